This is an optimization exercise on Yosys and OpenROAD, whose aim is small area, a short achievable clock period and few clock cycles, not a production implementation. At most, simulation tests tie the RTL to the original design; equivalence was not proved. The runs stand in the order in which they began. Some may have run side by side, so a run need not build on the results above it, and the first need not be the original design. Some runs may be left out. An edit can pass the tests and still lose a function that they never use. No functional check of the RTL was part of run 2.

### flow/run.sh
#!/bin/bash
# synth_recipe.tcl (not shown) runs the flow's synth.tcl, then flattens the netlist and writes it again
# the make line also repeats each setting of config.mk as NAME=value (left out here)
make -C /OpenROAD-flow-scripts/flow DESIGN_CONFIG=/design/flow/config.mk WORK_HOME=/design/flow/orfs CLKGATE_MAP_FILE= SYNTH_SCRIPT=/design/flow/synth_recipe.tcl finish
### flow/config.mk
export PLATFORM = sky130hd
export DESIGN_NAME = multicycle_cpu_core
export DESIGN_NICKNAME = multicycle_cpu_core
export VERILOG_FILES = /design/flow/design.v
export SDC_FILE = /design/flow/constraint.sdc
export NUM_CORES = 8
export LEC_CHECK = 0
export CAP_MARGIN = 20
export CORE_MARGIN = 2
export CORE_UTILIZATION = 45
export SLEW_MARGIN = 20
### flow/constraint.sdc
create_clock -name core_clock -period 10.0 [get_ports {clk}]
set_input_delay 2.0000 -clock core_clock [delete_from_list [all_inputs] [get_ports {clk}]]
set_output_delay 2.0000 -clock core_clock [all_outputs]
set_load 0.01 [all_outputs]
### flow/design.v
module multicycle_cpu_core #(
  parameter int unsigned DATA_W = 32,
  parameter int unsigned PC_W   = 5,
  parameter int unsigned NREG   = 32
) (
  input  logic              clk,
  input  logic              rst,
  input  logic              load_en,
  input  logic [PC_W-1:0]   load_addr,
  input  logic [31:0]       load_data,
  input  logic              start,
  input  logic [4:0]        dbg_addr,
  output logic [DATA_W-1:0] dbg_data,
  output logic [DATA_W-1:0] result,
  output logic [PC_W-1:0]   pc,
  output logic              busy,
  output logic              halted,
  output logic              retire,
  output logic              illegal
);
  localparam int unsigned DEPTH = 2**PC_W;
  logic [31:0]       imem [DEPTH];
  logic [DEPTH-1:0]  pbit;             
  logic [31:0]       rfd  [NREG];
  logic [NREG-1:0]   rfz;
  function automatic logic [31:0] rd_reg(input logic [4:0] idx);
    if (rfz[idx]) rd_reg = {27'd0, idx};
    else rd_reg = rfd[idx];
  endfunction
  function automatic logic pred_init(input logic [31:0] w);
    pred_init = (w[31:26] == 6'd11) || w[4];
  endfunction
  function automatic logic [4:0] pred_next(input logic [31:0] w, input logic [4:0] a,
                                           input logic pb);
    logic [5:0] op;
    op = w[31:26];
    if (op == 6'd17) pred_next = w[4:0];
    else if (op == 6'd63) pred_next = a;
    else if (((op == 6'd10) || (op == 6'd11)) && pb) pred_next = a + 5'd1 + w[4:0];
    else pred_next = a + 5'd1;
  endfunction
  logic        active;        
  logic        pend;          
  logic        fresh;         
  logic [4:0]  fpc;
  logic        dv;
  logic [31:0] dir;
  logic [4:0]  dpc;
  logic        dpred;
  logic        ev;
  logic [4:0]  epc;
  logic [31:0] ea, eb;        
  logic        e_sub, e_add, e_and, e_or, e_xor, e_slt, e_sll, e_srl, e_br, e_keep;
  logic        e_bne, e_pred, e_wen, e_halt, e_ill;
  logic [4:0]  e_wa, e_alt, e_sh;
  logic        w_wen, w_halt;
  logic [4:0]  w_wa;
  logic load_we, go, adv;
  assign load_we = load_en && !busy;
  assign go      = pend && fresh;
  assign adv     = active || go;
  logic [31:0] sum, e_res;
  logic        e_eq, e_taken, e_mis, kill;
  logic        lt;
  assign sum     = ea + eb + {31'd0, e_sub};
  assign e_eq    = (ea == eb);
  assign e_taken = e_eq ^ e_bne;
  assign lt      = (ea[31] == eb[31]) ? ea[31] : sum[31];   
  assign e_mis   = ev && e_br && (e_taken != e_pred);
  assign kill    = ev && (e_halt || e_mis);
  always_comb begin
    e_res = '0;
    if (e_add) e_res = e_res | sum;
    if (e_and) e_res = e_res | (ea & eb);
    if (e_or)  e_res = e_res | (ea | eb);
    if (e_xor) e_res = e_res | (ea ^ eb);
    if (e_slt) e_res = e_res | {31'd0, lt};
    if (e_sll) e_res = e_res | (ea << e_sh);
    if (e_srl) e_res = e_res | (ea >> e_sh);
    if (e_br)  e_res = e_res | {31'd0, e_taken};
  end
  logic [31:0] fword;
  logic        fpb;
  logic [4:0]  fnext, h_next;
  assign fword  = imem[fpc];
  assign fpb    = pbit[fpc];
  assign fnext  = pred_next(fword, fpc, fpb);
  assign h_next = pred_next(imem[0], 5'd0, pbit[0]);
  logic [5:0]  d_op, d_fn;
  logic [4:0]  d_rs, d_rt, d_rd;
  logic [31:0] d_a, d_b, d_imm;
  logic        d_r, d_i, d_legal_r, d_sub, d_slt, d_isbr;
  logic [4:0]  d_wa, d_pc1, d_tgt;
  logic        d_wen;
  assign d_op = dir[31:26];
  assign d_fn = dir[5:0];
  assign d_rs = dir[25:21];
  assign d_rt = dir[20:16];
  assign d_rd = dir[15:11];
  assign d_r  = (d_op == 6'd0);
  assign d_i  = (d_op == 6'd12) || (d_op == 6'd13) || (d_op == 6'd14) || (d_op == 6'd15);
  assign d_isbr = (d_op == 6'd10) || (d_op == 6'd11);
  assign d_legal_r = (d_fn == 6'd32) || (d_fn == 6'd34) || (d_fn == 6'd36) || (d_fn == 6'd37) ||
                     (d_fn == 6'd38) || (d_fn == 6'd42) || (d_fn == 6'd0) || (d_fn == 6'd2);
  assign d_sub = d_r && ((d_fn == 6'd34) || (d_fn == 6'd42));
  assign d_slt = d_r && (d_fn == 6'd42);
  assign d_imm = (d_op == 6'd15) ? {{16{dir[15]}}, dir[15:0]} : {16'd0, dir[15:0]};
  assign d_wa  = d_r ? d_rd : d_rt;
  assign d_wen = ((d_r && d_legal_r) || d_i) && (d_wa != 5'd0);
  assign d_pc1 = dpc + 5'd1;
  assign d_tgt = dpc + 5'd1 + dir[4:0];
  always_comb begin
    d_a = rd_reg(busy ? d_rs : dbg_addr);
    if (ev && e_wen && (e_wa == d_rs)) d_a = e_res;
    else if (w_wen && (w_wa == d_rs)) d_a = result;
    d_b = rd_reg(d_rt);
    if (ev && e_wen && (e_wa == d_rt)) d_b = e_res;
    else if (w_wen && (w_wa == d_rt)) d_b = result;
    if (d_i) d_b = d_imm;
    if (d_sub) d_b = ~d_b;
  end
  assign dbg_data = ea;
  always_ff @(posedge clk) begin
    if (load_we) imem[load_addr] <= load_data;
    if (load_we) pbit[load_addr] <= pred_init(load_data);
    else if (ev && e_br) pbit[epc] <= e_taken;
  end
  always_ff @(posedge clk) begin
    for (int unsigned i = 1; i < NREG; i++)
      if (w_wen && (w_wa == 5'(i))) rfd[i] <= result;
  end
  assign rfd[0] = '0;
  assign rfz[0] = 1'b1;
  always_ff @(posedge clk or posedge rst) begin
    if (rst) rfz[NREG-1:1] <= '1;
    else for (int unsigned i = 1; i < NREG; i++)
      if (w_wen && (w_wa == 5'(i))) rfz[i] <= 1'b0;
  end
  always_ff @(posedge clk) begin
    if (ev && e_mis) begin
      fpc <= e_alt;
    end else if (adv) begin
      dir   <= fword;
      dpc   <= fpc;
      dpred <= fpb;
      fpc   <= fnext;
    end else begin
      dir   <= imem[0];
      dpc   <= 5'd0;
      dpred <= pbit[0];
      fpc   <= h_next;
    end
    epc    <= dpc;
    ea     <= d_a;
    eb     <= d_b;
    e_sub  <= d_sub;
    e_add  <= (d_r && ((d_fn == 6'd32) || (d_fn == 6'd34))) || (d_op == 6'd15);
    e_and  <= (d_r && (d_fn == 6'd36)) || (d_op == 6'd12);
    e_or   <= (d_r && (d_fn == 6'd37)) || (d_op == 6'd13);
    e_xor  <= (d_r && (d_fn == 6'd38)) || (d_op == 6'd14);
    e_slt  <= d_slt;
    e_sll  <= d_r && (d_fn == 6'd0);
    e_srl  <= d_r && (d_fn == 6'd2);
    e_sh   <= d_b[4:0];
    e_br   <= d_isbr;
    e_bne  <= d_op[0];
    e_pred <= dpred;
    e_alt  <= dpred ? d_pc1 : d_tgt;
    e_wen  <= d_wen;
    e_wa   <= d_wa;
    e_halt <= (d_op == 6'd63);
    e_ill  <= (d_r && !d_legal_r) ||
              !(d_r || d_i || d_isbr || (d_op == 6'd17) || (d_op == 6'd63));
    e_keep <= !(d_r && d_legal_r) && !d_i && !d_isbr;
  end
  always_ff @(posedge clk or posedge rst) begin
    if (rst) begin
      busy    <= 1'b0;
      halted  <= 1'b0;
      retire  <= 1'b0;
      illegal <= 1'b0;
      pc      <= '0;
      result  <= '0;
      active  <= 1'b0;
      pend    <= 1'b0;
      fresh   <= 1'b0;
      dv      <= 1'b0;
      ev      <= 1'b0;
      w_wen   <= 1'b0;
      w_wa    <= '0;
      w_halt  <= 1'b0;
    end else begin
      fresh  <= !(load_we && (load_addr == 5'd0));
      retire <= ev;
      w_wen  <= ev && e_wen;
      w_wa   <= e_wa;
      w_halt <= ev && e_halt;
      if (ev) begin
        pc <= epc;
        if (!e_keep) result <= e_res;
        if (e_ill) illegal <= 1'b1;
      end
      if (active) begin
        ev <= dv && !kill;
        dv <= !kill;
        if (ev && e_halt) active <= 1'b0;
      end else begin
        ev <= go;
        dv <= 1'b1;
        if (go) begin
          active <= 1'b1;
          pend   <= 1'b0;
        end
      end
      if (!busy) begin
        if (start) begin
          busy    <= 1'b1;
          halted  <= 1'b0;
          illegal <= 1'b0;
          pend    <= 1'b1;
        end
      end else begin
        if (w_halt) begin
          busy   <= 1'b0;
          halted <= 1'b1;
        end
      end
    end
  end
endmodule
==> flow_summary.html, run 1 <==
<table>
<tr><th>Metric</th><th>Value</th></tr>
<tr><th colspan="2">Status</th></tr>
<tr><td>Outcome</td><td>finished clean</td></tr>
<tr><th colspan="2">Global routing</th></tr>
<tr><td>Pin count of the biggest net entering global routing</td><td>117</td></tr>
<tr><td>Vias in the first global route</td><td>68200</td></tr>
<tr><td>Wire length of the first global-routing pass</td><td>548000 microns</td></tr>
<tr><td>Antenna violations before repair</td><td>19</td></tr>
<tr><td>GRT Resource Usage Total</td><td>0.345</td></tr>
<tr><td>Leftover overflow at the end of global routing</td><td>0</td></tr>
<tr><th colspan="2">Drt</th></tr>
<tr><td>WL per Instance</td><td>between 40 and 50 microns</td></tr>
<tr><td>Remaining antenna violation count after routing</td><td>0</td></tr>
<tr><td>Starting DRT DRC Count</td><td>14600</td></tr>
<tr><td>Via density</td><td>about 7</td></tr>
<tr><td>Via count</td><td>71300</td></tr>
<tr><td>DR DRC count</td><td>0</td></tr>
<tr><td>Routed WL</td><td>403000 microns</td></tr>
<tr><td>Pre-Repair DR Iteration Count</td><td>13</td></tr>
<tr><th colspan="2">Setup path</th></tr>
<tr><td>Kind of launch point of the worst setup path</td><td>primary input</td></tr>
<tr><td>Worst-path maximum fanout</td><td>22</td></tr>
<tr><td>Worst path arrival time</td><td>6.70 ns</td></tr>
<tr><td>Reg-to-reg startpoint</td><td>ea[12]</td></tr>
<tr><td>CP Class</td><td>in -&gt; reg</td></tr>
<tr><td>Reg-to-reg slack, setup</td><td>4.57 ns</td></tr>
<tr><td>Cells on worst reg2reg path</td><td>14</td></tr>
<tr><td>Endpoint kind of the worst setup timing path</td><td>flop</td></tr>
<tr><td>Required time worst endpoint</td><td>10.79 ns</td></tr>
<tr><th colspan="2">Min path</th></tr>
<tr><td>Number of cells on the worst hold path</td><td>0</td></tr>
<tr><td>Hold path startpoint</td><td>e_wa[3]</td></tr>
<tr><td>Worst hold path type</td><td>reg -&gt; reg</td></tr>
<tr><td>End of the worst hold path</td><td>w_wa[3]</td></tr>
<tr><th colspan="2">Cells and area</th></tr>
<tr><td>Layout overhead on the synthesized area</td><td>13.4%</td></tr>
<tr><td>Fraction of final layout cells sized beyond drive strength 1</td><td>0.176</td></tr>
<tr><td>Count of filler cells inserted in the layout</td><td>18300</td></tr>
<tr><td>Net count reported at finish</td><td>6871</td></tr>
<tr><th colspan="2">Floorplanning</th></tr>
<tr><td>Effective utilization at floorplan</td><td>0.453</td></tr>
<tr><td>I/O pin count</td><td>119</td></tr>
<tr><td>Horizontal die dimension</td><td>477 microns</td></tr>
<tr><td>Total die area</td><td>228000 sq um</td></tr>
<tr><td>Vert. Die Dim</td><td>477 microns</td></tr>
<tr><td>Std-Cell Rows</td><td>173</td></tr>
<tr><td>Standard cell core area</td><td>222000 sq um</td></tr>
<tr><th colspan="2">Synthesis</th></tr>
<tr><td>Ranking of synthesized cells by area</td><td>sky130_fd_sc_hd__edfxtp_1, sky130_fd_sc_hd__mux4_2, sky130_fd_sc_hd__a22oi_1</td></tr>
<tr><td>Syn_nets</td><td>between 6000 and 7000</td></tr>
<tr><td>Most common cell in the netlist</td><td>sky130_fd_sc_hd__edfxtp_1</td></tr>
<tr><td>Post-Synthesis Cells</td><td>6613</td></tr>
<tr><td>Synth top cells by count</td><td>sky130_fd_sc_hd__edfxtp_1, sky130_fd_sc_hd__a22oi_1, sky130_fd_sc_hd__nand2_1</td></tr>
<tr><td>Post-synthesis cell type with the largest combined area</td><td>sky130_fd_sc_hd__edfxtp_1</td></tr>
<tr><td>FF+latch count, synth</td><td>2274</td></tr>
<tr><td>Cell area after synthesis</td><td>about 100000 sq um</td></tr>
<tr><td>Flip-flop cell with the highest count after synthesis</td><td>sky130_fd_sc_hd__edfxtp_1</td></tr>
<tr><td>Post-synthesis sequential area ratio</td><td>0.664</td></tr>
<tr><td>Number of synthesized flops with an enable pin</td><td>roughly 2100</td></tr>
<tr><td>Syn avg cell area</td><td>15.2 sq um</td></tr>
<tr><td>Number of unique standard cell types used by synthesis</td><td>96</td></tr>
<tr><td>Fraction of synthesized cell area taken by the top area cell type</td><td>0.623</td></tr>
<tr><td>Fraction of registers with async set or reset after synthesis</td><td>0.0369</td></tr>
<tr><td>Warning count from the yosys run</td><td>3</td></tr>
<tr><th colspan="2">Clock network</th></tr>
<tr><td>Post-CTS setup-driven buffer insertion count</td><td>0</td></tr>
<tr><td>Number of buffers inserted during clock tree synthesis</td><td>231</td></tr>
<tr><td>Maximum buffer depth of the clock tree</td><td>3</td></tr>
<tr><td>Total number of clock tree sinks</td><td>2274</td></tr>
<tr><td>H-tree depth reported by CTS</td><td>4</td></tr>
<tr><td>Hold-fix buffers at CTS</td><td>0</td></tr>
<tr><td>CTS clock-pin slew for the worst setup and hold paths</td><td>0.06 ns</td></tr>
<tr><td>TritonCTS clock tree</td><td>done</td></tr>
<tr><td>Worst-skew pair later-pin latency</td><td>just over 0.9 ns</td></tr>
<tr><td>CTS resizes</td><td>0</td></tr>
<tr><td>Root cell of the clock tree</td><td>sky130_fd_sc_hd__clkbuf_16</td></tr>
<tr><th colspan="2">STA</th></tr>
<tr><td>Final max-slew violation count</td><td>0</td></tr>
<tr><td>Post-layout min period</td><td>5.91 ns</td></tr>
<tr><td>Setup repair after global routing missed its margin</td><td>no</td></tr>
<tr><td>Summed negative setup slack over all endpoints</td><td>0 ns</td></tr>
<tr><td>Maximum achievable frequency</td><td>0.169 GHz</td></tr>
<tr><td>Hold violation count in the final report</td><td>0</td></tr>
<tr><td>Worst hold slack</td><td>0.397 ns</td></tr>
<tr><td>Transition at the pin with the smallest max-transition slack</td><td>roughly 1.3 ns</td></tr>
<tr><td>Final setup violation count</td><td>0</td></tr>
<tr><td>Share of the clock period used by the worst path</td><td>0.591</td></tr>
<tr><td>Worst max-slew margin expressed relative to the limit</td><td>0.113</td></tr>
<tr><td>Max Clock Skew</td><td>0.0621 ns</td></tr>
<tr><th colspan="2">Place</th></tr>
<tr><td>Hpwl dp</td><td>226000 microns</td></tr>
<tr><td>Port Buffer Count</td><td>118</td></tr>
<tr><td>Routability cong.</td><td>around 0.98</td></tr>
<tr><th colspan="2">Job</th></tr>
<tr><td>Max-cap violations</td><td>0</td></tr>
</table>
## critical path, stage by stage
cell                              delay (ns)
sky130_fd_sc_hd__clkdlybuf4s50_1        0.55
sky130_fd_sc_hd__nand3b_1               0.72
sky130_fd_sc_hd__a221oi_4               1.30
sky130_fd_sc_hd__buf_4                  0.73
sky130_fd_sc_hd__a22o_1                 0.25
sky130_fd_sc_hd__a221oi_1               0.05
sky130_fd_sc_hd__nand4_1                0.17
sky130_fd_sc_hd__nor3_1                 0.06
sky130_fd_sc_hd__nor3_1                 0.59
sky130_fd_sc_hd__a21oi_1                0.09
sky130_fd_sc_hd__mux2i_1                0.16
## placed cells by master (no fill, tap or decap), types with 148 or more instances in the layout
cell type / count
sky130_fd_sc_hd__a22o_1: 149
sky130_fd_sc_hd__a221oi_1: 183
sky130_fd_sc_hd__clkbuf_16: 232
sky130_fd_sc_hd__a21oi_1: 167
sky130_fd_sc_hd__nand3_1: 163
sky130_fd_sc_hd__mux4_2: 351
sky130_fd_sc_hd__mux2i_1: 202
sky130_fd_sc_hd__nor2_1: 195
sky130_fd_sc_hd__buf_4: 244
sky130_fd_sc_hd__a22oi_1: 626
sky130_fd_sc_hd__nand2_1: 406
sky130_fd_sc_hd__o21ai_0: 148
sky130_fd_sc_hd__edfxtp_1: 2091
## registers in the layout (all words and copies together) (netlist names), 28 cells and up, named ones only
name    flops
imem     1024
rfd       992
dir        32
ea         32
pbit       32
result     32
rfz        31
eb         28
## stage by stage
step | worst slack [ns] | cell area, sq um | util | instances
floorplan | 5.56 | 101000 | - | 6613
global placement | 3.78 | 106000 | 0.478 | 9477
detailed placement | 3.72 | 106000 | 0.478 | 9478
CTS | 4.62 | 114000 | 0.513 | 9909
global route | 4.28 | 114000 | 0.514 | 9915
finish | 4.09 | 114000 | 0.514 | 9923
## how the worst max path moves through the flow
stage                  from          end  slack, ns  cells past startpoint
2_1_floorplan  load_addr[1]  imem[13][0]       5.56                      5
3_3_place_gp    dbg_addr[1]       ea[20]       3.78                     11
3_5_place_dp    dbg_addr[1]       ea[20]       3.72                     11
4_1_cts         dbg_addr[1]       ea[20]       4.62                     11
5_1_grt         dbg_addr[0]       ea[20]       4.28                     11
6_report        dbg_addr[1]       ea[20]       4.09                     11
## cell type report
| cell class | instances | area [sq um] | share of cell area |
|---|---|---|---|
| flip-flops and latches | 2274 | 66900 | 0.586 |
| multi-input cells | 3751 | 32200 | 0.282 |
| clock buffers | 282 | 6060 | 0.0531 |
| well taps | 2975 | 3720 | 0.0326 |
| repair buffers | 365 | 3060 | 0.0268 |
| clock inverters | 149 | 1700 | 0.0149 |
| inverters | 114 | 430 | 0.00377 |
| diodes | 13 | 32.5 | 0.000285 |
## kinds of logic after synthesis
| group | Yosys count | share of synthesized area |
|---|---|---|
| AO/OA/AOI/OAI | 1628 | 0.122 |
| XOR/XNOR | 81 | 0.00704 |
| adder cells (fa/ha/maj) | 88 | 0.0112 |
| buffers and inverters | 588 | 0.0253 |
| flip-flops | 2274 | 0.664 |
| multiplexers | 609 | 0.105 |
| AND/OR/NAND/NOR | 1345 | 0.0649 |
## metal layers
layer / GRT usage / wire length [microns] / up-vias
met1: 0.437 / 141000 / 36000
met4: 0.214 / 33000 / 16
met3: 0.0999 / 51100 / 1752
met5: 0.00294 / 181 / -
met2: 0.523 / 177000 / 6179
li1: - / - / 27400
Testbench counts, summed over its fixed seeds: cycles 11,394.
Power of run 1 is not shown: the default activity estimate is doubtful for this run.
==> run 2, diff against run 1 <==
==> flow/design.v (replaced) <==
module multicycle_cpu_core #(
  parameter int unsigned DATA_W = 32,
  parameter int unsigned PC_W   = 5,
  parameter int unsigned NREG   = 32
) (
  input  logic              clk,
  input  logic              rst,
  input  logic              load_en,
  input  logic [PC_W-1:0]   load_addr,
  input  logic [31:0]       load_data,
  input  logic              start,
  input  logic [4:0]        dbg_addr,
  output logic [DATA_W-1:0] dbg_data,
  output logic [DATA_W-1:0] result,
  output logic [PC_W-1:0]   pc,
  output logic              busy,
  output logic              halted,
  output logic              retire,
  output logic              illegal
);
  localparam int unsigned DEPTH = 2**PC_W;
  localparam int unsigned IW    = 29;
  logic [IW-1:0]     imem [DEPTH];
  logic [31:0]       rf   [NREG];      
  function automatic logic [31:0] dec32(input logic [4:0] a);
    dec32 = 32'd1 << a;
  endfunction
  function automatic logic [IW-1:0] enc(input logic [31:0] w);
    logic [5:0] op, fn;
    op  = w[31:26];
    fn  = w[5:0];
    enc = {3'd3, 26'd0};                        
    case (op)
      6'd0: begin
        enc = {3'd0, w[25:11], 2'd0, 3'd0, 6'd0};
        case (fn)
          6'd32: enc[8:6] = 3'd0;
          6'd34: enc[8:6] = 3'd1;
          6'd36: enc[8:6] = 3'd2;
          6'd37: enc[8:6] = 3'd3;
          6'd38: enc[8:6] = 3'd4;
          6'd42: enc[8:6] = 3'd5;
          6'd0:  enc[8:6] = 3'd6;
          6'd2:  enc[8:6] = 3'd7;
          default: enc = {3'd3, 26'd0};
        endcase
      end
      6'd10, 6'd11: enc = {3'd1, w[25:16], 9'd0, (op == 6'd11) || w[4], op[0], w[4:0]};
      6'd17: enc = {3'd2, 21'd0, w[4:0]};
      6'd63: enc = {3'd3, 25'd0, 1'b1};
      6'd15: enc = {3'd4, w[25:0]};
      6'd12: enc = {3'd5, w[25:0]};
      6'd13: enc = {3'd6, w[25:0]};
      6'd14: enc = {3'd7, w[25:0]};
      default: ;
    endcase
  endfunction
  function automatic logic [4:0] pred_next(input logic [IW-1:0] w, input logic [4:0] a);
    if (w[28:26] == 3'd2) pred_next = w[4:0];
    else if ((w[28:26] == 3'd1) && w[6]) pred_next = a + 5'd1 + w[4:0];
    else pred_next = a + 5'd1;
  endfunction
  logic          active;      
  logic          pend;        
  logic          fresh;       
  logic [4:0]    fpc;
  logic [31:0]   fpc_oh;
  logic          dv;
  logic [IW-1:0] dir;
  logic [4:0]    dpc;
  logic [31:0]   rs_oh, rt_oh;
  logic          ev;
  logic [4:0]    epc;
  logic [31:0]   ea, eb;      
  logic          e_sub, e_add, e_and, e_or, e_xor, e_slt, e_sll, e_srl, e_br, e_keep;
  logic          e_bne, e_pred, e_wen, e_halt, e_ill;
  logic [4:0]    e_wa, e_alt, e_sh;
  logic          w_wen, w_halt;
  logic [4:0]    w_wa;
  logic load_we, go, adv;
  assign load_we = load_en && !busy;
  assign go      = pend && fresh;
  assign adv     = active || go;
  logic [31:0] sum, e_res;
  logic        e_eq, e_taken, e_mis, kill;
  logic        lt;
  assign sum     = ea + eb + {31'd0, e_sub};
  assign e_eq    = (ea == eb);
  assign e_taken = e_eq ^ e_bne;
  assign lt      = (ea[31] == eb[31]) ? ea[31] : sum[31];   
  assign e_mis   = ev && e_br && (e_taken != e_pred);
  assign kill    = ev && (e_halt || e_mis);
  logic [31:0] shi, sho, shv;
  always_comb begin
    for (int i = 0; i < 32; i++) shi[i] = e_sll ? ea[31-i] : ea[i];
    sho = shi >> e_sh;
    for (int i = 0; i < 32; i++) shv[i] = e_sll ? sho[31-i] : sho[i];
  end
  always_comb begin
    e_res = '0;
    if (e_add) e_res = e_res | sum;
    if (e_and) e_res = e_res | (ea & eb);
    if (e_or)  e_res = e_res | (ea | eb);
    if (e_xor) e_res = e_res | (ea ^ eb);
    if (e_slt) e_res = e_res | {31'd0, lt};
    if (e_sll || e_srl) e_res = e_res | shv;
    if (e_br)  e_res = e_res | {31'd0, e_taken};
  end
  logic [IW-1:0] fword, dsrc;
  logic [4:0]    fnext, h_next, nf;
  always_comb begin
    fword = '0;
    for (int i = 0; i < DEPTH; i++) fword = fword | ({IW{fpc_oh[i]}} & imem[i]);
  end
  assign fnext  = pred_next(fword, fpc);
  assign h_next = pred_next(imem[0], 5'd0);
  assign dsrc   = adv ? fword : imem[0];
  assign nf     = e_mis ? e_alt : adv ? fnext : h_next;
  logic [2:0]  d_cls, d_rop;
  logic [4:0]  d_rs, d_rt, d_rd;
  logic [31:0] d_a, d_b, d_imm, ra_sel, rd_a, rd_b;
  logic        d_r, d_i, d_sub, d_isbr;
  logic [4:0]  d_wa, d_pc1, d_tgt;
  assign d_cls  = dir[28:26];
  assign d_rop  = dir[8:6];
  assign d_rs   = dir[25:21];
  assign d_rt   = dir[20:16];
  assign d_rd   = dir[15:11];
  assign d_r    = (d_cls == 3'd0);
  assign d_i    = d_cls[2];
  assign d_isbr = (d_cls == 3'd1);
  assign d_sub  = d_r && ((d_rop == 3'd1) || (d_rop == 3'd5));
  assign d_imm  = (d_cls == 3'd4) ? {{16{dir[15]}}, dir[15:0]} : {16'd0, dir[15:0]};
  assign d_wa   = d_r ? d_rd : d_rt;
  assign d_pc1  = dpc + 5'd1;
  assign d_tgt  = dpc + 5'd1 + dir[4:0];
  assign ra_sel = busy ? rs_oh : dec32(dbg_addr);
  always_comb begin
    rd_a = '0;
    rd_b = '0;
    for (int i = 1; i < NREG; i++) begin
      rd_a = rd_a | ({32{ra_sel[i]}} & rf[i]);
      rd_b = rd_b | ({32{rt_oh[i]}} & rf[i]);
    end
  end
  always_comb begin
    d_a = rd_a;
    if (ev && e_wen && (e_wa == d_rs)) d_a = e_res;
    else if (w_wen && (w_wa == d_rs)) d_a = result;
    d_b = rd_b;
    if (ev && e_wen && (e_wa == d_rt)) d_b = e_res;
    else if (w_wen && (w_wa == d_rt)) d_b = result;
    if (d_i) d_b = d_imm;
    if (d_sub) d_b = ~d_b;
  end
  assign dbg_data = ea;
  always_ff @(posedge clk) begin
    for (int i = 0; i < DEPTH; i++) begin
      if (load_we && (load_addr == 5'(i))) imem[i] <= enc(load_data);
      else if (ev && e_br && (epc == 5'(i))) imem[i][6] <= e_taken;
    end
  end
  logic [31:0] wd1, wd0;
  assign wd0 = result & {32{!rst}};
  assign wd1 = result | {32{rst}};
  always_ff @(posedge clk) begin
    for (int unsigned i = 1; i < NREG; i++) begin
      if (rst || (w_wen && (w_wa == 5'(i))))
        for (int unsigned b = 0; b < 32; b++) rf[i][b] <= ((i >> b) & 1) != 0 ? wd1[b] : wd0[b];
    end
  end
  always_ff @(posedge clk) begin
    fpc    <= nf;
    fpc_oh <= dec32(nf);
    dir    <= dsrc;
    rs_oh  <= dec32(dsrc[25:21]);
    rt_oh  <= dec32(dsrc[20:16]);
    dpc    <= adv ? fpc : 5'd0;
    epc    <= dpc;
    ea     <= d_a;
    eb     <= d_b;
    e_sub  <= d_sub;
    e_add  <= (d_r && ((d_rop == 3'd0) || (d_rop == 3'd1))) || (d_cls == 3'd4);
    e_and  <= (d_r && (d_rop == 3'd2)) || (d_cls == 3'd5);
    e_or   <= (d_r && (d_rop == 3'd3)) || (d_cls == 3'd6);
    e_xor  <= (d_r && (d_rop == 3'd4)) || (d_cls == 3'd7);
    e_slt  <= d_r && (d_rop == 3'd5);
    e_sll  <= d_r && (d_rop == 3'd6);
    e_srl  <= d_r && (d_rop == 3'd7);
    e_sh   <= d_b[4:0];
    e_br   <= d_isbr;
    e_bne  <= dir[5];
    e_pred <= dir[6];
    e_alt  <= dir[6] ? d_pc1 : d_tgt;
    e_wen  <= (d_r || d_i) && (d_wa != 5'd0);
    e_wa   <= d_wa;
    e_halt <= (d_cls == 3'd3) && dir[0];
    e_ill  <= (d_cls == 3'd3) && !dir[0];
    e_keep <= (d_cls == 3'd2) || (d_cls == 3'd3);
  end
  always_ff @(posedge clk or posedge rst) begin
    if (rst) begin
      busy    <= 1'b0;
      halted  <= 1'b0;
      retire  <= 1'b0;
      illegal <= 1'b0;
      pc      <= '0;
      result  <= '0;
      active  <= 1'b0;
      pend    <= 1'b0;
      fresh   <= 1'b0;
      dv      <= 1'b0;
      ev      <= 1'b0;
      w_wen   <= 1'b0;
      w_wa    <= '0;
      w_halt  <= 1'b0;
    end else begin
      fresh  <= !(load_we && (load_addr == 5'd0));
      retire <= ev;
      w_wen  <= ev && e_wen;
      w_wa   <= e_wa;
      w_halt <= ev && e_halt;
      if (ev) begin
        pc <= epc;
        if (!e_keep) result <= e_res;
        if (e_ill) illegal <= 1'b1;
      end
      if (active) begin
        ev <= dv && !kill;
        dv <= !kill;
        if (ev && e_halt) active <= 1'b0;
      end else begin
        ev <= go;
        dv <= 1'b1;
        if (go) begin
          active <= 1'b1;
          pend   <= 1'b0;
        end
      end
      if (!busy) begin
        if (start) begin
          busy    <= 1'b1;
          halted  <= 1'b0;
          illegal <= 1'b0;
          pend    <= 1'b1;
        end
      end else if (w_halt) begin
        busy   <= 1'b0;
        halted <= 1'b1;
      end
    end
  end
endmodule
--- a/flow/config.mk
+++ b/flow/config.mk
@@ -8,4 +8,5 @@
 export CAP_MARGIN = 20
 export CORE_MARGIN = 2
 export CORE_UTILIZATION = 45
+export SETUP_SLACK_MARGIN = 5
 export SLEW_MARGIN = 20
==> flow_summary.html, run 2 <==
<table>
<tr><th>Metric</th><th>Value</th></tr>
<tr><th colspan="2">Setup path</th></tr>
<tr><td>Endpoint kind of the worst setup timing path</td><td>flop</td></tr>
<tr><td>CP Class</td><td>reg -&gt; reg</td></tr>
<tr><td>Worst path cell trace</td><td>inv_1, ha_1, a21o_1, a221oi_1, nor3_1, a211oi_1, o21ai_0, a211oi_1, nor2b_1, o21ai_0</td></tr>
<tr><td>Worst path arrival time</td><td>between 5 and 6 ns</td></tr>
<tr><td>Max stage delay on crit path</td><td>around 0.91 ns</td></tr>
<tr><td>Required time worst endpoint</td><td>10.75 ns</td></tr>
<tr><td>Standard cell with the maximum stage delay on the critical path</td><td>sky130_fd_sc_hd__dfxtp_1</td></tr>
<tr><td>Worst-path maximum fanout</td><td>11</td></tr>
<tr><td>Kind of launch point of the worst setup path</td><td>flop</td></tr>
<tr><th colspan="2">Drt</th></tr>
<tr><td>Via density</td><td>roughly 7.6</td></tr>
<tr><td>Starting DRT DRC Count</td><td>15600</td></tr>
<tr><td>Via count</td><td>71800</td></tr>
<tr><td>Pre-Repair DR Iteration Count</td><td>13</td></tr>
<tr><td>Routed WL</td><td>410000 microns</td></tr>
<tr><td>WL per Instance</td><td>roughly 44 microns</td></tr>
<tr><td>DR DRC count</td><td>0</td></tr>
<tr><td>Remaining antenna violation count after routing</td><td>0</td></tr>
<tr><th colspan="2">Cells and area</th></tr>
<tr><td>Final design utilization</td><td>0.519</td></tr>
<tr><td>Largest register FFs</td><td>992</td></tr>
<tr><td>Fraction of final layout cells sized beyond drive strength 1</td><td>0.137</td></tr>
<tr><td>Commonest non-fill, non-tap cells in the layout</td><td>sky130_fd_sc_hd__edfxtp_1, sky130_fd_sc_hd__a22oi_1, sky130_fd_sc_hd__a221oi_1</td></tr>
<tr><td>Net count reported at finish</td><td>6650</td></tr>
<tr><td>Layout overhead on the synthesized area</td><td>14.4%</td></tr>
<tr><td>Reg with most FFs</td><td>rf</td></tr>
<tr><td>Largest registers</td><td>rf: 992 flops, imem: 928 flops</td></tr>
<tr><td>Leading cell type in the layout, fill and taps excluded</td><td>sky130_fd_sc_hd__edfxtp_1</td></tr>
<tr><th colspan="2">Clock network</th></tr>
<tr><td>CTS clock-pin slew for the worst setup and hold paths</td><td>0.06 ns</td></tr>
<tr><td>Total number of clock tree sinks</td><td>between 2000 and 2500</td></tr>
<tr><td>TritonCTS clock tree</td><td>done</td></tr>
<tr><td>Number of buffers inserted during clock tree synthesis</td><td>219</td></tr>
<tr><td>Worst-skew pair later-pin latency</td><td>a little over 0.9 ns</td></tr>
<tr><td>Post-CTS setup-driven buffer insertion count</td><td>0</td></tr>
<tr><td>H-tree depth reported by CTS</td><td>4</td></tr>
<tr><td>Root cell of the clock tree</td><td>sky130_fd_sc_hd__clkbuf_16</td></tr>
<tr><td>Maximum buffer depth of the clock tree</td><td>3</td></tr>
<tr><th colspan="2">STA</th></tr>
<tr><td>Post-layout min period</td><td>about 5.1 ns</td></tr>
<tr><td>Max Clock Skew</td><td>0.117 ns</td></tr>
<tr><td>Maximum achievable frequency</td><td>0.197 GHz</td></tr>
<tr><td>Worst max-slew margin expressed relative to the limit</td><td>0.175</td></tr>
<tr><td>Transition at the pin with the smallest max-transition slack</td><td>1.24 ns</td></tr>
<tr><td>Summed negative setup slack over all endpoints</td><td>0 ns</td></tr>
<tr><td>Setup repair after global routing missed its margin</td><td>no</td></tr>
<tr><td>Worst hold slack</td><td>~0.35 ns</td></tr>
<tr><td>Hold violation count in the final report</td><td>0</td></tr>
<tr><td>Final max-slew violation count</td><td>0</td></tr>
<tr><td>Share of the clock period used by the worst path</td><td>0.509</td></tr>
<tr><td>Final setup violation count</td><td>0</td></tr>
<tr><th colspan="2">Synthesis</th></tr>
<tr><td>Number of synthesized flops with an enable pin</td><td>between 1500 and 2000</td></tr>
<tr><td>Fraction of registers with async set or reset after synthesis</td><td>0.0241</td></tr>
<tr><td>Flip-flop cell with the highest count after synthesis</td><td>sky130_fd_sc_hd__edfxtp_1</td></tr>
<tr><td>Post-synthesis cell type with the largest combined area</td><td>sky130_fd_sc_hd__edfxtp_1</td></tr>
<tr><td>Post-Synthesis Cells</td><td>6376</td></tr>
<tr><td>FF+latch count, synth</td><td>2200</td></tr>
<tr><td>Cell area after synthesis</td><td>just over 90000 sq um</td></tr>
<tr><td>Post-synthesis sequential area ratio</td><td>0.691</td></tr>
<tr><td>Syn avg cell area</td><td>14.4 sq um</td></tr>
<tr><td>Synth top cells by count</td><td>sky130_fd_sc_hd__edfxtp_1, sky130_fd_sc_hd__a22oi_1, sky130_fd_sc_hd__a22o_1</td></tr>
<tr><td>Syn_nets</td><td>6501</td></tr>
<tr><td>Ranking of synthesized cells by area</td><td>sky130_fd_sc_hd__edfxtp_1, sky130_fd_sc_hd__dfxtp_1, sky130_fd_sc_hd__a22oi_1</td></tr>
<tr><td>Number of unique standard cell types used by synthesis</td><td>between 90 and 100</td></tr>
<tr><td>Warning count from the yosys run</td><td>3</td></tr>
<tr><td>Fraction of synthesized cell area taken by the top area cell type</td><td>0.627</td></tr>
<tr><td>Most common cell in the netlist</td><td>sky130_fd_sc_hd__edfxtp_1</td></tr>
<tr><th colspan="2">Floorplanning</th></tr>
<tr><td>Std-Cell Rows</td><td>~170</td></tr>
<tr><td>Vert. Die Dim</td><td>456 microns</td></tr>
<tr><td>Standard cell core area</td><td>203000 sq um</td></tr>
<tr><td>Total die area</td><td>slightly above 200000 sq um</td></tr>
<tr><td>Effective utilization at floorplan</td><td>0.454</td></tr>
<tr><td>Horizontal die dimension</td><td>456 microns</td></tr>
<tr><td>I/O pin count</td><td>119</td></tr>
<tr><th colspan="2">Place</th></tr>
<tr><td>Hpwl dp</td><td>between 200000 and 250000 microns</td></tr>
<tr><td>Routability cong.</td><td>around 0.99</td></tr>
<tr><td>Port Buffer Count</td><td>about 120</td></tr>
<tr><th colspan="2">Global routing</th></tr>
<tr><td>GRT Resource Usage Total</td><td>0.383</td></tr>
<tr><td>Wire length of the first global-routing pass</td><td>551000 microns</td></tr>
<tr><td>Leftover overflow at the end of global routing</td><td>0</td></tr>
<tr><td>Pin count of the biggest net entering global routing</td><td>between 60 and 70</td></tr>
<tr><td>Vias in the first global route</td><td>66100</td></tr>
<tr><td>Antenna violations before repair</td><td>17</td></tr>
<tr><th colspan="2">Job</th></tr>
<tr><td>Max-cap violations</td><td>0</td></tr>
<tr><th colspan="2">Min path</th></tr>
<tr><td>Worst hold path type</td><td>reg -&gt; reg</td></tr>
<tr><th colspan="2">Status</th></tr>
<tr><td>Outcome</td><td>finished clean</td></tr>
</table>
run 2: cell count changes in the layout (fill, tap and decap cells not counted), sizes merged, moves of 72 or more:
cell	before	now
a221oi	204	432
a22o	149	436
dfxtp	99	227
edfxtp	2091	1920
mux2i	206	86
mux4	351	44
nand2	407	315
nand3	165	93
nand4	93	246
run 2: final timing paths:
| check | start | to | slack, ns | cells after the start |
|---|---|---|---|---|
| setup reg to reg | ea[24] | ea[27] | 4.91 | 10 |
| setup / recovery | ea[24] | ea[27] | 4.91 | 10 |
| min in group asynchronous | rst | result[14] | 1.39 | 2 |
| max in group asynchronous | rst | dv | 7.20 | 3 |
| hold reg to reg | dir[5] | e_bne | 0.35 | 0 |
| hold / removal | dir[5] | e_bne | 0.35 | 0 |
run 2: through the flow:
step | cells | cell area, sq um | worst slack [ns]
after floorplan | 6376 | 91900 | 5.42
after global placement | 8970 | 97500 | 4.40
after detailed placement | 8972 | 97500 | 4.51
after CTS | 9387 | 105000 | 5.14
after global routing | 9395 | 105000 | 5.00
final | 9412 | 105000 | 4.91
run 2: repair_timing:
| action | in CTS | in global routing |
|---|---|---|
| hold buffers | 0 | 0 |
| setup endpoints to repair | 39 | 4 |
| gates resized for setup | 2 | 3 |
run 2: cell families (layout without fill, tap and decap cells):
family | Yosys count | after routing | synth area share
AO/OA/AOI/OAI | 2072 | 2072 | 0.176
XOR/XNOR | 62 | 62 | 0.00607
adder cells (fa/ha/maj) | 79 | 79 | 0.0110
buffers and inverters | 553 | 896 | 0.0232
flip-flops | 2200 | 2200 | 0.691
multiplexers | 162 | 162 | 0.0241
other | 0 | 21 | 0
AND/OR/NAND/NOR | 1248 | 1248 | 0.0688
run 2: cell type report:
type	instances	area [sq um]
multi-input combinational	3623	27100
sequential	2200	63600
timing repair buffer	376	3150
antenna	21	52.6
tap	2672	3340
fill	16600	97400
clock inverter	125	1380
inverter	105	399
clock buffer	290	6020
run 2: critical path, delay by kind of cell, from the launching register on:
family / cells / cell delay [ns]
buffers and inverters: 1 / 0.11
and+or+nand+nor: 2 / 0.90
adders and majority gates: 1 / 0.49
DFF: 1 / 0.91
AOI/OAI and AO/OA: 6 / 2.49
run 2: metal layers:
layer | vias to the layer above | wire (microns) | track usage
li1 | 26700 | - | -
met1 | 35600 | 144000 | 0.512
met2 | 7684 | 165000 | 0.530
met3 | 1822 | 71000 | 0.157
met4 | 14 | 29600 | 0.201
met5 | - | 108 | 0.000689
Power of run 2 is not shown: the default activity estimate is doubtful for this run.
==> run 3, diff against run 2 <==
--- a/flow/design.v
+++ b/flow/design.v
@@ -25,7 +25,7 @@
   function automatic logic [31:0] dec32(input logic [4:0] a);
     dec32 = 32'd1 << a;
   endfunction
-  function automatic logic [IW-1:0] enc(input logic [31:0] w);
+  function automatic logic [IW-1:0] enc(input logic [31:0] w, input logic [4:0] a);
     logic [5:0] op, fn;
     op  = w[31:26];
     fn  = w[5:0];
@@ -45,7 +45,7 @@
           default: enc = {3'd3, 26'd0};
         endcase
       end
-      6'd10, 6'd11: enc = {3'd1, w[25:16], 9'd0, (op == 6'd11) || w[4], op[0], w[4:0]};
+      6'd10, 6'd11: enc = {3'd1, w[25:16], 9'd0, (op == 6'd11) || w[4], op[0], a + 5'd1 + w[4:0]};
       6'd17: enc = {3'd2, 21'd0, w[4:0]};
       6'd63: enc = {3'd3, 25'd0, 1'b1};
       6'd15: enc = {3'd4, w[25:0]};
@@ -55,10 +55,8 @@
       default: ;
     endcase
   endfunction
-  function automatic logic [4:0] pred_next(input logic [IW-1:0] w, input logic [4:0] a);
-    if (w[28:26] == 3'd2) pred_next = w[4:0];
-    else if ((w[28:26] == 3'd1) && w[6]) pred_next = a + 5'd1 + w[4:0];
-    else pred_next = a + 5'd1;
+  function automatic logic use_tgt(input logic [IW-1:0] w);
+    use_tgt = (w[28:26] == 3'd2) || ((w[28:26] == 3'd1) && w[6]);
   endfunction
   logic          active;      
   logic          pend;        
@@ -71,30 +69,46 @@
   logic [31:0]   rs_oh, rt_oh;
   logic          ev;
   logic [4:0]    epc;
-  logic [31:0]   ea, eb;      
+  logic [31:0]   ea, eb;
+  logic [3:0]    e_slo;       
+  logic [7:0]    e_shi;       
   logic          e_sub, e_add, e_and, e_or, e_xor, e_slt, e_sll, e_srl, e_br, e_keep;
   logic          e_bne, e_pred, e_wen, e_halt, e_ill;
-  logic [4:0]    e_wa, e_alt, e_sh;
-  logic          w_wen, w_halt;
-  logic [4:0]    w_wa;
+  logic [4:0]    e_wa, e_alt;
+  logic          w_halt;
+  logic          run;         
   logic load_we, go, adv;
-  assign load_we = load_en && !busy;
+  assign run     = pend || active || w_halt;
+  assign load_we = load_en && !run;
   assign go      = pend && fresh;
   assign adv     = active || go;
   logic [31:0] sum, e_res;
   logic        e_eq, e_taken, e_mis, kill;
   logic        lt;
-  assign sum     = ea + eb + {31'd0, e_sub};
+  assign sum     = ea + (eb ^ {32{e_sub}}) + {31'd0, e_sub};
   assign e_eq    = (ea == eb);
   assign e_taken = e_eq ^ e_bne;
-  assign lt      = (ea[31] == eb[31]) ? ea[31] : sum[31];   
+  assign lt      = (ea[31] != eb[31]) ? ea[31] : sum[31];
   assign e_mis   = ev && e_br && (e_taken != e_pred);
   assign kill    = ev && (e_halt || e_mis);
-  logic [31:0] shi, sho, shv;
-  always_comb begin
-    for (int i = 0; i < 32; i++) shi[i] = e_sll ? ea[31-i] : ea[i];
-    sho = shi >> e_sh;
-    for (int i = 0; i < 32; i++) shv[i] = e_sll ? sho[31-i] : sho[i];
+  logic [31:0] srt, slt1, srr, sll_r;
+  always_comb begin
+    for (int i = 0; i < 32; i++) begin
+      srt[i]  = 1'b0;
+      slt1[i] = 1'b0;
+      for (int k = 0; k < 4; k++) begin
+        if (i + k < 32) srt[i]  = srt[i]  | (e_slo[k] & ea[i+k]);
+        if (i - k >= 0) slt1[i] = slt1[i] | (e_slo[k] & ea[i-k]);
+      end
+    end
+    for (int i = 0; i < 32; i++) begin
+      srr[i]   = 1'b0;
+      sll_r[i] = 1'b0;
+      for (int m = 0; m < 8; m++) begin
+        if (i + 4*m < 32)  srr[i]   = srr[i]   | (e_shi[m] & srt[i+4*m]);
+        if (i - 4*m >= 0)  sll_r[i] = sll_r[i] | (e_shi[m] & slt1[i-4*m]);
+      end
+    end
   end
   always_comb begin
     e_res = '0;
@@ -103,7 +117,8 @@
     if (e_or)  e_res = e_res | (ea | eb);
     if (e_xor) e_res = e_res | (ea ^ eb);
     if (e_slt) e_res = e_res | {31'd0, lt};
-    if (e_sll || e_srl) e_res = e_res | shv;
+    if (e_sll) e_res = e_res | sll_r;
+    if (e_srl) e_res = e_res | srr;
     if (e_br)  e_res = e_res | {31'd0, e_taken};
   end
   logic [IW-1:0] fword, dsrc;
@@ -112,15 +127,15 @@
     fword = '0;
     for (int i = 0; i < DEPTH; i++) fword = fword | ({IW{fpc_oh[i]}} & imem[i]);
   end
-  assign fnext  = pred_next(fword, fpc);
-  assign h_next = pred_next(imem[0], 5'd0);
+  assign fnext  = use_tgt(fword) ? fword[4:0] : fpc + 5'd1;
+  assign h_next = use_tgt(imem[0]) ? imem[0][4:0] : 5'd1;
   assign dsrc   = adv ? fword : imem[0];
   assign nf     = e_mis ? e_alt : adv ? fnext : h_next;
   logic [2:0]  d_cls, d_rop;
   logic [4:0]  d_rs, d_rt, d_rd;
-  logic [31:0] d_a, d_b, d_imm, ra_sel, rd_a, rd_b;
+  logic [31:0] d_a, d_b, d_bf, d_imm, ra_sel, rd_a, rd_b;
   logic        d_r, d_i, d_sub, d_isbr;
-  logic [4:0]  d_wa, d_pc1, d_tgt;
+  logic [4:0]  d_wa, d_pc1;
   assign d_cls  = dir[28:26];
   assign d_rop  = dir[8:6];
   assign d_rs   = dir[25:21];
@@ -133,8 +148,7 @@
   assign d_imm  = (d_cls == 3'd4) ? {{16{dir[15]}}, dir[15:0]} : {16'd0, dir[15:0]};
   assign d_wa   = d_r ? d_rd : d_rt;
   assign d_pc1  = dpc + 5'd1;
-  assign d_tgt  = dpc + 5'd1 + dir[4:0];
-  assign ra_sel = busy ? rs_oh : dec32(dbg_addr);
+  assign ra_sel = run ? rs_oh : dec32(dbg_addr);
   always_comb begin
     rd_a = '0;
     rd_b = '0;
@@ -143,29 +157,33 @@
       rd_b = rd_b | ({32{rt_oh[i]}} & rf[i]);
     end
   end
-  always_comb begin
-    d_a = rd_a;
+  logic [31:0] rd_a_r;
+  assign rd_a_r = rst_q ? {27'd0, dbg_addr} : rd_a;
+  always_comb begin
+    d_a = rd_a_r;
     if (ev && e_wen && (e_wa == d_rs)) d_a = e_res;
-    else if (w_wen && (w_wa == d_rs)) d_a = result;
     d_b = rd_b;
     if (ev && e_wen && (e_wa == d_rt)) d_b = e_res;
-    else if (w_wen && (w_wa == d_rt)) d_b = result;
+    d_bf = d_b;
     if (d_i) d_b = d_imm;
-    if (d_sub) d_b = ~d_b;
-  end
-  assign dbg_data = ea;
+  end
+  logic [31:0] dbg_q;
+  always_ff @(posedge clk) dbg_q <= rd_a_r;
+  assign dbg_data = dbg_q;
   always_ff @(posedge clk) begin
     for (int i = 0; i < DEPTH; i++) begin
-      if (load_we && (load_addr == 5'(i))) imem[i] <= enc(load_data);
+      if (load_we && (load_addr == 5'(i))) imem[i] <= enc(load_data, load_addr);
       else if (ev && e_br && (epc == 5'(i))) imem[i][6] <= e_taken;
     end
   end
+  logic        rst_q;
   logic [31:0] wd1, wd0;
-  assign wd0 = result & {32{!rst}};
-  assign wd1 = result | {32{rst}};
+  always_ff @(posedge clk) rst_q <= rst;
+  assign wd0 = e_res & {32{!rst_q}};
+  assign wd1 = e_res | {32{rst_q}};
   always_ff @(posedge clk) begin
     for (int unsigned i = 1; i < NREG; i++) begin
-      if (rst || (w_wen && (w_wa == 5'(i))))
+      if (rst_q || (ev && e_wen && (e_wa == 5'(i))))
         for (int unsigned b = 0; b < 32; b++) rf[i][b] <= ((i >> b) & 1) != 0 ? wd1[b] : wd0[b];
     end
   end
@@ -187,11 +205,12 @@
     e_slt  <= d_r && (d_rop == 3'd5);
     e_sll  <= d_r && (d_rop == 3'd6);
     e_srl  <= d_r && (d_rop == 3'd7);
-    e_sh   <= d_b[4:0];
+    e_slo  <= 4'd1 << d_bf[1:0];
+    e_shi  <= 8'd1 << d_bf[4:2];
     e_br   <= d_isbr;
     e_bne  <= dir[5];
     e_pred <= dir[6];
-    e_alt  <= dir[6] ? d_pc1 : d_tgt;
+    e_alt  <= dir[6] ? d_pc1 : dir[4:0];
     e_wen  <= (d_r || d_i) && (d_wa != 5'd0);
     e_wa   <= d_wa;
     e_halt <= (d_cls == 3'd3) && dir[0];
@@ -200,31 +219,15 @@
   end
   always_ff @(posedge clk or posedge rst) begin
     if (rst) begin
-      busy    <= 1'b0;
-      halted  <= 1'b0;
-      retire  <= 1'b0;
-      illegal <= 1'b0;
-      pc      <= '0;
-      result  <= '0;
       active  <= 1'b0;
       pend    <= 1'b0;
       fresh   <= 1'b0;
       dv      <= 1'b0;
       ev      <= 1'b0;
-      w_wen   <= 1'b0;
-      w_wa    <= '0;
       w_halt  <= 1'b0;
     end else begin
       fresh  <= !(load_we && (load_addr == 5'd0));
-      retire <= ev;
-      w_wen  <= ev && e_wen;
-      w_wa   <= e_wa;
       w_halt <= ev && e_halt;
-      if (ev) begin
-        pc <= epc;
-        if (!e_keep) result <= e_res;
-        if (e_ill) illegal <= 1'b1;
-      end
       if (active) begin
         ev <= dv && !kill;
         dv <= !kill;
@@ -237,12 +240,29 @@
           pend   <= 1'b0;
         end
       end
-      if (!busy) begin
+      if (!run && start) pend <= 1'b1;
+    end
+  end
+  always_ff @(posedge clk) begin
+    if (rst) begin
+      busy    <= 1'b0;
+      halted  <= 1'b0;
+      retire  <= 1'b0;
+      illegal <= 1'b0;
+      pc      <= '0;
+      result  <= '0;
+    end else begin
+      retire <= ev;
+      if (ev) begin
+        pc <= epc;
+        if (!e_keep) result <= e_res;
+        if (e_ill) illegal <= 1'b1;
+      end
+      if (!run) begin
         if (start) begin
           busy    <= 1'b1;
           halted  <= 1'b0;
           illegal <= 1'b0;
-          pend    <= 1'b1;
         end
       end else if (w_halt) begin
         busy   <= 1'b0;
==> flow_summary.html, run 3 <==
<table>
<tr><th>Metric</th><th>Value</th></tr>
<tr><th colspan="2">Global routing</th></tr>
<tr><td>Global routing's busiest layer</td><td>met2</td></tr>
<tr><td>Met1 track demand over resource in global routing</td><td>0.480</td></tr>
<tr><td>Leftover overflow at the end of global routing</td><td>0</td></tr>
<tr><td>GRT Resource Usage Total</td><td>0.377</td></tr>
<tr><td>Pin count of the biggest net entering global routing</td><td>63</td></tr>
<tr><td>Grt met3 use</td><td>0.139</td></tr>
<tr><td>GR met2 Demand/Resource</td><td>0.546</td></tr>
<tr><td>Antenna violations before repair</td><td>14</td></tr>
<tr><td>Vias in the first global route</td><td>66500</td></tr>
<tr><td>Wire length of the first global-routing pass</td><td>around 550000 microns</td></tr>
<tr><th colspan="2">Synthesis</th></tr>
<tr><td>Post-synthesis sequential area ratio</td><td>0.693</td></tr>
<tr><td>Flip-flop cell with the highest count after synthesis</td><td>sky130_fd_sc_hd__edfxtp_1</td></tr>
<tr><td>Syn_nets</td><td>6605</td></tr>
<tr><td>Fraction of registers with async set or reset after synthesis</td><td>0.00268</td></tr>
<tr><td>Number of synthesized flops with an enable pin</td><td>1920</td></tr>
<tr><td>Most common cell in the netlist</td><td>sky130_fd_sc_hd__edfxtp_1</td></tr>
<tr><td>Cell area after synthesis</td><td>92400 sq um</td></tr>
<tr><td>Post-synthesis cell type with the largest combined area</td><td>sky130_fd_sc_hd__edfxtp_1</td></tr>
<tr><td>Synth top cells by count</td><td>sky130_fd_sc_hd__edfxtp_1, sky130_fd_sc_hd__a22oi_1, sky130_fd_sc_hd__a22o_1</td></tr>
<tr><td>Fraction of synthesized cell area taken by the top area cell type</td><td>0.624</td></tr>
<tr><td>Warning count from the yosys run</td><td>3</td></tr>
<tr><td>Number of unique standard cell types used by synthesis</td><td>slightly below 100</td></tr>
<tr><td>FF+latch count, synth</td><td>2239</td></tr>
<tr><td>Syn avg cell area</td><td>14.3 sq um</td></tr>
<tr><td>Post-Synthesis Cells</td><td>approximately 6500</td></tr>
<tr><td>Ranking of synthesized cells by area</td><td>sky130_fd_sc_hd__edfxtp_1, sky130_fd_sc_hd__dfxtp_1, sky130_fd_sc_hd__a22oi_1</td></tr>
<tr><th colspan="2">Floorplanning</th></tr>
<tr><td>I/O pin count</td><td>119</td></tr>
<tr><td>Effective utilization at floorplan</td><td>0.452</td></tr>
<tr><td>Horizontal die dimension</td><td>457 microns</td></tr>
<tr><td>Vert. Die Dim</td><td>457 microns</td></tr>
<tr><td>Std-Cell Rows</td><td>166</td></tr>
<tr><td>Standard cell core area</td><td>204000 sq um</td></tr>
<tr><td>Total die area</td><td>209000 sq um</td></tr>
<tr><th colspan="2">STA</th></tr>
<tr><td>Final setup violation count</td><td>0</td></tr>
<tr><td>Share of the clock period used by the worst path</td><td>0.519</td></tr>
<tr><td>Final max-slew violation count</td><td>0</td></tr>
<tr><td>Transition at the pin with the smallest max-transition slack</td><td>1.32 ns</td></tr>
<tr><td>Hold violation count in the final report</td><td>0</td></tr>
<tr><td>Maximum achievable frequency</td><td>around 0.19 GHz</td></tr>
<tr><td>Worst max-slew margin expressed relative to the limit</td><td>0.111</td></tr>
<tr><td>Max Clock Skew</td><td>between 0.03 and 0.04 ns</td></tr>
<tr><td>Setup repair after global routing missed its margin</td><td>yes</td></tr>
<tr><td>Post-layout min period</td><td>5.19 ns</td></tr>
<tr><td>Summed negative setup slack over all endpoints</td><td>0 ns</td></tr>
<tr><th colspan="2">Clock network</th></tr>
<tr><td>H-tree depth reported by CTS</td><td>4</td></tr>
<tr><td>TritonCTS clock tree</td><td>done</td></tr>
<tr><td>Number of buffers inserted during clock tree synthesis</td><td>roughly 220</td></tr>
<tr><td>Worst-skew pair later-pin latency</td><td>between 0.8 and 0.9 ns</td></tr>
<tr><td>Root cell of the clock tree</td><td>sky130_fd_sc_hd__clkbuf_16</td></tr>
<tr><td>Hold-fix buffers at CTS</td><td>0</td></tr>
<tr><td>Total number of clock tree sinks</td><td>2239</td></tr>
<tr><td>Maximum buffer depth of the clock tree</td><td>3</td></tr>
<tr><td>CTS clock-pin slew for the worst setup and hold paths</td><td>0.06 ns</td></tr>
<tr><th colspan="2">Job</th></tr>
<tr><td>Max-cap violations</td><td>0</td></tr>
<tr><th colspan="2">Min path</th></tr>
<tr><td>Hold path startpoint</td><td>dpc[4]</td></tr>
<tr><td>Worst hold path type</td><td>reg -&gt; reg</td></tr>
<tr><td>End of the worst hold path</td><td>epc[4]</td></tr>
<tr><td>Number of cells on the worst hold path</td><td>0</td></tr>
<tr><th colspan="2">Setup path</th></tr>
<tr><td>Endpoint kind of the worst setup timing path</td><td>flop</td></tr>
<tr><td>Worst-path maximum fanout</td><td>23</td></tr>
<tr><td>Cells on worst reg2reg path</td><td>10</td></tr>
<tr><td>Standard cell with the maximum stage delay on the critical path</td><td>sky130_fd_sc_hd__o31ai_4</td></tr>
<tr><td>Worst path arrival time</td><td>5.99 ns</td></tr>
<tr><td>Max stage delay on crit path</td><td>1.16 ns</td></tr>
<tr><td>Required time worst endpoint</td><td>roughly 11 ns</td></tr>
<tr><td>Reg-to-reg slack, setup</td><td>roughly 5.2 ns</td></tr>
<tr><td>CP Class</td><td>in -&gt; reg</td></tr>
<tr><td>Kind of launch point of the worst setup path</td><td>primary input</td></tr>
<tr><td>Reg-to-reg startpoint</td><td>e_sub</td></tr>
<tr><td>Worst reg2reg path endpoint</td><td>rf[3][0]</td></tr>
<tr><td>Worst path cell trace</td><td>clkdlybuf4s50_1, nand2b_1, o31ai_4, buf_4, a22oi_1, nand4_1, o31a_1, nand2_1, o21ai_0</td></tr>
<tr><th colspan="2">Cells and area</th></tr>
<tr><td>Final instance area</td><td>105000 sq um</td></tr>
<tr><td>Leading cell type in the layout, fill and taps excluded</td><td>sky130_fd_sc_hd__edfxtp_1</td></tr>
<tr><td>Largest register FFs</td><td>992</td></tr>
<tr><td>Layout overhead on the synthesized area</td><td>13.8%</td></tr>
<tr><td>Fraction of final layout cells sized beyond drive strength 1</td><td>0.125</td></tr>
<tr><td>Commonest non-fill, non-tap cells in the layout</td><td>sky130_fd_sc_hd__edfxtp_1, sky130_fd_sc_hd__a22oi_1, sky130_fd_sc_hd__a22o_1</td></tr>
<tr><td>Count of filler cells inserted in the layout</td><td>17000</td></tr>
<tr><td>Largest registers</td><td>rf: 992 flops, imem: 928 flops</td></tr>
<tr><td>Net count reported at finish</td><td>a little under 7000</td></tr>
<tr><td>Reg with most FFs</td><td>rf</td></tr>
<tr><th colspan="2">Drt</th></tr>
<tr><td>Routed WL</td><td>407000 microns</td></tr>
<tr><td>Via density</td><td>7.58</td></tr>
<tr><td>Starting DRT DRC Count</td><td>16600</td></tr>
<tr><td>Via count</td><td>71900</td></tr>
<tr><td>DR DRC count</td><td>0</td></tr>
<tr><td>WL per Instance</td><td>43.0 microns</td></tr>
<tr><td>Pre-Repair DR Iteration Count</td><td>15</td></tr>
<tr><td>Remaining antenna violation count after routing</td><td>0</td></tr>
<tr><th colspan="2">Place</th></tr>
<tr><td>Routability cong.</td><td>0.971</td></tr>
<tr><td>Port Buffer Count</td><td>118</td></tr>
<tr><td>Hpwl dp</td><td>215000 microns</td></tr>
<tr><td>Instance area at placement</td><td>98000 sq um</td></tr>
<tr><th colspan="2">Status</th></tr>
<tr><td>Outcome</td><td>finished clean</td></tr>
</table>
==> run 3: cell count changes in the layout (fill, tap and decap cells not counted), moves of 34 or more <==
| cell | before | now |
|---|---|---|
| sky130_fd_sc_hd__dfxtp_1 | 160 | 243 |
| sky130_fd_sc_hd__mux2i_1 | 86 | 43 |
| sky130_fd_sc_hd__nand3_1 | 89 | 123 |
| sky130_fd_sc_hd__a222oi_1 | 33 | 84 |
| sky130_fd_sc_hd__o21ai_0 | 133 | 98 |
| sky130_fd_sc_hd__a22oi_1 | 575 | 626 |
| sky130_fd_sc_hd__dfrtp_1 | 52 | 6 |
| sky130_fd_sc_hd__mux4_2 | 44 | 0 |
| sky130_fd_sc_hd__o31ai_1 | 3 | 40 |
| sky130_fd_sc_hd__nor2b_1 | 59 | 20 |
| sky130_fd_sc_hd__o31ai_4 | 2 | 44 |
==> run 3: repair_timing <==
| item | 4_1_cts | 5_1_grt |
|---|---|---|
| endpoints found under the setup margin | 93 | 48 |
| pin swaps | 0 | 1 |
| resized for setup | 2 | 2 |
| setup buffers | 0 | 2 |
==> run 3: worst max-delay path by stage <==
| stage | to | cells after the start | start |
|---|---|---|---|
| after detailed placement | ea[5] | 10 | dbg_addr[3] |
| after floorplan | rf[20][0] | 4 | ev |
| after global routing | rf[11][0] | 10 | e_sub |
| after global placement | ea[5] | 10 | dbg_addr[1] |
| after CTS | rf[27][30] | 10 | e_sub |
| final | ea[5] | 9 | dbg_addr[0] |
==> run 3: logic make-up (layout without fill, tap and decap cells) <==
logic type,count (synthesis),in the layout,synth area share
flip-flops,2239,2239,0.693
AO/OA/AOI/OAI,2179,2179,0.188
buffers and inverters,563,890,0.0248
XOR/XNOR,66,66,0.00625
other,0,14,0
AND/OR/NAND/NOR,1256,1256,0.0678
multiplexers,52,52,0.00578
adder cells (fa/ha/maj),102,102,0.0140
==> run 3: layout make-up <==
cell class	count	area [sq um]	share of cell area
inverter	104	393	0.00373
antenna	14	35.0	0.000333
sequential	2239	64200	0.610
clock buffer	290	5970	0.0567
timing repair buffer	378	3160	0.0301
multi-input combinational	3655	27100	0.257
clock inverter	118	1020	0.00968
tap	2688	3360	0.0320
==> run 3: per-layer routing <==
layer  up-vias  wire (microns)  part of all wire
met5         -             212           0.00052
met3      2006           64600              0.16
li1      27200               -                 -
met4        14           33500             0.082
met2      7457          170000              0.42
met1     35200          139000              0.34
==> run 3: through the flow <==
stage                      util  hold slack (ns)  setup slack [ns]  std cells
after floorplan               -            0.331              5.01       6457
after global placement    0.479            0.388              4.19       9057
after detailed placement  0.480            0.387              4.17       9058
after CTS                 0.514            0.394              5.05       9466
after global routing      0.515            0.390              4.99       9475
final                     0.515            0.393              4.81       9486
==> run 3: critical path, delay by kind of cell <==
family	cells	cell delay, ns
AOI/OAI and AO/OA	4	1.87
buffers and inverters	2	1.22
and+or+nand+nor	3	0.83
Testbench counts for the RTL of run 3, summed over its fixed seeds: cycles 11,394.
Power of run 3 is not shown: the default activity estimate is doubtful for this run.
==> run 4, diff against run 3 <==
--- a/flow/design.v
+++ b/flow/design.v
@@ -219,6 +219,12 @@
   end
   always_ff @(posedge clk or posedge rst) begin
     if (rst) begin
+      busy    <= 1'b0;
+      halted  <= 1'b0;
+      retire  <= 1'b0;
+      illegal <= 1'b0;
+      pc      <= '0;
+      result  <= '0;
       active  <= 1'b0;
       pend    <= 1'b0;
       fresh   <= 1'b0;
@@ -227,7 +233,13 @@
       w_halt  <= 1'b0;
     end else begin
       fresh  <= !(load_we && (load_addr == 5'd0));
+      retire <= ev;
       w_halt <= ev && e_halt;
+      if (ev) begin
+        pc <= epc;
+        if (!e_keep) result <= e_res;
+        if (e_ill) illegal <= 1'b1;
+      end
       if (active) begin
         ev <= dv && !kill;
         dv <= !kill;
@@ -240,29 +252,12 @@
           pend   <= 1'b0;
         end
       end
-      if (!run && start) pend <= 1'b1;
-    end
-  end
-  always_ff @(posedge clk) begin
-    if (rst) begin
-      busy    <= 1'b0;
-      halted  <= 1'b0;
-      retire  <= 1'b0;
-      illegal <= 1'b0;
-      pc      <= '0;
-      result  <= '0;
-    end else begin
-      retire <= ev;
-      if (ev) begin
-        pc <= epc;
-        if (!e_keep) result <= e_res;
-        if (e_ill) illegal <= 1'b1;
-      end
       if (!run) begin
         if (start) begin
           busy    <= 1'b1;
           halted  <= 1'b0;
           illegal <= 1'b0;
+          pend    <= 1'b1;
         end
       end else if (w_halt) begin
         busy   <= 1'b0;
==> flow/flow/run.sh (new file) <==
#!/bin/bash
set -euo pipefail
bash standard.sh SETUP_SLACK_MARGIN=6.3 MATCH_CELL_FOOTPRINT=0 finish > orfs_make.log 2>&1
==> flow/standard.sh (new file) <==
#!/bin/bash
# synth_recipe.tcl (not shown) runs the flow's synth.tcl, then flattens the netlist and writes it again
# the make line also repeats each setting of config.mk as NAME=value (left out here)
make -C /OpenROAD-flow-scripts/flow DESIGN_CONFIG=/design/flow/config.mk WORK_HOME=/design/flow/orfs CLKGATE_MAP_FILE= SYNTH_SCRIPT=/design/flow/synth_recipe.tcl "${@:-finish}"
--- a/flow/config.mk
+++ b/flow/config.mk
@@ -8,5 +8,6 @@
 export CAP_MARGIN = 20
 export CORE_MARGIN = 2
 export CORE_UTILIZATION = 45
-export SETUP_SLACK_MARGIN = 5
+export CTS_CLUSTER_DIAMETER = 50
+export CTS_CLUSTER_SIZE = 25
 export SLEW_MARGIN = 20
removed: flow/run.sh
==> flow_summary.html, run 4 <==
<table>
<tr><th>Metric</th><th>Value</th></tr>
<tr><th colspan="2">Drt</th></tr>
<tr><td>Remaining antenna violation count after routing</td><td>0</td></tr>
<tr><td>Via count</td><td>71200</td></tr>
<tr><td>Pre-Repair DR Iteration Count</td><td>12</td></tr>
<tr><td>WL per Instance</td><td>43.5 microns</td></tr>
<tr><td>Routed WL</td><td>410000 microns</td></tr>
<tr><td>Via density</td><td>~7.6</td></tr>
<tr><td>DR DRC count</td><td>0</td></tr>
<tr><td>Starting DRT DRC Count</td><td>between 15000 and 20000</td></tr>
<tr><th colspan="2">Cells and area</th></tr>
<tr><td>Layout overhead on the synthesized area</td><td>15.8%</td></tr>
<tr><td>Count of filler cells inserted in the layout</td><td>16700</td></tr>
<tr><td>Final instance area</td><td>107000 sq um</td></tr>
<tr><td>Largest registers</td><td>rf: 992 flops, imem: 928 flops</td></tr>
<tr><td>Sequential cell area</td><td>64500 sq um</td></tr>
<tr><td>Net count reported at finish</td><td>6709</td></tr>
<tr><td>Reg with most FFs</td><td>rf</td></tr>
<tr><td>Area taken by multi-input logic gates</td><td>~28000 sq um</td></tr>
<tr><td>Commonest non-fill, non-tap cells in the layout</td><td>sky130_fd_sc_hd__edfxtp_1, sky130_fd_sc_hd__a22oi_1, sky130_fd_sc_hd__a22o_1</td></tr>
<tr><td>Leading cell type in the layout, fill and taps excluded</td><td>sky130_fd_sc_hd__edfxtp_1</td></tr>
<tr><td>Fraction of final layout cells sized beyond drive strength 1</td><td>0.156</td></tr>
<tr><td>Number of standard cells in the layout, taps in and fillers out</td><td>9408</td></tr>
<tr><td>Largest register FFs</td><td>992</td></tr>
<tr><th colspan="2">STA</th></tr>
<tr><td>Transition at the pin with the smallest max-transition slack</td><td>1.31 ns</td></tr>
<tr><td>Post-layout min period</td><td>3.80 ns</td></tr>
<tr><td>Final max-slew violation count</td><td>0</td></tr>
<tr><td>Hold violation count in the final report</td><td>0</td></tr>
<tr><td>Share of the clock period used by the worst path</td><td>0.380</td></tr>
<tr><td>Worst max-slew margin expressed relative to the limit</td><td>0.120</td></tr>
<tr><td>Setup repair after global routing missed its margin</td><td>yes</td></tr>
<tr><td>Max Clock Skew</td><td>0.0581 ns</td></tr>
<tr><td>Maximum achievable frequency</td><td>0.263 GHz</td></tr>
<tr><td>Summed negative setup slack over all endpoints</td><td>0 ns</td></tr>
<tr><td>Final setup violation count</td><td>0</td></tr>
<tr><th colspan="2">Place</th></tr>
<tr><td>Port Buffer Count</td><td>118</td></tr>
<tr><td>Hpwl dp</td><td>around 210000 microns</td></tr>
<tr><td>Post-Place Cells</td><td>8959</td></tr>
<tr><td>Instance area at placement</td><td>a little under 100000 sq um</td></tr>
<tr><td>Routability cong.</td><td>0.970</td></tr>
<tr><th colspan="2">Synthesis</th></tr>
<tr><td>Flip-flop cell with the highest count after synthesis</td><td>sky130_fd_sc_hd__edfxtp_1</td></tr>
<tr><td>Synth top cells by count</td><td>sky130_fd_sc_hd__edfxtp_1, sky130_fd_sc_hd__a22oi_1, sky130_fd_sc_hd__a221oi_1</td></tr>
<tr><td>Syn avg cell area</td><td>around 14 sq um</td></tr>
<tr><td>Ranking of synthesized cells by area</td><td>sky130_fd_sc_hd__edfxtp_1, sky130_fd_sc_hd__dfxtp_1, sky130_fd_sc_hd__a22oi_1</td></tr>
<tr><td>Cell area after synthesis</td><td>approximately 92000 sq um</td></tr>
<tr><td>Warning count from the yosys run</td><td>3</td></tr>
<tr><td>Most common cell in the netlist</td><td>sky130_fd_sc_hd__edfxtp_1</td></tr>
<tr><td>Fraction of synthesized cell area taken by the top area cell type</td><td>0.627</td></tr>
<tr><td>Number of synthesized flops with an enable pin</td><td>between 1500 and 2000</td></tr>
<tr><td>Fraction of registers with async set or reset after synthesis</td><td>0.0210</td></tr>
<tr><td>Post-synthesis sequential area ratio</td><td>0.698</td></tr>
<tr><td>FF+latch count, synth</td><td>2239</td></tr>
<tr><td>Syn_nets</td><td>6552</td></tr>
<tr><td>Post-synthesis cell type with the largest combined area</td><td>sky130_fd_sc_hd__edfxtp_1</td></tr>
<tr><td>Post-Synthesis Cells</td><td>6404</td></tr>
<tr><td>Number of unique standard cell types used by synthesis</td><td>between 90 and 100</td></tr>
<tr><th colspan="2">Clock network</th></tr>
<tr><td>Maximum buffer depth of the clock tree</td><td>3</td></tr>
<tr><td>H-tree depth reported by CTS</td><td>4</td></tr>
<tr><td>CTS clock-pin slew for the worst setup and hold paths</td><td>0.09 ns</td></tr>
<tr><td>Number of buffers inserted during clock tree synthesis</td><td>approximately 180</td></tr>
<tr><td>Total number of clock tree sinks</td><td>2239</td></tr>
<tr><td>TritonCTS clock tree</td><td>done</td></tr>
<tr><td>Worst-skew pair later-pin latency</td><td>0.89 ns</td></tr>
<tr><td>Root cell of the clock tree</td><td>sky130_fd_sc_hd__clkbuf_16</td></tr>
<tr><th colspan="2">Setup path</th></tr>
<tr><td>Reg-to-reg startpoint</td><td>rst_q</td></tr>
<tr><td>Worst path arrival time</td><td>approximately 4.3 ns</td></tr>
<tr><td>Kind of launch point of the worst setup path</td><td>flop</td></tr>
<tr><td>Cells on worst reg2reg path</td><td>4</td></tr>
<tr><td>Max stage delay on crit path</td><td>0.89 ns</td></tr>
<tr><td>Worst reg2reg path endpoint</td><td>rf[7][0]</td></tr>
<tr><td>Library cell appearing most often on the critical path</td><td>sky130_fd_sc_hd__buf_4</td></tr>
<tr><td>Worst-path maximum fanout</td><td>30</td></tr>
<tr><td>Endpoint kind of the worst setup timing path</td><td>flop</td></tr>
<tr><td>Worst path cell trace</td><td>inv_4, buf_4, nand2_2, buf_4</td></tr>
<tr><td>Reg-to-reg slack, setup</td><td>between 6 and 7 ns</td></tr>
<tr><td>Top delay family on crit path</td><td>buffers and inverters</td></tr>
<tr><td>CP Class</td><td>reg -&gt; reg</td></tr>
<tr><td>Buf+Inv Stages, Crit Path</td><td>3</td></tr>
<tr><td>Required time worst endpoint</td><td>10.49 ns</td></tr>
<tr><td>Standard cell with the maximum stage delay on the critical path</td><td>sky130_fd_sc_hd__dfxtp_4</td></tr>
<tr><th colspan="2">Global routing</th></tr>
<tr><td>Global routing's busiest layer</td><td>met2</td></tr>
<tr><td>Met1 track demand over resource in global routing</td><td>0.477</td></tr>
<tr><td>Vias in the first global route</td><td>65800</td></tr>
<tr><td>Leftover overflow at the end of global routing</td><td>0</td></tr>
<tr><td>Wire length of the first global-routing pass</td><td>546000 microns</td></tr>
<tr><td>Grt met3 use</td><td>0.141</td></tr>
<tr><td>GR met2 Demand/Resource</td><td>0.551</td></tr>
<tr><td>Antenna violations before repair</td><td>22</td></tr>
<tr><td>GRT Resource Usage Total</td><td>0.378</td></tr>
<tr><td>Pin count of the biggest net entering global routing</td><td>65</td></tr>
<tr><th colspan="2">Min path</th></tr>
<tr><td>Hold path startpoint</td><td>dpc[4]</td></tr>
<tr><td>End of the worst hold path</td><td>epc[4]</td></tr>
<tr><td>Worst hold path type</td><td>reg -&gt; reg</td></tr>
<tr><td>Number of cells on the worst hold path</td><td>0</td></tr>
<tr><th colspan="2">Floorplanning</th></tr>
<tr><td>Std-Cell Rows</td><td>about 170</td></tr>
<tr><td>Horizontal die dimension</td><td>456 microns</td></tr>
<tr><td>Vert. Die Dim</td><td>456 microns</td></tr>
<tr><td>Standard cell core area</td><td>just over 200000 sq um</td></tr>
<tr><td>Effective utilization at floorplan</td><td>0.454</td></tr>
<tr><td>I/O pin count</td><td>119</td></tr>
<tr><td>Total die area</td><td>208000 sq um</td></tr>
<tr><th colspan="2">Job</th></tr>
<tr><td>Max-cap violations</td><td>0</td></tr>
<tr><th colspan="2">Status</th></tr>
<tr><td>Outcome</td><td>finished clean</td></tr>
</table>
[run 4: cell types whose count changed in the layout (fill, tap and decap cells not counted), moves of 32 or more]
cell | before | now
sky130_fd_sc_hd__clkinv_2 | 49 | 6
sky130_fd_sc_hd__nor2_4 | 22 | 60
sky130_fd_sc_hd__clkdlybuf4s50_1 | 118 | 31
sky130_fd_sc_hd__a21oi_1 | 132 | 98
sky130_fd_sc_hd__buf_4 | 255 | 192
sky130_fd_sc_hd__clkbuf_1 | 49 | 9
sky130_fd_sc_hd__clkbuf_16 | 222 | 179
sky130_fd_sc_hd__dlymetal6s2s_1 | 0 | 78
sky130_fd_sc_hd__dfrtp_1 | 6 | 47
sky130_fd_sc_hd__buf_6 | 1 | 34
sky130_fd_sc_hd__nor2_1 | 242 | 210
sky130_fd_sc_hd__nand2_1 | 299 | 350
sky130_fd_sc_hd__dfxtp_4 | 7 | 40
sky130_fd_sc_hd__dfxtp_1 | 243 | 165
[run 4: cells by family after synthesis]
group | Yosys count | synth area share
AND/OR/NAND/NOR | 1267 | 0.0677
buffers and inverters | 549 | 0.0246
flip-flops | 2239 | 0.698
adder cells (fa/ha/maj) | 102 | 0.0140
multiplexers | 61 | 0.00691
XOR/XNOR | 72 | 0.00700
AO/OA/AOI/OAI | 2114 | 0.181
[run 4: cell type report]
type	instances	share of cell area
diodes	23	0.000540
well taps	2672	0.0314
flip-flops and latches	2239	0.605
clock inverters	143	0.0184
inverters	106	0.00385
clock buffers	186	0.0419
repair buffers	395	0.0385
multi-input cells	3644	0.260
[run 4: how the worst max path moves through the flow]
| stage | from | end | slack (ns) | depth (start not counted) |
|---|---|---|---|---|
| 3_3_place_gp | load_data[31] | imem[9][6] | 4.08 | 5 |
| 3_5_place_dp | dbg_addr[2] | ea[26] | 4.28 | 10 |
| 5_1_grt | load_data[30] | imem[0][0] | 6.21 | 4 |
| 2_1_floorplan | ev | rf[24][0] | 5.30 | 3 |
| 6_report | rst_q | rf[7][0] | 6.20 | 4 |
| 4_1_cts | ea[23] | fpc_oh[19] | 6.26 | 11 |
[run 4: per-stage QoR]
stage,hold slack (ns),utilization,worst slack [ns]
final,0.384,0.526,6.20
after global routing,0.392,0.525,6.21
after CTS,0.386,0.520,6.26
after detailed placement,0.373,0.482,4.28
after global placement,0.375,0.482,4.08
after floorplan,0.331,-,5.30
[run 4: metal layers]
layer  vias up  share of wire  routed length (microns)
met5         -        0.00044                      180
met2      7208           0.42                   173000
met3      1933           0.16                    64200
met4        16          0.084                    34200
met1     35100           0.34                   138000
li1      26900              -                        -
[run 4: timing repair]
item,CTS,global route
setup endpoints to repair,2525,1590
pin swaps,22,36
gates resized for setup,297,142
setup buffers,24,41
hold buffers,0,0
gates cloned,17,15
Testbench counts for the RTL of run 4, summed over its fixed seeds: cycles 11,394.
Power of run 4 is not shown: the default activity estimate is doubtful for this run.
==> run 5, diff against run 4 <==
==> flow/flow/run.sh (replaced) <==
#!/bin/bash
set -euo pipefail
bash standard.sh SETUP_SLACK_MARGIN=6.6 MATCH_CELL_FOOTPRINT=0 \
  "BUFFER_PORTS_ARGS=-buffer_cell sky130_fd_sc_hd__buf_4" finish > orfs_make.log 2>&1
==> flow_summary.html, run 5 <==
<table>
<tr><th>Metric</th><th>Value</th></tr>
<tr><th colspan="2">Floorplanning</th></tr>
<tr><td>I/O pin count</td><td>119</td></tr>
<tr><td>Horizontal die dimension</td><td>456 microns</td></tr>
<tr><td>Std-Cell Rows</td><td>165</td></tr>
<tr><td>Vert. Die Dim</td><td>roughly 460 microns</td></tr>
<tr><td>Total die area</td><td>208000 sq um</td></tr>
<tr><td>Standard cell core area</td><td>just over 200000 sq um</td></tr>
<tr><td>Effective utilization at floorplan</td><td>0.454</td></tr>
<tr><th colspan="2">Clock network</th></tr>
<tr><td>Number of buffers inserted during clock tree synthesis</td><td>approximately 160</td></tr>
<tr><td>Root cell of the clock tree</td><td>sky130_fd_sc_hd__clkbuf_16</td></tr>
<tr><td>Total number of clock tree sinks</td><td>roughly 2200</td></tr>
<tr><td>TritonCTS clock tree</td><td>done</td></tr>
<tr><td>Hold-fix buffers at CTS</td><td>0</td></tr>
<tr><td>H-tree depth reported by CTS</td><td>4</td></tr>
<tr><td>Worst-skew pair later-pin latency</td><td>0.89 ns</td></tr>
<tr><td>Maximum buffer depth of the clock tree</td><td>3</td></tr>
<tr><td>CTS clock-pin slew for the worst setup and hold paths</td><td>0.07 ns</td></tr>
<tr><th colspan="2">Global routing</th></tr>
<tr><td>Pin count of the biggest net entering global routing</td><td>65</td></tr>
<tr><td>Antenna violations before repair</td><td>23</td></tr>
<tr><td>Met1 track demand over resource in global routing</td><td>0.490</td></tr>
<tr><td>GR met2 Demand/Resource</td><td>0.563</td></tr>
<tr><td>Grt met3 use</td><td>0.147</td></tr>
<tr><td>Vias in the first global route</td><td>roughly 67000</td></tr>
<tr><td>Global routing's busiest layer</td><td>met2</td></tr>
<tr><td>Leftover overflow at the end of global routing</td><td>0</td></tr>
<tr><td>Wire length of the first global-routing pass</td><td>563000 microns</td></tr>
<tr><td>GRT Resource Usage Total</td><td>0.391</td></tr>
<tr><th colspan="2">Cells and area</th></tr>
<tr><td>Reg with most FFs</td><td>rf</td></tr>
<tr><td>Fraction of final layout cells sized beyond drive strength 1</td><td>0.226</td></tr>
<tr><td>Number of standard cells in the layout, taps in and fillers out</td><td>approximately 9600</td></tr>
<tr><td>Commonest non-fill, non-tap cells in the layout</td><td>sky130_fd_sc_hd__edfxtp_1, sky130_fd_sc_hd__a22oi_1, sky130_fd_sc_hd__a22o_1</td></tr>
<tr><td>Largest register FFs</td><td>just under 1000</td></tr>
<tr><td>Leading cell type in the layout, fill and taps excluded</td><td>sky130_fd_sc_hd__edfxtp_1</td></tr>
<tr><td>Final instance area</td><td>110000 sq um</td></tr>
<tr><td>Layout overhead on the synthesized area</td><td>19.6%</td></tr>
<tr><td>Net count reported at finish</td><td>between 6000 and 7000</td></tr>
<tr><td>Largest registers</td><td>rf: 992 flops, imem: 928 flops</td></tr>
<tr><th colspan="2">Place</th></tr>
<tr><td>Instance area at placement</td><td>just under 100000 sq um</td></tr>
<tr><td>Routability cong.</td><td>around 0.96</td></tr>
<tr><td>Port Buffer Count</td><td>118</td></tr>
<tr><td>Hpwl dp</td><td>~210000 microns</td></tr>
<tr><td>Post-Place Cells</td><td>about 9000</td></tr>
<tr><th colspan="2">Drt</th></tr>
<tr><td>Via count</td><td>between 70000 and 80000</td></tr>
<tr><td>WL per Instance</td><td>44.3 microns</td></tr>
<tr><td>Via density</td><td>about 7.6</td></tr>
<tr><td>Routed WL</td><td>426000 microns</td></tr>
<tr><td>DR DRC count</td><td>0</td></tr>
<tr><td>Pre-Repair DR Iteration Count</td><td>12</td></tr>
<tr><td>Remaining antenna violation count after routing</td><td>0</td></tr>
<tr><td>Starting DRT DRC Count</td><td>15500</td></tr>
<tr><th colspan="2">STA</th></tr>
<tr><td>Hold violation count in the final report</td><td>0</td></tr>
<tr><td>Setup repair after global routing missed its margin</td><td>yes</td></tr>
<tr><td>Final setup violation count</td><td>0</td></tr>
<tr><td>Maximum achievable frequency</td><td>0.281 GHz</td></tr>
<tr><td>Worst max-slew margin expressed relative to the limit</td><td>0.183</td></tr>
<tr><td>Transition at the pin with the smallest max-transition slack</td><td>1.23 ns</td></tr>
<tr><td>Summed negative setup slack over all endpoints</td><td>0 ns</td></tr>
<tr><td>Share of the clock period used by the worst path</td><td>0.356</td></tr>
<tr><td>Max Clock Skew</td><td>0.0439 ns</td></tr>
<tr><td>Post-layout min period</td><td>3.56 ns</td></tr>
<tr><td>Final max-slew violation count</td><td>0</td></tr>
<tr><td>Worst hold slack</td><td>0.386 ns</td></tr>
<tr><th colspan="2">Min path</th></tr>
<tr><td>Hold path startpoint</td><td>dpc[4]</td></tr>
<tr><td>Number of cells on the worst hold path</td><td>0</td></tr>
<tr><td>End of the worst hold path</td><td>epc[4]</td></tr>
<tr><td>Worst hold path type</td><td>reg -&gt; reg</td></tr>
<tr><th colspan="2">Setup path</th></tr>
<tr><td>Required time worst endpoint</td><td>10.78 ns</td></tr>
<tr><td>Worst path arrival time</td><td>around 4.3 ns</td></tr>
<tr><td>Cells on worst reg2reg path</td><td>11</td></tr>
<tr><td>Kind of launch point of the worst setup path</td><td>primary input</td></tr>
<tr><td>Endpoint kind of the worst setup timing path</td><td>flop</td></tr>
<tr><td>Reg-to-reg slack, setup</td><td>6.47 ns</td></tr>
<tr><td>Reg-to-reg startpoint</td><td>ea[17]</td></tr>
<tr><td>CP Class</td><td>in -&gt; reg</td></tr>
<tr><td>Worst-path maximum fanout</td><td>17</td></tr>
<tr><td>Worst reg2reg path endpoint</td><td>fpc_oh[31]</td></tr>
<tr><th colspan="2">Synthesis</th></tr>
<tr><td>Warning count from the yosys run</td><td>3</td></tr>
<tr><td>Flip-flop cell with the highest count after synthesis</td><td>sky130_fd_sc_hd__edfxtp_1</td></tr>
<tr><td>Number of synthesized flops with an enable pin</td><td>1920</td></tr>
<tr><td>Syn_nets</td><td>6552</td></tr>
<tr><td>Most common cell in the netlist</td><td>sky130_fd_sc_hd__edfxtp_1</td></tr>
<tr><td>Number of unique standard cell types used by synthesis</td><td>92</td></tr>
<tr><td>Post-Synthesis Cells</td><td>6404</td></tr>
<tr><td>Fraction of registers with async set or reset after synthesis</td><td>0.0210</td></tr>
<tr><td>Post-synthesis sequential area ratio</td><td>0.698</td></tr>
<tr><td>FF+latch count, synth</td><td>2239</td></tr>
<tr><td>Synth top cells by count</td><td>sky130_fd_sc_hd__edfxtp_1, sky130_fd_sc_hd__a22oi_1, sky130_fd_sc_hd__a221oi_1</td></tr>
<tr><td>Post-synthesis cell type with the largest combined area</td><td>sky130_fd_sc_hd__edfxtp_1</td></tr>
<tr><td>Fraction of synthesized cell area taken by the top area cell type</td><td>0.627</td></tr>
<tr><td>Ranking of synthesized cells by area</td><td>sky130_fd_sc_hd__edfxtp_1, sky130_fd_sc_hd__dfxtp_1, sky130_fd_sc_hd__a22oi_1</td></tr>
<tr><td>Syn avg cell area</td><td>approximately 14 sq um</td></tr>
<tr><td>Cell area after synthesis</td><td>between 90000 and 100000 sq um</td></tr>
<tr><th colspan="2">Job</th></tr>
<tr><td>Max-cap violations</td><td>0</td></tr>
<tr><th colspan="2">Status</th></tr>
<tr><td>Outcome</td><td>finished clean</td></tr>
</table>
-- run 5: cell counts after synthesis --
No cell type changed its count.
-- run 5: critical path, cell delays in order --
cell	delay, ns
sky130_fd_sc_hd__buf_12	0.12
sky130_fd_sc_hd__nand2b_4	0.15
sky130_fd_sc_hd__buf_12	0.13
sky130_fd_sc_hd__or2_4	0.30
sky130_fd_sc_hd__o31ai_4	0.26
sky130_fd_sc_hd__clkbuf_16	0.36
sky130_fd_sc_hd__a22oi_1	0.11
sky130_fd_sc_hd__nand4_1	0.13
sky130_fd_sc_hd__nor2_1	0.06
sky130_fd_sc_hd__a41oi_2	0.38
sky130_fd_sc_hd__a21o_4	0.27
-- run 5: cells by family (layout without fill, tap and decap cells) --
group	Yosys count	after routing	share of synthesized area
DFF	2239	2239	0.698
AOI/OAI and AO/OA	2114	2115	0.181
and+or+nand+nor	1267	1300	0.0677
buffers and inverters	549	1022	0.0246
adders and majority gates	102	102	0.0140
xor gates and xnor gates	72	72	0.00700
muxes	61	61	0.00691
other	0	19	0
-- run 5: worst max-delay path by stage --
stage / startpoint / to / slack [ns] / cells past startpoint
detailed placement: dbg_addr[3] / ea[3] / 4.90 / 10
floorplan: ev / rf[24][0] / 5.30 / 3
global route: e_sub / rf[24][27] / 6.45 / 15
finish: dbg_addr[4] / ea[10] / 6.44 / 11
CTS: dbg_q[13] / dbg_data[13] / 6.53 / 1
global placement: dbg_addr[3] / ea[3] / 4.83 / 10
-- run 5: cell type report --
type	instances	area [sq um]
clock buffer	172	4260
tap	2672	3340
timing repair buffer	610	6720
clock inverter	134	1690
inverter	106	444
multi-input combinational	3650	29000
antenna	19	47.5
sequential	2239	64600
fill	16300	92700
-- run 5: metal layers --
layer,vias to the layer above,wire [microns]
met5,-,204
met3,2135,69400
met2,7782,177000
li1,27300,-
met4,19,38200
met1,36000,141000
-- run 5: repair_timing --
action	4_1_cts	5_1_grt
hold endpoints to repair	0	0
setup endpoints to repair	2514	1020
gates cloned	49	17
setup buffers	113	120
pin swaps	72	110
gates resized for setup	467	230
-- run 5: per-stage QoR --
stage               utilization  worst slack (ns)
floorplan                     -              5.30
global placement          0.484              4.83
detailed placement        0.484              4.90
CTS                       0.530              6.53
global route              0.543              6.45
finish                    0.543              6.44
Power of run 5 is not shown: the default activity estimate is doubtful for this run.
==> run 6, diff against run 5 <==
--- a/flow/design.v
+++ b/flow/design.v
@@ -75,6 +75,7 @@
   logic          e_sub, e_add, e_and, e_or, e_xor, e_slt, e_sll, e_srl, e_br, e_keep;
   logic          e_bne, e_pred, e_wen, e_halt, e_ill;
   logic [4:0]    e_wa, e_alt;
+  logic [31:0]   e_alt_oh;    
   logic          w_halt;
   logic          run;         
   logic load_we, go, adv;
@@ -131,6 +132,8 @@
   assign h_next = use_tgt(imem[0]) ? imem[0][4:0] : 5'd1;
   assign dsrc   = adv ? fword : imem[0];
   assign nf     = e_mis ? e_alt : adv ? fnext : h_next;
+  logic [31:0]   nf_oh;
+  assign nf_oh  = e_mis ? e_alt_oh : dec32(adv ? fnext : h_next);
   logic [2:0]  d_cls, d_rop;
   logic [4:0]  d_rs, d_rt, d_rd;
   logic [31:0] d_a, d_b, d_bf, d_imm, ra_sel, rd_a, rd_b;
@@ -148,7 +151,7 @@
   assign d_imm  = (d_cls == 3'd4) ? {{16{dir[15]}}, dir[15:0]} : {16'd0, dir[15:0]};
   assign d_wa   = d_r ? d_rd : d_rt;
   assign d_pc1  = dpc + 5'd1;
-  assign ra_sel = run ? rs_oh : dec32(dbg_addr);
+  assign ra_sel = rs_oh | (dec32(dbg_addr) & {32{!run}});
   always_comb begin
     rd_a = '0;
     rd_b = '0;
@@ -157,10 +160,10 @@
       rd_b = rd_b | ({32{rt_oh[i]}} & rf[i]);
     end
   end
-  logic [31:0] rd_a_r;
-  assign rd_a_r = rst_q ? {27'd0, dbg_addr} : rd_a;
-  always_comb begin
-    d_a = rd_a_r;
+  logic [31:0] dbg_val;
+  assign dbg_val = rst_q ? {27'd0, dbg_addr} : rd_a;
+  always_comb begin
+    d_a = rd_a;
     if (ev && e_wen && (e_wa == d_rs)) d_a = e_res;
     d_b = rd_b;
     if (ev && e_wen && (e_wa == d_rt)) d_b = e_res;
@@ -168,7 +171,7 @@
     if (d_i) d_b = d_imm;
   end
   logic [31:0] dbg_q;
-  always_ff @(posedge clk) dbg_q <= rd_a_r;
+  always_ff @(posedge clk) dbg_q <= dbg_val;
   assign dbg_data = dbg_q;
   always_ff @(posedge clk) begin
     for (int i = 0; i < DEPTH; i++) begin
@@ -176,22 +179,26 @@
       else if (ev && e_br && (epc == 5'(i))) imem[i][6] <= e_taken;
     end
   end
-  logic        rst_q;
+  logic        rst_q, rst_qa;
   logic [31:0] wd1, wd0;
   always_ff @(posedge clk) rst_q <= rst;
+  always_ff @(posedge clk or posedge rst) begin
+    if (rst) rst_qa <= 1'b1;
+    else rst_qa <= 1'b0;
+  end
   assign wd0 = e_res & {32{!rst_q}};
   assign wd1 = e_res | {32{rst_q}};
   always_ff @(posedge clk) begin
     for (int unsigned i = 1; i < NREG; i++) begin
-      if (rst_q || (ev && e_wen && (e_wa == 5'(i))))
+      if (rst_qa || (ev && e_wen && (e_wa == 5'(i))))
         for (int unsigned b = 0; b < 32; b++) rf[i][b] <= ((i >> b) & 1) != 0 ? wd1[b] : wd0[b];
     end
   end
   always_ff @(posedge clk) begin
     fpc    <= nf;
-    fpc_oh <= dec32(nf);
+    fpc_oh <= nf_oh;
     dir    <= dsrc;
-    rs_oh  <= dec32(dsrc[25:21]);
+    rs_oh  <= dec32(dsrc[25:21]) & {32{run ? !w_halt : start}};
     rt_oh  <= dec32(dsrc[20:16]);
     dpc    <= adv ? fpc : 5'd0;
     epc    <= dpc;
@@ -211,6 +218,7 @@
     e_bne  <= dir[5];
     e_pred <= dir[6];
     e_alt  <= dir[6] ? d_pc1 : dir[4:0];
+    e_alt_oh <= dec32(dir[6] ? d_pc1 : dir[4:0]);
     e_wen  <= (d_r || d_i) && (d_wa != 5'd0);
     e_wa   <= d_wa;
     e_halt <= (d_cls == 3'd3) && dir[0];
==> flow_summary.html, run 6 <==
<table>
<tr><th>Metric</th><th>Value</th></tr>
<tr><th colspan="2">Floorplanning</th></tr>
<tr><td>Vert. Die Dim</td><td>458 microns</td></tr>
<tr><td>Standard cell core area</td><td>205000 sq um</td></tr>
<tr><td>Horizontal die dimension</td><td>~460 microns</td></tr>
<tr><td>Total die area</td><td>210000 sq um</td></tr>
<tr><td>Std-Cell Rows</td><td>166</td></tr>
<tr><td>I/O pin count</td><td>~120</td></tr>
<tr><td>Effective utilization at floorplan</td><td>0.453</td></tr>
<tr><th colspan="2">Global routing</th></tr>
<tr><td>Vias in the first global route</td><td>approximately 70000</td></tr>
<tr><td>Antenna violations before repair</td><td>24</td></tr>
<tr><td>Pin count of the biggest net entering global routing</td><td>65</td></tr>
<tr><td>GRT Resource Usage Total</td><td>0.418</td></tr>
<tr><td>Leftover overflow at the end of global routing</td><td>0</td></tr>
<tr><td>Wire length of the first global-routing pass</td><td>598000 microns</td></tr>
<tr><th colspan="2">Setup path</th></tr>
<tr><td>Kind of launch point of the worst setup path</td><td>primary input</td></tr>
<tr><td>CP Class</td><td>in -&gt; reg</td></tr>
<tr><td>Worst path cell trace</td><td>buf_12, and3b_4, buf_6, a31o_4, buf_12, a221oi_2, nand3_1, or4_4, nor2_4, a21oi_4</td></tr>
<tr><td>Required time worst endpoint</td><td>10.67 ns</td></tr>
<tr><td>Worst-path maximum fanout</td><td>8</td></tr>
<tr><td>Max stage delay on crit path</td><td>~0.53 ns</td></tr>
<tr><td>Endpoint kind of the worst setup timing path</td><td>flop</td></tr>
<tr><td>Library cell appearing most often on the critical path</td><td>sky130_fd_sc_hd__buf_12</td></tr>
<tr><td>Worst path arrival time</td><td>between 4 and 5 ns</td></tr>
<tr><td>Buf+Inv Stages, Crit Path</td><td>3</td></tr>
<tr><td>Top delay family on crit path</td><td>simple AND/OR/NAND/NOR gates</td></tr>
<tr><td>Standard cell with the maximum stage delay on the critical path</td><td>sky130_fd_sc_hd__or4_4</td></tr>
<tr><th colspan="2">Synthesis</th></tr>
<tr><td>Flip-flop cell with the highest count after synthesis</td><td>sky130_fd_sc_hd__edfxtp_1</td></tr>
<tr><td>Ranking of synthesized cells by area</td><td>sky130_fd_sc_hd__edfxtp_1, sky130_fd_sc_hd__dfxtp_1, sky130_fd_sc_hd__a22oi_1</td></tr>
<tr><td>Post-Synthesis Cells</td><td>around 6500</td></tr>
<tr><td>Fraction of registers with async set or reset after synthesis</td><td>0.0211</td></tr>
<tr><td>Number of synthesized flops with an enable pin</td><td>1920</td></tr>
<tr><td>FF+latch count, synth</td><td>2272</td></tr>
<tr><td>Most common cell in the netlist</td><td>sky130_fd_sc_hd__edfxtp_1</td></tr>
<tr><td>Post-synthesis sequential area ratio</td><td>0.700</td></tr>
<tr><td>Fraction of synthesized cell area taken by the top area cell type</td><td>0.622</td></tr>
<tr><td>Syn_nets</td><td>6642</td></tr>
<tr><td>Warning count from the yosys run</td><td>3</td></tr>
<tr><td>Synth top cells by count</td><td>sky130_fd_sc_hd__edfxtp_1, sky130_fd_sc_hd__a22oi_1, sky130_fd_sc_hd__a22o_1</td></tr>
<tr><td>Syn avg cell area</td><td>14.3 sq um</td></tr>
<tr><td>Post-synthesis cell type with the largest combined area</td><td>sky130_fd_sc_hd__edfxtp_1</td></tr>
<tr><td>Number of unique standard cell types used by synthesis</td><td>90</td></tr>
<tr><td>Cell area after synthesis</td><td>a little over 90000 sq um</td></tr>
<tr><th colspan="2">STA</th></tr>
<tr><td>Transition at the pin with the smallest max-transition slack</td><td>between 1 and 1.5 ns</td></tr>
<tr><td>Worst Slack Setup Final</td><td>approximately 6.3 ns</td></tr>
<tr><td>Hold violation count in the final report</td><td>0</td></tr>
<tr><td>Final max-slew violation count</td><td>0</td></tr>
<tr><td>Summed negative setup slack over all endpoints</td><td>0 ns</td></tr>
<tr><td>Post-layout min period</td><td>3.74 ns</td></tr>
<tr><td>Final setup violation count</td><td>0</td></tr>
<tr><td>Maximum achievable frequency</td><td>0.267 GHz</td></tr>
<tr><td>Worst max-slew margin expressed relative to the limit</td><td>0.0927</td></tr>
<tr><td>Share of the clock period used by the worst path</td><td>0.374</td></tr>
<tr><td>Setup repair after global routing missed its margin</td><td>yes</td></tr>
<tr><td>Max Clock Skew</td><td>0.0613 ns</td></tr>
<tr><th colspan="2">Drt</th></tr>
<tr><td>Pre-Repair DR Iteration Count</td><td>14</td></tr>
<tr><td>Via density</td><td>7.68</td></tr>
<tr><td>Remaining antenna violation count after routing</td><td>0</td></tr>
<tr><td>Routed WL</td><td>462000 microns</td></tr>
<tr><td>Starting DRT DRC Count</td><td>16700</td></tr>
<tr><td>WL per Instance</td><td>46.3 microns</td></tr>
<tr><td>Via count</td><td>76700</td></tr>
<tr><td>DR DRC count</td><td>0</td></tr>
<tr><th colspan="2">Place</th></tr>
<tr><td>DP Worst Slack</td><td>4.21 ns</td></tr>
<tr><td>Port Buffer Count</td><td>118</td></tr>
<tr><td>Routability cong.</td><td>0.980</td></tr>
<tr><td>Hpwl dp</td><td>~240000 microns</td></tr>
<tr><th colspan="2">Cells and area</th></tr>
<tr><td>Net count reported at finish</td><td>7240</td></tr>
<tr><td>Largest register FFs</td><td>approximately 1000</td></tr>
<tr><td>Count of filler cells inserted in the layout</td><td>16200</td></tr>
<tr><td>Fraction of final layout cells sized beyond drive strength 1</td><td>0.260</td></tr>
<tr><td>Sequential cell area</td><td>roughly 65000 sq um</td></tr>
<tr><td>Layout overhead on the synthesized area</td><td>24.2%</td></tr>
<tr><td>Reg with most FFs</td><td>rf</td></tr>
<tr><td>Largest registers</td><td>rf: 992 flops, imem: 928 flops</td></tr>
<tr><td>Leading cell type in the layout, fill and taps excluded</td><td>sky130_fd_sc_hd__edfxtp_1</td></tr>
<tr><td>Area taken by multi-input logic gates</td><td>29600 sq um</td></tr>
<tr><td>Commonest non-fill, non-tap cells in the layout</td><td>sky130_fd_sc_hd__edfxtp_1, sky130_fd_sc_hd__a22oi_1, sky130_fd_sc_hd__buf_4</td></tr>
<tr><th colspan="2">Clock network</th></tr>
<tr><td>Worst-skew pair later-pin latency</td><td>0.91 ns</td></tr>
<tr><td>Maximum buffer depth of the clock tree</td><td>3</td></tr>
<tr><td>H-tree depth reported by CTS</td><td>4</td></tr>
<tr><td>Hold-fix buffers at CTS</td><td>0</td></tr>
<tr><td>Number of buffers inserted during clock tree synthesis</td><td>200</td></tr>
<tr><td>Total number of clock tree sinks</td><td>between 2000 and 2500</td></tr>
<tr><td>Root cell of the clock tree</td><td>sky130_fd_sc_hd__clkbuf_16</td></tr>
<tr><td>TritonCTS clock tree</td><td>done</td></tr>
<tr><td>CTS clock-pin slew for the worst setup and hold paths</td><td>0.08 ns</td></tr>
<tr><th colspan="2">Status</th></tr>
<tr><td>Outcome</td><td>finished clean</td></tr>
<tr><th colspan="2">Job</th></tr>
<tr><td>Max-cap violations</td><td>0</td></tr>
<tr><th colspan="2">Min path</th></tr>
<tr><td>Worst hold path type</td><td>reg -&gt; reg</td></tr>
</table>
==> run 6: path summary, 6_finish.rpt <==
path / from / endpoint / slack [ns] / cells after the start
hold / removal: dpc[4] / epc[4] / 0.37 / 0
min in group asynchronous: rst / result[15] / 1.16 / 3
setup reg to reg: e_sub / rf[30][28] / 6.39 / 14
max in group asynchronous: rst / result[26] / 8.12 / 4
setup / recovery: dbg_addr[3] / ea[4] / 6.26 / 10
hold reg to reg: dpc[4] / epc[4] / 0.37 / 0
==> run 6: final cells by class <==
type | instances | share of cell area
sequential | 2272 | 0.566
multi-input combinational | 3714 | 0.257
timing repair buffer | 794 | 0.0782
clock buffer | 221 | 0.0452
tap | 2688 | 0.0292
clock inverter | 160 | 0.0192
inverter | 110 | 0.00379
antenna | 37 | 0.000804
==> run 6: worst register-to-register path: cells and delay by family (launching register included) <==
family / cells / cell delay [ns]
xor gates and xnor gates: 1 / 0.18
and+or+nand+nor: 2 / 0.41
buffers and inverters: 3 / 0.42
AOI/OAI and AO/OA: 6 / 1.34
adders and majority gates: 1 / 0.38
muxes: 1 / 0.40
DFF: 1 / 0.37
==> run 6: logic make-up after synthesis <==
family,share of synthesized area
AND/OR/NAND/NOR,0.0732
flip-flops,0.700
multiplexers,0.00697
XOR/XNOR,0.00670
buffers and inverters,0.0228
AO/OA/AOI/OAI,0.176
other,0.0000404
adder cells (fa/ha/maj),0.0139
==> run 6: repair_timing <==
item	4_1_cts	5_1_grt
endpoints found under the hold margin	0	0
setup buffers	197	190
resized for setup	559	332
gates cloned	48	27
pin swaps	115	184
endpoints found under the setup margin	2095	1400
==> run 6: routing by layer <==
metal  track usage  wire length (microns)
met1         0.511                 150000
met2         0.603                 192000
met3         0.152                  73400
met4         0.319                  46700
met5             0                    114
==> run 6: per-stage QoR <==
stage	cells	instance area [sq um]	hold WS (ns)	util
finish	9996	115000	0.368	0.562
global route	9963	115000	0.372	0.562
CTS	9737	111000	0.368	0.543
detailed placement	9111	98800	0.357	0.483
global placement	9111	98800	0.355	0.483
floorplan	6494	94300	0.331	-
Testbench counts for the RTL of run 6, summed over its fixed seeds: cycles 11,394.
Power of run 6 is not shown: the default activity estimate is doubtful for this run.
==> run 7, diff against run 6 <==
--- a/flow/design.v
+++ b/flow/design.v
@@ -75,7 +75,6 @@
   logic          e_sub, e_add, e_and, e_or, e_xor, e_slt, e_sll, e_srl, e_br, e_keep;
   logic          e_bne, e_pred, e_wen, e_halt, e_ill;
   logic [4:0]    e_wa, e_alt;
-  logic [31:0]   e_alt_oh;    
   logic          w_halt;
   logic          run;         
   logic load_we, go, adv;
@@ -132,8 +131,6 @@
   assign h_next = use_tgt(imem[0]) ? imem[0][4:0] : 5'd1;
   assign dsrc   = adv ? fword : imem[0];
   assign nf     = e_mis ? e_alt : adv ? fnext : h_next;
-  logic [31:0]   nf_oh;
-  assign nf_oh  = e_mis ? e_alt_oh : dec32(adv ? fnext : h_next);
   logic [2:0]  d_cls, d_rop;
   logic [4:0]  d_rs, d_rt, d_rd;
   logic [31:0] d_a, d_b, d_bf, d_imm, ra_sel, rd_a, rd_b;
@@ -151,7 +148,7 @@
   assign d_imm  = (d_cls == 3'd4) ? {{16{dir[15]}}, dir[15:0]} : {16'd0, dir[15:0]};
   assign d_wa   = d_r ? d_rd : d_rt;
   assign d_pc1  = dpc + 5'd1;
-  assign ra_sel = rs_oh | (dec32(dbg_addr) & {32{!run}});
+  assign ra_sel = run ? rs_oh : dec32(dbg_addr);
   always_comb begin
     rd_a = '0;
     rd_b = '0;
@@ -160,8 +157,6 @@
       rd_b = rd_b | ({32{rt_oh[i]}} & rf[i]);
     end
   end
-  logic [31:0] dbg_val;
-  assign dbg_val = rst_q ? {27'd0, dbg_addr} : rd_a;
   always_comb begin
     d_a = rd_a;
     if (ev && e_wen && (e_wa == d_rs)) d_a = e_res;
@@ -170,55 +165,63 @@
     d_bf = d_b;
     if (d_i) d_b = d_imm;
   end
-  logic [31:0] dbg_q;
-  always_ff @(posedge clk) dbg_q <= dbg_val;
-  assign dbg_data = dbg_q;
+  assign dbg_data = ea;
   always_ff @(posedge clk) begin
     for (int i = 0; i < DEPTH; i++) begin
       if (load_we && (load_addr == 5'(i))) imem[i] <= enc(load_data, load_addr);
       else if (ev && e_br && (epc == 5'(i))) imem[i][6] <= e_taken;
     end
   end
-  logic        rst_q, rst_qa;
-  logic [31:0] wd1, wd0;
-  always_ff @(posedge clk) rst_q <= rst;
+  logic        rst_r;
+  logic [31:0] wd1;
   always_ff @(posedge clk or posedge rst) begin
-    if (rst) rst_qa <= 1'b1;
-    else rst_qa <= 1'b0;
-  end
-  assign wd0 = e_res & {32{!rst_q}};
-  assign wd1 = e_res | {32{rst_q}};
+    if (rst) rst_r <= 1'b1;
+    else rst_r <= 1'b0;
+  end
+  assign wd1 = e_res | {32{rst_r}};
   always_ff @(posedge clk) begin
     for (int unsigned i = 1; i < NREG; i++) begin
-      if (rst_qa || (ev && e_wen && (e_wa == 5'(i))))
-        for (int unsigned b = 0; b < 32; b++) rf[i][b] <= ((i >> b) & 1) != 0 ? wd1[b] : wd0[b];
+      if (rst_r || (ev && e_wen && (e_wa == 5'(i))))
+        for (int unsigned b = 0; b < 32; b++) rf[i][b] <= ((i >> b) & 1) != 0 ? wd1[b] : e_res[b];
+    end
+  end
+  always_ff @(posedge clk or posedge rst) begin
+    if (rst) begin
+      e_add <= 1'b0;
+      e_and <= 1'b0;
+      e_or  <= 1'b0;
+      e_xor <= 1'b0;
+      e_slt <= 1'b0;
+      e_sll <= 1'b0;
+      e_srl <= 1'b0;
+      e_br  <= 1'b0;
+    end else begin
+      e_add <= (d_r && ((d_rop == 3'd0) || (d_rop == 3'd1))) || (d_cls == 3'd4);
+      e_and <= (d_r && (d_rop == 3'd2)) || (d_cls == 3'd5);
+      e_or  <= (d_r && (d_rop == 3'd3)) || (d_cls == 3'd6);
+      e_xor <= (d_r && (d_rop == 3'd4)) || (d_cls == 3'd7);
+      e_slt <= d_r && (d_rop == 3'd5);
+      e_sll <= d_r && (d_rop == 3'd6);
+      e_srl <= d_r && (d_rop == 3'd7);
+      e_br  <= d_isbr;
     end
   end
   always_ff @(posedge clk) begin
     fpc    <= nf;
-    fpc_oh <= nf_oh;
+    fpc_oh <= dec32(nf);
     dir    <= dsrc;
-    rs_oh  <= dec32(dsrc[25:21]) & {32{run ? !w_halt : start}};
+    rs_oh  <= dec32(dsrc[25:21]);
     rt_oh  <= dec32(dsrc[20:16]);
     dpc    <= adv ? fpc : 5'd0;
     epc    <= dpc;
     ea     <= d_a;
     eb     <= d_b;
     e_sub  <= d_sub;
-    e_add  <= (d_r && ((d_rop == 3'd0) || (d_rop == 3'd1))) || (d_cls == 3'd4);
-    e_and  <= (d_r && (d_rop == 3'd2)) || (d_cls == 3'd5);
-    e_or   <= (d_r && (d_rop == 3'd3)) || (d_cls == 3'd6);
-    e_xor  <= (d_r && (d_rop == 3'd4)) || (d_cls == 3'd7);
-    e_slt  <= d_r && (d_rop == 3'd5);
-    e_sll  <= d_r && (d_rop == 3'd6);
-    e_srl  <= d_r && (d_rop == 3'd7);
     e_slo  <= 4'd1 << d_bf[1:0];
     e_shi  <= 8'd1 << d_bf[4:2];
-    e_br   <= d_isbr;
     e_bne  <= dir[5];
     e_pred <= dir[6];
     e_alt  <= dir[6] ? d_pc1 : dir[4:0];
-    e_alt_oh <= dec32(dir[6] ? d_pc1 : dir[4:0]);
     e_wen  <= (d_r || d_i) && (d_wa != 5'd0);
     e_wa   <= d_wa;
     e_halt <= (d_cls == 3'd3) && dir[0];
==> flow_summary.html, run 7 <==
<table>
<tr><th>Metric</th><th>Value</th></tr>
<tr><th colspan="2">Global routing</th></tr>
<tr><td>Pin count of the biggest net entering global routing</td><td>62</td></tr>
<tr><td>GRT Resource Usage Total</td><td>0.387</td></tr>
<tr><td>Vias in the first global route</td><td>66900</td></tr>
<tr><td>Antenna violations before repair</td><td>11</td></tr>
<tr><td>Wire length of the first global-routing pass</td><td>551000 microns</td></tr>
<tr><td>Leftover overflow at the end of global routing</td><td>0</td></tr>
<tr><th colspan="2">Setup path</th></tr>
<tr><td>Max stage delay on crit path</td><td>slightly below 0.4 ns</td></tr>
<tr><td>CP Class</td><td>reg -&gt; reg</td></tr>
<tr><td>Worst path cell trace</td><td>buf_12, xor2_1, ha_2, nand4_1, a211oi_2, o211ai_4, buf_6, a211o_1, a31oi_2, nor3b_2, nor2_1, buf_6, clkinvlp_4, buf_12</td></tr>
<tr><td>Standard cell with the maximum stage delay on the critical path</td><td>sky130_fd_sc_hd__dfxtp_4</td></tr>
<tr><td>Worst-path maximum fanout</td><td>16</td></tr>
<tr><td>Kind of launch point of the worst setup path</td><td>flop</td></tr>
<tr><td>Worst path arrival time</td><td>4.15 ns</td></tr>
<tr><td>Endpoint kind of the worst setup timing path</td><td>flop</td></tr>
<tr><td>Required time worst endpoint</td><td>10.59 ns</td></tr>
<tr><th colspan="2">Drt</th></tr>
<tr><td>Via count</td><td>72700</td></tr>
<tr><td>Remaining antenna violation count after routing</td><td>0</td></tr>
<tr><td>Via density</td><td>7.59</td></tr>
<tr><td>Pre-Repair DR Iteration Count</td><td>10</td></tr>
<tr><td>Routed WL</td><td>414000 microns</td></tr>
<tr><td>Detail Route met3 WL</td><td>65200 microns</td></tr>
<tr><td>Top layer in use</td><td>met5</td></tr>
<tr><td>Starting DRT DRC Count</td><td>approximately 15000</td></tr>
<tr><td>WL per Instance</td><td>approximately 43 microns</td></tr>
<tr><td>Total met2 wirelength after detailed routing</td><td>174000 microns</td></tr>
<tr><td>DR DRC count</td><td>0</td></tr>
<tr><td>Detailed-routing wirelength on met1</td><td>~140000 microns</td></tr>
<tr><th colspan="2">STA</th></tr>
<tr><td>Transition at the pin with the smallest max-transition slack</td><td>1.24 ns</td></tr>
<tr><td>Hold violation count in the final report</td><td>0</td></tr>
<tr><td>Post-layout min period</td><td>3.56 ns</td></tr>
<tr><td>Maximum achievable frequency</td><td>0.281 GHz</td></tr>
<tr><td>Worst max-slew margin expressed relative to the limit</td><td>0.176</td></tr>
<tr><td>Final setup violation count</td><td>0</td></tr>
<tr><td>Final max-slew violation count</td><td>0</td></tr>
<tr><td>Max Clock Skew</td><td>0.0765 ns</td></tr>
<tr><td>Setup repair after global routing missed its margin</td><td>yes</td></tr>
<tr><td>Summed negative setup slack over all endpoints</td><td>0 ns</td></tr>
<tr><td>Share of the clock period used by the worst path</td><td>0.356</td></tr>
<tr><th colspan="2">Synthesis</th></tr>
<tr><td>Most common cell in the netlist</td><td>sky130_fd_sc_hd__edfxtp_1</td></tr>
<tr><td>Ranking of synthesized cells by area</td><td>sky130_fd_sc_hd__edfxtp_1, sky130_fd_sc_hd__a22oi_1, sky130_fd_sc_hd__dfxtp_1</td></tr>
<tr><td>FF+latch count, synth</td><td>2207</td></tr>
<tr><td>Syn_nets</td><td>6539</td></tr>
<tr><td>Syn avg cell area</td><td>14.3 sq um</td></tr>
<tr><td>Number of unique standard cell types used by synthesis</td><td>89</td></tr>
<tr><td>Synth top cells by count</td><td>sky130_fd_sc_hd__edfxtp_1, sky130_fd_sc_hd__a22oi_1, sky130_fd_sc_hd__a22o_1</td></tr>
<tr><td>Post-synthesis sequential area ratio</td><td>0.698</td></tr>
<tr><td>Flip-flop cell with the highest count after synthesis</td><td>sky130_fd_sc_hd__edfxtp_1</td></tr>
<tr><td>Post-synthesis cell type with the largest combined area</td><td>sky130_fd_sc_hd__edfxtp_1</td></tr>
<tr><td>Cell area after synthesis</td><td>just over 90000 sq um</td></tr>
<tr><td>Fraction of registers with async set or reset after synthesis</td><td>0.0254</td></tr>
<tr><td>Warning count from the yosys run</td><td>3</td></tr>
<tr><td>Fraction of synthesized cell area taken by the top area cell type</td><td>0.632</td></tr>
<tr><td>Post-Synthesis Cells</td><td>6391</td></tr>
<tr><td>Number of synthesized flops with an enable pin</td><td>1920</td></tr>
<tr><th colspan="2">Cells and area</th></tr>
<tr><td>Net count reported at finish</td><td>slightly below 7000</td></tr>
<tr><td>Layout overhead on the synthesized area</td><td>18.7%</td></tr>
<tr><td>Commonest non-fill, non-tap cells in the layout</td><td>sky130_fd_sc_hd__edfxtp_1, sky130_fd_sc_hd__a22oi_1, sky130_fd_sc_hd__a22o_1</td></tr>
<tr><td>Largest register FFs</td><td>992</td></tr>
<tr><td>Sequential cell area</td><td>around 64000 sq um</td></tr>
<tr><td>Reg with most FFs</td><td>rf</td></tr>
<tr><td>Fraction of final layout cells sized beyond drive strength 1</td><td>0.216</td></tr>
<tr><td>Count of filler cells inserted in the layout</td><td>approximately 16000</td></tr>
<tr><td>Final instance area</td><td>roughly 110000 sq um</td></tr>
<tr><td>Area taken by multi-input logic gates</td><td>28200 sq um</td></tr>
<tr><td>Leading cell type in the layout, fill and taps excluded</td><td>sky130_fd_sc_hd__edfxtp_1</td></tr>
<tr><td>Largest registers</td><td>rf: 992 flops, imem: 928 flops</td></tr>
<tr><th colspan="2">Place</th></tr>
<tr><td>Port Buffer Count</td><td>118</td></tr>
<tr><td>Hpwl dp</td><td>211000 microns</td></tr>
<tr><td>Routability cong.</td><td>0.954</td></tr>
<tr><td>Instance area at placement</td><td>97100 sq um</td></tr>
<tr><th colspan="2">Clock network</th></tr>
<tr><td>Maximum buffer depth of the clock tree</td><td>3</td></tr>
<tr><td>TritonCTS clock tree</td><td>done</td></tr>
<tr><td>H-tree depth reported by CTS</td><td>4</td></tr>
<tr><td>Total number of clock tree sinks</td><td>2207</td></tr>
<tr><td>Number of buffers inserted during clock tree synthesis</td><td>around 190</td></tr>
<tr><td>Worst-skew pair later-pin latency</td><td>0.91 ns</td></tr>
<tr><td>Hold-fix buffers at CTS</td><td>0</td></tr>
<tr><td>Root cell of the clock tree</td><td>sky130_fd_sc_hd__clkbuf_16</td></tr>
<tr><td>CTS clock-pin slew for the worst setup and hold paths</td><td>approximately 0.080 ns</td></tr>
<tr><th colspan="2">Job</th></tr>
<tr><td>Max-cap violations</td><td>0</td></tr>
<tr><th colspan="2">Floorplanning</th></tr>
<tr><td>Std-Cell Rows</td><td>165</td></tr>
<tr><td>Vert. Die Dim</td><td>454 microns</td></tr>
<tr><td>I/O pin count</td><td>between 100 and 150</td></tr>
<tr><td>Effective utilization at floorplan</td><td>0.452</td></tr>
<tr><td>Horizontal die dimension</td><td>approximately 450 microns</td></tr>
<tr><td>Standard cell core area</td><td>between 200000 and 250000 sq um</td></tr>
<tr><td>Total die area</td><td>a little over 200000 sq um</td></tr>
<tr><th colspan="2">Status</th></tr>
<tr><td>Outcome</td><td>finished clean</td></tr>
<tr><th colspan="2">Min path</th></tr>
<tr><td>Worst hold path type</td><td>reg -&gt; reg</td></tr>
</table>
-- run 7: cell types whose count changed after synthesis, sizes merged, moves of 48 or more --
cell,delta
a21oi,+51
a221oi,+51
a22oi,-95
dfxtp,-73
nand3,-48
nor2,-95
-- run 7: kinds of logic after synthesis --
group,synth area share
xor gates and xnor gates,0.00672
other,0.0000411
DFF,0.698
buffers and inverters,0.0248
AOI/OAI and AO/OA,0.181
muxes,0.00651
adders and majority gates,0.0141
and+or+nand+nor,0.0692
-- run 7: worst max-delay path, delay by kind of cell, from the launching register on --
kind                     cells  cell delay, ns
AND/OR/NAND/NOR              3            0.42
AO/OA/AOI/OAI                4            1.05
adder cells (fa/ha/maj)      1            0.35
XOR/XNOR                     1            0.16
buffers and inverters        5            0.88
flip-flops                   1            0.39
-- run 7: final timing paths --
kind	slack, ns	cells after the start	from	end
setup / recovery	6.44	14	e_sub	rf[26][31]
max in group asynchronous	7.99	3	rst	result[9]
hold / removal	0.37	0	dir[5]	e_bne
hold reg to reg	0.37	0	dir[5]	e_bne
min in group asynchronous	1.37	3	rst	result[3]
setup reg to reg	6.44	14	e_sub	rf[26][31]
-- run 7: cell type report --
cell class | count | area share
Sequential cell | 2207 | 0.589
Multi-Input combinational cell | 3623 | 0.260
Timing Repair Buffer | 559 | 0.0478
Clock buffer | 201 | 0.0448
Tap cell | 2672 | 0.0308
Clock inverter | 151 | 0.0189
Inverter | 140 | 0.00631
Timing Repair inverter | 28 | 0.00192
Antenna cell | 5 | 0.000115
-- run 7: metal layers --
layer | up-vias | GRT usage
met4 | 4 | 0.260
met3 | 2069 | 0.126
met2 | 7626 | 0.564
met5 | - | 0
met1 | 35800 | 0.492
li1 | 27200 | -
-- run 7: through the flow --
step | hold WS, ns | utilization | worst slack, ns | cells
global route | 0.381 | 0.537 | 6.39 | 9582
CTS | 0.371 | 0.527 | 6.45 | 9472
finish | 0.367 | 0.537 | 6.44 | 9586
detailed placement | 0.358 | 0.481 | 4.91 | 8977
floorplan | 0.329 | - | 5.92 | 6391
global placement | 0.343 | 0.481 | 4.91 | 8977
-- run 7: repair_timing --
action / 4_1_cts / 5_1_grt
setup endpoints to repair: 1525 / 1297
gates resized for setup: 333 / 229
gates cloned: 23 / 22
setup buffers: 120 / 84
pin swaps: 31 / 67
Testbench counts for the RTL of run 7, summed over its fixed seeds: cycles 11,394.
Power of run 7 is not shown: the default activity estimate is doubtful for this run.
==> run 8, diff against run 7 <==
--- a/flow/design.v
+++ b/flow/design.v
@@ -69,7 +69,7 @@
   logic [31:0]   rs_oh, rt_oh;
   logic          ev;
   logic [4:0]    epc;
-  logic [31:0]   ea, eb;
+  logic [31:0]   ea, eb;      
   logic [3:0]    e_slo;       
   logic [7:0]    e_shi;       
   logic          e_sub, e_add, e_and, e_or, e_xor, e_slt, e_sll, e_srl, e_br, e_keep;
@@ -85,10 +85,10 @@
   logic [31:0] sum, e_res;
   logic        e_eq, e_taken, e_mis, kill;
   logic        lt;
-  assign sum     = ea + (eb ^ {32{e_sub}}) + {31'd0, e_sub};
+  assign sum     = ea + eb + {31'd0, e_sub};
   assign e_eq    = (ea == eb);
   assign e_taken = e_eq ^ e_bne;
-  assign lt      = (ea[31] != eb[31]) ? ea[31] : sum[31];
+  assign lt      = (ea[31] == eb[31]) ? ea[31] : sum[31];   
   assign e_mis   = ev && e_br && (e_taken != e_pred);
   assign kill    = ev && (e_halt || e_mis);
   logic [31:0] srt, slt1, srr, sll_r;
@@ -164,6 +164,7 @@
     if (ev && e_wen && (e_wa == d_rt)) d_b = e_res;
     d_bf = d_b;
     if (d_i) d_b = d_imm;
+    if (d_sub) d_b = ~d_b;
   end
   assign dbg_data = ea;
   always_ff @(posedge clk) begin
==> flow_summary.html, run 8 <==
<table>
<tr><th>Metric</th><th>Value</th></tr>
<tr><th colspan="2">Drt</th></tr>
<tr><td>DR DRC count</td><td>0</td></tr>
<tr><td>Starting DRT DRC Count</td><td>15900</td></tr>
<tr><td>Via count</td><td>72900</td></tr>
<tr><td>Routed WL</td><td>between 400000 and 500000 microns</td></tr>
<tr><td>WL per Instance</td><td>43.2 microns</td></tr>
<tr><td>Remaining antenna violation count after routing</td><td>0</td></tr>
<tr><td>Pre-Repair DR Iteration Count</td><td>13</td></tr>
<tr><td>Via density</td><td>7.62</td></tr>
<tr><th colspan="2">Synthesis</th></tr>
<tr><td>Syn avg cell area</td><td>14.2 sq um</td></tr>
<tr><td>Post-synthesis cell type with the largest combined area</td><td>sky130_fd_sc_hd__edfxtp_1</td></tr>
<tr><td>Flip-flop cell with the highest count after synthesis</td><td>sky130_fd_sc_hd__edfxtp_1</td></tr>
<tr><td>Post-synthesis sequential area ratio</td><td>0.701</td></tr>
<tr><td>Number of unique standard cell types used by synthesis</td><td>92</td></tr>
<tr><td>Most common cell in the netlist</td><td>sky130_fd_sc_hd__edfxtp_1</td></tr>
<tr><td>Post-synthesis adder-cell area fraction</td><td>0.0103</td></tr>
<tr><td>Warning count from the yosys run</td><td>3</td></tr>
<tr><td>Number of synthesized flops with an enable pin</td><td>1920</td></tr>
<tr><td>Ranking of synthesized cells by area</td><td>sky130_fd_sc_hd__edfxtp_1, sky130_fd_sc_hd__a22oi_1, sky130_fd_sc_hd__dfxtp_1</td></tr>
<tr><td>Synth top cells by count</td><td>sky130_fd_sc_hd__edfxtp_1, sky130_fd_sc_hd__a22oi_1, sky130_fd_sc_hd__a22o_1</td></tr>
<tr><td>Dominant combinational cell family by area after synthesis</td><td>compound AO/OA/AOI/OAI gates</td></tr>
<tr><td>Area fraction in compound gates after synthesis</td><td>0.181</td></tr>
<tr><td>Post-Synthesis Cells</td><td>6410</td></tr>
<tr><td>Fraction of synthesized cell area taken by the top area cell type</td><td>0.634</td></tr>
<tr><td>Xor and xnor fraction of the mapped netlist area</td><td>0.00461</td></tr>
<tr><td>Syn_nets</td><td>6529</td></tr>
<tr><td>FF+latch count, synth</td><td>2207</td></tr>
<tr><td>Fraction of registers with async set or reset after synthesis</td><td>0.0254</td></tr>
<tr><td>Cell area after synthesis</td><td>90900 sq um</td></tr>
<tr><td>Multiplexer share of the synthesized area</td><td>0.00450</td></tr>
<tr><td>Post-synthesis share of cell area spent on and, or, nand and nor gates</td><td>0.0728</td></tr>
<tr><th colspan="2">Global routing</th></tr>
<tr><td>Vias in the first global route</td><td>just under 70000</td></tr>
<tr><td>GRT Resource Usage Total</td><td>0.389</td></tr>
<tr><td>Pin count of the biggest net entering global routing</td><td>61</td></tr>
<tr><td>Wire length of the first global-routing pass</td><td>roughly 550000 microns</td></tr>
<tr><td>GR met2 Demand/Resource</td><td>0.562</td></tr>
<tr><td>Met1 track demand over resource in global routing</td><td>0.492</td></tr>
<tr><td>Leftover overflow at the end of global routing</td><td>0</td></tr>
<tr><td>Global routing's busiest layer</td><td>met2</td></tr>
<tr><td>Antenna violations before repair</td><td>11</td></tr>
<tr><td>Grt met3 use</td><td>0.137</td></tr>
<tr><th colspan="2">Place</th></tr>
<tr><td>Routability cong.</td><td>0.978</td></tr>
<tr><td>Port Buffer Count</td><td>118</td></tr>
<tr><td>Hpwl dp</td><td>212000 microns</td></tr>
<tr><th colspan="2">Min path</th></tr>
<tr><td>Number of cells on the worst hold path</td><td>0</td></tr>
<tr><td>Hold path startpoint</td><td>dpc[4]</td></tr>
<tr><td>Worst hold path type</td><td>reg -&gt; reg</td></tr>
<tr><th colspan="2">Clock network</th></tr>
<tr><td>H-tree depth reported by CTS</td><td>4</td></tr>
<tr><td>Total number of clock tree sinks</td><td>2207</td></tr>
<tr><td>Root cell of the clock tree</td><td>sky130_fd_sc_hd__clkbuf_16</td></tr>
<tr><td>Hold-fix buffers at CTS</td><td>0</td></tr>
<tr><td>Number of buffers inserted during clock tree synthesis</td><td>approximately 180</td></tr>
<tr><td>Worst-skew pair later-pin latency</td><td>0.89 ns</td></tr>
<tr><td>Maximum buffer depth of the clock tree</td><td>3</td></tr>
<tr><td>CTS clock-pin slew for the worst setup and hold paths</td><td>0.07 ns</td></tr>
<tr><td>TritonCTS clock tree</td><td>done</td></tr>
<tr><th colspan="2">Setup path</th></tr>
<tr><td>Reg-to-reg startpoint</td><td>ea[7]</td></tr>
<tr><td>Required time worst endpoint</td><td>approximately 8 ns</td></tr>
<tr><td>Worst-path maximum fanout</td><td>2</td></tr>
<tr><td>Top delay family on crit path</td><td>flip-flops</td></tr>
<tr><td>Standard cell with the maximum stage delay on the critical path</td><td>sky130_fd_sc_hd__dfrtp_4</td></tr>
<tr><td>Worst path arrival time</td><td>between 1.5 and 2 ns</td></tr>
<tr><td>Number of stages on the worst setup path</td><td>1</td></tr>
<tr><td>Crit path launch</td><td>result[24]</td></tr>
<tr><td>Worst path cell trace</td><td>buf_6</td></tr>
<tr><td>Kind of launch point of the worst setup path</td><td>flop</td></tr>
<tr><td>Cells on worst reg2reg path</td><td>14</td></tr>
<tr><td>Endpoint kind of the worst setup timing path</td><td>output port</td></tr>
<tr><td>Buf+Inv Stages, Crit Path</td><td>1</td></tr>
<tr><td>CP Class</td><td>reg -&gt; out</td></tr>
<tr><td>Max stage delay on crit path</td><td>0.58 ns</td></tr>
<tr><th colspan="2">Floorplanning</th></tr>
<tr><td>Effective utilization at floorplan</td><td>0.454</td></tr>
<tr><td>Standard cell core area</td><td>between 200000 and 250000 sq um</td></tr>
<tr><td>Std-Cell Rows</td><td>164</td></tr>
<tr><td>Horizontal die dimension</td><td>453 microns</td></tr>
<tr><td>Vert. Die Dim</td><td>roughly 450 microns</td></tr>
<tr><td>I/O pin count</td><td>119</td></tr>
<tr><td>Total die area</td><td>206000 sq um</td></tr>
<tr><th colspan="2">Cells and area</th></tr>
<tr><td>Reg with most FFs</td><td>rf</td></tr>
<tr><td>Leading cell type in the layout, fill and taps excluded</td><td>sky130_fd_sc_hd__edfxtp_1</td></tr>
<tr><td>Fraction of final layout cells sized beyond drive strength 1</td><td>0.207</td></tr>
<tr><td>Commonest non-fill, non-tap cells in the layout</td><td>sky130_fd_sc_hd__edfxtp_1, sky130_fd_sc_hd__a22oi_1, sky130_fd_sc_hd__a22o_1</td></tr>
<tr><td>Count of filler cells inserted in the layout</td><td>about 16000</td></tr>
<tr><td>Layout overhead on the synthesized area</td><td>17.8%</td></tr>
<tr><td>Largest registers</td><td>rf: 992 flops, imem: 928 flops</td></tr>
<tr><td>Net count reported at finish</td><td>6846</td></tr>
<tr><td>Largest register FFs</td><td>approximately 990</td></tr>
<tr><th colspan="2">STA</th></tr>
<tr><td>Setup repair after global routing missed its margin</td><td>yes</td></tr>
<tr><td>Worst max-slew margin expressed relative to the limit</td><td>0.211</td></tr>
<tr><td>Transition at the pin with the smallest max-transition slack</td><td>around 1.2 ns</td></tr>
<tr><td>Summed negative setup slack over all endpoints</td><td>0 ns</td></tr>
<tr><td>Post-layout min period</td><td>3.62 ns</td></tr>
<tr><td>Share of the clock period used by the worst path</td><td>0.362</td></tr>
<tr><td>Hold violation count in the final report</td><td>0</td></tr>
<tr><td>Maximum achievable frequency</td><td>between 0.2 and 0.3 GHz</td></tr>
<tr><td>Max Clock Skew</td><td>around 0.054 ns</td></tr>
<tr><td>Final setup violation count</td><td>0</td></tr>
<tr><td>Final max-slew violation count</td><td>0</td></tr>
<tr><th colspan="2">Status</th></tr>
<tr><td>Outcome</td><td>finished clean</td></tr>
<tr><th colspan="2">Job</th></tr>
<tr><td>Max-cap violations</td><td>0</td></tr>
</table>
-- run 8: cell families (layout without fill, tap and decap cells) --
family | count (synthesis) | count (layout)
multiplexers | 39 | 39
adder cells (fa/ha/maj) | 73 | 73
flip-flops | 2207 | 2207
buffers and inverters | 584 | 1045
other | 1 | 22
AND/OR/NAND/NOR | 1336 | 1347
AO/OA/AOI/OAI | 2123 | 2128
XOR/XNOR | 47 | 47
-- run 8: worst paths after layout --
| check | endpoint | slack [ns] |
|---|---|---|
| max in group asynchronous | result[24] | 7.98 |
| min in group asynchronous | result[13] | 1.32 |
| max reg2reg | rf[18][28] | 6.50 |
| max | result[24] | 6.38 |
| min reg2reg | epc[4] | 0.39 |
| min | epc[4] | 0.39 |
-- run 8: area by class of cell --
type                       instances  area (sq um)  area share
timing repair inverter            32           240     0.00224
clock inverter                   146          1910      0.0179
multi-input combinational       3635         27400       0.256
antenna                           21          52.6    0.000491
clock buffer                     197          4670      0.0436
tap                             2656          3320      0.0310
sequential                      2207         63900       0.597
timing repair buffer             531          4970      0.0464
inverter                         139           648     0.00605
-- run 8: what timing repair did --
item                       4_1_cts  5_1_grt
setup buffers                  119       55
gates resized for setup        394      138
pin swaps                       48       51
setup endpoints to repair     1546     1013
gates cloned                    38       13
-- run 8: stage by stage --
stage	std cells	util	setup slack [ns]	hold WS [ns]	cell area (sq um)
6_report	9564	0.535	6.38	0.390	107000
5_1_grt	9544	0.535	6.39	0.392	107000
4_1_cts	9475	0.529	6.38	0.394	106000
3_5_place_dp	8975	0.482	4.52	0.392	96600
3_3_place_gp	8972	0.482	4.51	0.384	96500
2_1_floorplan	6410	-	5.90	0.331	92200
-- run 8: routing by layer --
layer	vias up	wire length [microns]
met2	7724	171000
li1	27100	-
met1	35800	138000
met4	12	37200
met5	-	144
met3	2136	65900
Testbench counts for the RTL of run 8, summed over its fixed seeds: cycles 11,394.
Power of run 8 is not shown: the default activity estimate is doubtful for this run.
==> run 9, diff against run 8 <==
--- a/flow/design.v
+++ b/flow/design.v
@@ -231,12 +231,6 @@
   end
   always_ff @(posedge clk or posedge rst) begin
     if (rst) begin
-      busy    <= 1'b0;
-      halted  <= 1'b0;
-      retire  <= 1'b0;
-      illegal <= 1'b0;
-      pc      <= '0;
-      result  <= '0;
       active  <= 1'b0;
       pend    <= 1'b0;
       fresh   <= 1'b0;
@@ -245,13 +239,7 @@
       w_halt  <= 1'b0;
     end else begin
       fresh  <= !(load_we && (load_addr == 5'd0));
-      retire <= ev;
       w_halt <= ev && e_halt;
-      if (ev) begin
-        pc <= epc;
-        if (!e_keep) result <= e_res;
-        if (e_ill) illegal <= 1'b1;
-      end
       if (active) begin
         ev <= dv && !kill;
         dv <= !kill;
@@ -264,12 +252,29 @@
           pend   <= 1'b0;
         end
       end
+      if (!run && start) pend <= 1'b1;
+    end
+  end
+  always_ff @(posedge clk) begin
+    if (rst) begin
+      busy    <= 1'b0;
+      halted  <= 1'b0;
+      retire  <= 1'b0;
+      illegal <= 1'b0;
+      pc      <= '0;
+      result  <= '0;
+    end else begin
+      retire <= ev;
+      if (ev) begin
+        pc <= epc;
+        if (!e_keep) result <= e_res;
+        if (e_ill) illegal <= 1'b1;
+      end
       if (!run) begin
         if (start) begin
           busy    <= 1'b1;
           halted  <= 1'b0;
           illegal <= 1'b0;
-          pend    <= 1'b1;
         end
       end else if (w_halt) begin
         busy   <= 1'b0;
==> flow_summary.html, run 9 <==
<table>
<tr><th>Metric</th><th>Value</th></tr>
<tr><th colspan="2">Setup path</th></tr>
<tr><td>Worst reg2reg path endpoint</td><td>eb[13]</td></tr>
<tr><td>Endpoint kind of the worst setup timing path</td><td>flop</td></tr>
<tr><td>Reg-to-reg slack, setup</td><td>6.50 ns</td></tr>
<tr><td>Required time worst endpoint</td><td>roughly 11 ns</td></tr>
<tr><td>Cells on worst reg2reg path</td><td>14</td></tr>
<tr><td>Worst-path maximum fanout</td><td>16</td></tr>
<tr><td>Reg-to-reg startpoint</td><td>ea[31]</td></tr>
<tr><td>CP Class</td><td>in -&gt; reg</td></tr>
<tr><td>Kind of launch point of the worst setup path</td><td>primary input</td></tr>
<tr><td>Crit path launch</td><td>dbg_addr[1]</td></tr>
<tr><td>Worst path arrival time</td><td>4.24 ns</td></tr>
<tr><th colspan="2">Synthesis</th></tr>
<tr><td>Post-synthesis cell type with the largest combined area</td><td>sky130_fd_sc_hd__edfxtp_1</td></tr>
<tr><td>Synth top cells by count</td><td>sky130_fd_sc_hd__edfxtp_1, sky130_fd_sc_hd__a22oi_1, sky130_fd_sc_hd__a22o_1</td></tr>
<tr><td>Fraction of synthesized cell area taken by the top area cell type</td><td>0.635</td></tr>
<tr><td>Post-synthesis sequential area ratio</td><td>0.699</td></tr>
<tr><td>Fraction of registers with async set or reset after synthesis</td><td>0.00680</td></tr>
<tr><td>Warning count from the yosys run</td><td>3</td></tr>
<tr><td>Cell area after synthesis</td><td>90800 sq um</td></tr>
<tr><td>Syn avg cell area</td><td>14.2 sq um</td></tr>
<tr><td>Flip-flop cell with the highest count after synthesis</td><td>sky130_fd_sc_hd__edfxtp_1</td></tr>
<tr><td>FF+latch count, synth</td><td>2207</td></tr>
<tr><td>Most common cell in the netlist</td><td>sky130_fd_sc_hd__edfxtp_1</td></tr>
<tr><td>Ranking of synthesized cells by area</td><td>sky130_fd_sc_hd__edfxtp_1, sky130_fd_sc_hd__a22oi_1, sky130_fd_sc_hd__dfxtp_1</td></tr>
<tr><td>Number of synthesized flops with an enable pin</td><td>between 1500 and 2000</td></tr>
<tr><td>Syn_nets</td><td>6521</td></tr>
<tr><td>Post-Synthesis Cells</td><td>approximately 6400</td></tr>
<tr><td>Number of unique standard cell types used by synthesis</td><td>94</td></tr>
<tr><th colspan="2">Place</th></tr>
<tr><td>Port Buffer Count</td><td>118</td></tr>
<tr><td>Post-Place Cells</td><td>8957</td></tr>
<tr><td>Routability cong.</td><td>0.988</td></tr>
<tr><td>Hpwl dp</td><td>208000 microns</td></tr>
<tr><th colspan="2">Drt</th></tr>
<tr><td>Pre-Repair DR Iteration Count</td><td>10</td></tr>
<tr><td>Via density</td><td>7.55</td></tr>
<tr><td>Remaining antenna violation count after routing</td><td>0</td></tr>
<tr><td>DR DRC count</td><td>0</td></tr>
<tr><td>Via count</td><td>a little over 70000</td></tr>
<tr><td>Starting DRT DRC Count</td><td>16600</td></tr>
<tr><td>Routed WL</td><td>416000 microns</td></tr>
<tr><td>WL per Instance</td><td>43.4 microns</td></tr>
<tr><th colspan="2">Cells and area</th></tr>
<tr><td>Largest register FFs</td><td>992</td></tr>
<tr><td>Leading cell type in the layout, fill and taps excluded</td><td>sky130_fd_sc_hd__edfxtp_1</td></tr>
<tr><td>Largest registers</td><td>rf: 992 flops, imem: 928 flops</td></tr>
<tr><td>Fraction of final layout cells sized beyond drive strength 1</td><td>0.212</td></tr>
<tr><td>Number of standard cells in the layout, taps in and fillers out</td><td>9582</td></tr>
<tr><td>Layout overhead on the synthesized area</td><td>18.7%</td></tr>
<tr><td>Reg with most FFs</td><td>rf</td></tr>
<tr><td>Net count reported at finish</td><td>6870</td></tr>
<tr><td>Commonest non-fill, non-tap cells in the layout</td><td>sky130_fd_sc_hd__edfxtp_1, sky130_fd_sc_hd__a22oi_1, sky130_fd_sc_hd__buf_4</td></tr>
<tr><th colspan="2">Global routing</th></tr>
<tr><td>Pin count of the biggest net entering global routing</td><td>65</td></tr>
<tr><td>Wire length of the first global-routing pass</td><td>549000 microns</td></tr>
<tr><td>Leftover overflow at the end of global routing</td><td>0</td></tr>
<tr><td>Vias in the first global route</td><td>66700</td></tr>
<tr><td>Antenna violations before repair</td><td>10</td></tr>
<tr><td>GRT Resource Usage Total</td><td>0.387</td></tr>
<tr><th colspan="2">Clock network</th></tr>
<tr><td>H-tree depth reported by CTS</td><td>4</td></tr>
<tr><td>CTS clock-pin slew for the worst setup and hold paths</td><td>roughly 0.080 ns</td></tr>
<tr><td>Number of buffers inserted during clock tree synthesis</td><td>between 150 and 200</td></tr>
<tr><td>Root cell of the clock tree</td><td>sky130_fd_sc_hd__clkbuf_16</td></tr>
<tr><td>TritonCTS clock tree</td><td>done</td></tr>
<tr><td>Worst-skew pair later-pin latency</td><td>between 0.8 and 0.9 ns</td></tr>
<tr><td>Maximum buffer depth of the clock tree</td><td>3</td></tr>
<tr><td>Total number of clock tree sinks</td><td>2207</td></tr>
<tr><th colspan="2">Floorplanning</th></tr>
<tr><td>Std-Cell Rows</td><td>164</td></tr>
<tr><td>Horizontal die dimension</td><td>about 450 microns</td></tr>
<tr><td>Standard cell core area</td><td>200000 sq um</td></tr>
<tr><td>Vert. Die Dim</td><td>around 450 microns</td></tr>
<tr><td>Effective utilization at floorplan</td><td>0.454</td></tr>
<tr><td>Total die area</td><td>between 200000 and 250000 sq um</td></tr>
<tr><td>I/O pin count</td><td>119</td></tr>
<tr><th colspan="2">Job</th></tr>
<tr><td>Max-cap violations</td><td>0</td></tr>
<tr><th colspan="2">STA</th></tr>
<tr><td>Final setup violation count</td><td>0</td></tr>
<tr><td>Final max-slew violation count</td><td>0</td></tr>
<tr><td>Summed negative setup slack over all endpoints</td><td>0 ns</td></tr>
<tr><td>Transition at the pin with the smallest max-transition slack</td><td>1.27 ns</td></tr>
<tr><td>Max Clock Skew</td><td>approximately 0.046 ns</td></tr>
<tr><td>Hold violation count in the final report</td><td>0</td></tr>
<tr><td>Share of the clock period used by the worst path</td><td>0.355</td></tr>
<tr><td>Worst max-slew margin expressed relative to the limit</td><td>0.153</td></tr>
<tr><td>Maximum achievable frequency</td><td>0.281 GHz</td></tr>
<tr><td>Setup repair after global routing missed its margin</td><td>yes</td></tr>
<tr><td>Post-layout min period</td><td>3.55 ns</td></tr>
<tr><th colspan="2">Min path</th></tr>
<tr><td>Hold path startpoint</td><td>dir[5]</td></tr>
<tr><td>End of the worst hold path</td><td>e_bne</td></tr>
<tr><td>Worst hold path type</td><td>reg -&gt; reg</td></tr>
<tr><td>Number of cells on the worst hold path</td><td>0</td></tr>
<tr><th colspan="2">Status</th></tr>
<tr><td>Outcome</td><td>finished clean</td></tr>
</table>
run 9: cell count changes after synthesis, moves of 13 or more:
| cell | previous run | this run |
|---|---|---|
| sky130_fd_sc_hd__a22oi_1 | 711 | 731 |
| sky130_fd_sc_hd__nand2_1 | 366 | 329 |
| sky130_fd_sc_hd__dfxtp_1 | 231 | 272 |
| sky130_fd_sc_hd__buf_2 | 79 | 50 |
| sky130_fd_sc_hd__nor3_1 | 100 | 87 |
| sky130_fd_sc_hd__o21ai_0 | 103 | 85 |
| sky130_fd_sc_hd__a211oi_1 | 10 | 37 |
| sky130_fd_sc_hd__clkbuf_1 | 275 | 311 |
| sky130_fd_sc_hd__dfrtp_1 | 55 | 14 |
| sky130_fd_sc_hd__mux2i_1 | 24 | 49 |
run 9: timing repair:
action                                  4_1_cts  5_1_grt
cloned                                       43       19
gates resized for setup                     385      190
pin swaps                                    28       63
endpoints found under the setup margin     1294     1316
hold buffers                                  0        0
setup buffers                                99       97
run 9: kinds of logic after synthesis:
kind of cell,count (synthesis),synth area share
flip-flops,2207,0.699
adder cells (fa/ha/maj),73,0.0103
AND/OR/NAND/NOR,1306,0.0726
buffers and inverters,578,0.0253
other,1,0.0000413
multiplexers,61,0.00689
AO/OA/AOI/OAI,2130,0.182
XOR/XNOR,46,0.00444
run 9: worst max-delay path by stage:
stage,to,slack (ns),cells after the start
after CTS,imem[0][0],6.39,4
after global placement,ea[13],4.45,8
final,ea[13],6.45,10
after detailed placement,ea[13],4.44,8
after floorplan,imem[0][4],6.02,9
after global routing,eb[13],6.47,14
run 9: stage by stage:
step | utilization | instance area (sq um) | setup WS (ns) | hold slack (ns)
after floorplan | - | 91900 | 6.02 | 0.331
after global placement | 0.481 | 96400 | 4.45 | 0.342
after detailed placement | 0.481 | 96400 | 4.44 | 0.354
after CTS | 0.528 | 106000 | 6.39 | 0.365
after global routing | 0.538 | 108000 | 6.47 | 0.377
final | 0.538 | 108000 | 6.45 | 0.364
run 9: routing by layer:
layer,part of all wire,track usage,vias up
li1,-,-,27200
met1,0.33,0.497,35800
met2,0.42,0.563,7398
met3,0.16,0.126,1957
met4,0.089,0.251,4
met5,0.000050,0,-
run 9: area by class of cell:
type	instances	area (sq um)
timing repair buffer	554	5300
tap	2656	3320
clock inverter	146	1890
fill	16300	92400
multi-input combinational	3630	27700
sequential	2207	63700
inverter	130	623
antenna	11	27.5
clock buffer	209	5020
timing repair inverter	39	285
run 9: critical path, cell delays in order:
cell and delay, ns:
sky130_fd_sc_hd__buf_4 0.13, sky130_fd_sc_hd__or4b_4 0.25, sky130_fd_sc_hd__buf_4 0.13, sky130_fd_sc_hd__o21ai_4 0.06, sky130_fd_sc_hd__buf_12 0.20, sky130_fd_sc_hd__a22o_1 0.29, sky130_fd_sc_hd__a221oi_2 0.22, sky130_fd_sc_hd__nand3_1 0.17
sky130_fd_sc_hd__nor4_4 0.61, sky130_fd_sc_hd__a21oi_4 0.14
Testbench counts for the RTL of run 9, summed over its fixed seeds: cycles 11,394.
Power of run 9 is not shown: the default activity estimate is doubtful for this run.
==> run 10, diff against run 9 <==
--- a/flow/config.mk
+++ b/flow/config.mk
@@ -8,6 +8,6 @@
 export CAP_MARGIN = 20
 export CORE_MARGIN = 2
 export CORE_UTILIZATION = 45
-export CTS_CLUSTER_DIAMETER = 50
-export CTS_CLUSTER_SIZE = 25
+export CTS_CLUSTER_DIAMETER = 60
+export CTS_CLUSTER_SIZE = 30
 export SLEW_MARGIN = 20
==> flow_summary.html, run 10 <==
<table>
<tr><th>Metric</th><th>Value</th></tr>
<tr><th colspan="2">Status</th></tr>
<tr><td>Outcome</td><td>finished clean</td></tr>
<tr><th colspan="2">Clock network</th></tr>
<tr><td>Worst-skew pair later-pin latency</td><td>0.90 ns</td></tr>
<tr><td>Maximum buffer depth of the clock tree</td><td>3</td></tr>
<tr><td>Hold-fix buffers at CTS</td><td>0</td></tr>
<tr><td>CTS clock-pin slew for the worst setup and hold paths</td><td>0.08 ns</td></tr>
<tr><td>H-tree depth reported by CTS</td><td>4</td></tr>
<tr><td>Total number of clock tree sinks</td><td>2207</td></tr>
<tr><td>Number of buffers inserted during clock tree synthesis</td><td>146</td></tr>
<tr><td>Root cell of the clock tree</td><td>sky130_fd_sc_hd__clkbuf_16</td></tr>
<tr><td>TritonCTS clock tree</td><td>done</td></tr>
<tr><th colspan="2">Setup path</th></tr>
<tr><td>Endpoint kind of the worst setup timing path</td><td>flop</td></tr>
<tr><td>Worst reg2reg path endpoint</td><td>eb[13]</td></tr>
<tr><td>Required time worst endpoint</td><td>10.69 ns</td></tr>
<tr><td>Crit path launch</td><td>dbg_addr[0]</td></tr>
<tr><td>Worst-path maximum fanout</td><td>32</td></tr>
<tr><td>Reg-to-reg startpoint</td><td>rt_oh[15]</td></tr>
<tr><td>Setup crit end</td><td>ea[13]</td></tr>
<tr><td>Reg-to-reg slack, setup</td><td>between 6 and 7 ns</td></tr>
<tr><td>CP Class</td><td>in -&gt; reg</td></tr>
<tr><td>Kind of launch point of the worst setup path</td><td>primary input</td></tr>
<tr><td>Worst path arrival time</td><td>4.24 ns</td></tr>
<tr><td>Cells on worst reg2reg path</td><td>8</td></tr>
<tr><th colspan="2">Global routing</th></tr>
<tr><td>Global routing's busiest layer</td><td>met2</td></tr>
<tr><td>GR met2 Demand/Resource</td><td>0.558</td></tr>
<tr><td>GRT Resource Usage Total</td><td>0.385</td></tr>
<tr><td>Antenna violations before repair</td><td>9</td></tr>
<tr><td>Leftover overflow at the end of global routing</td><td>0</td></tr>
<tr><td>Wire length of the first global-routing pass</td><td>between 500000 and 600000 microns</td></tr>
<tr><td>Grt met3 use</td><td>0.123</td></tr>
<tr><td>Met1 track demand over resource in global routing</td><td>0.495</td></tr>
<tr><td>Vias in the first global route</td><td>66000</td></tr>
<tr><td>Pin count of the biggest net entering global routing</td><td>65</td></tr>
<tr><th colspan="2">Floorplanning</th></tr>
<tr><td>I/O pin count</td><td>119</td></tr>
<tr><td>Effective utilization at floorplan</td><td>0.454</td></tr>
<tr><td>Total die area</td><td>around 210000 sq um</td></tr>
<tr><td>Vert. Die Dim</td><td>around 450 microns</td></tr>
<tr><td>Std-Cell Rows</td><td>164</td></tr>
<tr><td>Horizontal die dimension</td><td>453 microns</td></tr>
<tr><td>Standard cell core area</td><td>200000 sq um</td></tr>
<tr><th colspan="2">Drt</th></tr>
<tr><td>Via count</td><td>71500</td></tr>
<tr><td>Via density</td><td>about 7.6</td></tr>
<tr><td>Starting DRT DRC Count</td><td>about 16000</td></tr>
<tr><td>Pre-Repair DR Iteration Count</td><td>11</td></tr>
<tr><td>WL per Instance</td><td>43.3 microns</td></tr>
<tr><td>DR DRC count</td><td>0</td></tr>
<tr><td>Routed WL</td><td>~400000 microns</td></tr>
<tr><td>Remaining antenna violation count after routing</td><td>0</td></tr>
<tr><th colspan="2">STA</th></tr>
<tr><td>Worst Slack Setup Final</td><td>6.45 ns</td></tr>
<tr><td>Hold violation count in the final report</td><td>0</td></tr>
<tr><td>Post-layout min period</td><td>3.55 ns</td></tr>
<tr><td>Summed negative setup slack over all endpoints</td><td>0 ns</td></tr>
<tr><td>Transition at the pin with the smallest max-transition slack</td><td>1.25 ns</td></tr>
<tr><td>Max Clock Skew</td><td>approximately 0.056 ns</td></tr>
<tr><td>Maximum achievable frequency</td><td>between 0.2 and 0.3 GHz</td></tr>
<tr><td>Share of the clock period used by the worst path</td><td>0.355</td></tr>
<tr><td>Final max-slew violation count</td><td>0</td></tr>
<tr><td>Setup repair after global routing missed its margin</td><td>yes</td></tr>
<tr><td>Final setup violation count</td><td>0</td></tr>
<tr><td>Worst max-slew margin expressed relative to the limit</td><td>0.160</td></tr>
<tr><th colspan="2">Synthesis</th></tr>
<tr><td>FF+latch count, synth</td><td>2207</td></tr>
<tr><td>Post-synthesis cell type with the largest combined area</td><td>sky130_fd_sc_hd__edfxtp_1</td></tr>
<tr><td>Multiplexer share of the synthesized area</td><td>0.00689</td></tr>
<tr><td>Area fraction in compound gates after synthesis</td><td>0.182</td></tr>
<tr><td>Cell area after synthesis</td><td>90800 sq um</td></tr>
<tr><td>Flip-flop cell with the highest count after synthesis</td><td>sky130_fd_sc_hd__edfxtp_1</td></tr>
<tr><td>Syn avg cell area</td><td>14.2 sq um</td></tr>
<tr><td>Post-Synthesis Cells</td><td>6402</td></tr>
<tr><td>Xor and xnor fraction of the mapped netlist area</td><td>0.00444</td></tr>
<tr><td>Synth top cells by count</td><td>sky130_fd_sc_hd__edfxtp_1, sky130_fd_sc_hd__a22oi_1, sky130_fd_sc_hd__a22o_1</td></tr>
<tr><td>Warning count from the yosys run</td><td>3</td></tr>
<tr><td>Number of synthesized flops with an enable pin</td><td>roughly 1900</td></tr>
<tr><td>Number of unique standard cell types used by synthesis</td><td>94</td></tr>
<tr><td>Dominant combinational cell family by area after synthesis</td><td>compound AO/OA/AOI/OAI gates</td></tr>
<tr><td>Post-synthesis share of cell area spent on and, or, nand and nor gates</td><td>0.0726</td></tr>
<tr><td>Most common cell in the netlist</td><td>sky130_fd_sc_hd__edfxtp_1</td></tr>
<tr><td>Post-synthesis sequential area ratio</td><td>0.699</td></tr>
<tr><td>Ranking of synthesized cells by area</td><td>sky130_fd_sc_hd__edfxtp_1, sky130_fd_sc_hd__a22oi_1, sky130_fd_sc_hd__dfxtp_1</td></tr>
<tr><td>Fraction of synthesized cell area taken by the top area cell type</td><td>0.635</td></tr>
<tr><td>Syn_nets</td><td>approximately 6500</td></tr>
<tr><td>Fraction of registers with async set or reset after synthesis</td><td>0.00680</td></tr>
<tr><td>Post-synthesis adder-cell area fraction</td><td>0.0103</td></tr>
<tr><th colspan="2">Place</th></tr>
<tr><td>Hpwl dp</td><td>around 210000 microns</td></tr>
<tr><td>Instance area at placement</td><td>around 96000 sq um</td></tr>
<tr><td>DP Worst Slack</td><td>around 4.4 ns</td></tr>
<tr><td>Routability cong.</td><td>0.988</td></tr>
<tr><td>Port Buffer Count</td><td>118</td></tr>
<tr><th colspan="2">Min path</th></tr>
<tr><td>Worst hold path type</td><td>reg -&gt; reg</td></tr>
<tr><th colspan="2">Cells and area</th></tr>
<tr><td>Net count reported at finish</td><td>6791</td></tr>
<tr><td>Fraction of final layout cells sized beyond drive strength 1</td><td>0.198</td></tr>
<tr><td>Reg with most FFs</td><td>rf</td></tr>
<tr><td>Layout overhead on the synthesized area</td><td>16.5%</td></tr>
<tr><td>Commonest non-fill, non-tap cells in the layout</td><td>sky130_fd_sc_hd__edfxtp_1, sky130_fd_sc_hd__a22oi_1, sky130_fd_sc_hd__a22o_1</td></tr>
<tr><td>Final design utilization</td><td>0.529</td></tr>
<tr><td>Largest register FFs</td><td>992</td></tr>
<tr><td>Largest registers</td><td>rf: 992 flops, imem: 928 flops</td></tr>
<tr><td>Count of filler cells inserted in the layout</td><td>16400</td></tr>
<tr><td>Leading cell type in the layout, fill and taps excluded</td><td>sky130_fd_sc_hd__edfxtp_1</td></tr>
<tr><td>Final instance area</td><td>106000 sq um</td></tr>
<tr><th colspan="2">Job</th></tr>
<tr><td>Max-cap violations</td><td>0</td></tr>
</table>
-- run 10: cell types whose count changed in the layout (fill, tap and decap cells not counted), sizes merged --
cell      delta
clkbuf      -59
bufinv       -8
nand2        -1
inv         -10
clkinv       -6
diode        +6
buf         -31
clkinvlp     -3
-- run 10: metal layers --
layer,wire length (microns),up-vias
li1,-,27000
met3,65400,1968
met4,35400,8
met5,102,-
met1,137000,35200
met2,172000,7417
-- run 10: what timing repair did --
item / CTS / global route
endpoints found under the hold margin: 0 / 0
cloned: 35 / 20
setup buffers: 90 / 77
endpoints found under the setup margin: 1296 / 1266
pin swaps: 26 / 50
gates resized for setup: 387 / 163
-- run 10: cell families after synthesis --
family	after synthesis
XOR/XNOR	46
multiplexers	61
AND/OR/NAND/NOR	1306
other	1
adder cells (fa/ha/maj)	73
flip-flops	2207
buffers and inverters	578
AO/OA/AOI/OAI	2130
-- run 10: how the worst min path moves through the flow --
stage                       from    end  slack (ns)  cells past startpoint
final                     dir[5]  e_bne        0.37                      0
after global routing      dir[5]  e_bne        0.38                      0
after CTS                 dir[5]  e_bne        0.37                      0
after detailed placement  dir[5]  e_bne        0.35                      0
after global placement    dir[5]  e_bne        0.34                      0
after floorplan           dir[5]  e_bne        0.33                      0
-- run 10: cell type report --
| class | count | area, sq um | share of cell area |
|---|---|---|---|
| Clock buffer | 153 | 3740 | 0.0354 |
| Clock inverter | 120 | 1630 | 0.0154 |
| Tap cell | 2656 | 3320 | 0.0314 |
| Timing Repair inverter | 38 | 283 | 0.00267 |
| Multi-Input combinational cell | 3629 | 27600 | 0.261 |
| Timing Repair Buffer | 520 | 4920 | 0.0465 |
| Antenna cell | 17 | 42.5 | 0.000402 |
| Sequential cell | 2207 | 63700 | 0.602 |
| Inverter | 130 | 621 | 0.00586 |
-- run 10: worst max-delay path, cell delays in order --
cell and delay, ns:
sky130_fd_sc_hd__buf_4 0.14, sky130_fd_sc_hd__or2_4 0.28, sky130_fd_sc_hd__o21ai_4 0.09, sky130_fd_sc_hd__clkbuf_16 0.27
sky130_fd_sc_hd__a22o_1 0.31, sky130_fd_sc_hd__a221oi_1 0.25, sky130_fd_sc_hd__nand3_1 0.17, sky130_fd_sc_hd__nor4_4 0.52
sky130_fd_sc_hd__a21oi_4 0.15
-- run 10: through the flow --
stage          hold slack [ns]  std cells
4_1_cts                  0.366       9355
5_1_grt                  0.379       9457
3_5_place_dp             0.354       8957
2_1_floorplan            0.331       6402
3_3_place_gp             0.342       8957
6_report                 0.370       9470
Power of run 10 is not shown: the default activity estimate is doubtful for this run.
==> run 11, diff against run 10 <==
--- a/flow/config.mk
+++ b/flow/config.mk
@@ -7,7 +7,7 @@
 export LEC_CHECK = 0
 export CAP_MARGIN = 20
 export CORE_MARGIN = 2
-export CORE_UTILIZATION = 45
+export CORE_UTILIZATION = 50
 export CTS_CLUSTER_DIAMETER = 60
 export CTS_CLUSTER_SIZE = 30
 export SLEW_MARGIN = 20
==> flow_summary.html, run 11 <==
<table>
<tr><th>Metric</th><th>Value</th></tr>
<tr><th colspan="2">Floorplanning</th></tr>
<tr><td>Std-Cell Rows</td><td>156</td></tr>
<tr><td>Standard cell core area</td><td>181000 sq um</td></tr>
<tr><td>I/O pin count</td><td>119</td></tr>
<tr><td>Total die area</td><td>around 190000 sq um</td></tr>
<tr><td>Vert. Die Dim</td><td>430 microns</td></tr>
<tr><td>Horizontal die dimension</td><td>~430 microns</td></tr>
<tr><td>Effective utilization at floorplan</td><td>0.503</td></tr>
<tr><th colspan="2">STA</th></tr>
<tr><td>Final setup violation count</td><td>0</td></tr>
<tr><td>Worst max-slew margin expressed relative to the limit</td><td>0.191</td></tr>
<tr><td>Transition at the pin with the smallest max-transition slack</td><td>between 1 and 1.5 ns</td></tr>
<tr><td>Maximum achievable frequency</td><td>roughly 0.28 GHz</td></tr>
<tr><td>Share of the clock period used by the worst path</td><td>0.353</td></tr>
<tr><td>Setup repair after global routing missed its margin</td><td>yes</td></tr>
<tr><td>Summed negative setup slack over all endpoints</td><td>0 ns</td></tr>
<tr><td>Final max-slew violation count</td><td>0</td></tr>
<tr><td>Hold violation count in the final report</td><td>0</td></tr>
<tr><td>Worst Slack Setup Final</td><td>6.47 ns</td></tr>
<tr><td>Max Clock Skew</td><td>0.0412 ns</td></tr>
<tr><td>Post-layout min period</td><td>3.53 ns</td></tr>
<tr><th colspan="2">Cells and area</th></tr>
<tr><td>Final design utilization</td><td>0.588</td></tr>
<tr><td>Count of filler cells inserted in the layout</td><td>13900</td></tr>
<tr><td>Commonest non-fill, non-tap cells in the layout</td><td>sky130_fd_sc_hd__edfxtp_1, sky130_fd_sc_hd__a22oi_1, sky130_fd_sc_hd__buf_4</td></tr>
<tr><td>Net count reported at finish</td><td>approximately 6800</td></tr>
<tr><td>Reg with most FFs</td><td>rf</td></tr>
<tr><td>Layout overhead on the synthesized area</td><td>16.9%</td></tr>
<tr><td>Largest register FFs</td><td>between 900 and 1000</td></tr>
<tr><td>Fraction of final layout cells sized beyond drive strength 1</td><td>0.205</td></tr>
<tr><td>Largest registers</td><td>rf: 992 flops, imem: 928 flops</td></tr>
<tr><td>Leading cell type in the layout, fill and taps excluded</td><td>sky130_fd_sc_hd__edfxtp_1</td></tr>
<tr><th colspan="2">Setup path</th></tr>
<tr><td>Kind of launch point of the worst setup path</td><td>flop</td></tr>
<tr><td>Max stage delay on crit path</td><td>0.42 ns</td></tr>
<tr><td>Required time worst endpoint</td><td>8.00 ns</td></tr>
<tr><td>Top delay family on crit path</td><td>flip-flops</td></tr>
<tr><td>Standard cell with the maximum stage delay on the critical path</td><td>sky130_fd_sc_hd__dfxtp_4</td></tr>
<tr><td>CP Class</td><td>reg -&gt; out</td></tr>
<tr><td>Reg-to-reg startpoint</td><td>ea[31]</td></tr>
<tr><td>Worst path arrival time</td><td>1.53 ns</td></tr>
<tr><td>Worst path cell trace</td><td>buf_12, buf_6</td></tr>
<tr><td>Buf+Inv Stages, Crit Path</td><td>2</td></tr>
<tr><td>Endpoint kind of the worst setup timing path</td><td>output port</td></tr>
<tr><td>Worst-path maximum fanout</td><td>2</td></tr>
<tr><td>Crit path launch</td><td>ea[31]</td></tr>
<tr><th colspan="2">Global routing</th></tr>
<tr><td>GRT Resource Usage Total</td><td>0.426</td></tr>
<tr><td>Wire length of the first global-routing pass</td><td>544000 microns</td></tr>
<tr><td>Pin count of the biggest net entering global routing</td><td>65</td></tr>
<tr><td>Antenna violations before repair</td><td>14</td></tr>
<tr><td>Vias in the first global route</td><td>65800</td></tr>
<tr><td>Leftover overflow at the end of global routing</td><td>0</td></tr>
<tr><th colspan="2">Drt</th></tr>
<tr><td>Remaining antenna violation count after routing</td><td>0</td></tr>
<tr><td>Via density</td><td>approximately 7.8</td></tr>
<tr><td>WL per Instance</td><td>approximately 45 microns</td></tr>
<tr><td>DR DRC count</td><td>0</td></tr>
<tr><td>Starting DRT DRC Count</td><td>16000</td></tr>
<tr><td>Pre-Repair DR Iteration Count</td><td>17</td></tr>
<tr><td>Via count</td><td>72000</td></tr>
<tr><td>Routed WL</td><td>414000 microns</td></tr>
<tr><th colspan="2">Clock network</th></tr>
<tr><td>Number of buffers inserted during clock tree synthesis</td><td>154</td></tr>
<tr><td>TritonCTS clock tree</td><td>done</td></tr>
<tr><td>Root cell of the clock tree</td><td>sky130_fd_sc_hd__clkbuf_16</td></tr>
<tr><td>Worst-skew pair later-pin latency</td><td>~0.87 ns</td></tr>
<tr><td>H-tree depth reported by CTS</td><td>4</td></tr>
<tr><td>Maximum buffer depth of the clock tree</td><td>3</td></tr>
<tr><td>Total number of clock tree sinks</td><td>2207</td></tr>
<tr><td>CTS clock-pin slew for the worst setup and hold paths</td><td>0.08 ns</td></tr>
<tr><th colspan="2">Synthesis</th></tr>
<tr><td>Most common cell in the netlist</td><td>sky130_fd_sc_hd__edfxtp_1</td></tr>
<tr><td>Syn avg cell area</td><td>14.2 sq um</td></tr>
<tr><td>Syn_nets</td><td>6521</td></tr>
<tr><td>Warning count from the yosys run</td><td>3</td></tr>
<tr><td>Number of synthesized flops with an enable pin</td><td>1920</td></tr>
<tr><td>Post-synthesis sequential area ratio</td><td>0.699</td></tr>
<tr><td>Cell area after synthesis</td><td>90800 sq um</td></tr>
<tr><td>FF+latch count, synth</td><td>2207</td></tr>
<tr><td>Fraction of registers with async set or reset after synthesis</td><td>0.00680</td></tr>
<tr><td>Synth top cells by count</td><td>sky130_fd_sc_hd__edfxtp_1, sky130_fd_sc_hd__a22oi_1, sky130_fd_sc_hd__a22o_1</td></tr>
<tr><td>Post-synthesis cell type with the largest combined area</td><td>sky130_fd_sc_hd__edfxtp_1</td></tr>
<tr><td>Flip-flop cell with the highest count after synthesis</td><td>sky130_fd_sc_hd__edfxtp_1</td></tr>
<tr><td>Ranking of synthesized cells by area</td><td>sky130_fd_sc_hd__edfxtp_1, sky130_fd_sc_hd__a22oi_1, sky130_fd_sc_hd__dfxtp_1</td></tr>
<tr><td>Fraction of synthesized cell area taken by the top area cell type</td><td>0.635</td></tr>
<tr><td>Number of unique standard cell types used by synthesis</td><td>94</td></tr>
<tr><td>Post-Synthesis Cells</td><td>between 6000 and 7000</td></tr>
<tr><th colspan="2">Min path</th></tr>
<tr><td>Hold path startpoint</td><td>dir[5]</td></tr>
<tr><td>Worst hold path type</td><td>reg -&gt; reg</td></tr>
<tr><th colspan="2">Job</th></tr>
<tr><td>Max-cap violations</td><td>0</td></tr>
<tr><th colspan="2">Place</th></tr>
<tr><td>Hpwl dp</td><td>about 210000 microns</td></tr>
<tr><td>Routability cong.</td><td>1.01</td></tr>
<tr><td>DP Worst Slack</td><td>4.48 ns</td></tr>
<tr><td>Port Buffer Count</td><td>between 100 and 150</td></tr>
<tr><th colspan="2">Status</th></tr>
<tr><td>Outcome</td><td>finished clean</td></tr>
</table>
==> run 11: cell count changes in the layout (fill, tap and decap cells not counted), moves of 7 or more <==
cell                         before  now
sky130_fd_sc_hd__inv_16          16    8
sky130_fd_sc_hd__buf_6           75   58
sky130_fd_sc_hd__buf_12          40   52
sky130_fd_sc_hd__ha_1            38   47
sky130_fd_sc_hd__buf_4          382  423
sky130_fd_sc_hd__clkbuf_16      156  170
sky130_fd_sc_hd__ha_4            19   12
sky130_fd_sc_hd__nor3_1          74   63
sky130_fd_sc_hd__clkinvlp_4      77   68
==> run 11: final timing paths <==
path | depth (start not counted) | end | slack (ns)
setup / recovery | 2 | dbg_data[31] | 6.47
hold / removal | 0 | e_bne | 0.37
setup reg to reg | 15 | eb[5] | 6.51
hold reg to reg | 0 | e_bne | 0.37
max in group asynchronous | 2 | rst_r | 8.21
min in group asynchronous | 2 | w_halt | 1.44
==> run 11: cells by family after synthesis <==
family | after synthesis | synth area share
buf+inv | 578 | 0.0253
compound gates | 2130 | 0.182
simple gates | 1306 | 0.0726
other cells | 1 | 0.0000413
xor+xnor | 46 | 0.00444
fa+ha+maj | 73 | 0.0103
flops | 2207 | 0.699
mux | 61 | 0.00689
==> run 11: area by class of cell <==
| class | instances | area, sq um | area share |
|---|---|---|---|
| Timing Repair Buffer | 565 | 5510 | 0.0519 |
| Timing Repair inverter | 28 | 208 | 0.00196 |
| Clock buffer | 167 | 3990 | 0.0375 |
| Antenna cell | 15 | 37.5 | 0.000353 |
| Multi-Input combinational cell | 3632 | 27700 | 0.261 |
| Inverter | 130 | 619 | 0.00583 |
| Clock inverter | 118 | 1490 | 0.0141 |
| Tap cell | 2370 | 2970 | 0.0279 |
| Sequential cell | 2207 | 63700 | 0.600 |
==> run 11: metrics by stage <==
| step | instance area (sq um) | hold WS (ns) | instances |
|---|---|---|---|
| 2_1_floorplan | 91900 | 0.331 | 6402 |
| 3_3_place_gp | 96000 | 0.347 | 8669 |
| 3_5_place_dp | 96000 | 0.359 | 8671 |
| 4_1_cts | 104000 | 0.371 | 9082 |
| 5_1_grt | 106000 | 0.375 | 9219 |
| 6_report | 106000 | 0.368 | 9232 |
==> run 11: timing repair <==
item | 4_1_cts | 5_1_grt
hold buffers | 0 | 0
endpoints found under the hold margin | 0 | 0
resized for setup | 331 | 199
setup buffers | 88 | 114
pin swaps | 28 | 62
endpoints found under the setup margin | 1431 | 1091
gates cloned | 38 | 19
==> run 11: per-layer routing <==
layer,vias to the layer above,wire [microns],GRT usage
li1,27100,-,-
met4,12,37600,0.275
met5,-,129,0
met3,1991,63700,0.130
met2,7302,175000,0.629
met1,35600,138000,0.547
Power of run 11 is not shown: the default activity estimate is doubtful for this run.
==> run 12, diff against run 11 <==
--- a/flow/design.v
+++ b/flow/design.v
@@ -136,6 +136,8 @@
   logic [31:0] d_a, d_b, d_bf, d_imm, ra_sel, rd_a, rd_b;
   logic        d_r, d_i, d_sub, d_isbr;
   logic [4:0]  d_wa, d_pc1;
+  logic        d_wen;
+  logic        f_a, f_b;
   assign d_cls  = dir[28:26];
   assign d_rop  = dir[8:6];
   assign d_rs   = dir[25:21];
@@ -147,6 +149,7 @@
   assign d_sub  = d_r && ((d_rop == 3'd1) || (d_rop == 3'd5));
   assign d_imm  = (d_cls == 3'd4) ? {{16{dir[15]}}, dir[15:0]} : {16'd0, dir[15:0]};
   assign d_wa   = d_r ? d_rd : d_rt;
+  assign d_wen  = (d_r || d_i) && (d_wa != 5'd0);
   assign d_pc1  = dpc + 5'd1;
   assign ra_sel = run ? rs_oh : dec32(dbg_addr);
   always_comb begin
@@ -159,9 +162,9 @@
   end
   always_comb begin
     d_a = rd_a;
-    if (ev && e_wen && (e_wa == d_rs)) d_a = e_res;
+    if (ev && f_a) d_a = e_res;
     d_b = rd_b;
-    if (ev && e_wen && (e_wa == d_rt)) d_b = e_res;
+    if (ev && f_b) d_b = e_res;
     d_bf = d_b;
     if (d_i) d_b = d_imm;
     if (d_sub) d_b = ~d_b;
@@ -223,7 +226,9 @@
     e_bne  <= dir[5];
     e_pred <= dir[6];
     e_alt  <= dir[6] ? d_pc1 : dir[4:0];
-    e_wen  <= (d_r || d_i) && (d_wa != 5'd0);
+    e_wen  <= d_wen;
+    f_a    <= d_wen && (d_wa == dsrc[25:21]);
+    f_b    <= d_wen && (d_wa == dsrc[20:16]);
     e_wa   <= d_wa;
     e_halt <= (d_cls == 3'd3) && dir[0];
     e_ill  <= (d_cls == 3'd3) && !dir[0];
--- a/flow/config.mk
+++ b/flow/config.mk
@@ -7,7 +7,7 @@
 export LEC_CHECK = 0
 export CAP_MARGIN = 20
 export CORE_MARGIN = 2
-export CORE_UTILIZATION = 50
+export CORE_UTILIZATION = 45
 export CTS_CLUSTER_DIAMETER = 60
 export CTS_CLUSTER_SIZE = 30
 export SLEW_MARGIN = 20
==> flow_summary.html, run 12 <==
<table>
<tr><th>Metric</th><th>Value</th></tr>
<tr><th colspan="2">Cells and area</th></tr>
<tr><td>Net count reported at finish</td><td>6714</td></tr>
<tr><td>Layout overhead on the synthesized area</td><td>16.9%</td></tr>
<tr><td>Leading cell type in the layout, fill and taps excluded</td><td>sky130_fd_sc_hd__edfxtp_1</td></tr>
<tr><td>Commonest non-fill, non-tap cells in the layout</td><td>sky130_fd_sc_hd__edfxtp_1, sky130_fd_sc_hd__a22oi_1, sky130_fd_sc_hd__a221oi_1</td></tr>
<tr><td>Fraction of final layout cells sized beyond drive strength 1</td><td>0.197</td></tr>
<tr><td>Largest registers</td><td>rf: 992 flops, imem: 928 flops</td></tr>
<tr><td>Reg with most FFs</td><td>rf</td></tr>
<tr><td>Largest register FFs</td><td>992</td></tr>
<tr><th colspan="2">Synthesis</th></tr>
<tr><td>Syn_nets</td><td>6456</td></tr>
<tr><td>Post-synthesis cell type with the largest combined area</td><td>sky130_fd_sc_hd__edfxtp_1</td></tr>
<tr><td>Cell area after synthesis</td><td>around 90000 sq um</td></tr>
<tr><td>Number of unique standard cell types used by synthesis</td><td>83</td></tr>
<tr><td>Fraction of registers with async set or reset after synthesis</td><td>0.00681</td></tr>
<tr><td>Warning count from the yosys run</td><td>3</td></tr>
<tr><td>Post-Synthesis Cells</td><td>6337</td></tr>
<tr><td>Fraction of synthesized cell area taken by the top area cell type</td><td>0.638</td></tr>
<tr><td>FF+latch count, synth</td><td>between 2000 and 2500</td></tr>
<tr><td>Number of synthesized flops with an enable pin</td><td>1920</td></tr>
<tr><td>Post-synthesis sequential area ratio</td><td>0.702</td></tr>
<tr><td>Synth top cells by count</td><td>sky130_fd_sc_hd__edfxtp_1, sky130_fd_sc_hd__a22oi_1, sky130_fd_sc_hd__a221oi_1</td></tr>
<tr><td>Flip-flop cell with the highest count after synthesis</td><td>sky130_fd_sc_hd__edfxtp_1</td></tr>
<tr><td>Ranking of synthesized cells by area</td><td>sky130_fd_sc_hd__edfxtp_1, sky130_fd_sc_hd__dfxtp_1, sky130_fd_sc_hd__a22oi_1</td></tr>
<tr><td>Syn avg cell area</td><td>14.3 sq um</td></tr>
<tr><td>Most common cell in the netlist</td><td>sky130_fd_sc_hd__edfxtp_1</td></tr>
<tr><th colspan="2">Setup path</th></tr>
<tr><td>Crit path launch</td><td>ea[3]</td></tr>
<tr><td>Reg-to-reg startpoint</td><td>ea[0]</td></tr>
<tr><td>Endpoint kind of the worst setup timing path</td><td>output port</td></tr>
<tr><td>Kind of launch point of the worst setup path</td><td>flop</td></tr>
<tr><td>Required time worst endpoint</td><td>about 8 ns</td></tr>
<tr><td>Worst-path maximum fanout</td><td>4</td></tr>
<tr><td>Worst path arrival time</td><td>approximately 1.6 ns</td></tr>
<tr><td>CP Class</td><td>reg -&gt; out</td></tr>
<tr><th colspan="2">Drt</th></tr>
<tr><td>Routed WL</td><td>around 410000 microns</td></tr>
<tr><td>Pre-Repair DR Iteration Count</td><td>13</td></tr>
<tr><td>Remaining antenna violation count after routing</td><td>0</td></tr>
<tr><td>WL per Instance</td><td>43.3 microns</td></tr>
<tr><td>Via density</td><td>7.54</td></tr>
<tr><td>Via count</td><td>slightly above 70000</td></tr>
<tr><td>DR DRC count</td><td>0</td></tr>
<tr><td>Starting DRT DRC Count</td><td>15500</td></tr>
<tr><th colspan="2">Clock network</th></tr>
<tr><td>CTS clock-pin slew for the worst setup and hold paths</td><td>~0.090 ns</td></tr>
<tr><td>Number of buffers inserted during clock tree synthesis</td><td>150</td></tr>
<tr><td>Root cell of the clock tree</td><td>sky130_fd_sc_hd__clkbuf_16</td></tr>
<tr><td>Total number of clock tree sinks</td><td>around 2200</td></tr>
<tr><td>Maximum buffer depth of the clock tree</td><td>3</td></tr>
<tr><td>TritonCTS clock tree</td><td>done</td></tr>
<tr><td>H-tree depth reported by CTS</td><td>4</td></tr>
<tr><td>Worst-skew pair later-pin latency</td><td>0.88 ns</td></tr>
<tr><th colspan="2">Global routing</th></tr>
<tr><td>GRT Resource Usage Total</td><td>0.384</td></tr>
<tr><td>Leftover overflow at the end of global routing</td><td>0</td></tr>
<tr><td>Wire length of the first global-routing pass</td><td>542000 microns</td></tr>
<tr><td>Antenna violations before repair</td><td>7</td></tr>
<tr><td>Vias in the first global route</td><td>about 66000</td></tr>
<tr><td>Pin count of the biggest net entering global routing</td><td>65</td></tr>
<tr><th colspan="2">STA</th></tr>
<tr><td>Max Clock Skew</td><td>approximately 0.057 ns</td></tr>
<tr><td>Maximum achievable frequency</td><td>0.279 GHz</td></tr>
<tr><td>Post-layout min period</td><td>3.59 ns</td></tr>
<tr><td>Worst hold slack</td><td>0.377 ns</td></tr>
<tr><td>Share of the clock period used by the worst path</td><td>0.359</td></tr>
<tr><td>Summed negative setup slack over all endpoints</td><td>0 ns</td></tr>
<tr><td>Setup repair after global routing missed its margin</td><td>yes</td></tr>
<tr><td>Final setup violation count</td><td>0</td></tr>
<tr><td>Hold violation count in the final report</td><td>0</td></tr>
<tr><td>Final max-slew violation count</td><td>0</td></tr>
<tr><td>Worst max-slew margin expressed relative to the limit</td><td>0.169</td></tr>
<tr><td>Transition at the pin with the smallest max-transition slack</td><td>1.24 ns</td></tr>
<tr><th colspan="2">Floorplanning</th></tr>
<tr><td>Standard cell core area</td><td>between 150000 and 200000 sq um</td></tr>
<tr><td>Total die area</td><td>204000 sq um</td></tr>
<tr><td>Effective utilization at floorplan</td><td>0.452</td></tr>
<tr><td>Horizontal die dimension</td><td>452 microns</td></tr>
<tr><td>I/O pin count</td><td>119</td></tr>
<tr><td>Vert. Die Dim</td><td>452 microns</td></tr>
<tr><td>Std-Cell Rows</td><td>164</td></tr>
<tr><th colspan="2">Place</th></tr>
<tr><td>Port Buffer Count</td><td>118</td></tr>
<tr><td>Routability cong.</td><td>0.971</td></tr>
<tr><td>Hpwl dp</td><td>204000 microns</td></tr>
<tr><th colspan="2">Job</th></tr>
<tr><td>Max-cap violations</td><td>0</td></tr>
<tr><th colspan="2">Min path</th></tr>
<tr><td>Worst hold path type</td><td>reg -&gt; reg</td></tr>
<tr><td>Hold path startpoint</td><td>dir[5]</td></tr>
<tr><th colspan="2">Status</th></tr>
<tr><td>Outcome</td><td>finished clean</td></tr>
</table>
run 12: changes by cell type after synthesis, moves of 13 or more:
| cell | delta |
|---|---|
| sky130_fd_sc_hd__buf_2 | -44 |
| sky130_fd_sc_hd__xnor2_1 | +23 |
| sky130_fd_sc_hd__a22oi_1 | -75 |
| sky130_fd_sc_hd__a22o_1 | +40 |
| sky130_fd_sc_hd__a221oi_1 | +73 |
| sky130_fd_sc_hd__buf_4 | -13 |
| sky130_fd_sc_hd__clkbuf_1 | +61 |
| sky130_fd_sc_hd__a222oi_1 | -21 |
| sky130_fd_sc_hd__a21oi_1 | -24 |
run 12: cell type report:
type	count	area, sq um
multi-input combinational	3578	27500
timing repair inverter	31	234
timing repair buffer	503	4780
clock buffer	160	3920
sequential	2204	63600
inverter	127	596
clock inverter	121	1560
fill	16400	94100
tap	2656	3320
antenna	20	50.0
run 12: path summary, 6_finish.rpt:
check	depth (start not counted)	end	slack, ns
worst min-delay path	0	e_bne	0.38
max in group asynchronous	3	rst_r	8.12
worst max register to register	14	rf[10][30]	6.46
worst max-delay path	2	dbg_data[3]	6.41
worst min register to register	0	e_bne	0.38
min in group asynchronous	3	e_br	1.53
run 12: cells by family (layout without fill, tap and decap cells):
kind of cell / after synthesis / after routing / share of synthesized area
buf+inv: 568 / 942 / 0.0237
compound gates: 2102 / 2103 / 0.181
mux: 60 / 61 / 0.00708
flops: 2204 / 2204 / 0.702
fa+ha+maj: 73 / 73 / 0.0104
other cells: 1 / 21 / 0.0000415
xor+xnor: 63 / 63 / 0.00626
simple gates: 1266 / 1277 / 0.0693
run 12: metrics by stage:
step           std cells   util  area (sq um)  setup slack [ns]
2_1_floorplan       6337      -         91300              5.73
3_3_place_gp        8904  0.482         96200              4.38
3_5_place_dp        8906  0.482         96200              4.69
4_1_cts             9291  0.521        104000              6.40
5_1_grt             9395  0.529        106000              6.39
6_report            9400  0.529        106000              6.41
run 12: worst max-delay path, cell delays in order, from the launching register on:
cell and delay (ns):
sky130_fd_sc_hd__dfxtp_4 0.46, sky130_fd_sc_hd__buf_6 0.15, sky130_fd_sc_hd__buf_6 0.10
run 12: timing repair:
item | 4_1_cts | 5_1_grt
hold buffers | 0 | 0
cloned | 23 | 26
setup endpoints to repair | 1437 | 1152
setup buffers | 81 | 62
pin swaps | 39 | 58
gates resized for setup | 368 | 231
endpoints found under the hold margin | 0 | 0
run 12: routing by layer:
metal	vias up	routed length (microns)	global-route usage
li1	26800	-	-
met1	35100	137000	0.490
met2	7221	170000	0.564
met3	1866	64100	0.125
met4	12	35200	0.247
met5	-	153	0.00233
Testbench counts for the RTL of run 12, summed over its fixed seeds: cycles 11,394.
Power of run 12 is not shown: the default activity estimate is doubtful for this run.
==> run 13, diff against run 12 <==
--- a/flow/config.mk
+++ b/flow/config.mk
@@ -7,7 +7,7 @@
 export LEC_CHECK = 0
 export CAP_MARGIN = 20
 export CORE_MARGIN = 2
-export CORE_UTILIZATION = 45
+export CORE_UTILIZATION = 50
 export CTS_CLUSTER_DIAMETER = 60
 export CTS_CLUSTER_SIZE = 30
 export SLEW_MARGIN = 20
==> flow_summary.html, run 13 <==
<table>
<tr><th>Metric</th><th>Value</th></tr>
<tr><th colspan="2">Cells and area</th></tr>
<tr><td>Reg with most FFs</td><td>rf</td></tr>
<tr><td>Largest register FFs</td><td>992</td></tr>
<tr><td>Fraction of final layout cells sized beyond drive strength 1</td><td>0.206</td></tr>
<tr><td>Net count reported at finish</td><td>~6800</td></tr>
<tr><td>Layout overhead on the synthesized area</td><td>17.3%</td></tr>
<tr><td>Commonest non-fill, non-tap cells in the layout</td><td>sky130_fd_sc_hd__edfxtp_1, sky130_fd_sc_hd__a22oi_1, sky130_fd_sc_hd__a221oi_1, sky130_fd_sc_hd__a22o_1, sky130_fd_sc_hd__buf_4</td></tr>
<tr><td>Largest registers</td><td>rf: 992 flops, imem: 928 flops</td></tr>
<tr><td>Leading cell type in the layout, fill and taps excluded</td><td>sky130_fd_sc_hd__edfxtp_1</td></tr>
<tr><th colspan="2">Global routing</th></tr>
<tr><td>GRT Resource Usage Total</td><td>0.429</td></tr>
<tr><td>Leftover overflow at the end of global routing</td><td>0</td></tr>
<tr><td>Wire length of the first global-routing pass</td><td>between 500000 and 600000 microns</td></tr>
<tr><td>Pin count of the biggest net entering global routing</td><td>65</td></tr>
<tr><td>Antenna violations before repair</td><td>13</td></tr>
<tr><td>Vias in the first global route</td><td>66500</td></tr>
<tr><th colspan="2">Synthesis</th></tr>
<tr><td>Flip-flop cell with the highest count after synthesis</td><td>sky130_fd_sc_hd__edfxtp_1</td></tr>
<tr><td>Syn_nets</td><td>~6500</td></tr>
<tr><td>Most common cell in the netlist</td><td>sky130_fd_sc_hd__edfxtp_1</td></tr>
<tr><td>Warning count from the yosys run</td><td>3</td></tr>
<tr><td>FF+latch count, synth</td><td>2204</td></tr>
<tr><td>Fraction of synthesized cell area taken by the top area cell type</td><td>0.638</td></tr>
<tr><td>Number of unique standard cell types used by synthesis</td><td>83</td></tr>
<tr><td>Post-synthesis sequential area ratio</td><td>0.702</td></tr>
<tr><td>Synth top cells by count</td><td>sky130_fd_sc_hd__edfxtp_1, sky130_fd_sc_hd__a22oi_1, sky130_fd_sc_hd__a221oi_1</td></tr>
<tr><td>Ranking of synthesized cells by area</td><td>sky130_fd_sc_hd__edfxtp_1, sky130_fd_sc_hd__dfxtp_1, sky130_fd_sc_hd__a22oi_1</td></tr>
<tr><td>Cell area after synthesis</td><td>around 90000 sq um</td></tr>
<tr><td>Syn avg cell area</td><td>14.3 sq um</td></tr>
<tr><td>Fraction of registers with async set or reset after synthesis</td><td>0.00681</td></tr>
<tr><td>Post-Synthesis Cells</td><td>6337</td></tr>
<tr><td>Post-synthesis cell type with the largest combined area</td><td>sky130_fd_sc_hd__edfxtp_1</td></tr>
<tr><td>Number of synthesized flops with an enable pin</td><td>~1900</td></tr>
<tr><th colspan="2">STA</th></tr>
<tr><td>Hold violation count in the final report</td><td>0</td></tr>
<tr><td>Post-layout min period</td><td>3.70 ns</td></tr>
<tr><td>Setup repair after global routing missed its margin</td><td>yes</td></tr>
<tr><td>Transition at the pin with the smallest max-transition slack</td><td>1.36 ns</td></tr>
<tr><td>Final max-slew violation count</td><td>0</td></tr>
<tr><td>Final setup violation count</td><td>0</td></tr>
<tr><td>Share of the clock period used by the worst path</td><td>0.370</td></tr>
<tr><td>Worst max-slew margin expressed relative to the limit</td><td>0.0880</td></tr>
<tr><td>Max Clock Skew</td><td>0.0583 ns</td></tr>
<tr><td>Summed negative setup slack over all endpoints</td><td>0 ns</td></tr>
<tr><td>Maximum achievable frequency</td><td>0.271 GHz</td></tr>
<tr><th colspan="2">Floorplanning</th></tr>
<tr><td>Vert. Die Dim</td><td>429 microns</td></tr>
<tr><td>Total die area</td><td>184000 sq um</td></tr>
<tr><td>Effective utilization at floorplan</td><td>0.501</td></tr>
<tr><td>Std-Cell Rows</td><td>156</td></tr>
<tr><td>Standard cell core area</td><td>about 180000 sq um</td></tr>
<tr><td>Horizontal die dimension</td><td>around 430 microns</td></tr>
<tr><td>I/O pin count</td><td>119</td></tr>
<tr><th colspan="2">Drt</th></tr>
<tr><td>Starting DRT DRC Count</td><td>around 16000</td></tr>
<tr><td>Via density</td><td>7.89</td></tr>
<tr><td>Pre-Repair DR Iteration Count</td><td>13</td></tr>
<tr><td>DR DRC count</td><td>0</td></tr>
<tr><td>Routed WL</td><td>between 400000 and 500000 microns</td></tr>
<tr><td>Via count</td><td>approximately 72000</td></tr>
<tr><td>Remaining antenna violation count after routing</td><td>0</td></tr>
<tr><td>WL per Instance</td><td>44.5 microns</td></tr>
<tr><th colspan="2">Clock network</th></tr>
<tr><td>TritonCTS clock tree</td><td>done</td></tr>
<tr><td>Number of buffers inserted during clock tree synthesis</td><td>~150</td></tr>
<tr><td>H-tree depth reported by CTS</td><td>4</td></tr>
<tr><td>Hold-fix buffers at CTS</td><td>0</td></tr>
<tr><td>CTS clock-pin slew for the worst setup and hold paths</td><td>0.08 ns</td></tr>
<tr><td>Total number of clock tree sinks</td><td>2204</td></tr>
<tr><td>Maximum buffer depth of the clock tree</td><td>3</td></tr>
<tr><td>Worst-skew pair later-pin latency</td><td>0.87 ns</td></tr>
<tr><td>Root cell of the clock tree</td><td>sky130_fd_sc_hd__clkbuf_16</td></tr>
<tr><th colspan="2">Setup path</th></tr>
<tr><td>Worst-path maximum fanout</td><td>19</td></tr>
<tr><td>Max stage delay on crit path</td><td>roughly 0.38 ns</td></tr>
<tr><td>Standard cell with the maximum stage delay on the critical path</td><td>sky130_fd_sc_hd__buf_6</td></tr>
<tr><td>Worst path arrival time</td><td>4.38 ns</td></tr>
<tr><td>Required time worst endpoint</td><td>roughly 11 ns</td></tr>
<tr><td>CP Class</td><td>in -&gt; reg</td></tr>
<tr><td>Kind of launch point of the worst setup path</td><td>primary input</td></tr>
<tr><td>Worst path cell trace</td><td>buf_4, nor2_1, nand3_2, o21ai_4, buf_6, buf_12, a22o_1, a221oi_1, nand3_1, nor3_2, a21oi_4</td></tr>
<tr><td>Endpoint kind of the worst setup timing path</td><td>flop</td></tr>
<tr><th colspan="2">Place</th></tr>
<tr><td>Port Buffer Count</td><td>118</td></tr>
<tr><td>Routability cong.</td><td>0.990</td></tr>
<tr><td>Hpwl dp</td><td>213000 microns</td></tr>
<tr><th colspan="2">Job</th></tr>
<tr><td>Max-cap violations</td><td>0</td></tr>
<tr><th colspan="2">Status</th></tr>
<tr><td>Outcome</td><td>finished clean</td></tr>
<tr><th colspan="2">Min path</th></tr>
<tr><td>Worst hold path type</td><td>reg -&gt; reg</td></tr>
</table>
run 13: changes by cell type in the layout (fill, tap and decap cells not counted), moves of 6 or more:
cell	before	now
sky130_fd_sc_hd__clkinv_2	11	5
sky130_fd_sc_hd__a221oi_1	449	439
sky130_fd_sc_hd__nor3_2	4	11
sky130_fd_sc_hd__clkbuf_16	162	155
sky130_fd_sc_hd__a21oi_2	15	21
sky130_fd_sc_hd__clkinv_8	28	16
sky130_fd_sc_hd__diode_2	20	11
sky130_fd_sc_hd__buf_4	357	424
sky130_fd_sc_hd__a21oi_1	143	137
sky130_fd_sc_hd__dfxtp_4	34	40
sky130_fd_sc_hd__inv_6	16	27
sky130_fd_sc_hd__a221oi_2	13	21
run 13: worst paths after layout:
| path | slack, ns | end | depth (start not counted) | from |
|---|---|---|---|---|
| max | 6.30 | ea[15] | 11 | dbg_addr[3] |
| min | 0.36 | e_bne | 0 | dir[5] |
| max reg2reg | 6.40 | ea[15] | 10 | pend |
| min reg2reg | 0.36 | e_bne | 0 | dir[5] |
| max in group asynchronous | 8.01 | ev | 2 | rst |
| min in group asynchronous | 1.50 | e_and | 2 | rst |
run 13: cell families after synthesis:
group,synth area share
xor+xnor,0.00626
compound gates,0.181
fa+ha+maj,0.0104
mux,0.00708
simple gates,0.0693
buf+inv,0.0237
other cells,0.0000415
flops,0.702
run 13: area by class of cell:
| class | count | area (sq um) |
|---|---|---|
| Fill cell | 14000 | 74200 |
| Sequential cell | 2204 | 63600 |
| Multi-Input combinational cell | 3578 | 27700 |
| Clock buffer | 159 | 3800 |
| Timing Repair Buffer | 572 | 5370 |
| Clock inverter | 118 | 1600 |
| Timing Repair inverter | 32 | 241 |
| Tap cell | 2370 | 2970 |
| Antenna cell | 11 | 27.5 |
| Inverter | 127 | 597 |
run 13: routing by layer:
layer	global-route usage	vias up	share of wire
met5	0.00286	-	0.00058
met4	0.283	16	0.089
met3	0.155	2164	0.16
met2	0.624	7801	0.42
met1	0.540	35500	0.33
li1	-	26900	-
run 13: metrics by stage:
step	setup WS, ns	area (sq um)	hold slack [ns]	std cells	utilization
after global placement	4.63	96000	0.345	8640	0.533
final	6.30	106000	0.358	9171	0.588
after floorplan	5.73	91300	0.331	6337	-
after detailed placement	4.58	96100	0.349	8645	0.533
after CTS	6.45	104000	0.361	9070	0.579
after global routing	6.41	106000	0.371	9164	0.588
run 13: critical path: cells and delay by family:
kind                   cells  cell delay, ns
AO/OA/AOI/OAI              4            0.82
buffers and inverters      3            0.85
AND/OR/NAND/NOR            4            0.67
run 13: what timing repair did:
action,in CTS,in global routing
setup endpoints to repair,1544,925
pin swaps,46,54
cloned,37,13
setup buffers,111,77
gates resized for setup,405,194
Power of run 13 is not shown: the default activity estimate is doubtful for this run.

==> afterwards: timing with drivers on the ports <==
How much do the figures lean on ideal ports? The routed layouts below were timed once more, with nothing changed but the port constraints. Step 1 (the two cells are an assumption about what drives the block):
set clk [get_ports {clk}]
set_driving_cell -lib_cell sky130_fd_sc_hd__clkbuf_16 $clk
set_driving_cell -lib_cell sky130_fd_sc_hd__buf_2 [delete_from_list [all_inputs] $clk]
Step 2 adds t to the input delays and takes it off the output delays; t is the mean of the earliest and latest rising clock arrival at the registers after step 1. Input paths then give back, and output paths get back, about the clock's delay inside the block. a / b / c = ideal ports / drivers / drivers and shift; a / b = the first two.
run	t (ns)	setup slack, ns	worst setup path at the end
run 1	0.993	4.090 / 3.979 / 2.986	input to register
run 2	0.975	4.911 / 4.911 / 4.388	input to register
run 3	0.957	4.812 / 4.813 / 3.857	input to register
run 4	0.957	6.198 / 6.162 / 5.205	input to register
run 5	0.959	6.441 / 6.359 / 5.500	input to register
run 6	0.973	6.259 / 6.287 / 5.314	input to register
run 7	0.962	6.439 / 6.362 / 5.486	input to register
run 8	0.954	6.383 / 6.296 / 5.595	input to register
run 9	0.952	6.447 / 6.384 / 5.529	input to register
run 10	0.956	6.450 / 6.370 / 5.521	input to register
run 11	0.939	6.467 / 6.379 / 5.590	input to register
run 12	0.946	6.410 / 6.316 / 5.593	input to register
run 13	0.930	6.304 / 6.346 / 5.416	input to register
After both steps every run listed still meets setup and hold. The setup slack of run 1, which loses most, moves by -0.111 ns with the drivers and by -1.104 ns with both steps.
